What follows belongs to an exercise in optimizing a design on an open flow for small area, a short achievable clock period and few clock cycles; a production flow would make more cautious choices.
RTL that was checked went through simulation tests only; none was proved equivalent to the original.
The runs stand in the order in which they began. Some may have run side by side, so a run need not build on the results above it, and the first need not be the original design.
Not every run is shown, and edits may drop behaviour that the tests do not exercise.
Function not checked in runs 2 to 4 and 6 to 9: the RTL went through the layout flow alone.

==> flow/design.v <==
package alu_seq_pkg;
    localparam int ALU_OP_W = 5;
    localparam logic [ALU_OP_W-1:0] ALU_ADD    = 5'd0;
    localparam logic [ALU_OP_W-1:0] ALU_SUB    = 5'd1;
    localparam logic [ALU_OP_W-1:0] ALU_AND    = 5'd2;
    localparam logic [ALU_OP_W-1:0] ALU_OR     = 5'd3;
    localparam logic [ALU_OP_W-1:0] ALU_XOR    = 5'd4;
    localparam logic [ALU_OP_W-1:0] ALU_SLT    = 5'd5;
    localparam logic [ALU_OP_W-1:0] ALU_SLTU   = 5'd6;
    localparam logic [ALU_OP_W-1:0] ALU_SLL    = 5'd7;
    localparam logic [ALU_OP_W-1:0] ALU_SRL    = 5'd8;
    localparam logic [ALU_OP_W-1:0] ALU_SRA    = 5'd9;
    localparam logic [ALU_OP_W-1:0] ALU_MUL    = 5'd16;
    localparam logic [ALU_OP_W-1:0] ALU_MULH   = 5'd17;
    localparam logic [ALU_OP_W-1:0] ALU_MULHSU = 5'd18;
    localparam logic [ALU_OP_W-1:0] ALU_MULHU  = 5'd19;
    localparam logic [ALU_OP_W-1:0] ALU_DIV    = 5'd20;
    localparam logic [ALU_OP_W-1:0] ALU_DIVU   = 5'd21;
    localparam logic [ALU_OP_W-1:0] ALU_REM    = 5'd22;
    localparam logic [ALU_OP_W-1:0] ALU_REMU   = 5'd23;
    typedef enum logic [1:0] {
        ST_IDLE,
        ST_MUL,
        ST_DIV,
        ST_DONE
    } alu_state_e;
endpackage
module alu_divider #(
    parameter int XLEN = 32
) (
    input  logic            clk,
    input  logic            rst_n,
    input  logic            start,
    input  logic            abort,
    input  logic [XLEN-1:0] dividend,
    input  logic [XLEN-1:0] divisor,
    output logic            done,
    output logic [XLEN-1:0] quotient,
    output logic [XLEN-1:0] remainder
);
    localparam int CNT_W = $clog2(XLEN) + 1;
    logic [CNT_W-1:0] cnt_q;
    logic             active_q;
    logic [XLEN-1:0]  quo_q;
    logic [XLEN-1:0]  rem_q;
    logic [XLEN-1:0]  dvs_q;
    logic [XLEN:0]    trial;
    assign trial = {rem_q, quo_q[XLEN-1]} - {1'b0, dvs_q};
    always_ff @(posedge clk or negedge rst_n) begin
        if (!rst_n) begin
            cnt_q    <= '0;
            active_q <= 1'b0;
            quo_q    <= '0;
            rem_q    <= '0;
            dvs_q    <= '0;
        end else if (abort) begin
            cnt_q    <= '0;
            active_q <= 1'b0;
        end else if (start) begin
            cnt_q    <= CNT_W'(XLEN);
            active_q <= 1'b1;
            quo_q    <= dividend;
            rem_q    <= '0;
            dvs_q    <= divisor;
        end else if (active_q) begin
            if (cnt_q != '0) begin
                cnt_q <= cnt_q - 1'b1;
                if (!trial[XLEN]) begin
                    rem_q <= trial[XLEN-1:0];
                    quo_q <= {quo_q[XLEN-2:0], 1'b1};
                end else begin
                    rem_q <= {rem_q[XLEN-2:0], quo_q[XLEN-1]};
                    quo_q <= {quo_q[XLEN-2:0], 1'b0};
                end
            end else begin
                active_q <= 1'b0;
            end
        end
    end
    assign done      = active_q && (cnt_q == '0);
    assign quotient  = quo_q;
    assign remainder = rem_q;
endmodule
import alu_seq_pkg::*;
module alu_seq #(
    parameter int XLEN    = 32,
    parameter int SHAMT_W = $clog2(XLEN)
) (
    input  logic                clk,
    input  logic                rst_n,
    input  logic                flush,
    input  logic                in_valid,
    output logic                in_ready,
    input  logic [ALU_OP_W-1:0] op,
    input  logic                alu_src,
    input  logic [XLEN-1:0]     src1,
    input  logic [XLEN-1:0]     src2,
    input  logic [XLEN-1:0]     imm,
    output logic                out_valid,
    input  logic                out_ready,
    output logic [XLEN-1:0]     result,
    output logic                zero,
    output logic                busy
);
    localparam logic [XLEN-1:0] SMIN = {1'b1, {(XLEN-1){1'b0}}};
    alu_seq_pkg::alu_state_e state_q;
    logic [XLEN-1:0]     result_q;
    logic                zero_q;
    logic                out_valid_q;
    logic                busy_q;
    logic [ALU_OP_W-1:0] op_q;
    logic [XLEN-1:0]     op1_q;
    logic [XLEN-1:0]     op2_q;
    logic                negq_q;
    logic                negr_q;
    function automatic logic [XLEN-1:0] base_op(
        input logic [ALU_OP_W-1:0] o,
        input logic [XLEN-1:0]     a,
        input logic [XLEN-1:0]     b
    );
        logic [SHAMT_W-1:0] sh;
        sh = b[SHAMT_W-1:0];
        case (o)
            ALU_ADD:  base_op = a + b;
            ALU_SUB:  base_op = a - b;
            ALU_AND:  base_op = a & b;
            ALU_OR:   base_op = a | b;
            ALU_XOR:  base_op = a ^ b;
            ALU_SLT:  base_op = {{(XLEN-1){1'b0}}, $signed(a) < $signed(b)};
            ALU_SLTU: base_op = {{(XLEN-1){1'b0}}, a < b};
            ALU_SLL:  base_op = a << sh;
            ALU_SRL:  base_op = a >> sh;
            ALU_SRA:  base_op = $unsigned($signed(a) >>> sh);
            default:  base_op = '0;
        endcase
    endfunction
    logic [XLEN-1:0] op2;
    logic            is_mul, is_div, div_sgn, is_rem;
    logic            s1, s2, div_zero, div_ovf, special;
    logic            accept, div_start;
    logic [XLEN-1:0] mag1, mag2, spec_res, result_d;
    assign op2      = alu_src ? imm : src2;
    assign in_ready = (state_q == ST_IDLE) ||
                      (state_q == ST_DONE && out_ready);
    assign accept   = in_valid && in_ready && !flush;
    assign is_mul   = (op[4:2] == 3'b100);
    assign is_div   = (op[4:2] == 3'b101);
    assign div_sgn  = !op[0];
    assign is_rem   = op[1];
    assign s1       = div_sgn && src1[XLEN-1];
    assign s2       = div_sgn && op2[XLEN-1];
    assign mag1     = s1 ? -src1 : src1;
    assign mag2     = s2 ? -op2 : op2;
    assign div_zero = (op2 == '0);
    assign div_ovf  = div_sgn && (src1 == SMIN) && (op2 == '1);
    assign special  = is_div && (div_zero || div_ovf);
    assign spec_res = div_zero ? (is_rem ? src1 : '1)
                               : (is_rem ? '0 : src1);
    assign result_d = special ? spec_res
                    : is_mul  ? '0
                    : base_op(op, src1, op2);
    assign div_start = accept && is_div && !special;
    logic            div_done;
    logic [XLEN-1:0] quo, rem, div_res;
    alu_divider #(.XLEN(XLEN)) u_div (
        .clk       (clk),
        .rst_n     (rst_n),
        .start     (div_start),
        .abort     (flush),
        .dividend  (mag1),
        .divisor   (mag2),
        .done      (div_done),
        .quotient  (quo),
        .remainder (rem)
    );
    assign div_res = op_q[1] ? (negr_q ? -rem : rem)
                             : (negq_q ? -quo : quo);
    logic              msg1, msg2;
    logic [2*XLEN-1:0] ma, mb, prod;
    logic [XLEN-1:0]   mul_res;
    assign msg1    = (op_q == ALU_MULH) || (op_q == ALU_MULHSU);
    assign msg2    = (op_q == ALU_MULH);
    assign ma      = {{XLEN{msg1 && op1_q[XLEN-1]}}, op1_q};
    assign mb      = {{XLEN{msg2 && op2_q[XLEN-1]}}, op2_q};
    assign prod    = ma * mb;
    assign mul_res = (op_q == ALU_MUL) ? prod[XLEN-1:0]
                                       : prod[2*XLEN-1:XLEN];
    always_ff @(posedge clk or negedge rst_n) begin
        if (!rst_n) begin
            state_q     <= ST_IDLE;
            result_q    <= '0;
            zero_q      <= 1'b0;
            out_valid_q <= 1'b0;
            busy_q      <= 1'b0;
            op_q        <= '0;
            op1_q       <= '0;
            op2_q       <= '0;
            negq_q      <= 1'b0;
            negr_q      <= 1'b0;
        end else if (flush) begin
            state_q     <= ST_IDLE;
            out_valid_q <= 1'b0;
            busy_q      <= 1'b0;
        end else begin
            unique case (state_q)
                ST_IDLE, ST_DONE: begin
                    if (accept) begin
                        op_q   <= op;
                        op1_q  <= src1;
                        op2_q  <= op2;
                        negq_q <= s1 ^ s2;
                        negr_q <= s1;
                        if (is_mul) begin
                            state_q     <= ST_MUL;
                            busy_q      <= 1'b1;
                            out_valid_q <= 1'b0;
                        end else if (div_start) begin
                            state_q     <= ST_DIV;
                            busy_q      <= 1'b1;
                            out_valid_q <= 1'b0;
                        end else begin
                            state_q     <= ST_DONE;
                            result_q    <= result_d;
                            zero_q      <= (result_d == '0);
                            out_valid_q <= 1'b1;
                        end
                    end else if (state_q == ST_DONE && out_ready) begin
                        state_q     <= ST_IDLE;
                        out_valid_q <= 1'b0;
                    end
                end
                ST_MUL: begin
                    state_q     <= ST_DONE;
                    result_q    <= mul_res;
                    zero_q      <= (mul_res == '0);
                    out_valid_q <= 1'b1;
                    busy_q      <= 1'b0;
                end
                ST_DIV: begin
                    if (div_done) begin
                        state_q     <= ST_DONE;
                        result_q    <= div_res;
                        zero_q      <= (div_res == '0);
                        out_valid_q <= 1'b1;
                        busy_q      <= 1'b0;
                    end
                end
            endcase
        end
    end
    assign out_valid = out_valid_q;
    assign result    = result_q;
    assign zero      = zero_q;
    assign busy      = busy_q;
endmodule
==> flow/run.sh <==
#!/bin/bash
# synth_recipe.tcl (not shown) runs the flow's synth.tcl, then flattens the netlist and writes it again
# the make line also repeats each setting of config.mk as NAME=value (left out here)
make -C /OpenROAD-flow-scripts/flow DESIGN_CONFIG=/design/flow/config.mk WORK_HOME=/design/flow/orfs CLKGATE_MAP_FILE= SYNTH_SCRIPT=/design/flow/synth_recipe.tcl finish
==> flow/config.mk <==
export PLATFORM = sky130hd
export DESIGN_NAME = alu_seq
export DESIGN_NICKNAME = alu_seq
export VERILOG_FILES = /design/flow/design.v
export SDC_FILE = /design/flow/constraint.sdc
export NUM_CORES = 4
export LEC_CHECK = 0
export CAP_MARGIN = 20
export CORE_MARGIN = 2
export CORE_UTILIZATION = 40
export PLACE_DENSITY = 0.6
export SLEW_MARGIN = 20
==> flow/constraint.sdc <==
create_clock -name core_clock -period 12.0 [get_ports {clk}]
set_input_delay 2.4000 -clock core_clock [delete_from_list [all_inputs] [get_ports {clk}]]
set_output_delay 2.4000 -clock core_clock [all_outputs]
set_load 0.01 [all_outputs]
==> results of run 1 <==
[cell usage in the layout, fill, tap and decap left out, types with 80 or more instances in the layout]
cell type and n:
a21oi_1 279, and2_1 328, buf_4 188, clkdlybuf4s50_1 140
dfrtp_1 202, fa_1 1127, ha_1 353, inv_1 1322
mux2i_1 118, nand2_1 1215, nor2_1 309, nor3_1 80
o21ai_0 397, xnor2_1 172
[cells by family after synthesis]
kind of cell | count (synthesis) | synth area share, %
buffers and inverters | 1786 | 11.0
adder cells (fa/ha/maj) | 1481 | 43.9
flip-flops | 211 | 8.59
AO/OA/AOI/OAI | 1236 | 12.8
XOR/XNOR | 232 | 3.30
multiplexers | 164 | 3.44
AND/OR/NAND/NOR | 2278 | 16.9
[final cells by class]
cell class	instances	area share, %
timing repair buffer	331	4.31
clock buffer	38	1.14
tap	2030	3.83
antenna	6	0.0227
clock inverter	14	0.319
inverter	1330	7.54
multi-input combinational	5391	74.8
sequential	211	7.99
[metrics by stage]
| step | cells | util (%) | setup slack, ns |
|---|---|---|---|
| after CTS | 9343 | 43.5 | 1.63 |
| after global routing | 9345 | 43.5 | 1.20 |
| after detailed placement | 9291 | 42.8 | 1.69 |
| after floorplan | 7388 | - | 2.71 |
| final | 9351 | 43.5 | 1.85 |
| after global placement | 9291 | 42.8 | 1.75 |
[sequential cells by signal, summed over array words and instances (netlist names)]
name and cells:
op1_q 32, op2_q 32, result_q 32, u_div.dvs_q 32, u_div.quo_q 32, u_div.rem_q 32, u_div.cnt_q 6, op_q 5
state_q 2, busy_q 1, negq_q 1, negr_q 1, out_valid_q 1, u_div.active_q 1, zero_q 1
[layer usage]
metal	global-route usage (%)	up-vias
met5	0	-
li1	-	23200
met4	16.5	6
met1	40.8	27300
met3	4.36	539
met2	49.1	2385
[tightest hold or removal path: stages, from the launching register on]
cell and delay [ns]:
dfrtp_1 0.34, nand2_1 0.05, o21ai_0 0.06
[worst min-delay path by stage]
stage | start | endpoint | depth (start not counted)
floorplan | op_q[3] | op_q[3] | 2
global placement | op1_q[23] | op1_q[23] | 2
detailed placement | op1_q[23] | op1_q[23] | 2
CTS | op1_q[4] | op1_q[4] | 2
global route | u_div.dvs_q[2] | u_div.dvs_q[2] | 2
finish | op1_q[4] | op1_q[4] | 2
==> flow_summary.yaml, run 1 <==
synthesis:
  ys_seq_area_share_pct: 8.59
  synth_top_area_share_pct: 36.7
  synth_area_per_cell_sq_um: 8.32
  synthFlopType: "dfrtp_1"
  synthesis.nets: 8976
  netlist_top_cells_count: "inv_1 (1,323), nand2_1 (1,215), fa_1 (1,128)"
  ys.warnings.count: 2
  synth_area_sq_mm: 0.0615
  yosys-top-cells-area: "fa_1 (37%), dfrtp_1 (8.6%), inv_1 (8.1%), nand2_1 (7.4%), ha_1 (7.2%)"
  yosysTopAreaCell: "fa_1"
  syn_inst: 7388
  synth_edf_count: 0
  async_flop_share_pct: 100
  synth_seq_cells: 211
  yosys.cell_count.top_type: "inv_1"
  synth_cell_type_count: 100
placed_design:
  place_area_sq_mm: 0.0652
  place_hpwl_um: 193000
  place_congestion: 1.04
  port_buffers: 142
setup_path:
  r2r_cells: 30
  cp.depth: 30
  crit_path_start: "op_q[0]"
  critical-path-slowest-cell: "or4b_2"
  critPathArrivalTime_ns: 10.71
  r2r_slack_ns: 1.85
  critical_path_class: "flip-flop to flip-flop"
  cp_top_family: "adder cells"
  path_common_cell: "fa_1"
  cp_max_fo: 25
  crit_required_ns: 12.55
  crit_buf_inv: 6
  rr_endpoint: "zero_q"
  r2r-start: "op_q[0]"
  cp-start-kind: "flip-flop"
  endpoint_kind: "flip-flop"
  max_stage_delay_ns: 0.71
  crit_path_end: "zero_q"
timing:
  fin_crit_sh_pct: 84.6
  fmax_mhz: 98.5
  tns_ns: 0
  whs_ns: 0.480
  slew_headroom_pct: 14.4
  drv_slew: 0
  setup_viol: 0
  rsz0062_at_grt: "no"
  hold_viol: 0
  finClkSkew_ns: 0.0306
  worst_slew_pin_slew_ns: 1.27
  min_period_ns: 10.15
floorplanning:
  dieArea_sq_mm: 0.157
  fp.dieW_um: 396
  num_rows: 143
  start_util_pct: 40.4
  io-pin-count: 143
  dieHeight_um: 396
  core_area_sq_mm: 0.152
clock_network:
  postCtsResizedCells: 0
  cts_post_setup_buffers_inserted: 0
  htreeDepth: 1
  numCtsBuffers: 28
  cts-root-buf: "clkbuf_16"
  cts_sinks: 211
  cts_tree: "done"
  clock_path_buffers: 3
  postCtsHoldBufs: 0
  clkTransAtPathRegs_ns: 0.07
  clk_latency_ns: 0.62
worst_hold_path:
  hold_class: "flip-flop to flip-flop"
global_route:
  grt_overflow_total: 0
  grt_max_degree: 107
  grt_pass1_vias: 55800
  grt_antenna_before_repair: 11
  grt_pass1_wl_um: 364000
  grtUsageTotal_pct: 30.9
drt:
  drt_iter0_drc: 4687
  wl_met2_um: 109000
  vias: 53400
  avgViaCountPerCell: 5.71
  highest_layer: "met5"
  wl_met1_um: 98200
  wl_per_cell_um: 25.7
  dr.pass1.iters: 9
  post-route-drc-count: 0
  drt-total-wl_um: 240000
  dr_wl_met3_um: 17800
  postRouteAntennaNets: 0
layout:
  drive_above_1_share_pct: 4.94
  fin_area_sq_mm: 0.0662
  fillers: 15200
  final_nets: 8881
  regArea_sq_mm: 0.00529
  area_growth_pct: 7.75
  multi_input_area_sq_mm: 0.0496
status:
  status: "finished clean"
job:
  max-cap-violations: 0
Testbench counts, summed over its fixed seeds: cycles 21,797.
Power of run 1 is left out: the tool's default activity adds up to more than one toggle a clock period on the data nets, which glitch-free logic cannot reach.
==> run 2: changes to the inputs <==
==> flow/design.v (replaced) <==
package alu_seq_pkg;
    localparam int ALU_OP_W = 5;
    localparam logic [ALU_OP_W-1:0] ALU_ADD    = 5'd0;
    localparam logic [ALU_OP_W-1:0] ALU_SUB    = 5'd1;
    localparam logic [ALU_OP_W-1:0] ALU_AND    = 5'd2;
    localparam logic [ALU_OP_W-1:0] ALU_OR     = 5'd3;
    localparam logic [ALU_OP_W-1:0] ALU_XOR    = 5'd4;
    localparam logic [ALU_OP_W-1:0] ALU_SLT    = 5'd5;
    localparam logic [ALU_OP_W-1:0] ALU_SLTU   = 5'd6;
    localparam logic [ALU_OP_W-1:0] ALU_SLL    = 5'd7;
    localparam logic [ALU_OP_W-1:0] ALU_SRL    = 5'd8;
    localparam logic [ALU_OP_W-1:0] ALU_SRA    = 5'd9;
    localparam logic [ALU_OP_W-1:0] ALU_MUL    = 5'd16;
    localparam logic [ALU_OP_W-1:0] ALU_MULH   = 5'd17;
    localparam logic [ALU_OP_W-1:0] ALU_MULHSU = 5'd18;
    localparam logic [ALU_OP_W-1:0] ALU_MULHU  = 5'd19;
    localparam logic [ALU_OP_W-1:0] ALU_DIV    = 5'd20;
    localparam logic [ALU_OP_W-1:0] ALU_DIVU   = 5'd21;
    localparam logic [ALU_OP_W-1:0] ALU_REM    = 5'd22;
    localparam logic [ALU_OP_W-1:0] ALU_REMU   = 5'd23;
    localparam logic [2:0] PH_EXE  = 3'd0;   
    localparam logic [2:0] PH_MUL  = 3'd1;   
    localparam logic [2:0] PH_DABS = 3'd2;   
    localparam logic [2:0] PH_DALN = 3'd3;   
    localparam logic [2:0] PH_DIT  = 3'd4;   
    localparam logic [2:0] PH_DFIX = 3'd5;   
endpackage
module alu_lzc #(
    parameter int XLEN = 32,
    parameter int CW   = $clog2(XLEN) + 1
) (
    input  logic [XLEN-1:0] x,
    output logic [CW-1:0]   n
);
    always_comb begin
        n = CW'(XLEN);
        for (int i = 0; i < XLEN; i++)
            if (x[i]) n = CW'(XLEN - 1 - i);
    end
endmodule
import alu_seq_pkg::*;
module alu_seq #(
    parameter int XLEN    = 32,
    parameter int SHAMT_W = $clog2(XLEN)
) (
    input  logic                clk,
    input  logic                rst_n,
    input  logic                flush,
    input  logic                in_valid,
    output logic                in_ready,
    input  logic [ALU_OP_W-1:0] op,
    input  logic                alu_src,
    input  logic [XLEN-1:0]     src1,
    input  logic [XLEN-1:0]     src2,
    input  logic [XLEN-1:0]     imm,
    output logic                out_valid,
    input  logic                out_ready,
    output logic [XLEN-1:0]     result,
    output logic                zero,
    output logic                busy
);
    localparam int CW = SHAMT_W + 1;
    logic                xv_q;       
    logic                xfin_q;     
    logic [2:0]          ph_q;
    logic [ALU_OP_W-1:0] xop_q;
    logic [XLEN-1:0]     xa_q, xb_q;
    logic [XLEN:0]       p_q;        
    logic [SHAMT_W-1:0]  cnt_q;
    logic                negq_q, negr_q;
    logic                v0_q, v1_q;
    logic [XLEN-1:0]     r0_q, r1_q;
    logic [XLEN-1:0] op2;
    logic            accept, can_wr, wr, xadv, head_free;
    logic            in_mul, in_div, in_sgn, in_sa, in_sb;
    assign op2       = alu_src ? imm : src2;
    assign in_ready  = !xv_q || (xfin_q && !v1_q);
    assign accept    = in_valid && in_ready && !flush;
    assign can_wr    = !v1_q || out_ready;
    assign wr        = xv_q && xfin_q && can_wr;
    assign xadv      = !xfin_q || can_wr;
    assign head_free = !v0_q || out_ready;
    assign in_mul = (op[4:2] == 3'b100);
    assign in_div = (op[4:2] == 3'b101);
    assign in_sgn = in_div && !op[0];
    assign in_sa  = in_sgn && src1[XLEN-1];
    assign in_sb  = in_sgn && op2[XLEN-1];
    logic            sub_mode, is_dabs, is_daln, is_dit, is_dfix, is_mul;
    logic [XLEN-1:0] add_a, add_b;
    logic [XLEN:0]   add_s;
    logic            slt, sltu;
    assign is_mul  = (ph_q == PH_MUL);
    assign is_dabs = (ph_q == PH_DABS);
    assign is_daln = (ph_q == PH_DALN);
    assign is_dit  = (ph_q == PH_DIT);
    assign is_dfix = (ph_q == PH_DFIX);
    assign sub_mode = xop_q[4] || (xop_q == ALU_SUB) ||
                      (xop_q == ALU_SLT) || (xop_q == ALU_SLTU);
    assign add_a    = is_dabs ? '0 : xa_q;
    assign add_b    = sub_mode ? ~xb_q : xb_q;
    assign add_s    = {1'b0, add_a} + {1'b0, add_b} + {{XLEN{1'b0}}, sub_mode};
    assign sltu     = !add_s[XLEN];
    assign slt      = (xa_q[XLEN-1] ^ xb_q[XLEN-1]) ? xa_q[XLEN-1] : add_s[XLEN-1];
    logic [CW-1:0]      za, zb;
    logic [CW:0]        zdiff;
    logic               b_zero, q_zero;
    logic [SHAMT_W-1:0] sh_amt;
    logic [XLEN-1:0]    sh_in, sh_t, sh_r, sh_out;
    logic               sh_left, sh_fill;
    alu_lzc #(.XLEN(XLEN)) u_lza (.x(xa_q), .n(za));
    alu_lzc #(.XLEN(XLEN)) u_lzb (.x(xb_q), .n(zb));
    assign zdiff  = {1'b0, zb} - {1'b0, za};
    assign b_zero = zb[CW-1];
    assign q_zero = zdiff[CW];
    assign sh_in   = is_daln ? xb_q : xa_q;
    assign sh_amt  = is_daln ? zdiff[SHAMT_W-1:0] : xb_q[SHAMT_W-1:0];
    assign sh_left = is_daln || (xop_q == ALU_SLL);
    assign sh_fill = (xop_q == ALU_SRA) && xa_q[XLEN-1];
    always_comb begin
        for (int i = 0; i < XLEN; i++)
            sh_t[i] = sh_left ? sh_in[XLEN-1-i] : sh_in[i];
        sh_r = XLEN'($signed({sh_fill, sh_t}) >>> sh_amt);
        for (int i = 0; i < XLEN; i++)
            sh_out[i] = sh_left ? sh_r[XLEN-1-i] : sh_r[i];
    end
    logic [XLEN-1:0] base_res;
    always_comb begin
        case (xop_q)
            ALU_ADD, ALU_SUB:         base_res = add_s[XLEN-1:0];
            ALU_AND:                  base_res = xa_q & xb_q;
            ALU_OR:                   base_res = xa_q | xb_q;
            ALU_XOR:                  base_res = xa_q ^ xb_q;
            ALU_SLT:                  base_res = {{(XLEN-1){1'b0}}, slt};
            ALU_SLTU:                 base_res = {{(XLEN-1){1'b0}}, sltu};
            ALU_SLL, ALU_SRL, ALU_SRA: base_res = sh_out;
            default:                  base_res = '0;
        endcase
    end
    logic               m_sa, m_sb, m_last;
    logic signed [XLEN:0]   m_a;
    logic signed [8:0]      m_d;
    logic signed [XLEN+9:0] m_sum;
    logic [XLEN-1:0]        m_lo, m_hi;
    assign m_sa   = xop_q[0] ^ xop_q[1];            
    assign m_sb   = xop_q[0] && !xop_q[1];          
    assign m_last = (cnt_q[1:0] == 2'd3);
    assign m_a    = $signed({m_sa && xa_q[XLEN-1], xa_q});
    assign m_d    = $signed({m_sb && m_last && xb_q[7], xb_q[7:0]});
    assign m_sum  = $signed(p_q) + m_a * m_d;
    assign m_lo   = {m_sum[7:0], xb_q[XLEN-1:8]};
    assign m_hi   = m_sum[XLEN+7:8];
    logic [XLEN-1:0] neg_in, neg_out, div_res;
    logic            d_ge;
    assign neg_in  = (is_dfix && !xop_q[1]) ? p_q[XLEN-1:0] : xa_q;
    assign neg_out = -neg_in;
    assign d_ge    = add_s[XLEN];
    assign div_res = xop_q[1] ? (negr_q ? neg_out : xa_q)
                              : (negq_q ? neg_out : p_q[XLEN-1:0]);
    logic [XLEN-1:0] x_res;
    assign x_res = is_mul  ? ((xop_q[1:0] == 2'd0) ? m_lo : m_hi)
                 : is_dfix ? div_res
                 : base_res;
    always_ff @(posedge clk or negedge rst_n) begin
        if (!rst_n) begin
            xv_q   <= 1'b0;
            xfin_q <= 1'b0;
            ph_q   <= PH_EXE;
            v0_q   <= 1'b0;
            v1_q   <= 1'b0;
        end else if (flush) begin
            xv_q <= 1'b0;
            v0_q <= 1'b0;
            v1_q <= 1'b0;
        end else begin
            if (head_free) begin
                v0_q <= v1_q || wr;
                v1_q <= v1_q && wr;
            end else if (wr) begin
                v1_q <= 1'b1;
            end
            if (accept) begin
                xv_q   <= 1'b1;
                xfin_q <= !(in_mul || in_div);
                ph_q   <= in_mul ? PH_MUL
                        : in_div ? ((in_sa || in_sb) ? PH_DABS : PH_DALN)
                        : PH_EXE;
            end else if (xv_q && xadv) begin
                unique case (ph_q)
                    PH_MUL: begin
                        if (m_last) xv_q <= 1'b0;
                        xfin_q <= (cnt_q[1:0] == 2'd2);
                    end
                    PH_DABS: ph_q <= PH_DALN;
                    PH_DALN: begin
                        if (b_zero || q_zero) begin
                            ph_q   <= PH_DFIX;
                            xfin_q <= 1'b1;
                        end else begin
                            ph_q <= PH_DIT;
                        end
                    end
                    PH_DIT: begin
                        if (cnt_q == '0) begin
                            ph_q   <= PH_DFIX;
                            xfin_q <= 1'b1;
                        end
                    end
                    default: xv_q <= 1'b0;
                endcase
            end
        end
    end
    always_ff @(posedge clk) begin
        if (accept) begin
            xop_q  <= op;
            xa_q   <= src1;
            xb_q   <= op2;
            p_q    <= '0;
            cnt_q  <= '0;
            negq_q <= in_sa ^ in_sb;
            negr_q <= in_sa;
        end else if (xv_q && xadv) begin
            unique case (ph_q)
                PH_MUL: begin
                    p_q   <= m_sum[XLEN+8:8];
                    xb_q  <= m_lo;
                    cnt_q <= cnt_q + 1'b1;
                end
                PH_DABS: begin
                    if (xa_q[XLEN-1]) xa_q <= neg_out;
                    if (xb_q[XLEN-1]) xb_q <= add_s[XLEN-1:0];
                end
                PH_DALN: begin
                    if (b_zero) begin
                        p_q    <= '1;
                        negq_q <= 1'b0;
                    end else if (!q_zero) begin
                        xb_q  <= sh_out;
                        cnt_q <= zdiff[SHAMT_W-1:0];
                    end
                end
                PH_DIT: begin
                    if (d_ge) xa_q <= add_s[XLEN-1:0];
                    p_q   <= {p_q[XLEN-1:0], d_ge};
                    xb_q  <= xb_q >> 1;
                    cnt_q <= cnt_q - 1'b1;
                end
                default: ;
            endcase
        end
        if (head_free) begin
            if (v1_q) r0_q <= r1_q;
            else if (wr) r0_q <= x_res;
            if (v1_q && wr) r1_q <= x_res;
        end else if (wr) begin
            r1_q <= x_res;
        end
    end
    assign out_valid = v0_q;
    assign result    = r0_q;
    assign zero      = (r0_q == '0);
    assign busy      = xv_q || v1_q;
endmodule
==> flow_summary.yaml, run 2 <==
global_route:
  grt_max_degree: 64
  grt_overflow_total: 0
  grt_pass1_wl_um: 246000
  grtUsageTotal_pct: 43.3
  grt_pass1_vias: 31200
  grt_antenna_before_repair: 19
synthesis:
  synth_area_sq_mm: 0.0312
  synthFlopType: "edfxtp_1"
  synthMuxAreaShare_pct: 6.66
  synth-compound-area-share_pct: 23.1
  ys.warnings.count: 2
  ys_seq_area_share_pct: 16.0
  yosys.cell_count.top_type: "nand2_1"
  synth_comb_area_leader: "adder cells"
  netlist_top_cells_count: "nand2_1 (493), nor2_1 (394), inv_1 (295)"
  synth_cell_type_count: 98
  yosysTopAreaCell: "fa_1"
  syn_inst: 3861
  synth_edf_count: 135
  synth_top_area_share_pct: 17.6
  synth_area_per_cell_sq_um: 8.07
  synthSimpleGateAreaFrac_pct: 16.7
  synthXorXnorAreaFrac_pct: 4.21
  synthesis.nets: 4445
  async_flop_share_pct: 3.89
  yosys-top-cells-area: "fa_1 (18%), edfxtp_1 (13%), ha_1 (8.1%), nand2_1 (5.9%), nor2_1 (4.7%)"
  synth_seq_cells: 180
  synth_fa_ha_area_share_pct: 25.7
floorplanning:
  fp.dieW_um: 283
  num_rows: 102
  core_area_sq_mm: 0.0773
  io-pin-count: 143
  dieHeight_um: 283
  start_util_pct: 40.3
  dieArea_sq_mm: 0.0802
clock_network:
  cts_sinks: 180
  postCtsResizedCells: 0
  postCtsHoldBufs: 0
  cts-root-buf: "clkbuf_16"
  numCtsBuffers: 17
  cts_tree: "done"
  clkTransAtPathRegs_ns: 0.09
  clk_latency_ns: 0.53
  clock_path_buffers: 2
  htreeDepth: 4
  cts_post_setup_buffers_inserted: 0
setup_path:
  critPathArrivalTime_ns: 9.05
  r2r-start: "xop_q[1]"
  crit_required_ns: 12.29
  cp_max_fo: 33
  cp_top_family: "adder cells"
  max_stage_delay_ns: 0.82
  critical_path_class: "flip-flop to flip-flop"
  endpoint_kind: "flip-flop"
  crit_path_start: "xop_q[1]"
  crit_buf_inv: 7
  cp-start-kind: "flip-flop"
  critical-path-slowest-cell: "a2111oi_1"
  path_common_cell: "fa_1"
timing:
  hold_viol: 0
  finClkSkew_ns: 0.0212
  rsz0062_at_grt: "no"
  fmax_mhz: 114
  fin_crit_sh_pct: 73.0
  slew_headroom_pct: 8.13
  drv_slew: 0
  setup_viol: 0
  worst_slew_pin_slew_ns: 1.37
  tns_ns: 0
  min_period_ns: 8.75
job:
  max-cap-violations: 0
layout:
  regArea_sq_mm: 0.00499
  area_growth_pct: 11.2
  final_cell_mix: "nand2_1 (492), nor2_1 (389), inv_1 (295)"
  largest_reg_flops: 33
  drive_above_1_share_pct: 7.77
  final_nets: 4469
  fillers: 7838
  largest-register: "p_q"
  mostFrequentLayoutCell: "nand2_1"
  multi_input_area_sq_mm: 0.0240
drt:
  post-route-drc-count: 0
  avgViaCountPerCell: 6.81
  drt_iter0_drc: 5524
  dr.pass1.iters: 10
  vias: 33700
  wl_per_cell_um: 35.8
  drt-total-wl_um: 177000
  postRouteAntennaNets: 0
worst_hold_path:
  hold_path.startpoint: "r1_q[31]"
  hold_class: "flip-flop to flip-flop"
placed_design:
  place_congestion: 1.12
  port_buffers: 142
  place_hpwl_um: 135000
status:
  status: "finished clean"
## run 2: cell types whose count changed after synthesis, moves of 171 or more
cell / previous run / this run
dfrtp_1: 211 / 7
and2_1: 328 / 16
fa_1: 1128 / 274
inv_1: 1323 / 295
o21ai_0: 397 / 226
nand2_1: 1215 / 493
## run 2: layout make-up
cell class,instances,share of cell area [%]
antenna,16,0.116
clock buffer,20,1.32
clock inverter,12,0.390
inverter,318,3.45
multi-input combinational,3074,69.2
sequential,180,14.4
tap,1040,3.75
timing repair buffer,294,7.40
## run 2: worst paths after layout
kind	to	slack [ns]	depth (start not counted)
worst max-delay path	r0_q[28]	3.25	27
worst min-delay path	r0_q[31]	0.54	2
worst max register to register	r0_q[28]	3.25	27
worst min register to register	r0_q[31]	0.54	2
max in group asynchronous	v1_q	9.62	1
min in group asynchronous	ph_q[1]	2.12	1
## run 2: cells by family after synthesis
family,after synthesis
flip-flops,180
multiplexers,183
AO/OA/AOI/OAI,1069
AND/OR/NAND/NOR,1195
adder cells (fa/ha/maj),477
buffers and inverters,607
XOR/XNOR,150
## run 2: tightest hold or removal path, cell delays in order (launching register included)
cell and delay (ns):
edfxtp_1 0.33, nand2_1 0.05, o31ai_1 0.05
## run 2: metrics by stage
step | util [%] | cells | hold slack, ns | instance area, sq um | setup slack [ns]
final | 44.8 | 4954 | 0.537 | 34700 | 3.25
after global routing | 44.8 | 4941 | 0.562 | 34600 | 3.11
after CTS | 44.7 | 4935 | 0.540 | 34600 | 3.50
after detailed placement | 43.9 | 4903 | 0.515 | 34000 | 3.56
after global placement | 43.9 | 4902 | 0.507 | 34000 | 3.19
after floorplan | - | 3861 | 0.476 | 31200 | 5.07
## run 2: routing by layer
metal	routed length [um]	global-route usage [%]	share of wire, %
met5	173	0	0.097
met4	13800	26.5	7.7
met3	25700	18.0	14
met2	69300	58.9	39
met1	68600	56.5	39
Power of run 2 is left out for the same reason.
==> run 3: changes to the inputs <==
--- a/flow/design.v
+++ b/flow/design.v
@@ -38,6 +38,58 @@
             if (x[i]) n = CW'(XLEN - 1 - i);
     end
 endmodule
+module alu_mac8 (
+    input  logic [32:0] p,
+    input  logic [32:0] a,
+    input  logic [7:0]  b,
+    input  logic        bprev,
+    input  logic        ext,
+    output logic [40:0] s
+);
+    logic [8:0]  bb;
+    logic [40:0] r0, r1, r2, r3, rp, rx, nk;
+    logic [3:0]  negs;
+    assign bb = {b, bprev};
+    function automatic logic [34:0] booth_row(input logic [2:0] g, input logic [32:0] x);
+        logic        one, two, neg;
+        logic [33:0] sel, t;
+        one = g[1] ^ g[0];
+        two = (g[2] & ~g[1] & ~g[0]) | (~g[2] & g[1] & g[0]);
+        neg = g[2];
+        sel = ({34{one}} & {x[32], x}) | ({34{two}} & {x, 1'b0});
+        t   = sel ^ {34{neg}};
+        booth_row = {neg, ~t[33], t[32:0]};
+    endfunction
+    logic [34:0] b0, b1, b2, b3;
+    assign b0 = booth_row(bb[2:0], a);
+    assign b1 = booth_row(bb[4:2], a);
+    assign b2 = booth_row(bb[6:4], a);
+    assign b3 = booth_row(bb[8:6], a);
+    assign negs = {b3[34], b2[34], b1[34], b0[34]};
+    assign r0 = 41'(b0[33:0]);
+    assign r1 = 41'(b1[33:0]) << 2;
+    assign r2 = 41'(b2[33:0]) << 4;
+    assign r3 = 41'(b3[33:0]) << 6;
+    assign rp = 41'({~p[32], p[31:0]});
+    assign rx = ext ? (41'({~a[32], a[31:0]}) << 8) : (41'd1 << 40);
+    localparam logic [40:0] K = -(41'd1 << 32) - (41'd1 << 33) - (41'd1 << 35)
+                              - (41'd1 << 37) - (41'd1 << 39) - (41'd1 << 40);
+    assign nk = K | {34'd0, negs[3], 1'b0, negs[2], 1'b0, negs[1], 1'b0, negs[0]};
+    function automatic logic [81:0] csa(input logic [40:0] x, input logic [40:0] y,
+                                        input logic [40:0] z);
+        logic [40:0] sm, cy;
+        sm  = x ^ y ^ z;
+        cy  = (x & y) | (x & z) | (y & z);
+        csa = {sm, cy[39:0], 1'b0};
+    endfunction
+    logic [81:0] t1, t2, t3, t4, t5;
+    assign t1 = csa(r0, r1, r2);
+    assign t2 = csa(r3, rp, rx);
+    assign t3 = csa(t1[81:41], t1[40:0], t2[81:41]);
+    assign t4 = csa(t3[81:41], t3[40:0], t2[40:0]);
+    assign t5 = csa(t4[81:41], t4[40:0], nk);
+    assign s  = t5[81:41] + t5[40:0];
+endmodule
 import alu_seq_pkg::*;
 module alu_seq #(
     parameter int XLEN    = 32,
@@ -68,17 +120,17 @@
     logic [XLEN:0]       p_q;        
     logic [SHAMT_W-1:0]  cnt_q;
     logic                negq_q, negr_q;
-    logic                v0_q, v1_q;
-    logic [XLEN-1:0]     r0_q, r1_q;
+    logic                bprev_q;    
+    logic                v0_q;
+    logic [XLEN-1:0]     r0_q;
     logic [XLEN-1:0] op2;
     logic            accept, can_wr, wr, xadv, head_free;
     logic            in_mul, in_div, in_sgn, in_sa, in_sb;
     assign op2       = alu_src ? imm : src2;
-    assign in_ready  = !xv_q || (xfin_q && !v1_q);
+    assign in_ready  = !xv_q || (xfin_q && head_free);
     assign accept    = in_valid && in_ready && !flush;
-    assign can_wr    = !v1_q || out_ready;
-    assign wr        = xv_q && xfin_q && can_wr;
-    assign xadv      = !xfin_q || can_wr;
+    assign wr        = xv_q && xfin_q && head_free;
+    assign xadv      = !xfin_q || head_free;
     assign head_free = !v0_q || out_ready;
     assign in_mul = (op[4:2] == 3'b100);
     assign in_div = (op[4:2] == 3'b101);
@@ -136,17 +188,20 @@
             default:                  base_res = '0;
         endcase
     end
-    logic               m_sa, m_sb, m_last;
-    logic signed [XLEN:0]   m_a;
-    logic signed [8:0]      m_d;
-    logic signed [XLEN+9:0] m_sum;
-    logic [XLEN-1:0]        m_lo, m_hi;
+    logic            m_sa, m_sb, m_last;
+    logic [40:0]     m_sum;
+    logic [XLEN-1:0] m_lo, m_hi;
     assign m_sa   = xop_q[0] ^ xop_q[1];            
     assign m_sb   = xop_q[0] && !xop_q[1];          
     assign m_last = (cnt_q[1:0] == 2'd3);
-    assign m_a    = $signed({m_sa && xa_q[XLEN-1], xa_q});
-    assign m_d    = $signed({m_sb && m_last && xb_q[7], xb_q[7:0]});
-    assign m_sum  = $signed(p_q) + m_a * m_d;
+    alu_mac8 u_mac (
+        .p     (p_q),
+        .a     ({m_sa && xa_q[XLEN-1], xa_q}),
+        .b     (xb_q[7:0]),
+        .bprev (bprev_q),
+        .ext   (m_last && !m_sb && xb_q[7]),
+        .s     (m_sum)
+    );
     assign m_lo   = {m_sum[7:0], xb_q[XLEN-1:8]};
     assign m_hi   = m_sum[XLEN+7:8];
     logic [XLEN-1:0] neg_in, neg_out, div_res;
@@ -166,18 +221,11 @@
             xfin_q <= 1'b0;
             ph_q   <= PH_EXE;
             v0_q   <= 1'b0;
-            v1_q   <= 1'b0;
         end else if (flush) begin
             xv_q <= 1'b0;
             v0_q <= 1'b0;
-            v1_q <= 1'b0;
         end else begin
-            if (head_free) begin
-                v0_q <= v1_q || wr;
-                v1_q <= v1_q && wr;
-            end else if (wr) begin
-                v1_q <= 1'b1;
-            end
+            if (head_free) v0_q <= wr;
             if (accept) begin
                 xv_q   <= 1'b1;
                 xfin_q <= !(in_mul || in_div);
@@ -217,12 +265,14 @@
             xb_q   <= op2;
             p_q    <= '0;
             cnt_q  <= '0;
+            bprev_q <= 1'b0;
             negq_q <= in_sa ^ in_sb;
             negr_q <= in_sa;
         end else if (xv_q && xadv) begin
             unique case (ph_q)
                 PH_MUL: begin
                     p_q   <= m_sum[XLEN+8:8];
+                    bprev_q <= xb_q[7];
                     xb_q  <= m_lo;
                     cnt_q <= cnt_q + 1'b1;
                 end
@@ -248,16 +298,10 @@
                 default: ;
             endcase
         end
-        if (head_free) begin
-            if (v1_q) r0_q <= r1_q;
-            else if (wr) r0_q <= x_res;
-            if (v1_q && wr) r1_q <= x_res;
-        end else if (wr) begin
-            r1_q <= x_res;
-        end
+        if (wr) r0_q <= x_res;
     end
     assign out_valid = v0_q;
     assign result    = r0_q;
     assign zero      = (r0_q == '0);
-    assign busy      = xv_q || v1_q;
+    assign busy      = xv_q;
 endmodule
==> flow_summary.yaml, run 3 <==
layout:
  area_growth_pct: 9.79
  final_nets: 4703
  final_cell_mix: "a21oi_1 (570), nor2_1 (416), nand2_1 (388)"
  largest-register: "p_q"
  drive_above_1_share_pct: 7.91
  fillers: 8098
  largest_reg_flops: 33
  mostFrequentLayoutCell: "a21oi_1"
global_route:
  grtUsageTotal_pct: 46.3
  grt_pass1_vias: 33800
  grt_overflow_total: 0
  grt_max_degree: 89
  grt_antenna_before_repair: 16
  grt_pass1_wl_um: 269000
clock_network:
  htreeDepth: 4
  clk_latency_ns: 0.52
  cts_post_setup_buffers_inserted: 0
  cts-root-buf: "clkbuf_16"
  postCtsResizedCells: 0
  clkTransAtPathRegs_ns: 0.08
  clock_path_buffers: 2
  numCtsBuffers: 17
  postCtsHoldBufs: 0
  cts_sinks: 148
  cts_tree: "done"
drt:
  post-route-drc-count: 0
  wl_per_cell_um: 36.5
  avgViaCountPerCell: 7.18
  drt_iter0_drc: 6658
  postRouteAntennaNets: 0
  vias: 38200
  drt-total-wl_um: 194000
  dr.pass1.iters: 7
floorplanning:
  core_area_sq_mm: 0.0776
  start_util_pct: 40.5
  io-pin-count: 143
  num_rows: 102
  dieHeight_um: 284
  dieArea_sq_mm: 0.0807
  fp.dieW_um: 284
timing:
  hold_viol: 0
  fmax_mhz: 114
  rsz0062_at_grt: "no"
  drv_slew: 0
  tns_ns: 0
  min_period_ns: 8.75
  fin_crit_sh_pct: 72.9
  slew_headroom_pct: 14.6
  setup_viol: 0
  whs_ns: 0.528
  worst_slew_pin_slew_ns: 1.28
  finClkSkew_ns: 0.0211
synthesis:
  syn_inst: 4368
  netlist_top_cells_count: "a21oi_1 (570), nor2_1 (425), nand2_1 (390)"
  yosysTopAreaCell: "edfxtp_1"
  synth_edf_count: 103
  synth_area_sq_mm: 0.0314
  yosys-top-cells-area: "edfxtp_1 (9.9%), a21oi_1 (9.1%), ha_1 (8.3%), fa_1 (8.1%), nor2_1 (5.1%)"
  synth_seq_cells: 148
  synth_area_per_cell_sq_um: 7.19
  ys_seq_area_share_pct: 12.8
  synth_top_area_share_pct: 9.85
  synthFlopType: "edfxtp_1"
  ys.warnings.count: 3
  async_flop_share_pct: 4.05
  yosys.cell_count.top_type: "a21oi_1"
  synthesis.nets: 4811
  synth_cell_type_count: 104
setup_path:
  cp_cell_sequence: "buf_4 -> inv_2 -> buf_4 -> nor2_2 -> buf_4 -> a21oi_1 -> o22ai_1 -> a21oi_1 -> fa_1 -> fa_1 -> inv_1 -> fa_1 -> inv_1 -> ha_1 -> ha_1 -> a21oi_1 -> o21ai_0 -> a221oi_1 -> nand4_1 -> a41oi_1 -> o21bai_1 -> o41ai_1 -> nor3_1"
  r2r-start: "xb_q[1]"
  critPathArrivalTime_ns: 8.98
  crit_required_ns: 12.22
  cp-start-kind: "flip-flop"
  r2r_slack_ns: 3.25
  crit_buf_inv: 6
  endpoint_kind: "flip-flop"
  critical_path_class: "flip-flop to flip-flop"
  max_stage_delay_ns: 0.89
  rr_endpoint: "r0_q[29]"
  cp_top_family: "compound AO/OA/AOI/OAI gates"
  critical-path-slowest-cell: "a221oi_1"
  r2r_cells: 23
  cp_max_fo: 64
placed_design:
  place_congestion: 1.12
  port_buffers: 142
  place_hpwl_um: 143000
worst_hold_path:
  hold_path.startpoint: "cnt_q[2]"
  hold_depth: 2
  whs_endpoint: "cnt_q[2]"
  hold_class: "flip-flop to flip-flop"
job:
  max-cap-violations: 0
status:
  status: "finished clean"
## run 3: layer usage
| layer | vias up | wire (um) | GRT usage, % |
|---|---|---|---|
| li1 | 15800 | - | - |
| met2 | 3192 | 74700 | 62.1 |
| met1 | 18500 | 75500 | 61.5 |
| met4 | 10 | 14800 | 27.6 |
| met3 | 714 | 29100 | 18.8 |
| met5 | - | 65 | 0 |
## run 3: logic make-up (layout without fill, tap and decap cells)
group	after synthesis	after routing	synth area share (%)
AO/OA/AOI/OAI	1658	1658	34.0
XOR/XNOR	166	166	4.63
adder cells (fa/ha/maj)	337	337	16.5
buffers and inverters	734	639	9.10
flip-flops	148	148	12.8
multiplexers	161	161	6.21
other	0	12	0
AND/OR/NAND/NOR	1164	1164	16.8
## run 3: through the flow
stage | cells | instance area, sq um | utilization (%) | setup slack, ns
2_1_floorplan | 4368 | 31400 | - | 5.25
3_3_place_gp | 5279 | 33800 | 43.6 | 3.68
3_5_place_dp | 5280 | 33800 | 43.6 | 3.70
4_1_cts | 5312 | 34400 | 44.4 | 3.65
5_1_grt | 5315 | 34400 | 44.4 | 3.20
6_report | 5325 | 34500 | 44.4 | 3.25
## run 3: how the worst max path moves through the flow
stage | from | end | slack, ns | depth (start not counted)
after global routing | xb_q[1] | r0_q[29] | 3.20 | 23
after detailed placement | xb_q[1] | r0_q[29] | 3.70 | 23
after floorplan | xop_q[1] | xa_q[0] | 5.25 | 19
final | xb_q[1] | r0_q[29] | 3.25 | 23
after global placement | xb_q[1] | r0_q[29] | 3.68 | 23
after CTS | xb_q[1] | r0_q[29] | 3.65 | 23
## run 3: worst register-to-register path, delay by kind of cell, from the launching register on
| kind | cells | cell delay, ns |
|---|---|---|
| and+or+nand+nor | 3 | 0.55 |
| AOI/OAI and AO/OA | 9 | 3.24 |
| DFF | 1 | 0.35 |
| buffers and inverters | 6 | 2.16 |
| adders and majority gates | 5 | 2.16 |
## run 3: final cells by class
cell class | instances | area, sq um | area share, %
clock inverter | 15 | 194 | 0.563
inverter | 294 | 1110 | 3.21
antenna | 12 | 30.0 | 0.0871
tap | 1040 | 1300 | 3.78
multi-input combinational | 3486 | 24700 | 71.6
clock buffer | 17 | 425 | 1.23
timing repair buffer | 313 | 2720 | 7.89
sequential | 148 | 4030 | 11.7
Power of run 3 is left out for the same reason.
==> run 4: changes to the inputs <==
--- a/flow/design.v
+++ b/flow/design.v
@@ -121,16 +121,17 @@
     logic [SHAMT_W-1:0]  cnt_q;
     logic                negq_q, negr_q;
     logic                bprev_q;    
-    logic                v0_q;
-    logic [XLEN-1:0]     r0_q;
+    logic                v0_q, v1_q;
+    logic [XLEN-1:0]     r0_q, r1_q;
     logic [XLEN-1:0] op2;
     logic            accept, can_wr, wr, xadv, head_free;
     logic            in_mul, in_div, in_sgn, in_sa, in_sb;
     assign op2       = alu_src ? imm : src2;
-    assign in_ready  = !xv_q || (xfin_q && head_free);
+    assign in_ready  = !xv_q || (xfin_q && !v1_q);
     assign accept    = in_valid && in_ready && !flush;
-    assign wr        = xv_q && xfin_q && head_free;
-    assign xadv      = !xfin_q || head_free;
+    assign can_wr    = !v1_q || out_ready;
+    assign wr        = xv_q && xfin_q && can_wr;
+    assign xadv      = !xfin_q || can_wr;
     assign head_free = !v0_q || out_ready;
     assign in_mul = (op[4:2] == 3'b100);
     assign in_div = (op[4:2] == 3'b101);
@@ -221,11 +222,18 @@
             xfin_q <= 1'b0;
             ph_q   <= PH_EXE;
             v0_q   <= 1'b0;
+            v1_q   <= 1'b0;
         end else if (flush) begin
             xv_q <= 1'b0;
             v0_q <= 1'b0;
+            v1_q <= 1'b0;
         end else begin
-            if (head_free) v0_q <= wr;
+            if (head_free) begin
+                v0_q <= v1_q || wr;
+                v1_q <= v1_q && wr;
+            end else if (wr) begin
+                v1_q <= 1'b1;
+            end
             if (accept) begin
                 xv_q   <= 1'b1;
                 xfin_q <= !(in_mul || in_div);
@@ -298,10 +306,16 @@
                 default: ;
             endcase
         end
-        if (wr) r0_q <= x_res;
+        if (head_free) begin
+            if (v1_q) r0_q <= r1_q;
+            else if (wr) r0_q <= x_res;
+            if (v1_q && wr) r1_q <= x_res;
+        end else if (wr) begin
+            r1_q <= x_res;
+        end
     end
     assign out_valid = v0_q;
     assign result    = r0_q;
     assign zero      = (r0_q == '0);
-    assign busy      = xv_q;
+    assign busy      = xv_q || v1_q;
 endmodule
--- a/flow/config.mk
+++ b/flow/config.mk
@@ -5,8 +5,10 @@
 export SDC_FILE = /design/flow/constraint.sdc
 export NUM_CORES = 4
 export LEC_CHECK = 0
+export ABC_AREA = 1
 export CAP_MARGIN = 20
 export CORE_MARGIN = 2
 export CORE_UTILIZATION = 40
 export PLACE_DENSITY = 0.6
+export SETUP_SLACK_MARGIN = 5
 export SLEW_MARGIN = 20
==> flow_summary.yaml, run 4 <==
layout:
  mostFrequentLayoutCell: "nand2_1"
  drive_above_1_share_pct: 6.62
  stdcell_count: 5088
  area_growth_pct: 11.7
  final_nets: 4570
  largest-register: "p_q"
  largest_reg_flops: 33
  final_cell_mix: "nand2_1 (987), inv_1 (470), nand3_1 (283)"
  utilization_pct: 44.9
  fillers: 7320
synthesis:
  yosys-top-cells-area: "edfxtp_1 (14%), nand2_1 (13%), ha_1 (9.3%), fa_1 (9.1%), xor2_1 (6.9%)"
  netlist_top_cells_count: "nand2_1 (990), inv_1 (480), nand3_1 (287)"
  synth_edf_count: 135
  synth_area_per_cell_sq_um: 6.81
  synth_seq_cells: 181
  synth_area_sq_mm: 0.0281
  yosys.cell_count.top_type: "nand2_1"
  yosysTopAreaCell: "edfxtp_1"
  async_flop_share_pct: 3.87
  ys.warnings.count: 3
  synthFlopType: "edfxtp_1"
  synth_top_area_share_pct: 14.4
  ys_seq_area_share_pct: 17.8
  syn_inst: 4122
  synthesis.nets: 4565
  synth_cell_type_count: 62
setup_path:
  r2r_cells: 25
  max_stage_delay_ns: 0.79
  endpoint_kind: "flip-flop"
  crit_required_ns: 12.27
  critPathArrivalTime_ns: 7.27
  critical-path-slowest-cell: "o21ai_1"
  path_common_cell: "nand2_1"
  cp_top_family: "simple AND/OR/NAND/NOR gates"
  crit_buf_inv: 3
  cp-start-kind: "flip-flop"
  cp.depth: 25
  cp_max_fo: 40
  critical_path_class: "flip-flop to flip-flop"
worst_hold_path:
  hold_class: "flip-flop to flip-flop"
  hold_depth: 2
clock_network:
  numCtsBuffers: 17
  clk_latency_ns: 0.54
  cts-root-buf: "clkbuf_16"
  clkTransAtPathRegs_ns: 0.11
  postCtsHoldBufs: 0
  htreeDepth: 4
  clock_path_buffers: 2
  cts_sinks: 181
  cts_tree: "done"
floorplanning:
  num_rows: 97
  io-pin-count: 143
  start_util_pct: 40.2
  fp.dieW_um: 269
  dieHeight_um: 269
  core_area_sq_mm: 0.0698
  dieArea_sq_mm: 0.0723
timing:
  rsz0062_at_grt: "no"
  setup_viol: 0
  fin_crit_sh_pct: 58.4
  drv_slew: 0
  hold_viol: 0
  min_period_ns: 7.00
  tns_ns: 0
  slew_headroom_pct: 24.5
  fmax_mhz: 143
  finClkSkew_ns: 0.0346
  worst_slew_pin_slew_ns: 1.13
drt:
  drt-total-wl_um: 148000
  dr.pass1.iters: 12
  wl_per_cell_um: 29.0
  avgViaCountPerCell: 6.28
  drt_iter0_drc: 5311
  post-route-drc-count: 0
  vias: 32000
  postRouteAntennaNets: 0
job:
  max-cap-violations: 0
placed_design:
  dpl.cell_count: 5029
  place_congestion: 1.10
  place_hpwl_um: 110000
  port_buffers: 142
global_route:
  grt_overflow_total: 0
  grt_max_degree: 70
  grt_antenna_before_repair: 4
  grt_pass1_vias: 28900
  grtUsageTotal_pct: 40.1
  grt_pass1_wl_um: 208000
status:
  status: "finished clean"
[run 4: cell count changes in the layout (fill, tap and decap cells not counted), moves of 69 or more]
cell	change
nand2_1	+599
a21oi_1	-324
nand3_1	+223
inv_1	+202
xor2_1	+190
nor2_1	-181
xnor2_1	-113
mux2i_1	-103
buf_4	-91
a211oi_1	-69
[run 4: path summary, 6_finish.rpt]
check,startpoint,to,slack [ns]
max,xop_q[1],r0_q[31],5.00
min,p_q[14],p_q[14],0.50
max reg2reg,xop_q[1],r0_q[31],5.00
min reg2reg,p_q[14],p_q[14],0.50
max in group asynchronous,rst_n,ph_q[2],9.11
min in group asynchronous,rst_n,v1_q,2.36
[run 4: area by class of cell]
class | instances | area [sq um] | area share [%]
Clock buffer | 17 | 425 | 1.36
Clock inverter | 15 | 180 | 0.575
Antenna cell | 8 | 20.0 | 0.0638
Inverter | 510 | 1970 | 6.27
Timing Repair Buffer | 237 | 2300 | 7.33
Multi-Input combinational cell | 3178 | 20300 | 64.6
Tap cell | 940 | 1180 | 3.75
Sequential cell | 181 | 5010 | 16.0
Timing Repair inverter | 2 | 15.0 | 0.0479
[run 4: worst min-delay path, cell delays in order, from the launching register on]
cell and delay [ns]:
dfxtp_1 0.33, nand2_1 0.07, a21oi_1 0.06
[run 4: repair_timing]
action | 4_1_cts | 5_1_grt
setup buffers | 0 | 16
resized for setup | 9 | 69
cloned | 1 | 2
pin swaps | 0 | 1
setup endpoints to repair | 42 | 95
[run 4: metal layers]
metal | vias to the layer above | GRT usage (%) | share of wire (%)
met1 | 14900 | 52.7 | 38
met4 | 12 | 26.3 | 8.0
met2 | 2519 | 55.0 | 39
met3 | 600 | 14.2 | 15
met5 | - | 1.01 | 0.28
li1 | 13900 | - | -
[run 4: metrics by stage]
| step | setup WS [ns] | instance area, sq um | hold slack, ns |
|---|---|---|---|
| after floorplan | 6.05 | 28100 | 0.458 |
| after global placement | 4.62 | 30300 | 0.481 |
| after detailed placement | 4.62 | 30300 | 0.482 |
| after CTS | 5.02 | 30900 | 0.496 |
| after global routing | 4.98 | 31300 | 0.521 |
| final | 5.00 | 31400 | 0.499 |
[run 4: cell families after synthesis]
logic type | synth area share (%)
compound gates | 20.4
buf+inv | 10.5
flops | 17.8
xor+xnor | 7.61
mux | 1.26
simple gates | 24.1
fa+ha+maj | 18.4
Power of run 4 is left out for the same reason.
==> run 5: changes to the inputs <==
--- a/flow/design.v
+++ b/flow/design.v
@@ -113,7 +113,6 @@
 );
     localparam int CW = SHAMT_W + 1;
     logic                xv_q;       
-    logic                xfin_q;     
     logic [2:0]          ph_q;
     logic [ALU_OP_W-1:0] xop_q;
     logic [XLEN-1:0]     xa_q, xb_q;
@@ -124,14 +123,14 @@
     logic                v0_q, v1_q;
     logic [XLEN-1:0]     r0_q, r1_q;
     logic [XLEN-1:0] op2;
-    logic            accept, can_wr, wr, xadv, head_free;
+    logic            accept, can_wr, wr, xadv, head_free, x_fin;
     logic            in_mul, in_div, in_sgn, in_sa, in_sb;
     assign op2       = alu_src ? imm : src2;
-    assign in_ready  = !xv_q || (xfin_q && !v1_q);
+    assign in_ready  = !xv_q || (x_fin && !v1_q);
     assign accept    = in_valid && in_ready && !flush;
     assign can_wr    = !v1_q || out_ready;
-    assign wr        = xv_q && xfin_q && can_wr;
-    assign xadv      = !xfin_q || can_wr;
+    assign wr        = xv_q && x_fin && can_wr;
+    assign xadv      = !x_fin || can_wr;
     assign head_free = !v0_q || out_ready;
     assign in_mul = (op[4:2] == 3'b100);
     assign in_div = (op[4:2] == 3'b101);
@@ -212,14 +211,28 @@
     assign d_ge    = add_s[XLEN];
     assign div_res = xop_q[1] ? (negr_q ? neg_out : xa_q)
                               : (negq_q ? neg_out : p_q[XLEN-1:0]);
+    logic [XLEN-1:0] d_q, d_r;
+    logic            d_fix;
+    assign d_q   = is_dit ? {p_q[XLEN-2:0], d_ge} : (b_zero ? '1 : '0);
+    assign d_r   = (is_dit && d_ge) ? add_s[XLEN-1:0] : xa_q;
+    assign d_fix = xop_q[1] ? negr_q : negq_q;
+    always_comb begin
+        unique case (ph_q)
+            PH_MUL:  x_fin = m_last;
+            PH_DABS: x_fin = 1'b0;
+            PH_DALN: x_fin = (b_zero || q_zero) && !(xop_q[1] && negr_q);
+            PH_DIT:  x_fin = (cnt_q == '0) && !d_fix;
+            default: x_fin = 1'b1;
+        endcase
+    end
     logic [XLEN-1:0] x_res;
     assign x_res = is_mul  ? ((xop_q[1:0] == 2'd0) ? m_lo : m_hi)
                  : is_dfix ? div_res
+                 : (is_daln || is_dit) ? (xop_q[1] ? d_r : d_q)
                  : base_res;
     always_ff @(posedge clk or negedge rst_n) begin
         if (!rst_n) begin
             xv_q   <= 1'b0;
-            xfin_q <= 1'b0;
             ph_q   <= PH_EXE;
             v0_q   <= 1'b0;
             v1_q   <= 1'b0;
@@ -236,29 +249,25 @@
             end
             if (accept) begin
                 xv_q   <= 1'b1;
-                xfin_q <= !(in_mul || in_div);
                 ph_q   <= in_mul ? PH_MUL
                         : in_div ? ((in_sa || in_sb) ? PH_DABS : PH_DALN)
                         : PH_EXE;
             end else if (xv_q && xadv) begin
                 unique case (ph_q)
-                    PH_MUL: begin
-                        if (m_last) xv_q <= 1'b0;
-                        xfin_q <= (cnt_q[1:0] == 2'd2);
-                    end
+                    PH_MUL: if (m_last) xv_q <= 1'b0;
                     PH_DABS: ph_q <= PH_DALN;
                     PH_DALN: begin
                         if (b_zero || q_zero) begin
-                            ph_q   <= PH_DFIX;
-                            xfin_q <= 1'b1;
+                            if (x_fin) xv_q <= 1'b0;
+                            ph_q <= PH_DFIX;
                         end else begin
                             ph_q <= PH_DIT;
                         end
                     end
                     PH_DIT: begin
                         if (cnt_q == '0) begin
-                            ph_q   <= PH_DFIX;
-                            xfin_q <= 1'b1;
+                            if (x_fin) xv_q <= 1'b0;
+                            ph_q <= PH_DFIX;
                         end
                     end
                     default: xv_q <= 1'b0;
@@ -289,10 +298,7 @@
                     if (xb_q[XLEN-1]) xb_q <= add_s[XLEN-1:0];
                 end
                 PH_DALN: begin
-                    if (b_zero) begin
-                        p_q    <= '1;
-                        negq_q <= 1'b0;
-                    end else if (!q_zero) begin
+                    if (!b_zero && !q_zero) begin
                         xb_q  <= sh_out;
                         cnt_q <= zdiff[SHAMT_W-1:0];
                     end
==> flow_summary.yaml, run 5 <==
clock_network:
  htreeDepth: 4
  cts-root-buf: "clkbuf_16"
  clkTransAtPathRegs_ns: 0.09
  clk_latency_ns: 0.49
  cts_tree: "done"
  cts_sinks: 180
  numCtsBuffers: 17
  clock_path_buffers: 2
drt:
  vias: 34500
  wl_per_cell_um: 31.5
  dr.pass1.iters: 9
  drt-total-wl_um: 170000
  post-route-drc-count: 0
  postRouteAntennaNets: 0
  avgViaCountPerCell: 6.42
  drt_iter0_drc: 5801
timing:
  fin_crit_sh_pct: 61.9
  worst_slew_pin_slew_ns: 1.32
  drv_slew: 0
  hold_viol: 0
  tns_ns: 0
  slew_headroom_pct: 11.9
  finClkSkew_ns: 0.0219
  rsz0062_at_grt: "yes"
  setup_viol: 0
  min_period_ns: 7.43
  fmax_mhz: 135
synthesis:
  yosys-top-cells-area: "edfxtp_1 (14%), nand2_1 (13%), ha_1 (9.0%), fa_1 (8.7%), inv_1 (6.9%)"
  yosys.cell_count.top_type: "nand2_1"
  netlist_top_cells_count: "nand2_1 (1,015), inv_1 (532), nor2_1 (341)"
  synth_cell_type_count: 64
  synth_edf_count: 135
  yosysTopAreaCell: "edfxtp_1"
  ys.warnings.count: 3
  syn_inst: 4362
  synthFlopType: "edfxtp_1"
  async_flop_share_pct: 3.33
  synth_top_area_share_pct: 13.9
  synth_area_per_cell_sq_um: 6.67
  synth_seq_cells: 180
  synth_area_sq_mm: 0.0291
  ys_seq_area_share_pct: 17.1
  synthesis.nets: 4805
placed_design:
  place_hpwl_um: 123000
  place_congestion: 1.09
  port_buffers: 142
worst_hold_path:
  hold_path.startpoint: "cnt_q[2]"
  hold_class: "flip-flop to flip-flop"
layout:
  final_cell_mix: "nand2_1 (1,006), inv_1 (518), nor2_1 (332)"
  largest_reg_flops: 33
  largest-register: "p_q"
  final_nets: 4856
  drive_above_1_share_pct: 8.22
  area_growth_pct: 14.1
  fillers: 7589
  mostFrequentLayoutCell: "nand2_1"
global_route:
  grt_antenna_before_repair: 13
  grt_max_degree: 76
  grtUsageTotal_pct: 43.9
  grt_pass1_wl_um: 234000
  grt_overflow_total: 0
  grt_pass1_vias: 31400
floorplanning:
  io-pin-count: 143
  fp.dieW_um: 274
  core_area_sq_mm: 0.0717
  dieHeight_um: 274
  dieArea_sq_mm: 0.0750
  start_util_pct: 40.6
  num_rows: 98
setup_path:
  cp-start-kind: "flip-flop"
  critPathArrivalTime_ns: 5.03
  endpoint_kind: "primary output"
  critical-path-slowest-cell: "edfxtp_1"
  critical_path_class: "flip-flop to primary output"
  max_stage_delay_ns: 0.52
  r2r-start: "xb_q[1]"
  cp_max_fo: 3
  crit_path_start: "xa_q[1]"
  crit_required_ns: 9.60
  path_common_cell: "nand2_1"
status:
  status: "finished clean"
job:
  max-cap-violations: 0
run 5: cell count changes in the layout (fill, tap and decap cells not counted), moves of 15 or more:
cell	previous run	this run
o221ai_1	38	53
inv_1	470	518
a221oi_1	58	93
buf_4	76	132
mux2_2	18	0
o21ai_0	190	288
nor2_1	235	332
nand2_1	987	1006
a21oi_1	246	171
o211ai_1	77	51
run 5: worst max-delay path: cells and delay by family (launching register included):
| kind | cells | cell delay [ns] |
|---|---|---|
| flip-flops | 1 | 0.52 |
| AO/OA/AOI/OAI | 4 | 0.35 |
| AND/OR/NAND/NOR | 37 | 2.59 |
| adder cells (fa/ha/maj) | 2 | 0.56 |
| buffers and inverters | 4 | 0.55 |
run 5: cells by family after synthesis:
| group | count (synthesis) | share of synthesized area [%] |
|---|---|---|
| muxes | 7 | 0.241 |
| DFF | 180 | 17.1 |
| xor gates and xnor gates | 246 | 7.40 |
| adders and majority gates | 336 | 17.7 |
| buffers and inverters | 838 | 11.0 |
| and+or+nand+nor | 1773 | 25.5 |
| AOI/OAI and AO/OA | 982 | 21.0 |
run 5: cell type report:
type                            instances  area (sq um)  area share (%)
Clock inverter                         14           180           0.542
Sequential cell                       180          4980            15.0
Timing Repair Buffer                  300          2910            8.75
Inverter                              568          2210            6.67
Tap cell                              950          1190            3.58
Timing Repair inverter                  2          12.5          0.0377
Multi-Input combinational cell       3344         21300            64.0
Clock buffer                           18           439            1.32
Antenna cell                            8          20.0          0.0603
run 5: path summary, 6_finish.rpt:
path / end / slack, ns / depth (start not counted)
hold / removal: cnt_q[2] / 0.49 / 2
setup reg to reg: r0_q[28] / 5.00 / 37
min in group asynchronous: ph_q[2] / 2.18 / 1
max in group asynchronous: v1_q / 9.58 / 1
setup / recovery: in_ready / 4.57 / 47
hold reg to reg: cnt_q[2] / 0.49 / 2
run 5: metrics by stage:
| step | utilization (%) | instance area (sq um) | hold WS [ns] | setup slack (ns) | instances |
|---|---|---|---|---|---|
| floorplan | - | 29100 | 0.441 | 5.11 | 4362 |
| global placement | 44.0 | 31500 | 0.466 | 3.85 | 5282 |
| detailed placement | 44.0 | 31500 | 0.468 | 3.90 | 5282 |
| CTS | 45.6 | 32700 | 0.480 | 4.76 | 5349 |
| global route | 46.3 | 33200 | 0.508 | 4.34 | 5377 |
| finish | 46.3 | 33200 | 0.488 | 4.57 | 5384 |
run 5: timing repair:
| item | 4_1_cts | 5_1_grt |
|---|---|---|
| hold buffers | 0 | 0 |
| resized for setup | 55 | 66 |
| setup endpoints to repair | 226 | 199 |
| cloned | 4 | 4 |
| pin swaps | 9 | 15 |
| setup buffers | 31 | 21 |
run 5: layer usage:
metal	track usage (%)	vias up	part of all wire, %
met5	0.642	-	0.10
met4	31.1	16	9.0
met3	16.5	694	15
met2	60.7	2710	39
met1	55.7	16400	37
li1	-	14800	-
Testbench counts for the RTL of run 5, summed over its fixed seeds: cycles 10,672.
Power of run 5 is left out for the same reason.
==> run 6: changes to the inputs <==
--- a/flow/design.v
+++ b/flow/design.v
@@ -116,22 +116,21 @@
     logic [2:0]          ph_q;
     logic [ALU_OP_W-1:0] xop_q;
     logic [XLEN-1:0]     xa_q, xb_q;
-    logic [XLEN:0]       p_q;        
     logic [SHAMT_W-1:0]  cnt_q;
     logic                negq_q, negr_q;
     logic                bprev_q;    
-    logic                v0_q, v1_q;
-    logic [XLEN-1:0]     r0_q, r1_q;
+    logic                p32_q;      
+    logic                v0_q;
+    logic [XLEN-1:0]     r0_q;       
     logic [XLEN-1:0] op2;
-    logic            accept, can_wr, wr, xadv, head_free, x_fin;
+    logic            accept, wr, xadv, head_free, x_fin, x_wp;
     logic            in_mul, in_div, in_sgn, in_sa, in_sb;
     assign op2       = alu_src ? imm : src2;
-    assign in_ready  = !xv_q || (x_fin && !v1_q);
-    assign accept    = in_valid && in_ready && !flush;
-    assign can_wr    = !v1_q || out_ready;
-    assign wr        = xv_q && x_fin && can_wr;
-    assign xadv      = !x_fin || can_wr;
     assign head_free = !v0_q || out_ready;
+    assign in_ready  = !xv_q || (x_fin && head_free);
+    assign accept    = in_valid && in_ready && !flush;
+    assign wr        = xv_q && x_fin && head_free;
+    assign xadv      = !(x_fin || x_wp) || head_free;
     assign in_mul = (op[4:2] == 3'b100);
     assign in_div = (op[4:2] == 3'b101);
     assign in_sgn = in_div && !op[0];
@@ -188,70 +187,76 @@
             default:                  base_res = '0;
         endcase
     end
-    logic            m_sa, m_sb, m_last;
+    logic            m_sa, m_sb, m_first, m_last;
+    logic [XLEN:0]   m_p;
     logic [40:0]     m_sum;
     logic [XLEN-1:0] m_lo, m_hi;
-    assign m_sa   = xop_q[0] ^ xop_q[1];            
-    assign m_sb   = xop_q[0] && !xop_q[1];          
-    assign m_last = (cnt_q[1:0] == 2'd3);
+    assign m_sa    = xop_q[0] ^ xop_q[1];            
+    assign m_sb    = xop_q[0] && !xop_q[1];          
+    assign m_first = (cnt_q[1:0] == 2'd0);
+    assign m_last  = (cnt_q[1:0] == 2'd3);
+    assign m_p     = m_first ? '0 : {p32_q, r0_q};
     alu_mac8 u_mac (
-        .p     (p_q),
+        .p     (m_p),
         .a     ({m_sa && xa_q[XLEN-1], xa_q}),
         .b     (xb_q[7:0]),
         .bprev (bprev_q),
         .ext   (m_last && !m_sb && xb_q[7]),
         .s     (m_sum)
     );
-    assign m_lo   = {m_sum[7:0], xb_q[XLEN-1:8]};
-    assign m_hi   = m_sum[XLEN+7:8];
+    assign m_lo = {m_sum[7:0], xb_q[XLEN-1:8]};
+    assign m_hi = m_sum[XLEN+7:8];
     logic [XLEN-1:0] neg_in, neg_out, div_res;
-    logic            d_ge;
-    assign neg_in  = (is_dfix && !xop_q[1]) ? p_q[XLEN-1:0] : xa_q;
+    logic [XLEN-1:0] rem1, rem2, d_q, d_r;
+    logic [XLEN:0]   sub2;
+    logic            ge1, ge2, d_two, d_last, d_fix;
+    assign ge1    = add_s[XLEN];
+    assign rem1   = ge1 ? add_s[XLEN-1:0] : xa_q;
+    assign sub2   = {1'b0, rem1} - {2'b0, xb_q[XLEN-1:1]};
+    assign ge2    = !sub2[XLEN];
+    assign rem2   = ge2 ? sub2[XLEN-1:0] : rem1;
+    assign d_two  = (cnt_q != '0);
+    assign d_last = (cnt_q[SHAMT_W-1:1] == '0);
+    assign neg_in  = (is_dfix && !xop_q[1]) ? r0_q : xa_q;
     assign neg_out = -neg_in;
-    assign d_ge    = add_s[XLEN];
     assign div_res = xop_q[1] ? (negr_q ? neg_out : xa_q)
-                              : (negq_q ? neg_out : p_q[XLEN-1:0]);
-    logic [XLEN-1:0] d_q, d_r;
-    logic            d_fix;
-    assign d_q   = is_dit ? {p_q[XLEN-2:0], d_ge} : (b_zero ? '1 : '0);
-    assign d_r   = (is_dit && d_ge) ? add_s[XLEN-1:0] : xa_q;
+                              : (negq_q ? neg_out : r0_q);
+    assign d_q   = !is_dit ? (b_zero ? '1 : '0)
+                 : d_two   ? {r0_q[XLEN-3:0], ge1, ge2}
+                 :           {r0_q[XLEN-2:0], ge1};
+    assign d_r   = !is_dit ? xa_q : d_two ? rem2 : rem1;
     assign d_fix = xop_q[1] ? negr_q : negq_q;
     always_comb begin
         unique case (ph_q)
             PH_MUL:  x_fin = m_last;
             PH_DABS: x_fin = 1'b0;
             PH_DALN: x_fin = (b_zero || q_zero) && !(xop_q[1] && negr_q);
-            PH_DIT:  x_fin = (cnt_q == '0) && !d_fix;
+            PH_DIT:  x_fin = d_last && !d_fix;
             default: x_fin = 1'b1;
         endcase
     end
-    logic [XLEN-1:0] x_res;
+    assign x_wp = is_mul || (is_daln && !(b_zero || q_zero)) || is_dit;
+    logic [XLEN-1:0] x_res, r0_d;
     assign x_res = is_mul  ? ((xop_q[1:0] == 2'd0) ? m_lo : m_hi)
                  : is_dfix ? div_res
                  : (is_daln || is_dit) ? (xop_q[1] ? d_r : d_q)
                  : base_res;
+    assign r0_d  = x_fin ? x_res : is_mul ? m_hi : d_q;
     always_ff @(posedge clk or negedge rst_n) begin
         if (!rst_n) begin
-            xv_q   <= 1'b0;
-            ph_q   <= PH_EXE;
-            v0_q   <= 1'b0;
-            v1_q   <= 1'b0;
+            xv_q <= 1'b0;
+            ph_q <= PH_EXE;
+            v0_q <= 1'b0;
         end else if (flush) begin
             xv_q <= 1'b0;
             v0_q <= 1'b0;
-            v1_q <= 1'b0;
         end else begin
-            if (head_free) begin
-                v0_q <= v1_q || wr;
-                v1_q <= v1_q && wr;
-            end else if (wr) begin
-                v1_q <= 1'b1;
-            end
+            if (head_free) v0_q <= wr;
             if (accept) begin
-                xv_q   <= 1'b1;
-                ph_q   <= in_mul ? PH_MUL
-                        : in_div ? ((in_sa || in_sb) ? PH_DABS : PH_DALN)
-                        : PH_EXE;
+                xv_q <= 1'b1;
+                ph_q <= in_mul ? PH_MUL
+                      : in_div ? ((in_sa || in_sb) ? PH_DABS : PH_DALN)
+                      : PH_EXE;
             end else if (xv_q && xadv) begin
                 unique case (ph_q)
                     PH_MUL: if (m_last) xv_q <= 1'b0;
@@ -265,7 +270,7 @@
                         end
                     end
                     PH_DIT: begin
-                        if (cnt_q == '0) begin
+                        if (d_last) begin
                             if (x_fin) xv_q <= 1'b0;
                             ph_q <= PH_DFIX;
                         end
@@ -277,21 +282,20 @@
     end
     always_ff @(posedge clk) begin
         if (accept) begin
-            xop_q  <= op;
-            xa_q   <= src1;
-            xb_q   <= op2;
-            p_q    <= '0;
-            cnt_q  <= '0;
+            xop_q   <= op;
+            xa_q    <= src1;
+            xb_q    <= op2;
+            cnt_q   <= '0;
             bprev_q <= 1'b0;
-            negq_q <= in_sa ^ in_sb;
-            negr_q <= in_sa;
+            negq_q  <= in_sa ^ in_sb;
+            negr_q  <= in_sa;
         end else if (xv_q && xadv) begin
             unique case (ph_q)
                 PH_MUL: begin
-                    p_q   <= m_sum[XLEN+8:8];
+                    p32_q   <= m_sum[XLEN+8];
+                    xb_q    <= m_lo;
                     bprev_q <= xb_q[7];
-                    xb_q  <= m_lo;
-                    cnt_q <= cnt_q + 1'b1;
+                    cnt_q   <= cnt_q + 1'b1;
                 end
                 PH_DABS: begin
                     if (xa_q[XLEN-1]) xa_q <= neg_out;
@@ -304,24 +308,17 @@
                     end
                 end
                 PH_DIT: begin
-                    if (d_ge) xa_q <= add_s[XLEN-1:0];
-                    p_q   <= {p_q[XLEN-1:0], d_ge};
-                    xb_q  <= xb_q >> 1;
-                    cnt_q <= cnt_q - 1'b1;
+                    xa_q  <= d_r;
+                    xb_q  <= xb_q >> 2;
+                    cnt_q <= cnt_q - 2'd2;
                 end
                 default: ;
             endcase
         end
-        if (head_free) begin
-            if (v1_q) r0_q <= r1_q;
-            else if (wr) r0_q <= x_res;
-            if (v1_q && wr) r1_q <= x_res;
-        end else if (wr) begin
-            r1_q <= x_res;
-        end
+        if (xv_q && xadv && (x_fin || x_wp)) r0_q <= r0_d;
     end
     assign out_valid = v0_q;
     assign result    = r0_q;
     assign zero      = (r0_q == '0);
-    assign busy      = xv_q || v1_q;
+    assign busy      = xv_q;
 endmodule
==> flow_summary.yaml, run 6 <==
status:
  status: "finished clean"
synthesis:
  synth_cell_type_count: 64
  synth_edf_count: 104
  yosysTopAreaCell: "nand2_1"
  syn_inst: 4707
  synth_area_sq_mm: 0.0293
  ys_seq_area_share_pct: 11.5
  ys.warnings.count: 3
  yosys.cell_count.top_type: "nand2_1"
  synth_seq_cells: 115
  synthFlopType: "edfxtp_1"
  synth_top_area_share_pct: 15.6
  synth_area_per_cell_sq_um: 6.23
  async_flop_share_pct: 4.35
  yosys-top-cells-area: "nand2_1 (16%), edfxtp_1 (11%), ha_1 (10%), fa_1 (8.7%), xor2_1 (7.5%)"
  synthesis.nets: 5183
  netlist_top_cells_count: "nand2_1 (1,219), inv_1 (575), a21oi_1 (338)"
drt:
  avgViaCountPerCell: 6.35
  drt_iter0_drc: 5691
  dr.pass1.iters: 10
  post-route-drc-count: 0
  drt-total-wl_um: 174000
  wl_per_cell_um: 30.1
  vias: 36700
  postRouteAntennaNets: 0
job:
  max-cap-violations: 0
timing:
  tns_ns: 0
  finClkSkew_ns: 0.0194
  drv_slew: 0
  slew_headroom_pct: 21.5
  setup_viol: 0
  whs_ns: 0.491
  fin_crit_sh_pct: 61.8
  setup_slack_ns: 4.59
  rsz0062_at_grt: "yes"
  worst_slew_pin_slew_ns: 1.18
  min_period_ns: 7.41
  hold_viol: 0
  fmax_mhz: 135
placed_design:
  place_hpwl_um: 125000
  place_congestion: 1.05
  port_buffers: 142
  post-place-ws_ns: 3.15
setup_path:
  r2r-start: "xb_q[0]"
  r2r_slack_ns: 4.91
  critical_path_class: "flip-flop to primary output"
  max_stage_delay_ns: 0.50
  critPathArrivalTime_ns: 5.01
  endpoint_kind: "primary output"
  r2r_cells: 48
  cp-start-kind: "flip-flop"
  crit_required_ns: 9.60
  rr_endpoint: "xa_q[26]"
  critical-path-slowest-cell: "edfxtp_1"
  path_common_cell: "nand2_1"
  cp_max_fo: 2
clock_network:
  htreeDepth: 4
  numCtsBuffers: 17
  cts_tree: "done"
  clock_path_buffers: 2
  cts-root-buf: "clkbuf_16"
  clk_latency_ns: 0.51
  postCtsHoldBufs: 0
  clkTransAtPathRegs_ns: 0.07
  cts_sinks: 115
worst_hold_path:
  whs_endpoint: "bprev_q"
  hold_depth: 2
  hold_class: "flip-flop to flip-flop"
  hold_path.startpoint: "bprev_q"
floorplanning:
  dieArea_sq_mm: 0.0755
  start_util_pct: 40.3
  core_area_sq_mm: 0.0728
  dieHeight_um: 275
  io-pin-count: 143
  fp.dieW_um: 275
  num_rows: 99
layout:
  mostFrequentLayoutCell: "nand2_1"
  drive_above_1_share_pct: 8.84
  final_nets: 5269
  multi_input_area_sq_mm: 0.0234
  fillers: 7800
  regArea_sq_mm: 0.00337
  area_growth_pct: 16.6
  final_cell_mix: "nand2_1 (1,202), inv_1 (560), a21oi_1 (326)"
  reg_top3: "r0_q x32, xa_q x32, xb_q x32"
global_route:
  grtUsageTotal_pct: 44.9
  grt_overflow_total: 0
  grt_antenna_before_repair: 15
  grt_max_degree: 89
  grt_pass1_wl_um: 242000
  grt_pass1_vias: 33300
## run 6: changes by cell type in the layout (fill, tap and decap cells not counted), sizes merged, moves of 33 or more
cell / before / now
xor2: 212 / 252
o21ai: 362 / 401
nand2: 1024 / 1234
a21oi: 180 / 339
a221oi: 94 / 27
dfxtp: 39 / 6
buf: 153 / 186
o221ai: 53 / 9
ha: 209 / 242
nand3: 273 / 216
## run 6: timing repair
item | CTS | global route
setup endpoints to repair | 211 | 144
pin swaps | 14 | 34
cloned | 14 | 3
resized for setup | 110 | 111
setup buffers | 43 | 20
## run 6: layout make-up
class                      instances  share of cell area, %
multi-input combinational       3714                   68.3
sequential                       115                   9.85
timing repair inverter             1                 0.0146
tap                              959                   3.51
clock buffer                      20                   1.28
clock inverter                    12                  0.465
inverter                         608                   6.95
antenna                           14                  0.102
timing repair buffer             336                   9.50
## run 6: stage by stage
step           util [%]  cells  area, sq um
6_report           47.0   5779        34200
5_1_grt            46.9   5767        34200
4_1_cts            46.0   5740        33500
3_5_place_dp       43.7   5651        31900
3_3_place_gp       43.7   5651        31900
2_1_floorplan         -   4707        29300
## run 6: cell families after synthesis
kind of cell             synth area share [%]
flip-flops                               11.5
multiplexers                            0.311
buffers and inverters                    11.6
XOR/XNOR                                 8.54
adder cells (fa/ha/maj)                  19.0
AND/OR/NAND/NOR                          26.3
AO/OA/AOI/OAI                            22.8
## run 6: critical path: cells and delay by family, from the launching register on
kind,cells,cell delay [ns]
AO/OA/AOI/OAI,4,0.48
adder cells (fa/ha/maj),2,0.53
buffers and inverters,5,0.46
flip-flops,1,0.50
AND/OR/NAND/NOR,38,2.54
## run 6: worst max-delay path by stage
stage          startpoint  endpoint  cells after the start
4_1_cts           xb_q[1]  in_ready                     49
5_1_grt           xb_q[0]  in_ready                     49
6_report          xb_q[0]  in_ready                     49
3_3_place_gp     xop_q[1]  r0_q[27]                     39
3_5_place_dp     xop_q[1]  r0_q[27]                     39
2_1_floorplan    xop_q[1]  r0_q[11]                     44
## run 6: per-layer routing
metal / track usage, % / share of wire, %
met1: 55.2 / 36
met2: 61.5 / 38
met3: 17.4 / 15
met4: 36.9 / 10
met5: 0.815 / 0.090
Power of run 6 is left out for the same reason.
==> run 7: changes to the inputs <==
--- a/flow/design.v
+++ b/flow/design.v
@@ -32,10 +32,21 @@
     input  logic [XLEN-1:0] x,
     output logic [CW-1:0]   n
 );
+    localparam int LV = CW - 1;
     always_comb begin
-        n = CW'(XLEN);
-        for (int i = 0; i < XLEN; i++)
-            if (x[i]) n = CW'(XLEN - 1 - i);
+        logic [XLEN-1:0] v;
+        logic [LV-1:0]   c [XLEN];
+        for (int i = 0; i < XLEN; i++) begin
+            v[i] = x[i];
+            c[i] = '0;
+        end
+        for (int l = 0; l < LV; l++) begin
+            for (int i = 0; i < (XLEN >> (l + 1)); i++) begin
+                c[i] = v[2*i+1] ? c[2*i+1] : (c[2*i] | LV'(1 << l));
+                v[i] = v[2*i+1] | v[2*i];
+            end
+        end
+        n = v[0] ? {1'b0, c[0]} : CW'(XLEN);
     end
 endmodule
 module alu_mac8 (
@@ -44,7 +55,8 @@
     input  logic [7:0]  b,
     input  logic        bprev,
     input  logic        ext,
-    output logic [40:0] s
+    output logic [40:0] ss,
+    output logic [40:0] sc
 );
     logic [8:0]  bb;
     logic [40:0] r0, r1, r2, r3, rp, rx, nk;
@@ -88,7 +100,8 @@
     assign t3 = csa(t1[81:41], t1[40:0], t2[81:41]);
     assign t4 = csa(t3[81:41], t3[40:0], t2[40:0]);
     assign t5 = csa(t4[81:41], t4[40:0], nk);
-    assign s  = t5[81:41] + t5[40:0];
+    assign ss = t5[81:41];
+    assign sc = t5[40:0];
 endmodule
 import alu_seq_pkg::*;
 module alu_seq #(
@@ -149,7 +162,12 @@
                       (xop_q == ALU_SLT) || (xop_q == ALU_SLTU);
     assign add_a    = is_dabs ? '0 : xa_q;
     assign add_b    = sub_mode ? ~xb_q : xb_q;
-    assign add_s    = {1'b0, add_a} + {1'b0, add_b} + {{XLEN{1'b0}}, sub_mode};
+    logic [40:0]     m_ss, m_sc, cpa_a, cpa_b, cpa_s;
+    logic [XLEN-1:0] rem1;
+    assign cpa_a = is_mul ? m_ss : 41'({1'b0, is_dit ? rem1 : add_a});
+    assign cpa_b = is_mul ? m_sc : 41'({1'b0, is_dit ? ~{1'b0, xb_q[XLEN-1:1]} : add_b});
+    assign cpa_s = cpa_a + cpa_b + 41'(!is_mul && sub_mode);
+    assign add_s = cpa_s[XLEN:0];
     assign sltu     = !add_s[XLEN];
     assign slt      = (xa_q[XLEN-1] ^ xb_q[XLEN-1]) ? xa_q[XLEN-1] : add_s[XLEN-1];
     logic [CW-1:0]      za, zb;
@@ -202,19 +220,21 @@
         .b     (xb_q[7:0]),
         .bprev (bprev_q),
         .ext   (m_last && !m_sb && xb_q[7]),
-        .s     (m_sum)
+        .ss    (m_ss),
+        .sc    (m_sc)
     );
+    assign m_sum = cpa_s;
     assign m_lo = {m_sum[7:0], xb_q[XLEN-1:8]};
     assign m_hi = m_sum[XLEN+7:8];
     logic [XLEN-1:0] neg_in, neg_out, div_res;
-    logic [XLEN-1:0] rem1, rem2, d_q, d_r;
-    logic [XLEN:0]   sub2;
+    logic [XLEN-1:0] rem2, d_q, d_r;
+    logic [XLEN:0]   sub1;
     logic            ge1, ge2, d_two, d_last, d_fix;
-    assign ge1    = add_s[XLEN];
-    assign rem1   = ge1 ? add_s[XLEN-1:0] : xa_q;
-    assign sub2   = {1'b0, rem1} - {2'b0, xb_q[XLEN-1:1]};
-    assign ge2    = !sub2[XLEN];
-    assign rem2   = ge2 ? sub2[XLEN-1:0] : rem1;
+    assign sub1   = {1'b0, xa_q} - {1'b0, xb_q};
+    assign ge1    = !sub1[XLEN];
+    assign rem1   = ge1 ? sub1[XLEN-1:0] : xa_q;
+    assign ge2    = add_s[XLEN];
+    assign rem2   = ge2 ? add_s[XLEN-1:0] : rem1;
     assign d_two  = (cnt_q != '0);
     assign d_last = (cnt_q[SHAMT_W-1:1] == '0);
     assign neg_in  = (is_dfix && !xop_q[1]) ? r0_q : xa_q;
==> flow_summary.yaml, run 7 <==
worst_hold_path:
  hold_class: "flip-flop to flip-flop"
  hold_path.startpoint: "bprev_q"
  hold_depth: 2
  whs_endpoint: "bprev_q"
global_route:
  grtUsageTotal_pct: 55.7
  grt_antenna_before_repair: 36
  grt_pass1_wl_um: 301000
  grt_overflow_total: 0
  grt_max_degree: 115
  grt_pass1_vias: 36600
synthesis:
  synth_area_per_cell_sq_um: 5.95
  yosys-top-cells-area: "nand2_1 (17%), edfxtp_1 (10%), nand3_1 (9.5%), ha_1 (8.7%), fa_1 (8.4%)"
  synthFlopType: "edfxtp_1"
  synth_area_sq_mm: 0.0306
  synthesis.nets: 5598
  ys.warnings.count: 4
  yosysTopAreaCell: "nand2_1"
  async_flop_share_pct: 4.35
  ys_seq_area_share_pct: 11.0
  netlist_top_cells_count: "nand2_1 (1,373), inv_1 (625), nand3_1 (580)"
  synth_cell_type_count: 65
  synth_top_area_share_pct: 16.8
  synth_seq_cells: 115
  syn_inst: 5151
  synth_edf_count: 104
  yosys.cell_count.top_type: "nand2_1"
setup_path:
  r2r_slack_ns: 4.95
  endpoint_kind: "flip-flop"
  r2r_cells: 27
  critPathArrivalTime_ns: 7.28
  cp_max_fo: 9
  r2r-start: "xa_q[9]"
  critical_path_class: "flip-flop to flip-flop"
  rr_endpoint: "xb_q[24]"
  cp-start-kind: "flip-flop"
  crit_required_ns: 12.23
timing:
  slew_headroom_pct: 23.7
  min_period_ns: 7.05
  setup_viol: 0
  finClkSkew_ns: 0.0246
  hold_viol: 0
  drv_slew: 0
  fin_crit_sh_pct: 58.8
  worst_slew_pin_slew_ns: 1.14
  rsz0062_at_grt: "no"
  tns_ns: 0
  fmax_mhz: 142
clock_network:
  clkTransAtPathRegs_ns: 0.09
  cts_tree: "done"
  clock_path_buffers: 2
  cts-root-buf: "clkbuf_16"
  numCtsBuffers: 17
  postCtsHoldBufs: 0
  cts_sinks: 115
  clk_latency_ns: 0.52
  htreeDepth: 4
status:
  status: "finished clean"
floorplanning:
  io-pin-count: 143
  dieHeight_um: 281
  num_rows: 101
  core_area_sq_mm: 0.0759
  dieArea_sq_mm: 0.0789
  fp.dieW_um: 281
  start_util_pct: 40.4
layout:
  drive_above_1_share_pct: 10.1
  mostFrequentLayoutCell: "nand2_1"
  stdcell_count: 6305
  final_nets: 5690
  area_growth_pct: 16.3
  final_cell_mix: "nand2_1 (1,355), inv_1 (587), nand3_1 (573)"
  fillers: 8342
  reg_top3: "r0_q x32, xa_q x32, xb_q x32"
job:
  max-cap-violations: 0
drt:
  postRouteAntennaNets: 0
  drt-total-wl_um: 227000
  drt_iter0_drc: 8150
  dr.pass1.iters: 11
  vias: 41800
  avgViaCountPerCell: 6.63
  wl_per_cell_um: 36.0
  post-route-drc-count: 0
placed_design:
  place_congestion: 1.17
  port_buffers: 142
  place_hpwl_um: 164000
  dpl.cell_count: 6139
-- run 7: changes by cell type in the layout (fill, tap and decap cells not counted), sizes merged, moves of 44 or more --
cell   delta
a21oi    -44
buf      +64
nand2   +147
nand3   +369
nor2    +123
o21ai    -59
xor2     -63
-- run 7: cell families (layout without fill, tap and decap cells) --
logic type               after synthesis  in the layout  synth area share (%)
AO/OA/AOI/OAI                        996            996                  18.7
adder cells (fa/ha/maj)              340            340                  17.0
AND/OR/NAND/NOR                     2517           2518                  34.4
flip-flops                           115            115                  11.0
multiplexers                          11             11                 0.404
XOR/XNOR                             199            199                  5.69
other                                  0             20                     0
buffers and inverters                973           1076                  12.7
-- run 7: worst max-delay path by stage --
stage / startpoint / end / slack, ns
after floorplan: xop_q[1] / r0_q[8] / 5.66
after global placement: xb_q[1] / r0_q[27] / 3.69
after detailed placement: xb_q[1] / r0_q[17] / 3.63
after CTS: xb_q[7] / xb_q[16] / 4.96
after global routing: xb_q[3] / r0_q[12] / 4.95
final: xa_q[9] / xb_q[24] / 4.95
-- run 7: area by class of cell --
cell class                      instances  area (sq um)  area share [%]
Antenna cell                           20          50.0           0.140
Sequential cell                       115          3370            9.45
Clock buffer                           18           429            1.20
Clock inverter                         13           114           0.319
Multi-Input combinational cell       4064         24000            67.3
Tap cell                             1030          1290            3.62
Inverter                              647          2610            7.31
Timing Repair Buffer                  398          3820            10.7
-- run 7: what timing repair did --
item                       in CTS  in global routing
setup buffers                  54                 54
pin swaps                       9                 22
setup endpoints to repair      93                 88
gates cloned                    2                  5
gates resized for setup       120                126
-- run 7: stage by stage --
stage          area (sq um)  worst slack, ns  utilization [%]  hold WS [ns]
2_1_floorplan         30600             5.66                -         0.453
3_5_place_dp          33100             3.63             43.6         0.535
3_3_place_gp          33100             3.69             43.6         0.534
6_report              35600             4.95             46.9         0.551
4_1_cts               34600             4.96             45.5         0.546
5_1_grt               35600             4.95             46.9         0.582
-- run 7: worst max-delay path, stage by stage, from the launching register on --
cell and delay [ns]:
edfxtp_1 0.32, buf_4 0.33, clkinvlp_4 0.35, ha_1 0.42, inv_1 0.13, a21oi_2 0.27
o21ai_0 0.17, a21boi_0 0.20, nand2_1 0.18, nand3_2 0.17, nand2_4 0.14, buf_4 0.19
o21ai_1 0.73, nand2_1 0.24, a31oi_1 0.21, ha_1 0.33, nand2_1 0.18, inv_1 0.05
nand2_1 0.09, nand2_1 0.06, a21oi_1 0.23, nand2_4 0.13, nand2_1 0.08, nand2_1 0.08
xor2_2 0.67, o211ai_1 0.19, o21ai_0 0.46, o21ai_0 0.16
-- run 7: layer usage --
layer / global-route usage, % / share of wire (%)
met2: 72.0 / 37
met3: 27.1 / 16
met5: 2.25 / 0.25
met4: 42.7 / 9.8
met1: 69.4 / 37
Power of run 7 is left out for the same reason.
==> run 8: changes to the inputs <==
--- a/flow/design.v
+++ b/flow/design.v
@@ -140,7 +140,7 @@
     logic            in_mul, in_div, in_sgn, in_sa, in_sb;
     assign op2       = alu_src ? imm : src2;
     assign head_free = !v0_q || out_ready;
-    assign in_ready  = !xv_q || (x_fin && head_free);
+    assign in_ready  = !xv_q || (x_fin && !is_daln && head_free);
     assign accept    = in_valid && in_ready && !flush;
     assign wr        = xv_q && x_fin && head_free;
     assign xadv      = !(x_fin || x_wp) || head_free;
==> flow_summary.yaml, run 8 <==
setup_path:
  cp-start-kind: "flip-flop"
  max_stage_delay_ns: 0.72
  r2r_cells: 27
  crit_required_ns: 12.20
  cp_max_fo: 8
  endpoint_kind: "flip-flop"
  critical-path-slowest-cell: "xnor2_2"
  critPathArrivalTime_ns: 7.41
  critical_path_class: "flip-flop to flip-flop"
timing:
  fmax_mhz: 139
  tns_ns: 0
  worst_slew_pin_slew_ns: 1.36
  hold_viol: 0
  min_period_ns: 7.21
  fin_crit_sh_pct: 60.1
  setup_viol: 0
  finClkSkew_ns: 0.0187
  rsz0062_at_grt: "yes"
  drv_slew: 0
  slew_headroom_pct: 9.15
  whs_ns: 0.589
placed_design:
  port_buffers: 142
  place_congestion: 1.16
  place_area_sq_mm: 0.0334
  place_hpwl_um: 166000
floorplanning:
  io-pin-count: 143
  fp.dieW_um: 281
  dieHeight_um: 281
  start_util_pct: 40.4
  dieArea_sq_mm: 0.0790
  core_area_sq_mm: 0.0759
  num_rows: 101
global_route:
  grt_pass1_wl_um: 305000
  grt_antenna_before_repair: 24
  grt_pass1_vias: 38300
  grt_overflow_total: 0
  grtUsageTotal_pct: 55.8
  grt_max_degree: 121
drt:
  wl_per_cell_um: 36.2
  drt_iter0_drc: 7695
  dr.pass1.iters: 9
  postRouteAntennaNets: 0
  vias: 42300
  avgViaCountPerCell: 6.70
  post-route-drc-count: 0
  drt-total-wl_um: 229000
synthesis:
  synth_cell_type_count: 64
  synth_area_sq_mm: 0.0307
  ys.warnings.count: 4
  syn_inst: 5157
  synth_seq_cells: 115
  ys_seq_area_share_pct: 11.0
  yosysTopAreaCell: "nand2_1"
  yosys-top-cells-area: "nand2_1 (17%), edfxtp_1 (10%), nand3_1 (9.5%), ha_1 (8.6%), fa_1 (8.3%)"
  synthesis.nets: 5604
  synth_area_per_cell_sq_um: 5.95
  synth_edf_count: 104
  synthFlopType: "edfxtp_1"
  netlist_top_cells_count: "nand2_1 (1,353), inv_1 (617), nand3_1 (584)"
  synth_top_area_share_pct: 16.5
  async_flop_share_pct: 4.35
  yosys.cell_count.top_type: "nand2_1"
clock_network:
  clk_latency_ns: 0.49
  cts_sinks: 115
  clkTransAtPathRegs_ns: 0.07
  cts_tree: "done"
  numCtsBuffers: 17
  htreeDepth: 4
  cts-root-buf: "clkbuf_16"
  postCtsHoldBufs: 0
  clock_path_buffers: 2
job:
  max-cap-violations: 0
layout:
  fin_area_sq_mm: 0.0360
  mostFrequentLayoutCell: "nand2_1"
  final_cell_mix: "nand2_1 (1,321), inv_1 (592), nand3_1 (567)"
  drive_above_1_share_pct: 9.90
  area_growth_pct: 17.2
  final_nets: 5695
  reg_top3: "r0_q x32, xa_q x32, xb_q x32"
worst_hold_path:
  hold_class: "flip-flop to flip-flop"
  hold_depth: 2
status:
  status: "finished clean"
## run 8: changes by cell type in the layout (fill, tap and decap cells not counted), sizes merged, moves of 4 or more
cell      before   now
o21ai        342   372
a21oi        295   266
nand2       1381  1360
a31oi         60    80
clkinvlp      37    20
a211oi        17    30
o221ai        14     3
mux2          11     1
inv          611   620
a221oi        18    25
buf          250   244
nor3          33    39
clkbuf        24    29
diode         20    24
## run 8: worst max-delay path: cells and delay by family (launching register included)
family	cells	cell delay (ns)
adders and majority gates	5	2.05
AOI/OAI and AO/OA	9	1.89
buffers and inverters	7	1.13
xor gates and xnor gates	2	0.91
and+or+nand+nor	4	0.47
DFF	1	0.46
## run 8: cell families (layout without fill, tap and decap cells)
logic type | count (synthesis) | after routing | share of synthesized area (%)
AND/OR/NAND/NOR | 2505 | 2507 | 34.2
AO/OA/AOI/OAI | 1028 | 1029 | 19.6
buffers and inverters | 966 | 1067 | 12.5
adder cells (fa/ha/maj) | 340 | 340 | 17.0
XOR/XNOR | 202 | 202 | 5.76
flip-flops | 115 | 115 | 11.0
multiplexers | 1 | 1 | 0.0367
other | 0 | 24 | 0
## run 8: cell type report
| class | count | area (sq um) |
|---|---|---|
| well taps | 1030 | 1290 |
| fillers | 8269 | 40000 |
| clock inverters | 12 | 92.6 |
| repair buffers | 396 | 3890 |
| diodes | 24 | 60.1 |
| flip-flops and latches | 115 | 3370 |
| inverters | 639 | 2500 |
| multi-input cells | 4079 | 24300 |
| clock buffers | 20 | 479 |
## run 8: repair_timing
action                                  in CTS  in global routing
resized for setup                           94                127
setup buffers                               26                 57
cloned                                       4                 10
endpoints found under the setup margin      89                 83
pin swaps                                    6                 24
## run 8: stage by stage
step           utilization (%)  worst slack [ns]  cells
2_1_floorplan                -              5.76   5157
3_5_place_dp              44.0              3.62   6162
4_1_cts                   45.6              4.98   6224
3_3_place_gp              43.9              3.58   6161
5_1_grt                   47.3              4.83   6292
6_report                  47.4              4.79   6315
## run 8: path summary, 6_finish.rpt
kind,start,end,slack (ns)
setup / recovery,xb_q[5],xb_q[16],4.79
hold / removal,bprev_q,bprev_q,0.59
setup reg to reg,xb_q[5],xb_q[16],4.79
hold reg to reg,bprev_q,bprev_q,0.59
max in group asynchronous,rst_n,ph_q[1],9.62
min in group asynchronous,rst_n,xv_q,2.15
## run 8: metal layers
metal	GRT usage [%]	share of wire [%]
met1	63.2	34
met2	76.1	38
met3	27.1	16
met4	51.6	12
met5	1.00	0.15
Power of run 8 is left out for the same reason.
==> run 9: changes to the inputs <==
--- a/flow/design.v
+++ b/flow/design.v
@@ -49,19 +49,16 @@
         n = v[0] ? {1'b0, c[0]} : CW'(XLEN);
     end
 endmodule
-module alu_mac8 (
+module alu_mac12 (
     input  logic [32:0] p,
     input  logic [32:0] a,
-    input  logic [7:0]  b,
+    input  logic [11:0] b,
     input  logic        bprev,
-    input  logic        ext,
-    output logic [40:0] ss,
-    output logic [40:0] sc
+    output logic [44:0] ss,
+    output logic [44:0] sc
 );
-    logic [8:0]  bb;
-    logic [40:0] r0, r1, r2, r3, rp, rx, nk;
-    logic [3:0]  negs;
-    assign bb = {b, bprev};
+    localparam int W = 45;
+    localparam int R = 6;    
     function automatic logic [34:0] booth_row(input logic [2:0] g, input logic [32:0] x);
         logic        one, two, neg;
         logic [33:0] sel, t;
@@ -72,36 +69,42 @@
         t   = sel ^ {34{neg}};
         booth_row = {neg, ~t[33], t[32:0]};
     endfunction
-    logic [34:0] b0, b1, b2, b3;
-    assign b0 = booth_row(bb[2:0], a);
-    assign b1 = booth_row(bb[4:2], a);
-    assign b2 = booth_row(bb[6:4], a);
-    assign b3 = booth_row(bb[8:6], a);
-    assign negs = {b3[34], b2[34], b1[34], b0[34]};
-    assign r0 = 41'(b0[33:0]);
-    assign r1 = 41'(b1[33:0]) << 2;
-    assign r2 = 41'(b2[33:0]) << 4;
-    assign r3 = 41'(b3[33:0]) << 6;
-    assign rp = 41'({~p[32], p[31:0]});
-    assign rx = ext ? (41'({~a[32], a[31:0]}) << 8) : (41'd1 << 40);
-    localparam logic [40:0] K = -(41'd1 << 32) - (41'd1 << 33) - (41'd1 << 35)
-                              - (41'd1 << 37) - (41'd1 << 39) - (41'd1 << 40);
-    assign nk = K | {34'd0, negs[3], 1'b0, negs[2], 1'b0, negs[1], 1'b0, negs[0]};
-    function automatic logic [81:0] csa(input logic [40:0] x, input logic [40:0] y,
-                                        input logic [40:0] z);
-        logic [40:0] sm, cy;
+    function automatic logic [W-1:0] konst();
+        logic [W-1:0] k;
+        k = -(W'(1) << 32);
+        for (int j = 0; j < R; j++) k = k - (W'(1) << (33 + 2 * j));
+        konst = k;
+    endfunction
+    logic [12:0]  bb;
+    logic [W-1:0] r [R];
+    logic [W-1:0] rp, nk;
+    assign bb = {b, bprev};
+    always_comb begin
+        logic [34:0] t;
+        nk = konst();
+        for (int j = 0; j < R; j++) begin
+            t     = booth_row(bb[2*j +: 3], a);
+            r[j]  = W'(t[33:0]) << (2 * j);
+            nk[2 * j] = t[34];
+        end
+    end
+    assign rp = W'({~p[32], p[31:0]});
+    function automatic logic [2*W-1:0] csa(input logic [W-1:0] x, input logic [W-1:0] y,
+                                           input logic [W-1:0] z);
+        logic [W-1:0] sm, cy;
         sm  = x ^ y ^ z;
         cy  = (x & y) | (x & z) | (y & z);
-        csa = {sm, cy[39:0], 1'b0};
+        csa = {sm, cy[W-2:0], 1'b0};
     endfunction
-    logic [81:0] t1, t2, t3, t4, t5;
-    assign t1 = csa(r0, r1, r2);
-    assign t2 = csa(r3, rp, rx);
-    assign t3 = csa(t1[81:41], t1[40:0], t2[81:41]);
-    assign t4 = csa(t3[81:41], t3[40:0], t2[40:0]);
-    assign t5 = csa(t4[81:41], t4[40:0], nk);
-    assign ss = t5[81:41];
-    assign sc = t5[40:0];
+    logic [2*W-1:0] t1, t2, t3, t4, t5, t6;
+    assign t1 = csa(r[0], r[1], r[2]);
+    assign t2 = csa(r[3], r[4], r[5]);
+    assign t3 = csa(t1[2*W-1:W], t1[W-1:0], t2[2*W-1:W]);
+    assign t4 = csa(t2[W-1:0], rp, nk);
+    assign t5 = csa(t3[2*W-1:W], t3[W-1:0], t4[2*W-1:W]);
+    assign t6 = csa(t5[2*W-1:W], t5[W-1:0], t4[W-1:0]);
+    assign ss = t6[2*W-1:W];
+    assign sc = t6[W-1:0];
 endmodule
 import alu_seq_pkg::*;
 module alu_seq #(
@@ -162,11 +165,11 @@
                       (xop_q == ALU_SLT) || (xop_q == ALU_SLTU);
     assign add_a    = is_dabs ? '0 : xa_q;
     assign add_b    = sub_mode ? ~xb_q : xb_q;
-    logic [40:0]     m_ss, m_sc, cpa_a, cpa_b, cpa_s;
+    logic [44:0]     m_ss, m_sc, cpa_a, cpa_b, cpa_s;
     logic [XLEN-1:0] rem1;
-    assign cpa_a = is_mul ? m_ss : 41'({1'b0, is_dit ? rem1 : add_a});
-    assign cpa_b = is_mul ? m_sc : 41'({1'b0, is_dit ? ~{1'b0, xb_q[XLEN-1:1]} : add_b});
-    assign cpa_s = cpa_a + cpa_b + 41'(!is_mul && sub_mode);
+    assign cpa_a = is_mul ? m_ss : 45'({1'b0, is_dit ? rem1 : add_a});
+    assign cpa_b = is_mul ? m_sc : 45'({1'b0, is_dit ? ~{1'b0, xb_q[XLEN-1:1]} : add_b});
+    assign cpa_s = cpa_a + cpa_b + 45'(!is_mul && sub_mode);
     assign add_s = cpa_s[XLEN:0];
     assign sltu     = !add_s[XLEN];
     assign slt      = (xa_q[XLEN-1] ^ xb_q[XLEN-1]) ? xa_q[XLEN-1] : add_s[XLEN-1];
@@ -207,25 +210,27 @@
     end
     logic            m_sa, m_sb, m_first, m_last;
     logic [XLEN:0]   m_p;
-    logic [40:0]     m_sum;
-    logic [XLEN-1:0] m_lo, m_hi;
+    logic [44:0]     m_sum;
+    logic [XLEN-1:0] m_lo, m_hi, m_acc;
+    logic [11:0]     m_b;
     assign m_sa    = xop_q[0] ^ xop_q[1];            
     assign m_sb    = xop_q[0] && !xop_q[1];          
-    assign m_first = (cnt_q[1:0] == 2'd0);
-    assign m_last  = (cnt_q[1:0] == 2'd3);
+    assign m_first = !(cnt_q[1] || cnt_q[0]);
+    assign m_last  = cnt_q[1];
+    assign m_b     = m_last ? {{4{m_sb && xb_q[7]}}, xb_q[7:0]} : xb_q[11:0];
     assign m_p     = m_first ? '0 : {p32_q, r0_q};
-    alu_mac8 u_mac (
+    alu_mac12 u_mac (
         .p     (m_p),
         .a     ({m_sa && xa_q[XLEN-1], xa_q}),
-        .b     (xb_q[7:0]),
+        .b     (m_b),
         .bprev (bprev_q),
-        .ext   (m_last && !m_sb && xb_q[7]),
         .ss    (m_ss),
         .sc    (m_sc)
     );
     assign m_sum = cpa_s;
-    assign m_lo = {m_sum[7:0], xb_q[XLEN-1:8]};
-    assign m_hi = m_sum[XLEN+7:8];
+    assign m_lo  = {m_sum[7:0], xb_q[XLEN-1:8]};
+    assign m_hi  = m_sum[XLEN+7:8];
+    assign m_acc = m_sum[XLEN+11:12];
     logic [XLEN-1:0] neg_in, neg_out, div_res;
     logic [XLEN-1:0] rem2, d_q, d_r;
     logic [XLEN:0]   sub1;
@@ -256,12 +261,12 @@
         endcase
     end
     assign x_wp = is_mul || (is_daln && !(b_zero || q_zero)) || is_dit;
-    logic [XLEN-1:0] x_res, r0_d;
-    assign x_res = is_mul  ? ((xop_q[1:0] == 2'd0) ? m_lo : m_hi)
-                 : is_dfix ? div_res
+    logic [XLEN-1:0] x_res, m_res, r0_d;
+    assign x_res = is_dfix ? div_res
                  : (is_daln || is_dit) ? (xop_q[1] ? d_r : d_q)
                  : base_res;
-    assign r0_d  = x_fin ? x_res : is_mul ? m_hi : d_q;
+    assign m_res = !m_last ? m_acc : (xop_q[1:0] == 2'd0) ? m_lo : m_hi;
+    assign r0_d  = is_mul ? m_res : x_fin ? x_res : d_q;
     always_ff @(posedge clk or negedge rst_n) begin
         if (!rst_n) begin
             xv_q <= 1'b0;
@@ -312,9 +317,9 @@
         end else if (xv_q && xadv) begin
             unique case (ph_q)
                 PH_MUL: begin
-                    p32_q   <= m_sum[XLEN+8];
-                    xb_q    <= m_lo;
-                    bprev_q <= xb_q[7];
+                    p32_q   <= m_sum[XLEN+12];
+                    xb_q    <= {m_sum[11:0], xb_q[XLEN-1:12]};
+                    bprev_q <= xb_q[11];
                     cnt_q   <= cnt_q + 1'b1;
                 end
                 PH_DABS: begin
==> flow_summary.yaml, run 9 <==
status:
  so.violations: "capacitance limit, slew limit"
  status: "complete, but fails checks"
synthesis:
  yosys.cell_count.top_type: "nand2_1"
  synthesis.nets: 5689
  synth_seq_cells: 115
  synth_top_area_share_pct: 13.8
  async_flop_share_pct: 4.35
  synth_edf_count: 104
  syn_inst: 5204
  synth_cell_type_count: 68
  netlist_top_cells_count: "nand2_1 (1,178), inv_1 (597), nand3_1 (546)"
  synth_area_per_cell_sq_um: 6.15
  ys.warnings.count: 5
  synth_area_sq_mm: 0.0320
  yosys-top-cells-area: "nand2_1 (14%), fa_1 (10%), edfxtp_1 (9.8%), nand3_1 (8.5%), ha_1 (8.3%)"
  synthFlopType: "edfxtp_1"
  ys_seq_area_share_pct: 10.5
  yosysTopAreaCell: "nand2_1"
setup_path:
  critical-path-slowest-cell: "xor2_1"
  critical_path_class: "flip-flop to flip-flop"
  cp-start-kind: "flip-flop"
  max_stage_delay_ns: 1.01
  endpoint_kind: "flip-flop"
  crit_required_ns: 12.36
  critPathArrivalTime_ns: 7.95
  path_common_cell: "nand2_1"
  cp_max_fo: 16
floorplanning:
  dieHeight_um: 287
  core_area_sq_mm: 0.0791
  start_util_pct: 40.4
  num_rows: 103
  io-pin-count: 143
  dieArea_sq_mm: 0.0823
  fp.dieW_um: 287
placed_design:
  place_area_sq_mm: 0.0349
  place_hpwl_um: 170000
  port_buffers: 142
  place_congestion: 1.16
  post-place-ws_ns: 2.53
timing:
  tns_ns: 0
  min_period_ns: 7.59
  setup_viol: 0
  fin_crit_sh_pct: 63.2
  setup_slack_ns: 4.41
  slew_headroom_pct: -0.541
  worst_slew_pin_slew_ns: 1.49
  rsz0062_at_grt: "yes"
  fmax_mhz: 132
  finClkSkew_ns: 0.0416
  drv_slew: 1
  hold_viol: 0
layout:
  final_cell_mix: "nand2_1 (1,104), inv_1 (573), nand3_1 (515)"
  area_growth_pct: 22.5
  fillers: 8380
  drive_above_1_share_pct: 14.6
  fin_area_sq_mm: 0.0392
  final_nets: 5882
  utilization_pct: 49.5
  mostFrequentLayoutCell: "nand2_1"
  reg_top3: "r0_q x32, xa_q x32, xb_q x32"
drt:
  avgViaCountPerCell: 6.65
  wl_per_cell_um: 35.8
  vias: 43200
  postRouteAntennaNets: 0
  drt-total-wl_um: 232000
  dr.pass1.iters: 9
  post-route-drc-count: 0
  drt_iter0_drc: 7894
clock_network:
  clkTransAtPathRegs_ns: 0.07
  htreeDepth: 4
  numCtsBuffers: 17
  cts_tree: "done"
  clk_latency_ns: 0.53
  postCtsHoldBufs: 0
  cts_sinks: 115
  clock_path_buffers: 2
  cts-root-buf: "clkbuf_16"
global_route:
  grtUsageTotal_pct: 54.5
  grt_overflow_total: 0
  grt_pass1_vias: 38400
  grt_pass1_wl_um: 311000
  grt_max_degree: 127
  grt_antenna_before_repair: 31
job:
  max-cap-violations: 1
worst_hold_path:
  hold_class: "flip-flop to flip-flop"
run 9: changes by cell type after synthesis, sizes merged, moves of 21 or more:
cell,delta
a31oi,-22
buf,-26
clkbuf,+26
clkinv,+35
fa,+37
inv,-25
nand2,-178
nand3,-37
o211ai,+34
o21ai,+21
o22ai,+70
xor2,+61
run 9: cell type report:
class	instances	area (sq um)	share of cell area, %
Clock buffer	20	457	1.17
Sequential cell	115	3370	8.60
Multi-Input combinational cell	4115	26600	67.9
Tap cell	1050	1310	3.35
Timing Repair Buffer	498	4650	11.9
Inverter	649	2540	6.48
Timing Repair inverter	1	7.51	0.0192
Clock inverter	12	154	0.393
Antenna cell	29	72.6	0.185
run 9: worst paths after layout:
kind | from | end | slack [ns] | cells after the start
worst max register to register | xa_q[31] | r0_q[4] | 4.41 | 30
worst min-delay path | cnt_q[0] | cnt_q[0] | 0.55 | 2
worst min register to register | cnt_q[0] | cnt_q[0] | 0.55 | 2
max in group asynchronous | rst_n | xv_q | 9.59 | 1
worst max-delay path | xa_q[31] | r0_q[4] | 4.41 | 30
min in group asynchronous | rst_n | ph_q[2] | 2.16 | 1
run 9: critical path: cells and delay by family (launching register included):
kind                       cells  cell delay, ns
AOI/OAI and AO/OA              2            0.29
adders and majority gates      3            1.47
DFF                            1            0.33
buffers and inverters          6            1.88
xor gates and xnor gates       1            1.01
and+or+nand+nor               18            2.44
run 9: per-stage QoR:
stage,hold WS [ns],instances
finish,0.548,6489
global route,0.587,6468
CTS,0.551,6393
detailed placement,0.542,6250
global placement,0.530,6249
floorplan,0.453,5204
run 9: logic make-up after synthesis:
family / synth area share [%]
compound gates: 21.1
xor+xnor: 7.31
fa+ha+maj: 18.7
buf+inv: 11.8
flops: 10.5
mux: 0.203
simple gates: 30.4
run 9: metal layers:
metal,vias to the layer above,track usage (%),wire length [um]
li1,17800,-,-
met1,20400,69.3,86000
met2,4029,70.2,84300
met3,948,28.1,40700
met4,12,36.9,20700
met5,-,1.51,309
run 9: timing repair:
item,in CTS,in global routing
endpoints found under the hold margin,0,0
setup buffers,103,61
pin swaps,80,137
gates cloned,8,6
gates resized for setup,236,282
endpoints found under the setup margin,186,113
Power of run 9 is left out for the same reason.
==> run 10: changes to the inputs <==
--- a/flow/design.v
+++ b/flow/design.v
@@ -49,43 +49,50 @@
         n = v[0] ? {1'b0, c[0]} : CW'(XLEN);
     end
 endmodule
+module alu_booth12 (
+    input  logic [11:0] b,
+    input  logic        bprev,
+    output logic [5:0]  one,
+    output logic [5:0]  two,
+    output logic [5:0]  neg
+);
+    logic [12:0] bb;
+    assign bb = {b, bprev};
+    always_comb begin
+        for (int j = 0; j < 6; j++) begin
+            one[j] = bb[2*j+1] ^ bb[2*j];
+            two[j] = (bb[2*j+2] & ~bb[2*j+1] & ~bb[2*j]) | (~bb[2*j+2] & bb[2*j+1] & bb[2*j]);
+            neg[j] = bb[2*j+2];
+        end
+    end
+endmodule
 module alu_mac12 (
     input  logic [32:0] p,
     input  logic [32:0] a,
-    input  logic [11:0] b,
-    input  logic        bprev,
+    input  logic [5:0]  one,
+    input  logic [5:0]  two,
+    input  logic [5:0]  neg,
     output logic [44:0] ss,
     output logic [44:0] sc
 );
     localparam int W = 45;
     localparam int R = 6;    
-    function automatic logic [34:0] booth_row(input logic [2:0] g, input logic [32:0] x);
-        logic        one, two, neg;
-        logic [33:0] sel, t;
-        one = g[1] ^ g[0];
-        two = (g[2] & ~g[1] & ~g[0]) | (~g[2] & g[1] & g[0]);
-        neg = g[2];
-        sel = ({34{one}} & {x[32], x}) | ({34{two}} & {x, 1'b0});
-        t   = sel ^ {34{neg}};
-        booth_row = {neg, ~t[33], t[32:0]};
-    endfunction
     function automatic logic [W-1:0] konst();
         logic [W-1:0] k;
         k = -(W'(1) << 32);
         for (int j = 0; j < R; j++) k = k - (W'(1) << (33 + 2 * j));
         konst = k;
     endfunction
-    logic [12:0]  bb;
     logic [W-1:0] r [R];
     logic [W-1:0] rp, nk;
-    assign bb = {b, bprev};
     always_comb begin
-        logic [34:0] t;
+        logic [33:0] sel, t;
         nk = konst();
         for (int j = 0; j < R; j++) begin
-            t     = booth_row(bb[2*j +: 3], a);
-            r[j]  = W'(t[33:0]) << (2 * j);
-            nk[2 * j] = t[34];
+            sel   = ({34{one[j]}} & {a[32], a}) | ({34{two[j]}} & {a, 1'b0});
+            t     = sel ^ {34{neg[j]}};
+            r[j]  = W'({~t[33], t[32:0]}) << (2 * j);
+            nk[2 * j] = neg[j];
         end
     end
     assign rp = W'({~p[32], p[31:0]});
@@ -134,7 +141,7 @@
     logic [XLEN-1:0]     xa_q, xb_q;
     logic [SHAMT_W-1:0]  cnt_q;
     logic                negq_q, negr_q;
-    logic                bprev_q;    
+    logic [5:0]          bone_q, btwo_q, bneg_q;   
     logic                p32_q;      
     logic                v0_q;
     logic [XLEN-1:0]     r0_q;       
@@ -143,7 +150,7 @@
     logic            in_mul, in_div, in_sgn, in_sa, in_sb;
     assign op2       = alu_src ? imm : src2;
     assign head_free = !v0_q || out_ready;
-    assign in_ready  = !xv_q || (x_fin && !is_daln && head_free);
+    assign in_ready  = !xv_q || (x_fin && head_free);
     assign accept    = in_valid && in_ready && !flush;
     assign wr        = xv_q && x_fin && head_free;
     assign xadv      = !(x_fin || x_wp) || head_free;
@@ -212,18 +219,31 @@
     logic [XLEN:0]   m_p;
     logic [44:0]     m_sum;
     logic [XLEN-1:0] m_lo, m_hi, m_acc;
-    logic [11:0]     m_b;
+    logic [11:0]     nb_field;
+    logic            nb_prev;
+    logic [5:0]      nb_one, nb_two, nb_neg;
     assign m_sa    = xop_q[0] ^ xop_q[1];            
     assign m_sb    = xop_q[0] && !xop_q[1];          
     assign m_first = !(cnt_q[1] || cnt_q[0]);
     assign m_last  = cnt_q[1];
-    assign m_b     = m_last ? {{4{m_sb && xb_q[7]}}, xb_q[7:0]} : xb_q[11:0];
+    assign nb_field = accept ? op2[11:0]
+                    : cnt_q[0] ? {{4{m_sb && xb_q[19]}}, xb_q[19:12]}
+                    : xb_q[23:12];
+    assign nb_prev  = !accept && xb_q[11];
+    alu_booth12 u_booth (
+        .b     (nb_field),
+        .bprev (nb_prev),
+        .one   (nb_one),
+        .two   (nb_two),
+        .neg   (nb_neg)
+    );
     assign m_p     = m_first ? '0 : {p32_q, r0_q};
     alu_mac12 u_mac (
         .p     (m_p),
         .a     ({m_sa && xa_q[XLEN-1], xa_q}),
-        .b     (m_b),
-        .bprev (bprev_q),
+        .one   (bone_q),
+        .two   (btwo_q),
+        .neg   (bneg_q),
         .ss    (m_ss),
         .sc    (m_sc)
     );
@@ -311,7 +331,9 @@
             xa_q    <= src1;
             xb_q    <= op2;
             cnt_q   <= '0;
-            bprev_q <= 1'b0;
+            bone_q  <= nb_one;
+            btwo_q  <= nb_two;
+            bneg_q  <= nb_neg;
             negq_q  <= in_sa ^ in_sb;
             negr_q  <= in_sa;
         end else if (xv_q && xadv) begin
@@ -319,7 +341,9 @@
                 PH_MUL: begin
                     p32_q   <= m_sum[XLEN+12];
                     xb_q    <= {m_sum[11:0], xb_q[XLEN-1:12]};
-                    bprev_q <= xb_q[11];
+                    bone_q  <= nb_one;
+                    btwo_q  <= nb_two;
+                    bneg_q  <= nb_neg;
                     cnt_q   <= cnt_q + 1'b1;
                 end
                 PH_DABS: begin
==> flow/flow/run.sh (new file) <==
#!/bin/bash
# Layout: the standard flow (standard.sh, all steps unchanged) with one
# setting added: every input and output port still gets its own buffer, but
# the buffer is a sky130_fd_sc_hd__buf_2 rather than the default delay cell.
# make's full output goes to make_finish.log here; ORFS keeps each step's
# log under orfs/logs/.
set -euo pipefail
bash standard.sh finish "BUFFER_PORTS_ARGS=-buffer_cell sky130_fd_sc_hd__buf_2" > make_finish.log 2>&1
==> flow/standard.sh (new file) <==
#!/bin/bash
# synth_recipe.tcl (not shown) runs the flow's synth.tcl, then flattens the netlist and writes it again
# the make line also repeats each setting of config.mk as NAME=value (left out here)
make -C /OpenROAD-flow-scripts/flow DESIGN_CONFIG=/design/flow/config.mk WORK_HOME=/design/flow/orfs CLKGATE_MAP_FILE= SYNTH_SCRIPT=/design/flow/synth_recipe.tcl "${@:-finish}"
removed: flow/run.sh
==> flow_summary.yaml, run 10 <==
setup_path:
  critical-path-slowest-cell: "o21ai_0"
  cp_max_fo: 8
  max_stage_delay_ns: 0.61
  cp-start-kind: "flip-flop"
  cp_top_family: "compound AO/OA/AOI/OAI gates"
  cp.depth: 34
  crit_required_ns: 12.39
  path_common_cell: "nand2_1"
  critPathArrivalTime_ns: 7.55
  crit_buf_inv: 10
  critical_path_class: "flip-flop to flip-flop"
  r2r_cells: 34
  endpoint_kind: "flip-flop"
synthesis:
  yosys.cell_count.top_type: "nand2_1"
  synth_area_sq_mm: 0.0329
  synthFlopType: "edfxtp_1"
  async_flop_share_pct: 3.79
  yosysTopAreaCell: "nand2_1"
  synth-compound-area-share_pct: 20.1
  synth_area_per_cell_sq_um: 6.23
  synthSimpleGateAreaFrac_pct: 30.1
  synth_edf_count: 122
  synth_seq_cells: 132
  ys.warnings.count: 6
  synth_top_area_share_pct: 13.3
  netlist_top_cells_count: "nand2_1 (1,167), inv_1 (657), nand3_1 (578)"
  ys_seq_area_share_pct: 11.8
  synthMuxAreaShare_pct: 0.201
  syn_inst: 5288
  synthXorXnorAreaFrac_pct: 7.41
  yosys-top-cells-area: "nand2_1 (13%), edfxtp_1 (11%), fa_1 (10%), nand3_1 (8.8%), ha_1 (8.1%)"
  synth_cell_type_count: 70
  synth_fa_ha_area_share_pct: 18.1
  synth_comb_area_leader: "simple AND/OR/NAND/NOR gates"
  synthesis.nets: 5773
timing:
  rsz0062_at_grt: "yes"
  finClkSkew_ns: 0.0289
  drv_slew: 0
  slew_headroom_pct: 22.4
  min_period_ns: 7.16
  hold_viol: 0
  fmax_mhz: 140
  setup_viol: 0
  worst_slew_pin_slew_ns: 1.16
  fin_crit_sh_pct: 59.7
  tns_ns: 0
drt:
  drt_iter0_drc: 7255
  vias: 43400
  wl_per_cell_um: 37.2
  avgViaCountPerCell: 6.70
  dr.pass1.iters: 10
  postRouteAntennaNets: 0
  drt-total-wl_um: 242000
  post-route-drc-count: 0
clock_network:
  clkTransAtPathRegs_ns: 0.08
  postCtsHoldBufs: 0
  cts_sinks: 132
  numCtsBuffers: 17
  cts-root-buf: "clkbuf_16"
  cts_tree: "done"
  clk_latency_ns: 0.54
  htreeDepth: 4
  clock_path_buffers: 2
global_route:
  grt_pass1_wl_um: 324000
  grt_pass1_vias: 39800
  grt_overflow_total: 0
  grt_antenna_before_repair: 32
  grt_max_degree: 81
  grtUsageTotal_pct: 55.2
layout:
  multi_input_area_sq_mm: 0.0257
  drive_above_1_share_pct: 12.3
  regArea_sq_mm: 0.00389
  fin_area_sq_mm: 0.0373
  fillers: 8992
  final_cell_mix: "nand2_1 (1,148), inv_1 (627), nand3_1 (564)"
  mostFrequentLayoutCell: "nand2_1"
  final_nets: 5865
  area_growth_pct: 13.1
  reg_top3: "r0_q x32, xa_q x32, xb_q x32"
worst_hold_path:
  hold_class: "flip-flop to flip-flop"
  hold_depth: 2
job:
  max-cap-violations: 0
floorplanning:
  start_util_pct: 40.3
  io-pin-count: 143
  dieArea_sq_mm: 0.0847
  dieHeight_um: 291
  core_area_sq_mm: 0.0818
  fp.dieW_um: 291
  num_rows: 105
placed_design:
  place_congestion: 1.17
  port_buffers: 142
  place_hpwl_um: 175000
  place_area_sq_mm: 0.0347
status:
  status: "finished clean"
-- run 10: final timing paths --
check,from,endpoint,slack [ns]
max,xb_q[29],r0_q[18],4.84
min,xv_q,v0_q,0.62
max reg2reg,xb_q[29],r0_q[18],4.84
min reg2reg,xv_q,v0_q,0.62
max in group asynchronous,rst_n,v0_q,10.18
min in group asynchronous,rst_n,ph_q[2],1.68
-- run 10: worst register-to-register path: cells and delay by family (launching register included) --
family                   cells  cell delay [ns]
flip-flops                   1             0.33
adder cells (fa/ha/maj)      2             0.68
buffers and inverters       10             1.98
AO/OA/AOI/OAI               10             2.24
AND/OR/NAND/NOR             12             1.81
-- run 10: cell type report --
cell class,count,share of cell area (%)
Clock inverter,9,0.265
Antenna cell,24,0.161
Multi-Input combinational cell,4135,68.9
Sequential cell,132,10.4
Tap cell,1070,3.59
Inverter,699,7.35
Clock buffer,23,1.46
Timing Repair Buffer,395,7.81
-- run 10: metal layers --
metal	up-vias	share of wire [%]	track usage [%]
met2	3948	39	76.9
li1	17700	-	-
met1	20500	35	62.8
met4	28	11	49.2
met3	1247	15	25.4
met5	-	0.13	0.567
-- run 10: through the flow --
stage          util (%)  cells  hold WS, ns  setup slack (ns)
6_report           45.5   6487        0.624              4.84
5_1_grt            45.5   6465        0.652              4.90
3_5_place_dp       42.5   6313        0.622              3.19
4_1_cts            44.1   6389        0.634              5.00
3_3_place_gp       42.4   6312        0.606              3.46
2_1_floorplan         -   5288        0.530              5.73
-- run 10: cell families (layout without fill, tap and decap cells) --
| group | after synthesis | in the layout |
|---|---|---|
| compound gates | 1131 | 1131 |
| xor+xnor | 278 | 278 |
| fa+ha+maj | 378 | 378 |
| buf+inv | 1025 | 1126 |
| flops | 132 | 132 |
| mux | 6 | 6 |
| other cells | 0 | 24 |
| simple gates | 2338 | 2342 |
-- run 10: timing repair --
item,in CTS,in global routing
resized for setup,80,139
cloned,1,3
endpoints found under the setup margin,137,89
setup buffers,43,71
pin swaps,9,10
Testbench counts for the RTL of run 10, summed over its fixed seeds: cycles 8,485.
Power of run 10 is left out for the same reason.
==> run 11: changes to the inputs <==
==> flow/run.sh (new file) <==
#!/bin/bash
# synth_recipe.tcl (not shown) runs the flow's synth.tcl, then flattens the netlist and writes it again
# the make line also repeats each setting of config.mk as NAME=value (left out here)
make -C /OpenROAD-flow-scripts/flow DESIGN_CONFIG=/design/flow/config.mk WORK_HOME=/design/flow/orfs CLKGATE_MAP_FILE= SYNTH_SCRIPT=/design/flow/synth_recipe.tcl finish
--- a/flow/config.mk
+++ b/flow/config.mk
@@ -8,7 +8,7 @@
 export ABC_AREA = 1
 export CAP_MARGIN = 20
 export CORE_MARGIN = 2
-export CORE_UTILIZATION = 40
-export PLACE_DENSITY = 0.6
+export CORE_UTILIZATION = 65
+export PLACE_DENSITY = 0.7
 export SETUP_SLACK_MARGIN = 5
 export SLEW_MARGIN = 20
removed: flow/flow/run.sh
removed: flow/standard.sh
==> flow_summary.yaml, run 11 <==
synthesis:
  synth_top_area_share_pct: 13.3
  synth_cell_type_count: 70
  yosysTopAreaCell: "nand2_1"
  synth-compound-area-share_pct: 20.1
  synthesis.nets: 5773
  syn_inst: 5288
  synthFlopType: "edfxtp_1"
  ys_seq_area_share_pct: 11.8
  synth_seq_cells: 132
  async_flop_share_pct: 3.79
  synth_edf_count: 122
  synth_area_sq_mm: 0.0329
  synthXorXnorAreaFrac_pct: 7.41
  synthSimpleGateAreaFrac_pct: 30.1
  ys.warnings.count: 6
  netlist_top_cells_count: "nand2_1 (1,167), inv_1 (657), nand3_1 (578)"
  synth_comb_area_leader: "simple AND/OR/NAND/NOR gates"
  synth_area_per_cell_sq_um: 6.23
  synth_fa_ha_area_share_pct: 18.1
  yosys.cell_count.top_type: "nand2_1"
  synthMuxAreaShare_pct: 0.201
  yosys-top-cells-area: "nand2_1 (13%), edfxtp_1 (11%), fa_1 (10%), nand3_1 (8.8%), ha_1 (8.1%)"
status:
  lastStage: "global routing (5_1_grt)"
  stop_error: "[ERROR GRT-0116] Global routing finished with congestion. Check the congestion regions in the DRC Viewer."
  status: "did not finish"
clock_network:
  numCtsBuffers: 17
  cts-root-buf: "clkbuf_16"
  htreeDepth: 4
  clock_path_buffers: 2
  postCtsHoldBufs: 0
  cts_sinks: 132
placed_design:
  place_hpwl_um: 143000
  post-place-ws_ns: 3.57
  port_buffers: 142
  place_congestion: 1.37
floorplanning:
  dieHeight_um: 229
  fp.dieW_um: 229
  num_rows: 82
  io-pin-count: 143
  start_util_pct: 65.8
global_route:
  grtUsageTotal_pct: 82.7
  grt_overflow_total: 308
  grt_max_degree: 82
  grt_pass1_vias: 44700
  grt_pass1_wl_um: 323000
-- run 11: cell counts after synthesis --
Identical to the previous run, type by type.
-- run 11: metal layers --
layer	global-route usage, %	GRT overflow
met1	85.7	24
met2	94.4	156
met3	71.0	23
met4	76.9	101
met5	45.0	4
-- run 11: timing repair --
item / in CTS
setup endpoints to repair: 135
endpoints found under the hold margin: 0
pin swaps: 4
gates cloned: 1
resized for setup: 79
setup buffers: 41
-- run 11: how the worst max path moves through the flow --
stage,start,to,slack [ns],depth (start not counted)
floorplan,bneg_q[5],r0_q[29],5.73,33
CTS,xa_q[18],in_ready,5.00,21
detailed placement,xa_q[3],r0_q[15],3.57,42
global placement,xa_q[3],r0_q[15],3.83,42
-- run 11: logic make-up after synthesis --
logic type | count (synthesis)
mux | 6
simple gates | 2338
fa+ha+maj | 378
xor+xnor | 278
compound gates | 1131
flops | 132
buf+inv | 1025
-- run 11: through the flow --
| step | hold WS [ns] | std cells | instance area, sq um | utilization, % |
|---|---|---|---|---|
| 4_1_cts | 0.637 | 5948 | 35800 | 71.4 |
| 3_5_place_dp | 0.628 | 5874 | 34600 | 69.2 |
| 3_3_place_gp | 0.606 | 5874 | 34600 | 69.1 |
| 2_1_floorplan | 0.530 | 5288 | 32900 | - |
==> run 12: changes to the inputs <==
--- a/flow/config.mk
+++ b/flow/config.mk
@@ -8,7 +8,7 @@
 export ABC_AREA = 1
 export CAP_MARGIN = 20
 export CORE_MARGIN = 2
-export CORE_UTILIZATION = 65
-export PLACE_DENSITY = 0.7
+export CORE_UTILIZATION = 40
+export PLACE_DENSITY = 0.6
 export SETUP_SLACK_MARGIN = 5
 export SLEW_MARGIN = 20
==> flow_summary.yaml, run 12 <==
synthesis:
  synth_edf_count: 122
  synth_area_sq_mm: 0.0329
  synth_area_per_cell_sq_um: 6.23
  synth-compound-area-share_pct: 20.1
  synth_seq_cells: 132
  yosysTopAreaCell: "nand2_1"
  syn_inst: 5288
  netlist_top_cells_count: "nand2_1 (1,167), inv_1 (657), nand3_1 (578)"
  synthFlopType: "edfxtp_1"
  ys.warnings.count: 6
  synthSimpleGateAreaFrac_pct: 30.1
  synthMuxAreaShare_pct: 0.201
  synth_cell_type_count: 70
  yosys.cell_count.top_type: "nand2_1"
  yosys-top-cells-area: "nand2_1 (13%), edfxtp_1 (11%), fa_1 (10%), nand3_1 (8.8%), ha_1 (8.1%)"
  synth_comb_area_leader: "simple AND/OR/NAND/NOR gates"
  synthesis.nets: 5773
  synth_fa_ha_area_share_pct: 18.1
  ys_seq_area_share_pct: 11.8
  synthXorXnorAreaFrac_pct: 7.41
  synth_top_area_share_pct: 13.3
  async_flop_share_pct: 3.79
placed_design:
  dpl.cell_count: 6306
  place_hpwl_um: 176000
  port_buffers: 142
  place_congestion: 1.14
timing:
  fin_crit_sh_pct: 58.7
  hold_viol: 0
  worst_slew_pin_slew_ns: 1.28
  slew_headroom_pct: 14.1
  min_period_ns: 7.04
  fmax_mhz: 142
  rsz0062_at_grt: "yes"
  setup_viol: 0
  tns_ns: 0
  finClkSkew_ns: 0.0479
  whs_ns: 0.619
  drv_slew: 0
floorplanning:
  dieHeight_um: 291
  fp.dieW_um: 291
  core_area_sq_mm: 0.0818
  start_util_pct: 40.3
  io-pin-count: 143
  num_rows: 105
  dieArea_sq_mm: 0.0847
global_route:
  grt_antenna_before_repair: 24
  grt-busiest-layer: "met2"
  grt_max_degree: 132
  met2_usage_pct: 77.0
  grtUsageTotal_pct: 55.2
  met3_usage_pct: 22.9
  grt_overflow_total: 0
  grt_pass1_vias: 39500
  met1_usage_pct: 63.9
  grt_pass1_wl_um: 324000
layout:
  final_cell_mix: "nand2_1 (1,150), inv_1 (623), nand3_1 (561)"
  stdcell_count: 6517
  utilization_pct: 46.8
  reg_top3: "r0_q x32, xa_q x32, xb_q x32"
  mostFrequentLayoutCell: "nand2_1"
  final_nets: 5895
  area_growth_pct: 16.4
  drive_above_1_share_pct: 10.4
  fillers: 8778
clock_network:
  clkTransAtPathRegs_ns: 0.07
  clk_latency_ns: 0.56
  clock_path_buffers: 2
  postCtsHoldBufs: 0
  cts_tree: "done"
  cts-root-buf: "clkbuf_16"
  cts_sinks: 132
  numCtsBuffers: 17
  htreeDepth: 4
setup_path:
  cp-start-kind: "flip-flop"
  crit_required_ns: 12.29
  max_stage_delay_ns: 0.60
  path_common_cell: "nand2_1"
  critPathArrivalTime_ns: 7.33
  critical-path-slowest-cell: "edfxtp_1"
  critical_path_class: "flip-flop to flip-flop"
  endpoint_kind: "flip-flop"
  cp_max_fo: 28
drt:
  avgViaCountPerCell: 6.65
  drt-total-wl_um: 241000
  vias: 43300
  post-route-drc-count: 0
  wl_per_cell_um: 37.0
  postRouteAntennaNets: 0
  drt_iter0_drc: 7107
  dr.pass1.iters: 9
worst_hold_path:
  hold_class: "flip-flop to flip-flop"
job:
  max-cap-violations: 0
status:
  status: "finished clean"
==> run 12: path summary, 6_finish.rpt <==
| kind | startpoint | end | slack, ns | cells after the start |
|---|---|---|---|---|
| max reg2reg | xb_q[1] | r0_q[0] | 4.96 | 37 |
| min reg2reg | xv_q | v0_q | 0.62 | 2 |
| min | xv_q | v0_q | 0.62 | 2 |
| max | xb_q[1] | r0_q[0] | 4.96 | 37 |
| max in group asynchronous | rst_n | v0_q | 9.71 | 1 |
| min in group asynchronous | rst_n | ph_q[0] | 2.10 | 1 |
==> run 12: cell families (layout without fill, tap and decap cells) <==
kind of cell,Yosys count,count (layout)
muxes,6,6
AOI/OAI and AO/OA,1131,1131
and+or+nand+nor,2338,2338
xor gates and xnor gates,278,278
other,0,24
buffers and inverters,1025,1160
DFF,132,132
adders and majority gates,378,378
==> run 12: layout make-up <==
type / count / area, sq um / share of cell area (%)
multi-input combinational: 4131 / 25700 / 67.0
timing repair buffer: 429 / 3990 / 10.4
sequential: 132 / 3890 / 10.1
inverter: 699 / 2820 / 7.36
tap: 1070 / 1340 / 3.49
clock buffer: 19 / 454 / 1.18
clock inverter: 13 / 110 / 0.287
antenna: 24 / 60.1 / 0.157
==> run 12: per-stage QoR <==
step           setup slack [ns]  cell area (sq um)
2_1_floorplan              5.73              32900
3_3_place_gp               3.22              35400
3_5_place_dp               3.15              35400
4_1_cts                    5.00              37000
5_1_grt                    4.89              38300
6_report                   4.96              38300
==> run 12: routing by layer <==
metal / up-vias / share of wire, %
met5: - / 0.11
met4: 8 / 12
met3: 1194 / 15
met2: 3952 / 39
met1: 20300 / 34
li1: 17800 / -
==> run 12: repair_timing <==
item                                    CTS  global route
cloned                                    1             3
setup buffers                            74            77
pin swaps                                 4            18
endpoints found under the setup margin  137            81
resized for setup                       121           149
==> run 12: worst max-delay path, delay by kind of cell, from the launching register on <==
family / cells / cell delay, ns
AOI/OAI and AO/OA: 6 / 1.14
buffers and inverters: 5 / 1.50
DFF: 1 / 0.60
and+or+nand+nor: 24 / 2.64
adders and majority gates: 2 / 0.90
Power of run 12 is left out for the same reason.
==> run 13: changes to the inputs <==
==> flow/flow/run.sh (new file) <==
#!/bin/bash
# Layout: the standard flow (standard.sh, all steps unchanged) with one
# setting added: every input and output port still gets its own buffer, but
# the buffer is a sky130_fd_sc_hd__buf_1 rather than the default delay cell.
# make's full output goes to make_finish.log here; ORFS keeps each step's
# log under orfs/logs/.
set -euo pipefail
bash standard.sh finish "BUFFER_PORTS_ARGS=-buffer_cell sky130_fd_sc_hd__buf_1" > make_finish.log 2>&1
==> flow/standard.sh (new file) <==
#!/bin/bash
# synth_recipe.tcl (not shown) runs the flow's synth.tcl, then flattens the netlist and writes it again
# the make line also repeats each setting of config.mk as NAME=value (left out here)
make -C /OpenROAD-flow-scripts/flow DESIGN_CONFIG=/design/flow/config.mk WORK_HOME=/design/flow/orfs CLKGATE_MAP_FILE= SYNTH_SCRIPT=/design/flow/synth_recipe.tcl "${@:-finish}"
--- a/flow/config.mk
+++ b/flow/config.mk
@@ -8,7 +8,7 @@
 export ABC_AREA = 1
 export CAP_MARGIN = 20
 export CORE_MARGIN = 2
-export CORE_UTILIZATION = 40
+export CORE_UTILIZATION = 45
 export PLACE_DENSITY = 0.6
 export SETUP_SLACK_MARGIN = 5
 export SLEW_MARGIN = 20
removed: flow/run.sh
==> flow_summary.yaml, run 13 <==
status:
  status: "finished clean"
floorplanning:
  fp.dieW_um: 275
  dieArea_sq_mm: 0.0754
  dieHeight_um: 275
  start_util_pct: 45.3
  core_area_sq_mm: 0.0727
  num_rows: 99
  io-pin-count: 143
placed_design:
  place_congestion: 1.20
  place_area_sq_mm: 0.0345
  port_buffers: 142
  place_hpwl_um: 175000
clock_network:
  cts-root-buf: "clkbuf_16"
  numCtsBuffers: 17
  cts_sinks: 132
  clkTransAtPathRegs_ns: 0.08
  clock_path_buffers: 2
  clk_latency_ns: 0.52
  postCtsHoldBufs: 0
  cts_tree: "done"
  htreeDepth: 4
timing:
  min_period_ns: 7.28
  setup_viol: 0
  drv_slew: 0
  rsz0062_at_grt: "yes"
  fmax_mhz: 137
  hold_viol: 0
  fin_crit_sh_pct: 60.7
  worst_slew_pin_slew_ns: 1.34
  tns_ns: 0
  slew_headroom_pct: 9.71
  finClkSkew_ns: 0.0177
drt:
  postRouteAntennaNets: 0
  drt-total-wl_um: 243000
  avgViaCountPerCell: 7.13
  vias: 45600
  drt_iter0_drc: 9693
  post-route-drc-count: 0
  dr.pass1.iters: 17
  wl_per_cell_um: 38.0
setup_path:
  critical_path_class: "flip-flop to flip-flop"
  cp_max_fo: 42
  cp-start-kind: "flip-flop"
  crit_required_ns: 12.24
  critPathArrivalTime_ns: 7.53
  endpoint_kind: "flip-flop"
  r2r_cells: 27
global_route:
  grt_antenna_before_repair: 36
  grt_pass1_vias: 40200
  grt_pass1_wl_um: 322000
  grt_overflow_total: 0
  grt_max_degree: 63
  grtUsageTotal_pct: 62.0
synthesis:
  synth_cell_type_count: 70
  synth_area_sq_mm: 0.0329
  synth_seq_cells: 132
  ys_seq_area_share_pct: 11.8
  yosys.cell_count.top_type: "nand2_1"
  yosysTopAreaCell: "nand2_1"
  async_flop_share_pct: 3.79
  ys.warnings.count: 6
  syn_inst: 5288
  netlist_top_cells_count: "nand2_1 (1,167), inv_1 (657), nand3_1 (578)"
  synthFlopType: "edfxtp_1"
  yosys-top-cells-area: "nand2_1 (13%), edfxtp_1 (11%), fa_1 (10%), nand3_1 (8.8%), ha_1 (8.1%)"
  synth_edf_count: 122
  synthesis.nets: 5773
  synth_top_area_share_pct: 13.3
  synth_area_per_cell_sq_um: 6.23
layout:
  drive_above_1_share_pct: 10.6
  mostFrequentLayoutCell: "nand2_1"
  final_nets: 5884
  fillers: 7565
  reg_top3: "r0_q x32, xa_q x32, xb_q x32"
  final_cell_mix: "nand2_1 (1,148), inv_1 (620), nand3_1 (564)"
  fin_area_sq_mm: 0.0373
  area_growth_pct: 13.1
job:
  max-cap-violations: 0
worst_hold_path:
  hold_depth: 2
  hold_class: "flip-flop to flip-flop"
==> run 13: critical path, cell delays in order, from the launching register on <==
cell and delay [ns]:
edfxtp_1 0.39, buf_12 0.25, inv_1 0.12, buf_12 0.23, ha_1 0.30, nand2_1 0.22, nand3_1 0.20, inv_2 0.43
buf_4 0.49, nor2_1 0.07, o21ai_0 0.60, nand3_1 0.68, nand2_1 0.21, ha_1 0.32, nand2_1 0.15, a21oi_1 0.06
nor2_1 0.16, o21ai_2 0.09, a21oi_1 0.15, nand2_2 0.13, nand2_1 0.09, inv_1 0.07, nor2_4 0.21, nand2_4 0.16
clkbuf_16 0.21, a21oi_1 0.21, o21ai_2 0.16, a31oi_2 0.54
==> run 13: metrics by stage <==
step	setup slack (ns)	utilization (%)	hold slack, ns	instances
5_1_grt	4.88	51.1	0.640	6377
3_3_place_gp	2.77	47.5	0.596	6212
2_1_floorplan	5.73	-	0.530	5288
3_5_place_dp	2.71	47.5	0.596	6213
6_report	4.72	51.2	0.612	6401
4_1_cts	4.95	49.3	0.610	6301
==> run 13: worst paths after layout <==
kind	slack (ns)	from	to
max in group asynchronous	10.07	rst_n	ph_q[0]
min in group asynchronous	1.72	rst_n	xv_q
hold reg to reg	0.61	cnt_q[0]	cnt_q[0]
setup reg to reg	4.72	xop_q[1]	xa_q[2]
setup / recovery	4.72	xop_q[1]	xa_q[2]
hold / removal	0.61	cnt_q[0]	cnt_q[0]
==> run 13: logic make-up (layout without fill, tap and decap cells) <==
logic type / count (synthesis) / in the layout / synth area share [%]
fa+ha+maj: 378 / 378 / 18.1
flops: 132 / 132 / 11.8
buf+inv: 1025 / 1148 / 12.2
simple gates: 2338 / 2339 / 30.1
mux: 6 / 6 / 0.201
compound gates: 1131 / 1131 / 20.1
other cells: 0 / 30 / 0
xor+xnor: 278 / 278 / 7.41
==> run 13: metal layers <==
layer,global-route usage (%),vias up,part of all wire (%)
met2,82.9,5032,37
met3,34.4,1774,17
met5,8.58,-,0.33
li1,-,17800,-
met1,67.7,21000,32
met4,59.3,32,13
==> run 13: cell type report <==
type | count | area, sq um | area share, %
Multi-Input combinational cell | 4132 | 25700 | 69.1
Sequential cell | 132 | 3890 | 10.4
Timing Repair Buffer | 415 | 2960 | 7.95
Inverter | 699 | 2800 | 7.52
Tap cell | 959 | 1200 | 3.22
Clock buffer | 18 | 450 | 1.21
Clock inverter | 14 | 134 | 0.359
Antenna cell | 30 | 75.1 | 0.202
Timing Repair inverter | 2 | 10.0 | 0.0269
==> run 13: timing repair <==
| item | in CTS | in global routing |
|---|---|---|
| gates cloned | 1 | 6 |
| pin swaps | 3 | 22 |
| setup endpoints to repair | 152 | 112 |
| gates resized for setup | 99 | 173 |
| setup buffers | 55 | 64 |
Power of run 13 is left out for the same reason.
==> run 14: changes to the inputs <==
--- a/flow/config.mk
+++ b/flow/config.mk
@@ -8,7 +8,7 @@
 export ABC_AREA = 1
 export CAP_MARGIN = 20
 export CORE_MARGIN = 2
-export CORE_UTILIZATION = 45
+export CORE_UTILIZATION = 40
 export PLACE_DENSITY = 0.6
 export SETUP_SLACK_MARGIN = 5
 export SLEW_MARGIN = 20
==> flow_summary.yaml, run 14 <==
timing:
  finClkSkew_ns: 0.0396
  fin_crit_sh_pct: 58.7
  hold_viol: 0
  rsz0062_at_grt: "yes"
  tns_ns: 0
  setup_viol: 0
  drv_slew: 0
  worst_slew_pin_slew_ns: 1.20
  slew_headroom_pct: 19.5
  min_period_ns: 7.05
  fmax_mhz: 142
  setup_slack_ns: 4.95
synthesis:
  yosysTopAreaCell: "nand2_1"
  async_flop_share_pct: 3.79
  synth_area_per_cell_sq_um: 6.23
  synth_edf_count: 122
  synthesis.nets: 5773
  syn_inst: 5288
  synth_seq_cells: 132
  synthFlopType: "edfxtp_1"
  ys_seq_area_share_pct: 11.8
  synth_top_area_share_pct: 13.3
  ys.warnings.count: 6
  yosys.cell_count.top_type: "nand2_1"
  netlist_top_cells_count: "nand2_1 (1,167), inv_1 (657), nand3_1 (578)"
  synth_area_sq_mm: 0.0329
  yosys-top-cells-area: "nand2_1 (13%), edfxtp_1 (11%), fa_1 (10%), nand3_1 (8.8%), ha_1 (8.1%)"
  synth_cell_type_count: 70
clock_network:
  clkTransAtPathRegs_ns: 0.08
  cts_tree: "done"
  htreeDepth: 4
  clk_latency_ns: 0.55
  cts-root-buf: "clkbuf_16"
  postCtsHoldBufs: 0
  clock_path_buffers: 2
  cts_sinks: 132
  numCtsBuffers: 17
drt:
  avgViaCountPerCell: 6.75
  post-route-drc-count: 0
  postRouteAntennaNets: 0
  dr.pass1.iters: 7
  drt_iter0_drc: 7401
  vias: 43800
  wl_per_cell_um: 37.4
  drt-total-wl_um: 243000
setup_path:
  critical-path-slowest-cell: "xor2_1"
  r2r-start: "xa_q[29]"
  crit_required_ns: 12.40
  path_common_cell: "nand2_1"
  cp-start-kind: "flip-flop"
  critical_path_class: "flip-flop to flip-flop"
  crit_path_start: "xa_q[29]"
  endpoint_kind: "flip-flop"
  critPathArrivalTime_ns: 7.44
  cp_max_fo: 17
  max_stage_delay_ns: 0.85
worst_hold_path:
  hold_path.startpoint: "cnt_q[4]"
  hold_class: "flip-flop to flip-flop"
placed_design:
  place_congestion: 1.16
  port_buffers: 142
  place_hpwl_um: 177000
  post-place-ws_ns: 3.01
layout:
  area_growth_pct: 13.2
  final_cell_mix: "nand2_1 (1,146), inv_1 (629), nand3_1 (562)"
  drive_above_1_share_pct: 10.1
  utilization_pct: 45.6
  final_nets: 5872
  mostFrequentLayoutCell: "nand2_1"
  reg_top3: "r0_q x32, xa_q x32, xb_q x32"
floorplanning:
  fp.dieW_um: 291
  core_area_sq_mm: 0.0818
  dieArea_sq_mm: 0.0847
  io-pin-count: 143
  start_util_pct: 40.3
  dieHeight_um: 291
  num_rows: 105
status:
  status: "finished clean"
global_route:
  grt_pass1_vias: 39300
  grt_pass1_wl_um: 325000
  met2_usage_pct: 77.3
  grt-busiest-layer: "met2"
  grt_overflow_total: 0
  grt_antenna_before_repair: 34
  met3_usage_pct: 22.4
  grt_max_degree: 82
  grtUsageTotal_pct: 55.6
  met1_usage_pct: 64.9
job:
  max-cap-violations: 0
run 14: logic make-up (layout without fill, tap and decap cells):
kind of cell,count (synthesis),count (layout),share of synthesized area (%)
muxes,6,6,0.201
xor gates and xnor gates,278,278,7.41
buffers and inverters,1025,1135,12.2
AOI/OAI and AO/OA,1131,1131,20.1
and+or+nand+nor,2338,2340,30.1
DFF,132,132,11.8
adders and majority gates,378,378,18.1
other,0,18,0
run 14: layout make-up:
| cell class | count | area [sq um] |
|---|---|---|
| clock inverter | 12 | 106 |
| sequential | 132 | 3890 |
| timing repair buffer | 403 | 2930 |
| antenna | 18 | 45.0 |
| timing repair inverter | 1 | 11.3 |
| tap | 1070 | 1340 |
| inverter | 699 | 2770 |
| multi-input combinational | 4133 | 25700 |
| fill | 8940 | 44500 |
| clock buffer | 20 | 489 |
run 14: per-layer routing:
| metal | up-vias | routed length, um |
|---|---|---|
| li1 | 17800 | - |
| met1 | 20700 | 85100 |
| met2 | 4005 | 95300 |
| met3 | 1241 | 34600 |
| met4 | 16 | 27700 |
| met5 | - | 107 |
run 14: worst max-delay path: cells and delay by family (launching register included):
kind,cells,cell delay (ns)
AO/OA/AOI/OAI,10,2.05
AND/OR/NAND/NOR,11,1.38
flip-flops,1,0.55
buffers and inverters,6,1.20
XOR/XNOR,1,0.85
adder cells (fa/ha/maj),2,0.87
run 14: timing repair:
| action | in CTS | in global routing |
|---|---|---|
| resized for setup | 97 | 193 |
| setup endpoints to repair | 142 | 84 |
| pin swaps | 4 | 14 |
| setup buffers | 54 | 69 |
| cloned | 2 | 1 |
run 14: path summary, 6_finish.rpt:
kind,end,slack [ns],cells past startpoint
max in group asynchronous,v0_q,10.01,1
setup / recovery,r0_q[8],4.95,30
min in group asynchronous,ph_q[1],1.75,1
hold reg to reg,cnt_q[4],0.63,2
setup reg to reg,r0_q[8],4.95,30
hold / removal,cnt_q[4],0.63,2
run 14: stage by stage:
| stage | std cells | hold slack (ns) | area, sq um |
|---|---|---|---|
| global route | 6471 | 0.663 | 37300 |
| CTS | 6400 | 0.626 | 36000 |
| detailed placement | 6312 | 0.618 | 34600 |
| floorplan | 5288 | 0.530 | 32900 |
| global placement | 6312 | 0.602 | 34600 |
| finish | 6488 | 0.627 | 37300 |
Power of run 14 is left out for the same reason.

port drivers added, routing unchanged:
Ports are ideal in the flow. The routed layouts listed here were re-timed in OpenROAD. Step 1 (the two cells are an assumption about what drives the block):
set clk [get_ports {clk}]
set_driving_cell -lib_cell sky130_fd_sc_hd__clkbuf_16 $clk
set_driving_cell -lib_cell sky130_fd_sc_hd__buf_2 [delete_from_list [all_inputs] $clk]
Step 2, shift: input delay + t, output delay - t, t = (earliest + latest rising clock arrival at the registers) / 2. This alone moves slack from input paths to output paths. a / b / c = no drivers / after step 1 / after step 2; a / b = the first two.
run	t, ns	slack for setup (ns)	hold slack, ns
run 1	0.674	1.846 / 1.846 / 1.846	0.480 / 0.480 / 0.480
run 2	0.593	3.245 / 3.245 / 3.245	0.537 / 0.537 / 0.537
run 3	0.579	3.246 / 3.246 / 3.246	0.528 / 0.528 / 0.528
run 4	0.583	4.998 / 4.998 / 4.998	0.499 / 0.499 / 0.499
run 5	0.534	4.567 / 4.508 / 4.997	0.488 / 0.488 / 0.488
run 6	0.565	4.588 / 4.526 / 4.905	0.491 / 0.491 / 0.491
run 7	0.584	4.948 / 4.948 / 4.948	0.551 / 0.551 / 0.551
run 8	0.548	4.792 / 4.792 / 4.792	0.589 / 0.589 / 0.589
run 9	0.581	4.414 / 4.414 / 4.414	0.548 / 0.548 / 0.548
run 10	0.597	4.838 / 4.838 / 4.838	0.624 / 0.624 / 0.624
run 12	0.615	4.956 / 4.942 / 4.956	0.619 / 0.619 / 0.619
run 13	0.579	4.717 / 4.717 / 4.717	0.612 / 0.612 / 0.612
run 14	0.606	4.951 / 4.951 / 4.951	0.627 / 0.627 / 0.627
